Source: an optimization exercise on an open RTL-to-GDS flow (aim: small area and a short achievable clock period). Production flows keep margins and buffers that such runs may drop. Where RTL was checked, it was by simulation tests only, not by an equivalence proof against the original. Runs are listed by start time; runs that overlapped did not see each other's results, and the first one shown may already differ from the original design. Some runs may be left out. An edit can pass the tests and still lose a function that they never use. For runs 3, 5 and 6, only the layout was checked, not whether the RTL still works. No activity file was given, so power comes from the tool's default toggle rates.

$ cat flow/run.sh
#!/bin/bash
# synth_recipe.tcl (not shown) runs the flow's synth.tcl, then flattens the netlist and writes it again
# the make line also repeats each setting of config.mk as NAME=value (left out here)
make -C /OpenROAD-flow-scripts/flow DESIGN_CONFIG=/design/flow/config.mk WORK_HOME=/design/flow/orfs CLKGATE_MAP_FILE= SYNTH_SCRIPT=/design/flow/synth_recipe.tcl finish
$ cat flow/config.mk
export PLATFORM = sky130hd
export DESIGN_NAME = pifo_pop_collector_top
export DESIGN_NICKNAME = pifo_pop_collector_top
export VERILOG_FILES = /design/flow/design.v
export SDC_FILE = /design/flow/constraint.sdc
export NUM_CORES = 4
export LEC_CHECK = 0
export CAP_MARGIN = 20
export CORE_MARGIN = 2
export CORE_UTILIZATION = 40
export SLEW_MARGIN = 20
$ cat flow/constraint.sdc
create_clock -name core_clock -period 7.0 [get_ports {i_clk}]
set_input_delay 1.4000 -clock core_clock [delete_from_list [all_inputs] [get_ports {i_clk}]]
set_output_delay 1.4000 -clock core_clock [all_outputs]
set_load 0.01 [all_outputs]
$ cat flow/design.v
module pifo_pop_collector #(
  parameter int PTW      = 16,
  parameter int MTW      = 0,
  parameter int LEVEL    = 4,
  parameter int TREE_NUM = 4,
  parameter int DEPTH    = 16,
  parameter int CNTW     = 8,
  localparam int TREE_NUM_BITS = $clog2(TREE_NUM),
  localparam int DW            = MTW + PTW,
  localparam int AW            = $clog2(DEPTH)
) (
  input  logic                     i_clk,
  input  logic                     i_arst_n,
  input  logic [LEVEL-1:0]         i_pop_req,
  input  logic [LEVEL-1:0][TREE_NUM_BITS-1:0] i_pop_req_tree_id,
  input  logic [LEVEL-1:0]         i_is_level0_pop,
  input  logic [LEVEL-1:0][TREE_NUM_BITS-1:0] i_tree_id,
  input  logic [LEVEL-1:0][DW-1:0] i_pop_data,
  output logic                     o_valid,
  input  logic                     i_ready,
  output logic [TREE_NUM_BITS-1:0] o_tree_id,
  output logic [DW-1:0]            o_data,
  output logic                     o_empty_pop,
  output logic [AW:0]              o_count,
  output logic [TREE_NUM-1:0][CNTW-1:0] o_outstanding,
  output logic                     o_overflow,
  output logic                     o_unexpected,
  input  logic                     i_clr_err
);
  localparam int CMAX = (1 << CNTW) - 1;
  logic [TREE_NUM_BITS-1:0] r_mem_tid  [0:DEPTH-1];
  logic [DW-1:0]            r_mem_data [0:DEPTH-1];
  logic [AW-1:0]            r_wr_ptr;
  logic [AW-1:0]            r_rd_ptr;
  logic [AW:0]              r_count;
  logic [CNTW-1:0]          r_outstanding [0:TREE_NUM-1];
  logic                     r_overflow;
  logic                     r_unexpected;
  logic [AW:0]              w_free;
  logic [AW:0]              w_wr_cnt;
  logic [LEVEL-1:0]         w_wen;
  logic [AW-1:0]            w_waddr [0:LEVEL-1];
  logic                     w_drop;
  logic                     w_fire;
  logic signed [CNTW+1:0]   w_sum [0:TREE_NUM-1];
  logic [CNTW-1:0]          w_out_nxt [0:TREE_NUM-1];
  logic                     w_unexp;
  always_comb begin
    w_free   = (AW+1)'(DEPTH) - r_count;
    w_wr_cnt = '0;
    w_drop   = 1'b0;
    w_wen    = '0;
    for (int l = 0; l < LEVEL; l++) begin
      w_waddr[l] = r_wr_ptr + w_wr_cnt[AW-1:0];
      if (i_is_level0_pop[l]) begin
        if (w_wr_cnt < w_free) begin
          w_wen[l] = 1'b1;
          w_wr_cnt = w_wr_cnt + (AW+1)'(1);
        end else begin
          w_drop = 1'b1;
        end
      end
    end
  end
  always_comb begin
    w_unexp = 1'b0;
    for (int t = 0; t < TREE_NUM; t++) begin
      w_sum[t] = signed'({2'b00, r_outstanding[t]});
      for (int l = 0; l < LEVEL; l++) begin
        if (i_pop_req[l] && (i_pop_req_tree_id[l] == TREE_NUM_BITS'(t)))
          w_sum[t] = w_sum[t] + (CNTW+2)'(1);
        if (i_is_level0_pop[l] && (i_tree_id[l] == TREE_NUM_BITS'(t)))
          w_sum[t] = w_sum[t] - (CNTW+2)'(1);
      end
      if (w_sum[t] < 0) begin
        w_out_nxt[t] = '0;
        w_unexp      = 1'b1;
      end else if (w_sum[t] > CMAX) begin
        w_out_nxt[t] = '1;
      end else begin
        w_out_nxt[t] = w_sum[t][CNTW-1:0];
      end
    end
  end
  assign w_fire = o_valid & i_ready;
  always_ff @(posedge i_clk or negedge i_arst_n) begin
    if (!i_arst_n) begin
      r_wr_ptr     <= '0;
      r_rd_ptr     <= '0;
      r_count      <= '0;
      r_overflow   <= 1'b0;
      r_unexpected <= 1'b0;
      for (int d = 0; d < DEPTH; d++) begin
        r_mem_tid[d]  <= '0;
        r_mem_data[d] <= '0;
      end
      for (int t = 0; t < TREE_NUM; t++) r_outstanding[t] <= '0;
    end else begin
      for (int l = 0; l < LEVEL; l++) begin
        if (w_wen[l]) begin
          r_mem_tid[w_waddr[l]]  <= i_tree_id[l];
          r_mem_data[w_waddr[l]] <= i_pop_data[l];
        end
      end
      r_wr_ptr <= r_wr_ptr + w_wr_cnt[AW-1:0];
      if (w_fire) r_rd_ptr <= r_rd_ptr + AW'(1);
      r_count <= r_count + w_wr_cnt - (AW+1)'(w_fire);
      for (int t = 0; t < TREE_NUM; t++) r_outstanding[t] <= w_out_nxt[t];
      r_overflow   <= w_drop  | (r_overflow   & ~i_clr_err);
      r_unexpected <= w_unexp | (r_unexpected & ~i_clr_err);
    end
  end
  assign o_valid      = (r_count != '0);
  assign o_tree_id    = r_mem_tid[r_rd_ptr];
  assign o_data       = r_mem_data[r_rd_ptr];
  assign o_empty_pop  = &o_data;
  assign o_count      = r_count;
  assign o_overflow   = r_overflow;
  assign o_unexpected = r_unexpected;
  always_comb begin
    for (int t = 0; t < TREE_NUM; t++) o_outstanding[t] = r_outstanding[t];
  end
endmodule
module pifo_pop_collector_top (
  input  logic        i_clk,
  input  logic        i_arst_n,
  input  logic [3:0]  i_pop_req,
  input  logic [7:0]  i_pop_req_tree_id,
  input  logic [3:0]  i_is_level0_pop,
  input  logic [7:0]  i_tree_id,
  input  logic [63:0] i_pop_data,
  output logic        o_valid,
  input  logic        i_ready,
  output logic [1:0]  o_tree_id,
  output logic [15:0] o_data,
  output logic        o_empty_pop,
  output logic [4:0]  o_count,
  output logic [31:0] o_outstanding,
  output logic        o_overflow,
  output logic        o_unexpected,
  input  logic        i_clr_err
);
  logic [3:0][1:0]  w_req_tid;
  logic [3:0][1:0]  w_tid;
  logic [3:0][15:0] w_data;
  logic [3:0][7:0]  w_out;
  always_comb begin
    for (int l = 0; l < 4; l++) begin
      w_req_tid[l] = i_pop_req_tree_id[2*l +: 2];
      w_tid[l]     = i_tree_id[2*l +: 2];
      w_data[l]    = i_pop_data[16*l +: 16];
    end
    for (int t = 0; t < 4; t++) o_outstanding[8*t +: 8] = w_out[t];
  end
  pifo_pop_collector #(
    .PTW(16), .MTW(0), .LEVEL(4), .TREE_NUM(4), .DEPTH(16), .CNTW(8)
  ) u_core (
    .i_clk             (i_clk),
    .i_arst_n          (i_arst_n),
    .i_pop_req         (i_pop_req),
    .i_pop_req_tree_id (w_req_tid),
    .i_is_level0_pop   (i_is_level0_pop),
    .i_tree_id         (w_tid),
    .i_pop_data        (w_data),
    .o_valid           (o_valid),
    .i_ready           (i_ready),
    .o_tree_id         (o_tree_id),
    .o_data            (o_data),
    .o_empty_pop       (o_empty_pop),
    .o_count           (o_count),
    .o_outstanding     (w_out),
    .o_overflow        (o_overflow),
    .o_unexpected      (o_unexpected),
    .i_clr_err         (i_clr_err)
  );
endmodule
==> results of run 1 <==
==> placed cells by master, fill, tap and decap left out, drive strengths merged, types with 20 or more instances in the layout <==
cell	instances
xnor2	155
or3	21
clkbuf	65
nand4	33
nand3b	20
a221oi	37
nor3	80
xor2	80
and2	28
nand3	65
nor2	460
a41oi	21
a21oi	353
o21ai	334
a22o	40
nand2	411
dfrtp	335
inv	56
buf	354
mux2i	334
o211ai	20
mux2	298
clkdlybuf4s50	146
and3	52
a22oi	39
ha	61
nor4	28
==> metrics by stage <==
step	total power [mW]	setup WS (ns)	hold slack [ns]
global route	19.52	0.05106	0.6885
global placement	15.44	-0.3457	0.6140
finish	18.34	0.5261	0.6408
CTS	18.03	0.06872	0.6358
detailed placement	15.63	-0.5152	0.6272
floorplan	11.30	0.04212	0.5573
==> path summary, 6_finish.rpt <==
| kind | end | slack, ns | cells past startpoint |
|---|---|---|---|
| max | u_core.r_outstanding[3][4] | 0.53 | 27 |
| min | u_core.r_rd_ptr[3] | 0.64 | 2 |
| max reg2reg | u_core.r_unexpected | 1.11 | 25 |
| min reg2reg | u_core.r_rd_ptr[3] | 0.64 | 2 |
| max in group asynchronous | u_core.r_mem_data[7][15] | 4.81 | 2 |
| min in group asynchronous | u_core.r_outstanding[3][7] | 0.81 | 1 |
==> worst min-delay path, cell delays in order (launching register included) <==
cell     delay, ns
dfrtp_1       0.41
nand4_1       0.13
xnor2_1       0.07
==> sequential cells by signal (all words and copies together) (netlist names) <==
name / count
u_core.r_mem_tid: 32
u_core.r_rd_ptr: 4
u_core.r_overflow: 1
u_core.r_count: 5
u_core.r_outstanding: 32
u_core.r_wr_ptr: 4
u_core.r_mem_data: 256
u_core.r_unexpected: 1
==> where the power goes <==
part           total (mW)  internal [mW]  switching, mW
registers            3.79           2.96          0.832
logic                12.2           5.51           6.69
clock network        2.35           1.35          0.997
==> routing by layer <==
layer  wire (um)  GRT usage [%]
met5         260              0
met4       10270          21.21
met2       60480          50.10
met1       52320          39.03
met3       14870          9.213
==> logic make-up (layout without fill, tap and decap cells) <==
family	after synthesis	count (layout)
and+or+nand+nor	1328	1328
DFF	335	335
adders and majority gates	66	66
AOI/OAI and AO/OA	987	987
buffers and inverters	406	636
xor gates and xnor gates	249	249
other	0	9
muxes	632	632
==> area by class of cell <==
type                       count  share of cell area (%)
clock inverter                14                  0.4752
clock buffer                  65                   3.304
timing repair buffer         503                   11.11
multi-input combinational   3262                   59.44
sequential                   335                   21.66
tap                         1060                   3.427
antenna                        9                 0.05819
inverter                      54                  0.5237
==> repair_timing <==
action / 4_1_cts / 5_1_grt
gates resized for setup: 0 / 18
setup buffers: 0 / 5
endpoints found under the setup margin: 0 / 24
==> results.py, run 1 <==
metrics = {
    "run_status": {
        "outcome": "no timing/DRC/antenna violations",
    },
    "yosys": {
        "ys_seq_elements": 335,
        "ys_warn_count": 8,
        "yosysUniqueCellTypes": 116,
        "yosys-top-cells-area": "dfrtp_1, mux2_2, mux2i_1",
        "yosysTopAreaCell": "dfrtp_1",
        "synth.top_cell.area_share_pct": 25.82,
        "synth_area_um2": 32470,
        "ys_seq_area_share_pct": 25.82,
        "synth_edf_count": 0,
        "syn_area_per_cell_um2": 8.110,
        "synthesis.nets": 4160,
        "dominantRegCellSynth": "dfrtp_1",
        "synth_mux_area_share_pct": 20.65,
        "synth_common_cells": "nor2_1, nand2_1, a21oi_1",
        "synth_most_common_cell": "nor2_1",
        "synthAdderAreaFrac_pct": 2.628,
        "synth_comb_area_leader": "multiplexers",
        "synth-xor-area-share_pct": 7.839,
        "synth_cells": 4003,
        "post_synth_and_or_nand_nor_area_fraction_pct": 19.66,
        "synth-compound-area-share_pct": 18.49,
        "synthArstFlopShare_pct": 100.0,
    },
    "global_routing": {
        "first_global_vias": 30551,
        "grt-ovfl-total": 0,
        "grt_max_degree": 155,
        "antenna_found_initial": 20,
        "track_usage_pct": 32.26,
        "grt_pass1_wl_mm": 200.2,
    },
    "clocking": {
        "h-tree-depth": 2,
        "cts_tree": "done",
        "cts_hold_buffers": 0,
        "cts_buffers": 43,
        "clk_latency_ns": 0.64,
        "clockBufferDepth": 3,
        "cts_root_buf": "clkbuf_16",
        "clkSlewWorstSetupHoldPaths_ns": 0.06,
        "clock_sinks": 335,
    },
    "route": {
        "drc": 0,
        "routedWlPerCell_um": 26.06,
        "viasPerCell": 6.122,
        "ant_nets": 0,
        "wirelength_mm": 138.2,
        "drtIter0Drc": 3795,
        "num_vias": 32459,
        "dr.pass1.iters": 7,
    },
    "timing": {
        "clock_skew_ns": 0.04246,
        "final_hold_viol_count": 0,
        "worst_pin_slew_ns": 1.240,
        "period_needed_ns": 6.474,
        "relSlewSlack_pct": 17.14,
        "setup_tns_ns": 0,
        "final_max_slew_viol_count": 0,
        "period_share_pct": 92.48,
        "fmax_mhz": 154.5,
        "rsz0062_at_grt": "no",
        "setup_violations": 0,
    },
    "place": {
        "dp_hpwl_mm": 88.21,
        "io_buffers": 150,
        "post_dp_cell_area_um2": 37020,
        "place.gp.congestion": 0.9074,
        "placed_cells": 5205,
    },
    "critical_path": {
        "crit_path_end_kind": "register",
        "crit_slowest_cell": "clkdlybuf4s50_1",
        "r2r_start": "u_core.r_outstanding[2][0]",
        "crit_top_cell": "ha_1",
        "cp_top_family": "simple AND/OR/NAND/NOR gates",
        "worstSetupStartpointType": "input port",
        "crit_type": "in -> reg",
        "crit_start": "i_tree_id[0]",
        "crit_arrival_ns": 6.96,
        "critPathMaxStageDelay_ns": 0.62,
        "path_max_fanout": 6,
        "required_ns": 7.49,
        "worst-path-buf-inv": 4,
    },
    "floorplanning": {
        "design.core.area_um2": 80420,
        "die_area_um2": 83460,
        "die_x_um": 288.9,
        "start_util_pct": 40.37,
        "die_h_um": 288.9,
        "ioPinCount": 151,
        "placementRows": 104,
    },
    "layout": {
        "multiInputGateArea_um2": 23000,
        "final_area_um2": 38700,
        "area_delta_synth_final_pct": 19.20,
        "regArea_um2": 8383,
        "fillers": 7833,
        "drive_gt1_share_pct": 20.69,
        "finalNonFillerCells": 5302,
        "final_core_util_pct": 48.13,
        "fin_nets": 4356,
    },
    "pwr": {
        "power_density_nw_per_um2": 474.0,
        "p_leak_nw": 15.46,
        "irDropWorstVdd_v": 0.0002985,
    },
    "job": {
        "cap_violations": 0,
    },
    "min_path": {
        "min_from": "u_core.r_rd_ptr[0]",
        "hp-class": "reg -> reg",
    },
}
==> run 2: changes to the inputs <==
--- a/flow/design.v
+++ b/flow/design.v
@@ -30,5 +30,6 @@
   localparam int CMAX = (1 << CNTW) - 1;
-  logic [TREE_NUM_BITS-1:0] r_mem_tid  [0:DEPTH-1];
-  logic [DW-1:0]            r_mem_data [0:DEPTH-1];
-  logic [AW-1:0]            r_wr_ptr;
+  localparam int EW   = TREE_NUM_BITS + DW;
+  localparam int BW   = $clog2(LEVEL);    
+  localparam int RW   = $clog2(LEVEL+1);  
+  logic [EW-1:0]            r_mem [0:DEPTH-1];
   logic [AW-1:0]            r_rd_ptr;
@@ -38,7 +39,12 @@
   logic                     r_unexpected;
-  logic [AW:0]              w_free;
-  logic [AW:0]              w_wr_cnt;
-  logic [LEVEL-1:0]         w_wen;
-  logic [AW-1:0]            w_waddr [0:LEVEL-1];
+  logic [AW-1:0]            w_wr_ptr;
+  logic [RW-1:0]            w_rank [0:LEVEL-1];
+  logic [RW-1:0]            w_npop;
+  logic [LEVEL:1]           w_pop_ge;    
+  logic [LEVEL:1]           w_room_ge;   
+  logic [LEVEL:1]           w_acc_ge;    
+  logic [RW-1:0]            w_nacc;
   logic                     w_drop;
+  logic [EW-1:0]            w_bank_d [0:LEVEL-1];
+  logic [DEPTH-1:0]         w_wen;
   logic                     w_fire;
@@ -47,17 +53,39 @@
   logic                     w_unexp;
+  assign w_wr_ptr = r_rd_ptr + r_count[AW-1:0];
   always_comb begin
-    w_free   = (AW+1)'(DEPTH) - r_count;
-    w_wr_cnt = '0;
-    w_drop   = 1'b0;
-    w_wen    = '0;
+    logic [RW-1:0] acc;
+    acc = '0;
     for (int l = 0; l < LEVEL; l++) begin
-      w_waddr[l] = r_wr_ptr + w_wr_cnt[AW-1:0];
-      if (i_is_level0_pop[l]) begin
-        if (w_wr_cnt < w_free) begin
-          w_wen[l] = 1'b1;
-          w_wr_cnt = w_wr_cnt + (AW+1)'(1);
-        end else begin
-          w_drop = 1'b1;
-        end
+      w_rank[l] = acc;
+      acc = acc + RW'(i_is_level0_pop[l]);
+    end
+    w_npop = acc;
+  end
+  always_comb begin
+    w_nacc = '0;
+    w_drop = 1'b0;
+    for (int k = 1; k <= LEVEL; k++) begin
+      w_pop_ge[k]  = (w_npop >= RW'(k));
+      w_room_ge[k] = (r_count <= (AW+1)'(DEPTH - k));
+      w_acc_ge[k]  = w_pop_ge[k] & w_room_ge[k];
+      w_nacc       = w_nacc + RW'(w_acc_ge[k]);
+      w_drop       = w_drop | (w_pop_ge[k] & ~w_room_ge[k]);
+    end
+  end
+  always_comb begin
+    for (int b = 0; b < LEVEL; b++) begin
+      w_bank_d[b] = '0;
+      for (int l = 0; l < LEVEL; l++) begin
+        if (i_is_level0_pop[l] && (BW'(w_wr_ptr[BW-1:0] + w_rank[l][BW-1:0]) == BW'(b)))
+          w_bank_d[b] = w_bank_d[b] | {i_tree_id[l], i_pop_data[l]};
       end
+    end
+  end
+  always_comb begin
+    logic [AW-1:0] off;
+    for (int e = 0; e < DEPTH; e++) begin
+      off = AW'(e) - w_wr_ptr;
+      w_wen[e] = 1'b0;
+      for (int k = 0; k < LEVEL; k++)
+        if (off == AW'(k)) w_wen[e] = w_acc_ge[k+1];
     end
@@ -85,5 +113,8 @@
   assign w_fire = o_valid & i_ready;
+  always_ff @(posedge i_clk) begin
+    for (int e = 0; e < DEPTH; e++)
+      if (w_wen[e]) r_mem[e] <= w_bank_d[e % LEVEL];
+  end
   always_ff @(posedge i_clk or negedge i_arst_n) begin
     if (!i_arst_n) begin
-      r_wr_ptr     <= '0;
       r_rd_ptr     <= '0;
@@ -92,17 +123,6 @@
       r_unexpected <= 1'b0;
-      for (int d = 0; d < DEPTH; d++) begin
-        r_mem_tid[d]  <= '0;
-        r_mem_data[d] <= '0;
-      end
       for (int t = 0; t < TREE_NUM; t++) r_outstanding[t] <= '0;
     end else begin
-      for (int l = 0; l < LEVEL; l++) begin
-        if (w_wen[l]) begin
-          r_mem_tid[w_waddr[l]]  <= i_tree_id[l];
-          r_mem_data[w_waddr[l]] <= i_pop_data[l];
-        end
-      end
-      r_wr_ptr <= r_wr_ptr + w_wr_cnt[AW-1:0];
       if (w_fire) r_rd_ptr <= r_rd_ptr + AW'(1);
-      r_count <= r_count + w_wr_cnt - (AW+1)'(w_fire);
+      r_count <= r_count + (AW+1)'(w_nacc) - (AW+1)'(w_fire);
       for (int t = 0; t < TREE_NUM; t++) r_outstanding[t] <= w_out_nxt[t];
@@ -113,4 +133,3 @@
   assign o_valid      = (r_count != '0);
-  assign o_tree_id    = r_mem_tid[r_rd_ptr];
-  assign o_data       = r_mem_data[r_rd_ptr];
+  assign {o_tree_id, o_data} = r_mem[r_rd_ptr];
   assign o_empty_pop  = &o_data;
==> run 2 against run 1 <==
First-iteration DRC count down 45%. Routed wire length down 41%. Register-to-register slack worse by 0.25 ns. Still clean. Flip-flop and latch count down 4. Via count down 37%. Setup slack worse by 0.21 ns. Cell area down 27%. Sequential share of layout area up 13 points. Utilization up 2.2 points. Critical path depth down 3. Critical path type unchanged. Maximum frequency down 3.2%.
==> results.py, run 2 <==
metrics = {
    "run_status": {
        "outcome": "no timing/DRC/antenna violations",
    },
    "global_routing": {
        "use_met1_pct": 31.06,
        "use_met3_pct": 5.739,
        "grt-ovfl-total": 0,
        "antenna_found_initial": 1,
        "busiest_layer": "met2",
        "track_usage_pct": 27.12,
        "grt_pass1_wl_mm": 122.0,
        "met2_usage_pct": 48.89,
        "grt_max_degree": 44,
        "first_global_vias": 20469,
    },
    "yosys": {
        "dominantRegCellSynth": "edfxtp_1",
        "synth_area_um2": 22790,
        "ys_seq_area_share_pct": 42.66,
        "synth_most_common_cell": "edfxtp_1",
        "syn_area_per_cell_um2": 10.27,
        "synthArstFlopShare_pct": 12.99,
        "synthesis.nets": 2376,
        "ys_seq_elements": 331,
        "synth_cells": 2219,
        "synth_common_cells": "edfxtp_1, nand2_1, xnor2_1",
        "yosys-top-cells-area": "edfxtp_1, xnor2_1, dfrtp_1",
        "synth_edf_count": 288,
        "synth.top_cell.area_share_pct": 37.94,
        "yosysUniqueCellTypes": 114,
        "yosysTopAreaCell": "edfxtp_1",
        "ys_warn_count": 8,
    },
    "place": {
        "dp_hpwl_mm": 57.22,
        "placed_cells": 3294,
        "io_buffers": 150,
        "place.gp.congestion": 0.8895,
    },
    "timing": {
        "period_needed_ns": 6.689,
        "period_share_pct": 95.55,
        "final_hold_viol_count": 0,
        "relSlewSlack_pct": 19.52,
        "setup_violations": 0,
        "setup_tns_ns": 0,
        "clock_skew_ns": 0.01172,
        "final_max_slew_viol_count": 0,
        "fmax_mhz": 149.5,
        "worst_pin_slew_ns": 1.207,
    },
    "layout": {
        "fin_nets": 2739,
        "fillers": 5207,
        "top_regs": "u_core.r_mem x288, u_core.r_outstanding x32, u_core.r_count x5",
        "finalNonFillerCells": 3367,
        "largest_register": "u_core.r_mem",
        "area_delta_synth_final_pct": 24.54,
        "final_common_cell": "buf_4",
        "largest_reg_flops": 288,
        "final_cell_mix": "buf_4, edfxtp_1, nand2_1",
        "drive_gt1_share_pct": 18.35,
        "final_core_util_pct": 50.34,
    },
    "route": {
        "viasPerCell": 6.050,
        "wirelength_mm": 82.19,
        "drc": 0,
        "drtIter0Drc": 2084,
        "dr.pass1.iters": 10,
        "routedWlPerCell_um": 24.41,
        "num_vias": 20372,
        "ant_nets": 0,
    },
    "critical_path": {
        "endpoint": "u_core.r_unexpected",
        "r2r-end": "u_core.r_outstanding[3][1]",
        "required_ns": 7.43,
        "worstSetupStartpointType": "input port",
        "crit_start": "i_pop_req_tree_id[1]",
        "r2r_start": "u_core.r_outstanding[3][0]",
        "crit_path_end_kind": "register",
        "path_max_fanout": 6,
        "crit_type": "in -> reg",
        "r2r_setup_slack_ns": 0.86,
        "crit_arrival_ns": 7.12,
        "rr_worst_depth": 26,
    },
    "clocking": {
        "clockBufferDepth": 3,
        "cts_buffers": 38,
        "cts_hold_buffers": 0,
        "clk_latency_ns": 0.56,
        "clock_sinks": 331,
        "clkSlewWorstSetupHoldPaths_ns": 0.06,
        "cts_root_buf": "clkbuf_16",
        "cts_tree": "done",
        "h-tree-depth": 2,
    },
    "job": {
        "cap_violations": 0,
    },
    "floorplanning": {
        "start_util_pct": 40.42,
        "die_area_um2": 58910,
        "die_h_um": 242.7,
        "placementRows": 87,
        "ioPinCount": 151,
        "die_x_um": 242.7,
        "design.core.area_um2": 56390,
    },
    "min_path": {
        "hp-class": "reg -> reg",
    },
}
[run 2: layout make-up]
cell class	instances	area, um2	area share (%)
clock buffers	47	1016	3.579
clock inverters	21	234.0	0.8243
repair buffers	451	3774	13.29
flip-flops and latches	331	9724	34.26
inverters	63	236.5	0.8331
diodes	1	2.502	0.008816
well taps	756	945.9	3.332
multi-input cells	1697	12450	43.87
[run 2: worst max-delay path, cell delays in order]
cell and delay [ns]:
clkdlybuf4s50_1 0.47, buf_4 0.18, or3b_1 0.39, a21oi_1 0.17, ha_1 0.27, a21oi_1 0.15
ha_1 0.27, a2bb2oi_2 0.23, ha_1 0.29, mux2i_2 0.19, ha_1 0.26, mux2i_1 0.22
ha_1 0.24, nand2_1 0.13, a21oi_1 0.15, a32oi_1 0.15, xnor2_1 0.27, and3b_1 0.21
nor3b_2 0.23, xnor2_1 0.12, and4_1 0.23, a32o_1 0.32, a21oi_1 0.13, or4b_1 0.43
[run 2: logic make-up after synthesis]
group | Yosys count | share of synthesized area [%]
AOI/OAI and AO/OA | 509 | 17.99
buffers and inverters | 191 | 3.359
DFF | 331 | 42.66
xor gates and xnor gates | 230 | 10.20
and+or+nand+nor | 832 | 19.26
adders and majority gates | 65 | 3.733
muxes | 61 | 2.794
[run 2: worst min-delay path by stage]
stage	start	end	slack [ns]	depth (start not counted)
CTS	u_core.r_overflow	u_core.r_overflow	0.54	2
finish	u_core.r_overflow	u_core.r_overflow	0.53	2
global route	u_core.r_overflow	u_core.r_overflow	0.58	2
floorplan	u_core.r_overflow	u_core.r_overflow	0.52	2
global placement	u_core.r_overflow	u_core.r_overflow	0.53	2
detailed placement	u_core.r_overflow	u_core.r_overflow	0.52	2
[run 2: stage by stage]
stage / instance area, um2 / setup slack [ns] / hold WS [ns]
CTS: 28270 / 0.2416 / 0.5353
floorplan: 22820 / 0.06028 / 0.5234
global placement: 27020 / -0.1864 / 0.5250
detailed placement: 27020 / -0.3493 / 0.5209
global route: 28390 / -0.03363 / 0.5829
finish: 28390 / 0.3112 / 0.5297
[run 2: repair_timing]
item / 4_1_cts / 5_1_grt
endpoints found under the setup margin: 0 / 21
gates resized for setup: 0 / 18
setup buffers: 0 / 4
[run 2: metal layers]
metal	share of wire [%]	routed length, um	vias up
li1	-	-	9321
met1	37	30220	9812
met2	50	41090	1018
met3	9.0	7423	221
met4	4.2	3448	0
met5	0	0	-
Power of run 2 is not shown: the default activity estimate is doubtful for this run.
==> run 3: changes to the inputs <==
--- a/flow/design.v
+++ b/flow/design.v
@@ -1 +1,43 @@
+module pifo_aoi222 (
+  input  logic a0, b0, a1, b1, a2, b2,
+  output logic y
+);
+  assign y = ~((a0 & b0) | (a1 & b1) | (a2 & b2));
+endmodule
+module pifo_nand3 (
+  input  logic a, b, c,
+  output logic y
+);
+  assign y = ~(a & b & c);
+endmodule
+module pifo_nand2 (
+  input  logic a, b,
+  output logic y
+);
+  assign y = ~(a & b);
+endmodule
+module pifo_ohmux16 (
+  input  logic [15:0] s,
+  input  logic [15:0] d,
+  output logic        y
+);
+  logic [5:0] n;
+  logic [1:0] o;
+  pifo_aoi222 u0 (.a0(s[0]),  .b0(d[0]),  .a1(s[1]),  .b1(d[1]),  .a2(s[2]),  .b2(d[2]),  .y(n[0]));
+  pifo_aoi222 u1 (.a0(s[3]),  .b0(d[3]),  .a1(s[4]),  .b1(d[4]),  .a2(s[5]),  .b2(d[5]),  .y(n[1]));
+  pifo_aoi222 u2 (.a0(s[6]),  .b0(d[6]),  .a1(s[7]),  .b1(d[7]),  .a2(s[8]),  .b2(d[8]),  .y(n[2]));
+  pifo_aoi222 u3 (.a0(s[9]),  .b0(d[9]),  .a1(s[10]), .b1(d[10]), .a2(s[11]), .b2(d[11]), .y(n[3]));
+  pifo_aoi222 u4 (.a0(s[12]), .b0(d[12]), .a1(s[13]), .b1(d[13]), .a2(s[14]), .b2(d[14]), .y(n[4]));
+  pifo_nand2  u5 (.a(s[15]), .b(d[15]), .y(n[5]));
+  pifo_nand3  v0 (.a(n[0]), .b(n[1]), .c(n[2]), .y(o[0]));
+  pifo_nand3  v1 (.a(n[3]), .b(n[4]), .c(n[5]), .y(o[1]));
+  assign y = o[0] | o[1];
+endmodule
+module pifo_ohmux4 (
+  input  logic [3:0] s,
+  input  logic [3:0] d,
+  output logic       y
+);
+  assign y = |(s & d);
+endmodule
 module pifo_pop_collector #(
@@ -29,44 +71,49 @@
 );
-  localparam int CMAX = (1 << CNTW) - 1;
-  localparam int EW   = TREE_NUM_BITS + DW;
-  localparam int BW   = $clog2(LEVEL);    
-  localparam int RW   = $clog2(LEVEL+1);  
-  logic [EW-1:0]            r_mem [0:DEPTH-1];
-  logic [AW-1:0]            r_rd_ptr;
-  logic [AW:0]              r_count;
-  logic [CNTW-1:0]          r_outstanding [0:TREE_NUM-1];
-  logic                     r_overflow;
-  logic                     r_unexpected;
-  logic [AW-1:0]            w_wr_ptr;
-  logic [RW-1:0]            w_rank [0:LEVEL-1];
-  logic [RW-1:0]            w_npop;
-  logic [LEVEL:1]           w_pop_ge;    
-  logic [LEVEL:1]           w_room_ge;   
-  logic [LEVEL:1]           w_acc_ge;    
-  logic [RW-1:0]            w_nacc;
-  logic                     w_drop;
-  logic [EW-1:0]            w_bank_d [0:LEVEL-1];
-  logic [DEPTH-1:0]         w_wen;
-  logic                     w_fire;
-  logic signed [CNTW+1:0]   w_sum [0:TREE_NUM-1];
-  logic [CNTW-1:0]          w_out_nxt [0:TREE_NUM-1];
-  logic                     w_unexp;
+  localparam int EW = TREE_NUM_BITS + DW;    
+  localparam int NB = 4;                     
+  localparam int HB = CNTW - 2;              
+  logic [EW-1:0]     r_mem [0:DEPTH-1];
+  logic [EW-1:0]     r_head;
+  logic              r_head_ones;
+  logic [AW-1:0]     r_rd_ptr;
+  logic [AW:0]       r_count;
+  logic              r_valid;
+  logic [CNTW-1:0]   r_outstanding [0:TREE_NUM-1];
+  logic              r_overflow;
+  logic              r_unexpected;
+  logic [3:0]        p;
+  assign p = i_is_level0_pop;
+  logic [AW-1:0]     w_wr_ptr;
+  logic [DEPTH-1:0]  w_wr_oh;
+  logic [NB-1:0]     w_rank_oh [0:NB-1];   
+  logic [NB:1]       w_pop_ge;             
+  logic [NB:1]       w_room_ge;            
+  logic [NB:1]       w_acc_ge;             
+  logic              w_drop;
+  logic [EW-1:0]     w_bank_d [0:NB-1];
+  logic [DEPTH-1:0]  w_wen;
+  logic [EW-1:0]     w_lane_d [0:NB-1];
   assign w_wr_ptr = r_rd_ptr + r_count[AW-1:0];
   always_comb begin
-    logic [RW-1:0] acc;
-    acc = '0;
-    for (int l = 0; l < LEVEL; l++) begin
-      w_rank[l] = acc;
-      acc = acc + RW'(i_is_level0_pop[l]);
-    end
-    w_npop = acc;
-  end
-  always_comb begin
-    w_nacc = '0;
+    for (int e = 0; e < DEPTH; e++) w_wr_oh[e] = (w_wr_ptr == AW'(e));
+    for (int l = 0; l < NB; l++) w_lane_d[l] = {i_tree_id[l], i_pop_data[l]};
+  end
+  always_comb begin
+    w_rank_oh[0] = 4'b0001;
+    w_rank_oh[1] = {2'b00, p[0], ~p[0]};
+    w_rank_oh[2] = {1'b0, p[0] & p[1], (p[0] & ~p[1]) | (~p[0] & p[1]), ~p[0] & ~p[1]};
+    w_rank_oh[3] = {p[0] & p[1] & p[2],
+                    (p[0] & p[1] & ~p[2]) | (p[0] & ~p[1] & p[2]) | (~p[0] & p[1] & p[2]),
+                    (p[0] & ~p[1] & ~p[2]) | (~p[0] & p[1] & ~p[2]) | (~p[0] & ~p[1] & p[2]),
+                    ~p[0] & ~p[1] & ~p[2]};
+    w_pop_ge[1] = |p;
+    w_pop_ge[2] = (p[0] & p[1]) | (p[0] & p[2]) | (p[0] & p[3]) | (p[1] & p[2]) | (p[1] & p[3]) | (p[2] & p[3]);
+    w_pop_ge[3] = (p[0] & p[1] & p[2]) | (p[0] & p[1] & p[3]) | (p[0] & p[2] & p[3]) | (p[1] & p[2] & p[3]);
+    w_pop_ge[4] = &p;
+  end
+  always_comb begin
     w_drop = 1'b0;
-    for (int k = 1; k <= LEVEL; k++) begin
-      w_pop_ge[k]  = (w_npop >= RW'(k));
+    for (int k = 1; k <= NB; k++) begin
       w_room_ge[k] = (r_count <= (AW+1)'(DEPTH - k));
       w_acc_ge[k]  = w_pop_ge[k] & w_room_ge[k];
-      w_nacc       = w_nacc + RW'(w_acc_ge[k]);
       w_drop       = w_drop | (w_pop_ge[k] & ~w_room_ge[k]);
@@ -74,20 +121,87 @@
   end
-  always_comb begin
-    for (int b = 0; b < LEVEL; b++) begin
-      w_bank_d[b] = '0;
-      for (int l = 0; l < LEVEL; l++) begin
-        if (i_is_level0_pop[l] && (BW'(w_wr_ptr[BW-1:0] + w_rank[l][BW-1:0]) == BW'(b)))
-          w_bank_d[b] = w_bank_d[b] | {i_tree_id[l], i_pop_data[l]};
-      end
-    end
-  end
-  always_comb begin
-    logic [AW-1:0] off;
+  logic [NB-1:0]     w_bsel [0:NB-1];      
+  always_comb begin
+    for (int b = 0; b < NB; b++) begin
+      logic [1:0] k;
+      k = 2'(b) - w_wr_ptr[1:0];
+      for (int l = 0; l < NB; l++) w_bsel[b][l] = p[l] & w_rank_oh[l][k];
+    end
+  end
+  for (genvar b = 0; b < NB; b++) begin : g_bank
+    for (genvar i = 0; i < EW; i++) begin : g_bit
+      pifo_ohmux4 u_mux (
+        .s (w_bsel[b]),
+        .d ({w_lane_d[3][i], w_lane_d[2][i], w_lane_d[1][i], w_lane_d[0][i]}),
+        .y (w_bank_d[b][i])
+      );
+    end
+  end
+  always_comb begin
     for (int e = 0; e < DEPTH; e++) begin
-      off = AW'(e) - w_wr_ptr;
       w_wen[e] = 1'b0;
-      for (int k = 0; k < LEVEL; k++)
-        if (off == AW'(k)) w_wen[e] = w_acc_ge[k+1];
-    end
-  end
+      for (int k = 0; k < NB; k++)
+        w_wen[e] = w_wen[e] | (w_wr_oh[(e - k + DEPTH) % DEPTH] & w_acc_ge[k+1]);
+    end
+  end
+  always_ff @(posedge i_clk) begin
+    for (int e = 0; e < DEPTH; e++)
+      if (w_wen[e]) r_mem[e] <= w_bank_d[e % NB];
+  end
+  logic              w_fire;
+  logic [DEPTH-1:0]  w_nx_oh;
+  logic [EW-1:0]     w_next;
+  logic [EW-1:0]     w_first;
+  logic              w_first_ones;
+  logic [NB-1:0]     w_first_sel;
+  logic              w_cnt0, w_cnt1, w_cnt_ge2;
+  assign w_fire    = r_valid & i_ready;
+  assign w_cnt0    = (r_count == '0);
+  assign w_cnt1    = (r_count == (AW+1)'(1));
+  assign w_cnt_ge2 = ~w_cnt0 & ~w_cnt1;
+  always_comb begin
+    for (int e = 0; e < DEPTH; e++) w_nx_oh[e] = (r_rd_ptr == AW'((e - 1 + DEPTH) % DEPTH));
+    w_first_sel  = {~p[0] & ~p[1] & ~p[2], ~p[0] & ~p[1] & p[2], ~p[0] & p[1], p[0]};
+    w_first_ones = 1'b0;
+    for (int l = 0; l < NB; l++)
+      w_first_ones = w_first_ones | (w_first_sel[l] & (&i_pop_data[l]));
+  end
+  for (genvar i = 0; i < EW; i++) begin : g_head_bit
+    logic [DEPTH-1:0] col;
+    for (genvar e = 0; e < DEPTH; e++) begin : g_col
+      assign col[e] = r_mem[e][i];
+    end
+    pifo_ohmux16 u_next (.s(w_nx_oh), .d(col), .y(w_next[i]));
+    pifo_ohmux4  u_first (
+      .s (w_first_sel),
+      .d ({w_lane_d[3][i], w_lane_d[2][i], w_lane_d[1][i], w_lane_d[0][i]}),
+      .y (w_first[i])
+    );
+  end
+  always_ff @(posedge i_clk) begin
+    if (w_fire | w_cnt0) begin
+      r_head      <= w_cnt_ge2 ? w_next : w_first;
+      r_head_ones <= w_cnt_ge2 ? (&w_next[DW-1:0]) : w_first_ones;
+    end
+  end
+  logic [CNTW-1:0]   w_out_nxt [0:TREE_NUM-1];
+  logic              w_unexp;
+  function automatic logic [HB-1:0] incr(input logic [HB-1:0] x);
+    logic c;
+    c = 1'b1;
+    for (int i = 0; i < HB; i++) begin
+      incr[i] = x[i] ^ c;
+      c       = c & x[i];
+    end
+  endfunction
+  function automatic logic [HB-1:0] decr(input logic [HB-1:0] x);
+    logic b;
+    b = 1'b1;
+    for (int i = 0; i < HB; i++) begin
+      decr[i] = x[i] ^ b;
+      b       = b & ~x[i];
+    end
+  endfunction
+  function automatic logic [1:0] fa(input logic a, input logic b, input logic c);
+    fa = {(a & b) | (a & c) | (b & c), a ^ b ^ c};
+  endfunction
   always_comb begin
@@ -95,24 +209,64 @@
     for (int t = 0; t < TREE_NUM; t++) begin
-      w_sum[t] = signed'({2'b00, r_outstanding[t]});
-      for (int l = 0; l < LEVEL; l++) begin
-        if (i_pop_req[l] && (i_pop_req_tree_id[l] == TREE_NUM_BITS'(t)))
-          w_sum[t] = w_sum[t] + (CNTW+2)'(1);
-        if (i_is_level0_pop[l] && (i_tree_id[l] == TREE_NUM_BITS'(t)))
-          w_sum[t] = w_sum[t] - (CNTW+2)'(1);
+      logic [3:0]    inc, ndec;
+      logic [1:0]    f1, f2, f3, f4, f5, f6;
+      logic          up, dn;      
+      logic [HB-1:0] hi, hi_up, hi_dn;
+      logic          hi_max, hi_zero;
+      for (int l = 0; l < NB; l++) begin
+        inc[l]  = i_pop_req[l] & (i_pop_req_tree_id[l] == TREE_NUM_BITS'(t));
+        ndec[l] = ~(p[l] & (i_tree_id[l] == TREE_NUM_BITS'(t)));
       end
-      if (w_sum[t] < 0) begin
-        w_out_nxt[t] = '0;
-        w_unexp      = 1'b1;
-      end else if (w_sum[t] > CMAX) begin
-        w_out_nxt[t] = '1;
+      f1 = fa(inc[0], inc[1], inc[2]);
+      f2 = fa(inc[3], ndec[0], ndec[1]);
+      f3 = fa(ndec[2], ndec[3], r_outstanding[t][0]);
+      f4 = fa(f1[0], f2[0], f3[0]);                   
+      f5 = fa(f1[1], f2[1], f3[1]);                   
+      f6 = fa(f5[0], f4[1], r_outstanding[t][1]);     
+      up = f5[1] & f6[1];
+      dn = ~f5[1] & ~f6[1];
+      hi      = r_outstanding[t][CNTW-1:2];
+      hi_max  = &hi;
+      hi_zero = ~|hi;
+      hi_up   = hi_max  ? hi : incr(hi);
+      hi_dn   = hi_zero ? hi : decr(hi);
+      w_out_nxt[t][CNTW-1:2] = ({HB{up}} & hi_up) | ({HB{dn}} & hi_dn) | ({HB{~up & ~dn}} & hi);
+      w_out_nxt[t][1:0]      = (up & hi_max) ? 2'b11 : (dn & hi_zero) ? 2'b00 : {f6[0], f4[0]};
+      w_unexp = w_unexp | (dn & hi_zero);
+    end
+  end
+  logic [AW:0]       w_count_nxt;
+  logic              w_valid_nxt;
+  always_comb begin
+    logic [AW:0]   cand [0:5];    
+    logic [NB+1:0] acc_t;         
+    logic [AW:0]   x;
+    logic          c;
+    for (int j = 0; j < 6; j++) begin
+      x = r_count;
+      if (j == 0) begin
+        c = 1'b1;
+        for (int i = 0; i <= AW; i++) begin
+          cand[j][i] = x[i] ^ c;
+          c          = c & ~x[i];
+        end
       end else begin
-        w_out_nxt[t] = w_sum[t][CNTW-1:0];
+        cand[j] = x;
+        for (int k = 1; k < j; k++) begin
+          c = 1'b1;
+          for (int i = 0; i <= AW; i++) begin
+            cand[j][i] = x[i] ^ c;
+            c          = c & x[i];
+          end
+          x = cand[j];
+        end
       end
     end
-  end
-  assign w_fire = o_valid & i_ready;
-  always_ff @(posedge i_clk) begin
-    for (int e = 0; e < DEPTH; e++)
-      if (w_wen[e]) r_mem[e] <= w_bank_d[e % LEVEL];
-  end
+    acc_t = {1'b0, w_acc_ge, 1'b1};
+    w_count_nxt = '0;
+    for (int n = 0; n <= NB; n++)
+      w_count_nxt = w_count_nxt
+                  | ({(AW+1){acc_t[n] & ~acc_t[n+1] &  w_fire}} & cand[n])
+                  | ({(AW+1){acc_t[n] & ~acc_t[n+1] & ~w_fire}} & cand[n+1]);
+  end
+  assign w_valid_nxt = w_acc_ge[1] | w_cnt_ge2 | (w_cnt1 & ~i_ready);
   always_ff @(posedge i_clk or negedge i_arst_n) begin
@@ -121,2 +275,3 @@
       r_count      <= '0;
+      r_valid      <= 1'b0;
       r_overflow   <= 1'b0;
@@ -126,3 +281,4 @@
       if (w_fire) r_rd_ptr <= r_rd_ptr + AW'(1);
-      r_count <= r_count + (AW+1)'(w_nacc) - (AW+1)'(w_fire);
+      r_count <= w_count_nxt;
+      r_valid <= w_valid_nxt;
       for (int t = 0; t < TREE_NUM; t++) r_outstanding[t] <= w_out_nxt[t];
@@ -132,5 +288,5 @@
   end
-  assign o_valid      = (r_count != '0);
-  assign {o_tree_id, o_data} = r_mem[r_rd_ptr];
-  assign o_empty_pop  = &o_data;
+  assign o_valid      = r_valid;
+  assign {o_tree_id, o_data} = r_head;
+  assign o_empty_pop  = r_head_ones;
   assign o_count      = r_count;
==> flow/flow/run.sh (new file) <==
#!/bin/bash
set -euo pipefail
export BUFFER_PORTS_ARGS="-buffer_cell sky130_fd_sc_hd__buf_2"
bash standard.sh > standard_flow.log 2>&1
==> flow/standard.sh (new file) <==
#!/bin/bash
# synth_recipe.tcl (not shown) runs the flow's synth.tcl, then flattens the netlist and writes it again
# the make line also repeats each setting of config.mk as NAME=value (left out here)
make -C /OpenROAD-flow-scripts/flow DESIGN_CONFIG=/design/flow/config.mk WORK_HOME=/design/flow/orfs CLKGATE_MAP_FILE= SYNTH_SCRIPT=/design/flow/synth_recipe.tcl "${@:-finish}"
--- a/flow/config.mk
+++ b/flow/config.mk
@@ -9,3 +9,7 @@
 export CORE_MARGIN = 2
-export CORE_UTILIZATION = 40
+export CORE_UTILIZATION = 60
+export GPL_TIMING_DRIVEN = 0
+export SETUP_SLACK_MARGIN = 3.3
 export SLEW_MARGIN = 20
+export SYNTH_HIERARCHICAL = 1
+export SYNTH_MINIMUM_KEEP_SIZE = 0
removed: flow/run.sh
==> run 3 against run 2 <==
Synthesized cell count down 38%. Utilization up 23 points. Sequential share of layout area up 15 points. Flip-flop and latch count up 20. Clock skew up 0.0050 ns. Register-to-register slack better by 2.5 ns. Critical path depth down 15. First-iteration DRC count up 43%. Maximum frequency up 84%. Highest routed layer unchanged.
==> results.py, run 3 <==
metrics = {
    "layout": {
        "regArea_um2": 10320,
        "final_core_util_pct": 73.52,
        "largest_reg_flops": 288,
        "drive_gt1_share_pct": 22.28,
        "multiInputGateArea_um2": 7422,
        "largest_register": "u_core.r_mem",
        "final_cell_mix": "edfxtp_1, a22oi_1, nand2_1",
        "fillers": 1953,
        "fin_nets": 1796,
        "n_antenna_cell": 0,
        "area_delta_synth_final_pct": 20.10,
        "final_common_cell": "edfxtp_1",
        "top_regs": "u_core.r_mem x288, u_core.r_outstanding x32, u_core.r_head x18",
    },
    "yosys": {
        "yosysUniqueCellTypes": 53,
        "yosysTopAreaCell": "edfxtp_1",
        "yosys-top-cells-area": "edfxtp_1, a22oi_1, dfrtp_1",
        "synthArstFlopShare_pct": 12.54,
        "ys_seq_area_share_pct": 58.58,
        "synth_area_um2": 17620,
        "ys_seq_elements": 351,
        "dominantRegCellSynth": "edfxtp_1",
        "synth_most_common_cell": "edfxtp_1",
        "synthesis.nets": 1572,
        "synth.top_cell.area_share_pct": 52.33,
        "synth_common_cells": "edfxtp_1, a22oi_1, nand2_1",
        "synth_cells": 1384,
        "synth_edf_count": 307,
        "ys_warn_count": 23,
        "syn_area_per_cell_um2": 12.73,
    },
    "global_routing": {
        "grt_max_degree": 45,
        "antenna_found_initial": 0,
        "busiest_layer": "met2",
        "track_usage_pct": 38.22,
        "grt_pass1_wl_mm": 86.44,
        "use_met3_pct": 11.13,
        "use_met1_pct": 51.11,
        "grt-ovfl-total": 0,
        "met2_usage_pct": 58.05,
        "first_global_vias": 14061,
    },
    "clocking": {
        "cts_root_buf": "clkbuf_16",
        "clockBufferDepth": 3,
        "clock_sinks": 351,
        "cts_buffers": 37,
        "clk_latency_ns": 0.53,
        "cts_tree": "done",
        "h-tree-depth": 2,
        "clkSlewWorstSetupHoldPaths_ns": 0.06,
    },
    "route": {
        "drtIter0Drc": 2985,
        "num_vias": 14629,
        "dr.pass1.iters": 11,
        "wirelength_mm": 60.13,
        "drc": 0,
        "ant_nets": 0,
        "viasPerCell": 7.249,
        "routedWlPerCell_um": 29.80,
    },
    "timing": {
        "fmax_mhz": 274.5,
        "rsz0062_at_grt": "no",
        "period_share_pct": 52.04,
        "worst_pin_slew_ns": 1.253,
        "setup_slack_ns": 3.357,
        "clock_skew_ns": 0.01668,
        "setup_violations": 0,
        "period_needed_ns": 3.643,
        "final_hold_viol_count": 0,
        "relSlewSlack_pct": 16.49,
        "final_max_slew_viol_count": 0,
        "setup_tns_ns": 0,
    },
    "floorplanning": {
        "die_x_um": 175.4,
        "start_util_pct": 61.21,
        "die_h_um": 175.4,
        "design.core.area_um2": 28780,
        "die_area_um2": 30750,
        "placementRows": 62,
        "ioPinCount": 151,
    },
    "min_path": {
        "hp-class": "reg -> reg",
    },
    "place": {
        "io_buffers": 150,
        "dp_hpwl_mm": 38.39,
        "place.gp.congestion": 0.9203,
        "dp_slack_ns": 2.026,
    },
    "critical_path": {
        "path_max_fanout": 18,
        "crit_arrival_ns": 3.78,
        "required_ns": 7.14,
        "worstSetupStartpointType": "input port",
        "crit_type": "in -> reg",
        "crit_path_end_kind": "register",
    },
    "job": {
        "cap_violations": 0,
    },
    "run_status": {
        "outcome": "no timing/DRC/antenna violations",
    },
}
==> run 3: cell count changes in the layout (fill, tap and decap cells not counted), sizes merged, moves of 83 or more <==
cell,before,now
a22oi,43,185
nor2,142,49
clkdlybuf4s50,147,0
buf,302,191
xnor2,152,19
nand2,256,173
==> run 3: metal layers <==
layer  part of all wire [%]  wire, um
met2                     43     26050
met5                      0         0
met4                    5.9      3570
met3                     15      9258
met1                     35     21260
==> run 3: critical path, cell delays in order <==
cell      delay, ns
buf_2          0.24
ha_1           0.20
buf_2          0.20
nand3_1        0.19
nor3_2         0.26
clkbuf_4       0.28
a22o_1         0.16
nor2_2         0.10
nor2_4         0.74
==> run 3: layout make-up <==
class / count / share of cell area (%)
sequential: 351 / 48.78
multi-input combinational: 940 / 35.08
timing repair buffer: 185 / 6.404
clock buffer: 43 / 4.583
tap: 384 / 2.271
inverter: 75 / 1.331
clock inverter: 22 / 1.035
buffer: 18 / 0.5204
==> run 3: logic make-up after synthesis <==
family / Yosys count / synth area share [%]
xor+xnor: 24 / 1.193
buf+inv: 93 / 2.031
flops: 351 / 58.58
fa+ha+maj: 96 / 7.884
compound gates: 383 / 17.41
simple gates: 409 / 11.13
mux: 28 / 1.776
==> run 3: through the flow <==
step / std cells / hold WS (ns) / instance area, um2
floorplan: 1384 / 0.5408 / 17900
global placement: 1918 / 0.5114 / 19130
detailed placement: 1934 / 0.5089 / 19630
CTS: 2007 / 0.5297 / 20970
global route: 2018 / 0.5750 / 21160
finish: 2018 / 0.5207 / 21160
==> run 3: path summary, 6_finish.rpt <==
path	startpoint	endpoint	slack (ns)	depth (start not counted)
worst max-delay path	i_is_level0_pop[1]	u_core.r_mem[11][3]	3.36	9
worst min-delay path	u_core.r_overflow	u_core.r_overflow	0.52	2
worst max register to register	u_core.r_count[0]	u_core.r_mem[10][10]	3.38	8
worst min register to register	u_core.r_overflow	u_core.r_overflow	0.52	2
max in group asynchronous	i_arst_n	u_core.r_rd_ptr[3]	5.68	1
min in group asynchronous	i_arst_n	u_core.r_outstanding[1][5]	0.88	1
==> run 3: what timing repair did <==
action                                  4_1_cts  5_1_grt
setup buffers                                 8       10
endpoints found under the setup margin      624      446
pin swaps                                     5        4
resized for setup                            17       16
hold buffers                                  0        0
==> run 3: Yosys stat by module, one instance, submodules excluded, excerpt <==
module | cell area [um2] | times used
pifo_ohmux4 | 18.77 | 90
pifo_nand3 | 5.005 | 36
pifo_ohmux16 | 6.256 | 18
pifo_nand2 | 3.754 | 18
pifo_aoi222 | 10.01 | 90
Power of run 3 is not shown: the default activity estimate is doubtful for this run.
==> run 4: changes to the inputs <==
--- a/flow/design.v
+++ b/flow/design.v
@@ -187,18 +187,2 @@
   logic              w_unexp;
-  function automatic logic [HB-1:0] incr(input logic [HB-1:0] x);
-    logic c;
-    c = 1'b1;
-    for (int i = 0; i < HB; i++) begin
-      incr[i] = x[i] ^ c;
-      c       = c & x[i];
-    end
-  endfunction
-  function automatic logic [HB-1:0] decr(input logic [HB-1:0] x);
-    logic b;
-    b = 1'b1;
-    for (int i = 0; i < HB; i++) begin
-      decr[i] = x[i] ^ b;
-      b       = b & ~x[i];
-    end
-  endfunction
   function automatic logic [1:0] fa(input logic a, input logic b, input logic c);
@@ -212,3 +196,4 @@
       logic          up, dn;      
-      logic [HB-1:0] hi, hi_up, hi_dn;
+      logic [HB-1:0] hi, tog;
+      logic          all1, all0;
       logic          hi_max, hi_zero;
@@ -229,5 +214,10 @@
       hi_zero = ~|hi;
-      hi_up   = hi_max  ? hi : incr(hi);
-      hi_dn   = hi_zero ? hi : decr(hi);
-      w_out_nxt[t][CNTW-1:2] = ({HB{up}} & hi_up) | ({HB{dn}} & hi_dn) | ({HB{~up & ~dn}} & hi);
+      all1 = 1'b1;
+      all0 = 1'b1;
+      for (int i = 0; i < HB; i++) begin
+        tog[i] = (up & ~hi_max & all1) | (dn & ~hi_zero & all0);
+        all1   = all1 & hi[i];
+        all0   = all0 & ~hi[i];
+      end
+      w_out_nxt[t][CNTW-1:2] = hi ^ tog;
       w_out_nxt[t][1:0]      = (up & hi_max) ? 2'b11 : (dn & hi_zero) ? 2'b00 : {f6[0], f4[0]};
@@ -239,32 +229,35 @@
   always_comb begin
-    logic [AW:0]   cand [0:5];    
     logic [NB+1:0] acc_t;         
-    logic [AW:0]   x;
-    logic          c;
-    for (int j = 0; j < 6; j++) begin
-      x = r_count;
-      if (j == 0) begin
-        c = 1'b1;
-        for (int i = 0; i <= AW; i++) begin
-          cand[j][i] = x[i] ^ c;
-          c          = c & ~x[i];
-        end
-      end else begin
-        cand[j] = x;
-        for (int k = 1; k < j; k++) begin
-          c = 1'b1;
-          for (int i = 0; i <= AW; i++) begin
-            cand[j][i] = x[i] ^ c;
-            c          = c & x[i];
-          end
-          x = cand[j];
-        end
+    logic [5:0]    n_oh;          
+    logic [3:0]    lo_oh;         
+    logic [1:0]    lo;
+    logic          up, dn;
+    logic [AW-2:0] hi, tog;
+    logic          all1, all0;
+    acc_t = {1'b0, w_acc_ge, 1'b1};
+    n_oh  = '0;
+    for (int j = 0; j <= NB; j++) begin
+      n_oh[j]   = n_oh[j]   | (acc_t[j] & ~acc_t[j+1] &  w_fire);
+      n_oh[j+1] = n_oh[j+1] | (acc_t[j] & ~acc_t[j+1] & ~w_fire);
+    end
+    for (int o = 0; o < 4; o++) lo_oh[o] = (r_count[1:0] == 2'(o));
+    lo = '0;
+    up = 1'b0;
+    dn = 1'b0;
+    for (int o = 0; o < 4; o++)
+      for (int j = 0; j < 6; j++) begin
+        if (o + j - 1 < 0)              dn    = dn    | (lo_oh[o] & n_oh[j]);
+        if (o + j - 1 >= 4)             up    = up    | (lo_oh[o] & n_oh[j]);
+        if (((o + j + 3) % 4) % 2 == 1) lo[0] = lo[0] | (lo_oh[o] & n_oh[j]);
+        if (((o + j + 3) % 4) >= 2)     lo[1] = lo[1] | (lo_oh[o] & n_oh[j]);
       end
+    hi   = r_count[AW:2];
+    all1 = 1'b1;
+    all0 = 1'b1;
+    for (int i = 0; i < AW - 1; i++) begin
+      tog[i] = (up & all1) | (dn & all0);
+      all1   = all1 & hi[i];
+      all0   = all0 & ~hi[i];
     end
-    acc_t = {1'b0, w_acc_ge, 1'b1};
-    w_count_nxt = '0;
-    for (int n = 0; n <= NB; n++)
-      w_count_nxt = w_count_nxt
-                  | ({(AW+1){acc_t[n] & ~acc_t[n+1] &  w_fire}} & cand[n])
-                  | ({(AW+1){acc_t[n] & ~acc_t[n+1] & ~w_fire}} & cand[n+1]);
+    w_count_nxt = {hi ^ tog, lo};
   end
--- a/flow/config.mk
+++ b/flow/config.mk
@@ -9,5 +9,6 @@
 export CORE_MARGIN = 2
-export CORE_UTILIZATION = 60
+export CORE_UTILIZATION = 65
+export CTS_BUF_LIST = sky130_fd_sc_hd__clkbuf_4 sky130_fd_sc_hd__clkbuf_8
 export GPL_TIMING_DRIVEN = 0
-export SETUP_SLACK_MARGIN = 3.3
+export SETUP_SLACK_MARGIN = 3.4
 export SLEW_MARGIN = 20
==> run 4 against run 3 <==
Synthesized cell count shrank 9.4%. Still clean on timing, DRC and antenna. Synthesized area shrank 5.7%. Largest cell class unchanged. Highest routed layer unchanged. Routed wire length shrank 2.9%. Register-to-register slack is essentially flat. Clock skew grew 0.00051 ns. Hold slack gained 0.0044 ns.
==> results.py, run 4 <==
metrics = {
    "global_routing": {
        "grt_pass1_wl_mm": 83.21,
        "grt-ovfl-total": 0,
        "grt_max_degree": 45,
        "track_usage_pct": 42.94,
        "antenna_found_initial": 1,
        "first_global_vias": 13843,
    },
    "floorplanning": {
        "ioPinCount": 151,
        "die_h_um": 163.9,
        "design.core.area_um2": 25110,
        "placementRows": 58,
        "start_util_pct": 66.19,
        "die_area_um2": 26870,
        "die_x_um": 163.9,
    },
    "critical_path": {
        "r2r_start": "u_core.r_rd_ptr[0]",
        "worstSetupStartpointType": "input port",
        "r2r_setup_slack_ns": 3.39,
        "crit_start": "i_is_level0_pop[0]",
        "r2r-end": "u_core.r_mem[8][14]",
        "required_ns": 7.40,
        "crit_type": "in -> reg",
        "path_max_fanout": 21,
        "rr_worst_depth": 8,
        "crit_path_end_kind": "register",
        "crit_arrival_ns": 4.05,
    },
    "route": {
        "wirelength_mm": 58.41,
        "dr.pass1.iters": 10,
        "viasPerCell": 7.565,
        "drc": 0,
        "routedWlPerCell_um": 30.97,
        "drtIter0Drc": 3116,
        "ant_nets": 0,
        "num_vias": 14267,
    },
    "yosys": {
        "synthArstFlopShare_pct": 12.54,
        "yosysUniqueCellTypes": 56,
        "synth.top_cell.area_share_pct": 55.47,
        "synth_most_common_cell": "edfxtp_1",
        "synth_common_cells": "edfxtp_1, a22oi_1, nand2_1",
        "synth_cells": 1254,
        "syn_area_per_cell_um2": 13.25,
        "ys_warn_count": 21,
        "synth_area_um2": 16620,
        "synthesis.nets": 1386,
        "synth_edf_count": 307,
        "ys_seq_area_share_pct": 62.09,
        "dominantRegCellSynth": "edfxtp_1",
        "yosys-top-cells-area": "edfxtp_1, a22oi_1, dfrtp_1",
        "ys_seq_elements": 351,
        "yosysTopAreaCell": "edfxtp_1",
    },
    "layout": {
        "largest_register": "u_core.r_mem",
        "largest_reg_flops": 288,
        "area_delta_synth_final_pct": 21.71,
        "n_antenna_cell": 0,
        "final_cell_mix": "edfxtp_1, a22oi_1, nand2_1",
        "fillers": 1450,
        "top_regs": "u_core.r_mem x288, u_core.r_outstanding x32, u_core.r_head x18",
        "final_area_um2": 20230,
        "finalNonFillerCells": 1886,
        "final_common_cell": "edfxtp_1",
        "fin_nets": 1644,
        "drive_gt1_share_pct": 25.96,
    },
    "place": {
        "post_dp_cell_area_um2": 18370,
        "place.gp.congestion": 0.9653,
        "placed_cells": 1748,
        "io_buffers": 149,
        "dp_hpwl_mm": 35.78,
    },
    "timing": {
        "setup_tns_ns": 0,
        "rsz0062_at_grt": "yes",
        "final_hold_viol_count": 0,
        "fmax_mhz": 273.5,
        "period_needed_ns": 3.657,
        "period_share_pct": 52.24,
        "setup_violations": 0,
        "worst_pin_slew_ns": 1.268,
        "final_max_slew_viol_count": 0,
        "clock_skew_ns": 0.01719,
        "relSlewSlack_pct": 15.45,
    },
    "clocking": {
        "cts_hold_buffers": 0,
        "clk_latency_ns": 0.59,
        "cts_root_buf": "clkbuf_8",
        "cts_buffers": 53,
        "clockBufferDepth": 3,
        "clock_sinks": 351,
        "clkSlewWorstSetupHoldPaths_ns": 0.06,
        "h-tree-depth": 2,
        "cts_tree": "done",
    },
    "min_path": {
        "hp-class": "reg -> reg",
        "holdPathStages": 1,
        "min_from": "u_core.r_outstanding[3][6]",
        "whs_endpoint": "u_core.r_outstanding[3][6]",
    },
    "run_status": {
        "outcome": "no timing/DRC/antenna violations",
    },
    "job": {
        "cap_violations": 0,
    },
}
run 4: how the worst max path moves through the flow:
stage	endpoint	slack, ns	depth (start not counted)
detailed placement	u_core.r_mem[5][7]	1.92	10
CTS	u_core.r_outstanding[0][6]	3.40	12
floorplan	u_core.r_outstanding[0][6]	2.99	10
global placement	u_core.r_mem[6][7]	1.73	10
finish	u_core.r_mem[10][14]	3.34	9
global route	u_core.r_outstanding[0][6]	3.35	12
run 4: timing repair:
action,4_1_cts,5_1_grt
resized for setup,25,30
setup endpoints to repair,611,448
setup buffers,15,23
pin swaps,10,20
cloned,1,0
run 4: final cells by class:
type / count / area (um2) / share of cell area, %
Clock inverter: 29 / 235.2 / 1.163
Tap cell: 330 / 412.9 / 2.041
Buffer: 20 / 138.9 / 0.6865
Sequential cell: 351 / 10320 / 51.01
Timing Repair Buffer: 203 / 1613 / 7.973
Clock buffer: 70 / 875.8 / 4.330
Inverter: 16 / 66.31 / 0.3278
Multi-Input combinational cell: 867 / 6568 / 32.47
run 4: modules after synthesis, one instance, submodules excluded, excerpt:
module        flip-flops and latches  copies in the design
pifo_ohmux4                        0                    90
pifo_ohmux16                       0                    18
pifo_nand2                         0                    18
pifo_aoi222                        0                    90
pifo_nand3                         0                    36
run 4: critical path, stage by stage:
cell and delay (ns):
buf_16 0.11, clkbuf_16 0.14, inv_2 0.07, ha_2 0.64, o21ai_0 0.28, a31oi_1 0.32
o211a_2 0.69, a22oi_1 0.17, nand2_1 0.22
run 4: cells by family after synthesis:
logic type | Yosys count | share of synthesized area (%)
flip-flops | 351 | 62.09
XOR/XNOR | 35 | 1.844
AO/OA/AOI/OAI | 368 | 17.37
buffers and inverters | 36 | 0.8657
AND/OR/NAND/NOR | 395 | 11.65
adder cells (fa/ha/maj) | 40 | 4.140
multiplexers | 29 | 2.040
run 4: layer usage:
layer | track usage (%) | wire length, um
met5 | 0.9470 | 0
met4 | 24.60 | 4219
met3 | 13.79 | 10210
met2 | 64.50 | 25580
met1 | 55.44 | 18400
run 4: per-stage QoR:
stage                     worst slack [ns]  hold WS (ns)  util (%)
after floorplan                      2.990        0.5277         -
after global placement               1.730        0.4903     71.47
after detailed placement             1.924        0.5100     73.15
after CTS                            3.400        0.5198     78.77
after global routing                 3.346        0.5468     80.57
final                                3.343        0.5252     80.57
Power of run 4 is not shown: the default activity estimate is doubtful for this run.
==> run 5: changes to the inputs <==
--- a/flow/design.v
+++ b/flow/design.v
@@ -18,9 +18,9 @@
 endmodule
-module pifo_ohmux16 (
-  input  logic [15:0] s,
-  input  logic [15:0] d,
+module pifo_ohmux20 (
+  input  logic [19:0] s,
+  input  logic [19:0] d,
   output logic        y
 );
-  logic [5:0] n;
-  logic [1:0] o;
+  logic [7:0] n;
+  logic [2:0] o;
   pifo_aoi222 u0 (.a0(s[0]),  .b0(d[0]),  .a1(s[1]),  .b1(d[1]),  .a2(s[2]),  .b2(d[2]),  .y(n[0]));
@@ -30,6 +30,9 @@
   pifo_aoi222 u4 (.a0(s[12]), .b0(d[12]), .a1(s[13]), .b1(d[13]), .a2(s[14]), .b2(d[14]), .y(n[4]));
-  pifo_nand2  u5 (.a(s[15]), .b(d[15]), .y(n[5]));
+  pifo_aoi222 u5 (.a0(s[15]), .b0(d[15]), .a1(s[16]), .b1(d[16]), .a2(s[17]), .b2(d[17]), .y(n[5]));
+  pifo_nand2  u6 (.a(s[18]), .b(d[18]), .y(n[6]));
+  pifo_nand2  u7 (.a(s[19]), .b(d[19]), .y(n[7]));
   pifo_nand3  v0 (.a(n[0]), .b(n[1]), .c(n[2]), .y(o[0]));
   pifo_nand3  v1 (.a(n[3]), .b(n[4]), .c(n[5]), .y(o[1]));
-  assign y = o[0] | o[1];
+  assign o[2] = ~(n[6] & n[7]);
+  assign y = |o;
 endmodule
@@ -138,8 +141,10 @@
   end
+  logic [NB-1:0]     w_wen_g [0:DEPTH-1];
   always_comb begin
-    for (int e = 0; e < DEPTH; e++) begin
-      w_wen[e] = 1'b0;
+    for (int e = 0; e < DEPTH; e++)
       for (int k = 0; k < NB; k++)
-        w_wen[e] = w_wen[e] | (w_wr_oh[(e - k + DEPTH) % DEPTH] & w_acc_ge[k+1]);
-    end
+        w_wen_g[e][k] = w_wr_oh[(e - k + DEPTH) % DEPTH] & w_room_ge[k+1];
+  end
+  for (genvar e = 0; e < DEPTH; e++) begin : g_wen
+    pifo_ohmux4 u_wen (.s(w_wen_g[e]), .d(w_pop_ge), .y(w_wen[e]));
   end
@@ -151,5 +156,2 @@
   logic [DEPTH-1:0]  w_nx_oh;
-  logic [EW-1:0]     w_next;
-  logic [EW-1:0]     w_first;
-  logic              w_first_ones;
   logic [NB-1:0]     w_first_sel;
@@ -163,6 +165,6 @@
     w_first_sel  = {~p[0] & ~p[1] & ~p[2], ~p[0] & ~p[1] & p[2], ~p[0] & p[1], p[0]};
-    w_first_ones = 1'b0;
-    for (int l = 0; l < NB; l++)
-      w_first_ones = w_first_ones | (w_first_sel[l] & (&i_pop_data[l]));
   end
+  logic [19:0]       w_head_sel;
+  logic [EW-1:0]     w_head_d;
+  assign w_head_sel = {w_first_sel & {NB{~w_cnt_ge2}}, w_nx_oh & {DEPTH{w_cnt_ge2}}};
   for (genvar i = 0; i < EW; i++) begin : g_head_bit
@@ -172,7 +174,6 @@
     end
-    pifo_ohmux16 u_next (.s(w_nx_oh), .d(col), .y(w_next[i]));
-    pifo_ohmux4  u_first (
-      .s (w_first_sel),
-      .d ({w_lane_d[3][i], w_lane_d[2][i], w_lane_d[1][i], w_lane_d[0][i]}),
-      .y (w_first[i])
+    pifo_ohmux20 u_head (
+      .s (w_head_sel),
+      .d ({w_lane_d[3][i], w_lane_d[2][i], w_lane_d[1][i], w_lane_d[0][i], col}),
+      .y (w_head_d[i])
     );
@@ -181,4 +182,4 @@
     if (w_fire | w_cnt0) begin
-      r_head      <= w_cnt_ge2 ? w_next : w_first;
-      r_head_ones <= w_cnt_ge2 ? (&w_next[DW-1:0]) : w_first_ones;
+      r_head      <= w_head_d;
+      r_head_ones <= &w_head_d[DW-1:0];
     end
==> run 5 against run 4 <==
Still clean on timing, DRC and antenna. Flip-flop and latch count stayed put. Via count is 3.6% higher. Register-to-register slack hardly changed. Non-clock buffer count is 12 higher. Highest routed layer is now met5.
==> results.py, run 5 <==
metrics = {
    "timing": {
        "period_share_pct": 51.44,
        "rsz0062_at_grt": "no",
        "setup_violations": 0,
        "period_needed_ns": 3.601,
        "fmax_mhz": 277.7,
        "relSlewSlack_pct": 8.592,
        "worst_pin_slew_ns": 1.371,
        "final_hold_viol_count": 0,
        "clock_skew_ns": 0.03059,
        "final_max_slew_viol_count": 0,
        "setup_tns_ns": 0,
    },
    "layout": {
        "finalNonFillerCells": 1979,
        "fillers": 1564,
        "drive_gt1_share_pct": 25.33,
        "final_common_cell": "edfxtp_1",
        "regArea_um2": 10320,
        "final_cell_mix": "edfxtp_1, a22oi_1, buf_2",
        "largest_register": "u_core.r_mem",
        "fin_nets": 1733,
        "largest_reg_flops": 288,
        "final_core_util_pct": 79.33,
        "multiInputGateArea_um2": 6877,
        "top_regs": "u_core.r_mem x288, u_core.r_outstanding x32, u_core.r_head x18",
        "area_delta_synth_final_pct": 20.71,
    },
    "place": {
        "placed_cells": 1843,
        "dp_hpwl_mm": 35.59,
        "io_buffers": 149,
        "place.gp.congestion": 0.9436,
    },
    "clocking": {
        "h-tree-depth": 2,
        "cts_buffers": 55,
        "clockBufferDepth": 3,
        "clk_latency_ns": 0.62,
        "clkSlewWorstSetupHoldPaths_ns": 0.07,
        "clock_sinks": 351,
        "cts_tree": "done",
        "cts_root_buf": "clkbuf_8",
    },
    "critical_path": {
        "rr_worst_depth": 8,
        "crit_arrival_ns": 4.00,
        "path_max_fanout": 18,
        "cp_top_family": "simple AND/OR/NAND/NOR gates",
        "crit_type": "reg -> reg",
        "worst-path-buf-inv": 1,
        "worstSetupStartpointType": "register",
        "critPathMaxStageDelay_ns": 0.71,
        "required_ns": 7.40,
        "r2r-end": "u_core.r_head_ones",
        "r2r_start": "u_core.r_rd_ptr[2]",
        "worstPathCellList": "clkbuf_1 > nand2b_1 > nor2_4 > a222oi_1 > nand3_1 > nand4bb_2 > nand4_1 > nor4_1",
        "crit_slowest_cell": "nor2_4",
        "crit_path_end_kind": "register",
        "r2r_setup_slack_ns": 3.40,
    },
    "global_routing": {
        "grt_max_degree": 45,
        "track_usage_pct": 42.44,
        "first_global_vias": 14762,
        "grt_pass1_wl_mm": 87.55,
        "antenna_found_initial": 3,
        "grt-ovfl-total": 0,
    },
    "yosys": {
        "ys_seq_area_share_pct": 60.78,
        "synth_cells": 1339,
        "synth.top_cell.area_share_pct": 54.30,
        "yosys-top-cells-area": "edfxtp_1, a22oi_1, dfrtp_1",
        "syn_area_per_cell_um2": 12.68,
        "ys_warn_count": 23,
        "synth_most_common_cell": "edfxtp_1",
        "yosysTopAreaCell": "edfxtp_1",
        "synthArstFlopShare_pct": 12.54,
        "synthesis.nets": 1471,
        "synth_edf_count": 307,
        "synth_area_um2": 16980,
        "ys_seq_elements": 351,
        "yosysUniqueCellTypes": 72,
        "synth_common_cells": "edfxtp_1, a22oi_1, nand2_1",
        "dominantRegCellSynth": "edfxtp_1",
    },
    "min_path": {
        "min_from": "u_core.r_outstanding[3][4]",
        "whs_endpoint": "u_core.r_outstanding[3][4]",
        "holdPathStages": 1,
        "hp-class": "reg -> reg",
    },
    "floorplanning": {
        "start_util_pct": 65.71,
        "die_h_um": 165.6,
        "die_x_um": 165.6,
        "die_area_um2": 27430,
        "placementRows": 59,
        "design.core.area_um2": 25840,
        "ioPinCount": 151,
    },
    "route": {
        "ant_nets": 0,
        "num_vias": 14786,
        "viasPerCell": 7.471,
        "drtIter0Drc": 3147,
        "drc": 0,
        "dr.pass1.iters": 16,
        "routedWlPerCell_um": 30.33,
        "wirelength_mm": 60.03,
    },
    "run_status": {
        "outcome": "no timing/DRC/antenna violations",
    },
    "job": {
        "cap_violations": 0,
    },
}
## run 5: cell type report
cell class,count,area share [%]
diodes,2,0.02442
plain buffers,30,0.9035
clock buffers,70,4.273
clock inverters,28,1.447
inverters,34,0.6349
multi-input cells,924,33.55
flip-flops and latches,351,50.35
well taps,335,2.045
repair buffers,205,6.770
## run 5: how the worst max path moves through the flow
stage                                   from             endpoint  slack (ns)  depth (start not counted)
after floorplan           i_is_level0_pop[2]  u_core.r_unexpected        3.16                         10
after global placement     u_core.r_count[4]   u_core.r_head_ones        1.36                         11
after detailed placement  i_is_level0_pop[0]   u_core.r_head_ones        2.63                         10
after CTS                 i_is_level0_pop[0]   u_core.r_head_ones        3.31                          9
after global routing       u_core.r_count[4]   u_core.r_head_ones        3.39                         13
final                     u_core.r_rd_ptr[2]   u_core.r_head_ones        3.40                          8
## run 5: what timing repair did
action                                  CTS  global route
setup buffers                            19            16
hold buffers                              0             0
endpoints found under the setup margin   74           280
endpoints found under the hold margin     0             0
pin swaps                                 7            11
gates resized for setup                  10            37
## run 5: Yosys stat by module, one instance, submodules excluded, a selection
module	cells	flip-flops and latches	cell area (um2)
pifo_aoi222	1	0	10.01
pifo_nand2	1	0	3.754
pifo_nand3	1	0	5.005
pifo_ohmux20	1	0	11.26
pifo_ohmux4	3	0	18.77
## run 5: per-stage QoR
stage / cell area (um2) / setup slack, ns / hold WS (ns)
floorplan: 17100 / 3.157 / 0.5379
global placement: 18270 / 1.364 / 0.4970
detailed placement: 18770 / 2.633 / 0.5008
CTS: 20200 / 3.312 / 0.5134
global route: 20490 / 3.394 / 0.5344
finish: 20500 / 3.399 / 0.5184
## run 5: kinds of logic (layout without fill, tap and decap cells)
family | Yosys count | in the layout | share of synthesized area [%]
mux | 5 | 5 | 0.3021
compound gates | 398 | 398 | 18.73
flops | 351 | 351 | 60.78
simple gates | 448 | 448 | 12.89
xor+xnor | 33 | 33 | 1.702
fa+ha+maj | 40 | 40 | 4.053
other cells | 0 | 2 | 0
buf+inv | 64 | 367 | 1.547
## run 5: per-layer routing
metal	vias up	track usage [%]	part of all wire, %
li1	6022	-	-
met1	6798	55.99	33
met2	1552	62.17	43
met3	410	14.00	17
met4	4	24.80	7.4
met5	-	0	0.095
Power of run 5 is not shown: the default activity estimate is doubtful for this run.
==> run 6: changes to the inputs <==
--- a/flow/design.v
+++ b/flow/design.v
@@ -18,2 +18,8 @@
 endmodule
+module pifo_tog (
+  input  logic h, up, u, dn, d,
+  output logic y
+);
+  assign y = h ^ ((up & u) | (dn & d));
+endmodule
 module pifo_ohmux20 (
@@ -81,2 +87,3 @@
   logic [AW-1:0]     r_rd_ptr;
+  logic [AW-1:0]     r_wr_ptr;    
   logic [AW:0]       r_count;
@@ -98,3 +105,3 @@
   logic [EW-1:0]     w_lane_d [0:NB-1];
-  assign w_wr_ptr = r_rd_ptr + r_count[AW-1:0];
+  assign w_wr_ptr = r_wr_ptr;
   always_comb begin
@@ -188,2 +195,15 @@
   logic              w_unexp;
+  logic [TREE_NUM-1:0] w_up, w_dn;
+  logic [HB-1:0]     w_tog_u [0:TREE_NUM-1];   
+  logic [HB-1:0]     w_tog_d [0:TREE_NUM-1];   
+  for (genvar t = 0; t < TREE_NUM; t++) begin : g_cnt
+    for (genvar i = 0; i < HB; i++) begin : g_bit
+      pifo_tog u_tog (
+        .h  (r_outstanding[t][i+2]),
+        .up (w_up[t]), .u (w_tog_u[t][i]),
+        .dn (w_dn[t]), .d (w_tog_d[t][i]),
+        .y  (w_out_nxt[t][i+2])
+      );
+    end
+  end
   function automatic logic [1:0] fa(input logic a, input logic b, input logic c);
@@ -197,3 +217,3 @@
       logic          up, dn;      
-      logic [HB-1:0] hi, tog;
+      logic [HB-1:0] hi;
       logic          all1, all0;
@@ -215,6 +235,7 @@
       hi_zero = ~|hi;
-      all1 = 1'b1;
-      all0 = 1'b1;
+      all1 = ~hi_max;
+      all0 = ~hi_zero;
       for (int i = 0; i < HB; i++) begin
-        tog[i] = (up & ~hi_max & all1) | (dn & ~hi_zero & all0);
+        w_tog_u[t][i] = all1;
+        w_tog_d[t][i] = all0;
         all1   = all1 & hi[i];
@@ -222,4 +243,5 @@
       end
-      w_out_nxt[t][CNTW-1:2] = hi ^ tog;
-      w_out_nxt[t][1:0]      = (up & hi_max) ? 2'b11 : (dn & hi_zero) ? 2'b00 : {f6[0], f4[0]};
+      w_up[t] = up;
+      w_dn[t] = dn;
+      w_out_nxt[t][1:0] = (up & hi_max) ? 2'b11 : (dn & hi_zero) ? 2'b00 : {f6[0], f4[0]};
       w_unexp = w_unexp | (dn & hi_zero);
@@ -264,2 +286,30 @@
   end
+  logic [AW-1:0]     w_wr_nxt;
+  always_comb begin
+    logic [NB+1:0] acc_t;
+    logic [NB:0]   a_oh;          
+    logic [3:0]    lo_oh;
+    logic [1:0]    lo;
+    logic          cy;
+    logic [AW-3:0] hi, tog;
+    logic          all1;
+    acc_t = {1'b0, w_acc_ge, 1'b1};
+    for (int j = 0; j <= NB; j++) a_oh[j] = acc_t[j] & ~acc_t[j+1];
+    for (int o = 0; o < 4; o++) lo_oh[o] = (r_wr_ptr[1:0] == 2'(o));
+    lo = '0;
+    cy = 1'b0;
+    for (int o = 0; o < 4; o++)
+      for (int j = 0; j <= NB; j++) begin
+        if (o + j >= 4)             cy    = cy    | (lo_oh[o] & a_oh[j]);
+        if (((o + j) % 4) % 2 == 1) lo[0] = lo[0] | (lo_oh[o] & a_oh[j]);
+        if (((o + j) % 4) >= 2)     lo[1] = lo[1] | (lo_oh[o] & a_oh[j]);
+      end
+    hi   = r_wr_ptr[AW-1:2];
+    all1 = 1'b1;
+    for (int i = 0; i < AW - 2; i++) begin
+      tog[i] = cy & all1;
+      all1   = all1 & hi[i];
+    end
+    w_wr_nxt = {hi ^ tog, lo};
+  end
   assign w_valid_nxt = w_acc_ge[1] | w_cnt_ge2 | (w_cnt1 & ~i_ready);
@@ -268,2 +318,3 @@
       r_rd_ptr     <= '0;
+      r_wr_ptr     <= '0;
       r_count      <= '0;
@@ -275,2 +326,3 @@
       if (w_fire) r_rd_ptr <= r_rd_ptr + AW'(1);
+      r_wr_ptr <= w_wr_nxt;
       r_count <= w_count_nxt;
==> run 6 against run 5 <==
Via count grew 1.0%. Clock-buffer cell count is the same. Die area grew 2.4%. Clock skew grew 0.00084 ns. Hold slack lost 0.0057 ns. Register-to-register slack gained 0.02 ns. Setup slack gained 0.0047 ns. Utilization shrank 1.4 points. Critical path depth grew 2. Synthesized cell count grew 3.4%. Sequential share of layout area grew 0.81 points. Critical endpoint is now u_core.r_mem[15][7]. Highest routed layer is now met4.
==> results.py, run 6 <==
metrics = {
    "run_status": {
        "outcome": "no timing/DRC/antenna violations",
    },
    "yosys": {
        "yosysTopAreaCell": "edfxtp_1",
        "dominantRegCellSynth": "edfxtp_1",
        "syn_area_per_cell_um2": 12.57,
        "synth_most_common_cell": "edfxtp_1",
        "synth_cells": 1384,
        "ys_seq_elements": 355,
        "yosysUniqueCellTypes": 65,
        "synth.top_cell.area_share_pct": 53.00,
        "yosys-top-cells-area": "edfxtp_1, a22oi_1, dfrtp_1",
        "synthesis.nets": 1513,
        "synth_edf_count": 307,
        "synthArstFlopShare_pct": 13.52,
        "synth_common_cells": "edfxtp_1, nand2_1, a22oi_1",
        "synth_area_um2": 17390,
        "ys_seq_area_share_pct": 59.91,
        "ys_warn_count": 51,
    },
    "global_routing": {
        "grt-ovfl-total": 0,
        "grt_max_degree": 49,
        "grt_pass1_wl_mm": 86.65,
        "antenna_found_initial": 1,
        "first_global_vias": 14502,
        "track_usage_pct": 41.57,
    },
    "critical_path": {
        "crit_path_end_kind": "register",
        "worst-path-buf-inv": 4,
        "crit_type": "in -> reg",
        "path_max_fanout": 18,
        "cp_top_family": "simple AND/OR/NAND/NOR gates",
        "cp_num_cells": 10,
        "crit_slowest_cell": "and2_1",
        "crit_top_cell": "buf_2",
        "crit_arrival_ns": 4.02,
        "rr_worst_depth": 11,
        "critPathMaxStageDelay_ns": 1.08,
        "worstPathCellList": "buf_2 > buf_6 > inv_2 > ha_1 > buf_2 > mux2i_1 > o21ai_0 > and2_1 > a22oi_1 > nand2_1",
        "worstSetupStartpointType": "input port",
        "required_ns": 7.42,
    },
    "route": {
        "dr.pass1.iters": 11,
        "viasPerCell": 7.486,
        "routedWlPerCell_um": 29.62,
        "drtIter0Drc": 3411,
        "num_vias": 14934,
        "drc": 0,
        "ant_nets": 0,
        "wirelength_mm": 59.09,
    },
    "timing": {
        "rsz0062_at_grt": "yes",
        "fmax_mhz": 278.1,
        "setup_tns_ns": 0,
        "final_hold_viol_count": 0,
        "final_max_slew_viol_count": 0,
        "clock_skew_ns": 0.03143,
        "setup_violations": 0,
        "worst_pin_slew_ns": 1.369,
        "relSlewSlack_pct": 8.732,
        "period_share_pct": 51.37,
        "period_needed_ns": 3.596,
    },
    "clocking": {
        "clock_sinks": 355,
        "clockBufferDepth": 3,
        "cts_buffers": 55,
        "cts_tree": "done",
        "cts_root_buf": "clkbuf_8",
        "h-tree-depth": 2,
        "clk_latency_ns": 0.62,
        "clkSlewWorstSetupHoldPaths_ns": 0.06,
        "cts_hold_buffers": 0,
    },
    "place": {
        "dp_hpwl_mm": 35.08,
        "io_buffers": 150,
        "post_dp_cell_area_um2": 19060,
        "placed_cells": 1885,
        "place.gp.congestion": 0.8656,
    },
    "layout": {
        "n_antenna_cell": 0,
        "largest_register": "u_core.r_mem",
        "top_regs": "u_core.r_mem x288, u_core.r_outstanding x32, u_core.r_head x18",
        "drive_gt1_share_pct": 23.37,
        "fin_nets": 1751,
        "final_area_um2": 20370,
        "final_cell_mix": "edfxtp_1, a22oi_1, nand2_1",
        "area_delta_synth_final_pct": 17.09,
        "finalNonFillerCells": 1995,
        "fillers": 1632,
        "final_core_util_pct": 77.93,
        "final_common_cell": "edfxtp_1",
        "largest_reg_flops": 288,
    },
    "floorplanning": {
        "start_util_pct": 66.56,
        "placementRows": 59,
        "ioPinCount": 151,
        "die_area_um2": 28080,
        "design.core.area_um2": 26130,
        "die_x_um": 167.6,
        "die_h_um": 167.6,
    },
    "min_path": {
        "holdPathStages": 1,
        "hp-class": "reg -> reg",
    },
    "job": {
        "cap_violations": 0,
    },
    "pwr": {
        "p_leak_nw": 7.704,
        "irDropWorstVdd_v": 0.0003203,
        "power_density_nw_per_um2": 423.5,
    },
}
-- run 6: cell count changes after synthesis, sizes merged, moves of 6 or more --
cell / before / now
a21oi: 28 / 13
and3: 15 / 24
a31oi: 13 / 7
a22oi: 176 / 203
nand2: 166 / 180
nand3: 65 / 56
and2: 8 / 23
or3: 11 / 3
inv: 34 / 56
nand2b: 6 / 13
-- run 6: stage by stage --
stage / hold WS [ns] / power, mW / setup WS (ns)
final: 0.5126 / 8.626 / 3.404
after global routing: 0.5474 / 8.904 / 3.307
after CTS: 0.5068 / 8.413 / 3.315
after detailed placement: 0.4976 / 6.764 / 2.657
after global placement: 0.4908 / 6.537 / 1.624
after floorplan: 0.5316 / 5.360 / 3.249
-- run 6: final timing paths --
path                                            start                          to  slack [ns]
max                                i_is_level0_pop[0]         u_core.r_mem[15][7]        3.40
min                        u_core.r_outstanding[2][4]  u_core.r_outstanding[2][4]        0.51
max reg2reg                         u_core.r_count[4]          u_core.r_head_ones        3.42
min reg2reg                u_core.r_outstanding[2][4]  u_core.r_outstanding[2][4]        0.51
max in group asynchronous                    i_arst_n  u_core.r_outstanding[3][3]        5.70
min in group asynchronous                    i_arst_n          u_core.r_wr_ptr[3]        0.83
-- run 6: cell type report --
| cell class | instances | area, um2 | share of cell area (%) |
|---|---|---|---|
| Inverter | 56 | 214.0 | 1.051 |
| Sequential cell | 355 | 10420 | 51.16 |
| Tap cell | 335 | 419.2 | 2.058 |
| Multi-Input combinational cell | 946 | 7009 | 34.42 |
| Clock buffer | 70 | 869.6 | 4.270 |
| Buffer | 27 | 181.4 | 0.8908 |
| Clock inverter | 25 | 153.9 | 0.7557 |
| Timing Repair Buffer | 181 | 1099 | 5.394 |
-- run 6: kinds of logic (layout without fill, tap and decap cells) --
kind of cell             count (synthesis)  in the layout  share of synthesized area, %
AND/OR/NAND/NOR                        494            494                         14.06
AO/OA/AOI/OAI                          375            375                         18.29
flip-flops                             355            355                         59.91
buffers and inverters                   83            359                         1.978
adder cells (fa/ha/maj)                 37             37                         3.698
XOR/XNOR                                34             34                         1.712
multiplexers                             6              6                        0.3453
-- run 6: metal layers --
metal | share of wire [%] | track usage (%) | vias up
li1 | - | - | 6086
met4 | 7.6 | 23.48 | 0
met5 | 0 | 0 | -
met2 | 43 | 62.57 | 1504
met1 | 33 | 53.97 | 6953
met3 | 17 | 13.14 | 391
-- run 6: per-module statistics from Yosys, one instance, submodules excluded, excerpt --
module | copies in the design | cells
pifo_nand3 | 36 | 1
pifo_ohmux4 | 88 | 3
pifo_aoi222 | 108 | 1
pifo_ohmux20 | 18 | 1
pifo_tog | 24 | 2
pifo_nand2 | 36 | 1
-- run 6: timing repair --
action | 4_1_cts | 5_1_grt
gates resized for setup | 18 | 21
setup buffers | 0 | 15
pin swaps | 0 | 6
setup endpoints to repair | 260 | 348
-- run 6: power by group --
part,internal (mW),switching (mW),total [mW]
combinational,1.19,2.44,3.63
sequential,3.09,0.249,3.34
clock,0.849,0.806,1.66
==> run 7: changes to the inputs <==
--- a/flow/design.v
+++ b/flow/design.v
@@ -18,2 +18,23 @@
 endmodule
+module pifo_xor2 (
+  input  logic a, b,
+  output logic y
+);
+  assign y = a ^ b;
+endmodule
+module pifo_maj3 (
+  input  logic a, b, c,
+  output logic y
+);
+  assign y = (a & b) | (a & c) | (b & c);
+endmodule
+module pifo_fa (
+  input  logic a, b, c,
+  output logic s, co
+);
+  logic x;
+  pifo_xor2 u_x0 (.a(a), .b(b), .y(x));
+  pifo_xor2 u_x1 (.a(x), .b(c), .y(s));
+  pifo_maj3 u_m  (.a(a), .b(b), .c(c), .y(co));
+endmodule
 module pifo_tog (
@@ -198,3 +219,22 @@
   logic [HB-1:0]     w_tog_d [0:TREE_NUM-1];   
+  logic [1:0]        w_f1 [0:TREE_NUM-1];    
+  logic [1:0]        w_f2 [0:TREE_NUM-1];
+  logic [1:0]        w_f3 [0:TREE_NUM-1];
+  logic [1:0]        w_f4 [0:TREE_NUM-1];    
+  logic [1:0]        w_f5 [0:TREE_NUM-1];    
+  logic [1:0]        w_f6 [0:TREE_NUM-1];    
   for (genvar t = 0; t < TREE_NUM; t++) begin : g_cnt
+    logic [NB-1:0] inc, ndec;
+    always_comb begin
+      for (int l = 0; l < NB; l++) begin
+        inc[l]  = i_pop_req[l] & (i_pop_req_tree_id[l] == TREE_NUM_BITS'(t));
+        ndec[l] = ~(p[l] & (i_tree_id[l] == TREE_NUM_BITS'(t)));
+      end
+    end
+    pifo_fa u_f1 (.a(inc[0]),  .b(inc[1]),  .c(inc[2]),  .s(w_f1[t][0]), .co(w_f1[t][1]));
+    pifo_fa u_f2 (.a(inc[3]),  .b(ndec[0]), .c(ndec[1]), .s(w_f2[t][0]), .co(w_f2[t][1]));
+    pifo_fa u_f3 (.a(ndec[2]), .b(ndec[3]), .c(r_outstanding[t][0]), .s(w_f3[t][0]), .co(w_f3[t][1]));
+    pifo_fa u_f4 (.a(w_f1[t][0]), .b(w_f2[t][0]), .c(w_f3[t][0]), .s(w_f4[t][0]), .co(w_f4[t][1]));
+    pifo_fa u_f5 (.a(w_f1[t][1]), .b(w_f2[t][1]), .c(w_f3[t][1]), .s(w_f5[t][0]), .co(w_f5[t][1]));
+    pifo_fa u_f6 (.a(w_f5[t][0]), .b(w_f4[t][1]), .c(r_outstanding[t][1]), .s(w_f6[t][0]), .co(w_f6[t][1]));
     for (genvar i = 0; i < HB; i++) begin : g_bit
@@ -208,5 +248,2 @@
   end
-  function automatic logic [1:0] fa(input logic a, input logic b, input logic c);
-    fa = {(a & b) | (a & c) | (b & c), a ^ b ^ c};
-  endfunction
   always_comb begin
@@ -214,4 +251,2 @@
     for (int t = 0; t < TREE_NUM; t++) begin
-      logic [3:0]    inc, ndec;
-      logic [1:0]    f1, f2, f3, f4, f5, f6;
       logic          up, dn;      
@@ -220,14 +255,4 @@
       logic          hi_max, hi_zero;
-      for (int l = 0; l < NB; l++) begin
-        inc[l]  = i_pop_req[l] & (i_pop_req_tree_id[l] == TREE_NUM_BITS'(t));
-        ndec[l] = ~(p[l] & (i_tree_id[l] == TREE_NUM_BITS'(t)));
-      end
-      f1 = fa(inc[0], inc[1], inc[2]);
-      f2 = fa(inc[3], ndec[0], ndec[1]);
-      f3 = fa(ndec[2], ndec[3], r_outstanding[t][0]);
-      f4 = fa(f1[0], f2[0], f3[0]);                   
-      f5 = fa(f1[1], f2[1], f3[1]);                   
-      f6 = fa(f5[0], f4[1], r_outstanding[t][1]);     
-      up = f5[1] & f6[1];
-      dn = ~f5[1] & ~f6[1];
+      up = w_f5[t][1] & w_f6[t][1];
+      dn = ~w_f5[t][1] & ~w_f6[t][1];
       hi      = r_outstanding[t][CNTW-1:2];
@@ -245,3 +270,3 @@
       w_dn[t] = dn;
-      w_out_nxt[t][1:0] = (up & hi_max) ? 2'b11 : (dn & hi_zero) ? 2'b00 : {f6[0], f4[0]};
+      w_out_nxt[t][1:0] = (up & hi_max) ? 2'b11 : (dn & hi_zero) ? 2'b00 : {w_f6[t][0], w_f4[t][0]};
       w_unexp = w_unexp | (dn & hi_zero);
--- a/flow/config.mk
+++ b/flow/config.mk
@@ -12,3 +12,3 @@
 export GPL_TIMING_DRIVEN = 0
-export SETUP_SLACK_MARGIN = 3.4
+export SETUP_SLACK_MARGIN = 4.3
 export SLEW_MARGIN = 20
@@ -16 +16,2 @@
 export SYNTH_MINIMUM_KEEP_SIZE = 0
+export TNS_END_PERCENT = 10
==> run 7 against run 6 <==
Clock power up 4%. Largest cell class unchanged. Hold slack better by 0.0038 ns. Critical path type is now reg -> reg. Largest power group unchanged. Sequential power up about 10%. Cell count up 2.7%. Synthesized cell count up 0.87%. Flip-flop and latch count unchanged.
==> results.py, run 7 <==
metrics = {
    "critical_path": {
        "required_ns": 7.34,
        "r2r_start": "u_core.r_count[2]",
        "path_max_fanout": 6,
        "crit_type": "reg -> reg",
        "r2r-end": "u_core.r_head_ones",
        "crit_arrival_ns": 3.53,
        "worstSetupStartpointType": "register",
        "r2r_setup_slack_ns": 3.80,
        "rr_worst_depth": 12,
        "crit_path_end_kind": "register",
    },
    "timing": {
        "period_needed_ns": 3.196,
        "worst_pin_slew_ns": 0.9246,
        "setup_slack_ns": 3.804,
        "final_hold_viol_count": 0,
        "rsz0062_at_grt": "yes",
        "whs_ns": 0.5165,
        "setup_violations": 0,
        "period_share_pct": 45.66,
        "clock_skew_ns": 0.03769,
        "setup_tns_ns": 0,
        "relSlewSlack_pct": 38.22,
        "fmax_mhz": 312.9,
        "final_max_slew_viol_count": 0,
    },
    "place": {
        "placed_cells": 1888,
        "place.gp.congestion": 0.9023,
        "dp_hpwl_mm": 34.61,
        "dp_slack_ns": 2.901,
        "io_buffers": 149,
    },
    "route": {
        "viasPerCell": 7.482,
        "num_vias": 15331,
        "dr.pass1.iters": 12,
        "wirelength_mm": 63.91,
        "drc": 0,
        "drtIter0Drc": 3379,
        "routedWlPerCell_um": 31.19,
        "ant_nets": 0,
    },
    "global_routing": {
        "grt_pass1_wl_mm": 89.15,
        "grt-ovfl-total": 0,
        "first_global_vias": 14446,
        "grt_max_degree": 49,
        "antenna_found_initial": 4,
        "track_usage_pct": 43.13,
    },
    "layout": {
        "fillers": 1501,
        "final_common_cell": "edfxtp_1",
        "drive_gt1_share_pct": 29.09,
        "final_core_util_pct": 81.22,
        "largest_register": "u_core.r_mem",
        "multiInputGateArea_um2": 7533,
        "final_cell_mix": "edfxtp_1, a22oi_1, buf_2",
        "area_delta_synth_final_pct": 22.00,
        "fin_nets": 1774,
        "largest_reg_flops": 288,
        "finalNonFillerCells": 2049,
        "regArea_um2": 10420,
        "top_regs": "u_core.r_mem x288, u_core.r_outstanding x32, u_core.r_head x18",
    },
    "pwr": {
        "seqPwrFrac_pct": 36.6,
        "combPwrFrac_pct": 46.2,
        "power_density_nw_per_um2": 473.1,
        "p_leak_nw": 7.979,
        "p_sw_mw": 4.181,
        "irDropWorstVdd_v": 0.0003520,
        "intPower_mw": 5.887,
        "pwr-share-clk_pct": 17.2,
        "switching_share_pct": 41.53,
    },
    "min_path": {
        "whs_endpoint": "u_core.r_outstanding[3][7]",
        "hp-class": "reg -> reg",
        "holdPathStages": 1,
        "min_from": "u_core.r_outstanding[3][7]",
    },
    "yosys": {
        "syn_area_per_cell_um2": 12.50,
        "synth_common_cells": "edfxtp_1, a22oi_1, nand2_1",
        "ys_seq_area_share_pct": 59.72,
        "synth_cells": 1396,
        "synth_most_common_cell": "edfxtp_1",
        "yosysTopAreaCell": "edfxtp_1",
        "synthArstFlopShare_pct": 13.52,
        "dominantRegCellSynth": "edfxtp_1",
        "ys_warn_count": 57,
        "yosys-top-cells-area": "edfxtp_1, a22oi_1, dfrtp_1",
        "yosysUniqueCellTypes": 56,
        "synth.top_cell.area_share_pct": 52.84,
        "synth_area_um2": 17450,
        "synthesis.nets": 1501,
        "synth_edf_count": 307,
        "ys_seq_elements": 355,
    },
    "job": {
        "cap_violations": 0,
    },
    "floorplanning": {
        "die_x_um": 167.8,
        "die_h_um": 167.8,
        "die_area_um2": 28170,
        "placementRows": 59,
        "design.core.area_um2": 26210,
        "start_util_pct": 66.57,
        "ioPinCount": 151,
    },
    "run_status": {
        "outcome": "no timing/DRC/antenna violations",
    },
    "clocking": {
        "cts_tree": "done",
        "clkSlewWorstSetupHoldPaths_ns": 0.06,
        "cts_buffers": 55,
        "h-tree-depth": 2,
        "clk_latency_ns": 0.62,
        "clockBufferDepth": 3,
        "clock_sinks": 355,
        "cts_root_buf": "clkbuf_8",
        "cts_hold_buffers": 0,
    },
}
[run 7: cell families after synthesis]
kind of cell / count (synthesis) / synth area share [%]
AND/OR/NAND/NOR: 464 / 13.10
AO/OA/AOI/OAI: 389 / 18.61
flip-flops: 355 / 59.72
XOR/XNOR: 84 / 4.217
buffers and inverters: 64 / 1.685
adder cells (fa/ha/maj): 37 / 2.481
multiplexers: 3 / 0.1865
[run 7: per-module statistics from Yosys (local to each module, per instance), excerpt]
module | flip-flops and latches | area, um2 | cells inside | copies in the design
pifo_tog | 0 | 21.27 | 2 | 24
pifo_ohmux4 | 0 | 18.77 | 3 | 88
pifo_maj3 | 0 | 11.26 | 1 | 24
pifo_ohmux20 | 0 | 11.26 | 1 | 18
pifo_aoi222 | 0 | 10.01 | 1 | 108
pifo_xor2 | 0 | 8.758 | 1 | 48
pifo_nand3 | 0 | 5.005 | 1 | 36
pifo_nand2 | 0 | 3.754 | 1 | 36
[run 7: worst max-delay path by stage]
| stage | depth (start not counted) | end | startpoint |
|---|---|---|---|
| global route | 10 | u_core.r_head_ones | u_core.r_count[2] |
| global placement | 10 | u_core.r_head_ones | i_is_level0_pop[0] |
| finish | 12 | u_core.r_head_ones | u_core.r_count[2] |
| CTS | 11 | u_core.r_outstanding[0][5] | i_is_level0_pop[0] |
| floorplan | 10 | u_core.r_outstanding[0][5] | i_is_level0_pop[2] |
| detailed placement | 8 | u_core.r_mem[2][9] | i_is_level0_pop[0] |
[run 7: critical path, stage by stage (launching register included)]
cell and delay (ns):
dfrtp_1 0.38, buf_6 0.12, or3_4 0.38, or2_4 0.28
and3_4 0.22, buf_12 0.14, buf_4 0.12, and2_4 0.19
a222oi_1 0.47, nand3_1 0.14, nand4bb_4 0.30, nand4_1 0.14
nor4_2 0.06
[run 7: power by group through the flow]
stage               Combinational [mW]  Sequential, mW  Clock, mW
finish                            4.65            3.69       1.73
floorplan                         2.20            3.73          0
global placement                  3.57            3.70          0
global route                      4.75            3.74       1.81
detailed placement                3.74            3.72          0
CTS                               4.15            3.67       1.72
[run 7: final cells by class]
type                    instances  share of cell area, %
repair buffers                204                  6.860
flip-flops and latches        355                  48.96
well taps                     335                  1.969
inverters                      39                 0.7525
plain buffers                  25                 0.9935
clock buffers                  70                  4.115
multi-input cells             989                  35.39
diodes                          2                0.02351
clock inverters                30                 0.9288
[run 7: what timing repair did]
action                     CTS  global route
cloned                       7             5
setup endpoints to repair  631           639
pin swaps                   36            23
setup buffers               37            10
resized for setup           93            78
[run 7: per-stage QoR]
step	cell area, um2	total power [mW]
2_1_floorplan	17560	5.929
3_3_place_gp	18720	7.267
3_5_place_dp	19000	7.463
4_1_cts	20870	9.535
5_1_grt	21280	10.31
6_report	21280	10.07
[run 7: layer usage]
layer	track usage, %	part of all wire, %
met3	14.46	17
met1	56.01	32
met5	0	0.18
met4	23.18	7.4
met2	64.80	43
==> run 8: changes to the inputs <==
--- a/flow/design.v
+++ b/flow/design.v
@@ -214,3 +214,4 @@
   end
-  logic [CNTW-1:0]   w_out_nxt [0:TREE_NUM-1];
+  logic [HB-1:0]     w_out_hi [0:TREE_NUM-1];   
+  logic [1:0]        w_out_lo [0:TREE_NUM-1];   
   logic              w_unexp;
@@ -244,3 +245,3 @@
         .dn (w_dn[t]), .d (w_tog_d[t][i]),
-        .y  (w_out_nxt[t][i+2])
+        .y  (w_out_hi[t][i])
       );
@@ -270,3 +271,3 @@
       w_dn[t] = dn;
-      w_out_nxt[t][1:0] = (up & hi_max) ? 2'b11 : (dn & hi_zero) ? 2'b00 : {w_f6[t][0], w_f4[t][0]};
+      w_out_lo[t] = (up & hi_max) ? 2'b11 : (dn & hi_zero) ? 2'b00 : {w_f6[t][0], w_f4[t][0]};
       w_unexp = w_unexp | (dn & hi_zero);
@@ -354,3 +355,3 @@
       r_valid <= w_valid_nxt;
-      for (int t = 0; t < TREE_NUM; t++) r_outstanding[t] <= w_out_nxt[t];
+      for (int t = 0; t < TREE_NUM; t++) r_outstanding[t] <= {w_out_hi[t], w_out_lo[t]};
       r_overflow   <= w_drop  | (r_overflow   & ~i_clr_err);
--- a/flow/config.mk
+++ b/flow/config.mk
@@ -10,5 +10,7 @@
 export CORE_UTILIZATION = 65
-export CTS_BUF_LIST = sky130_fd_sc_hd__clkbuf_4 sky130_fd_sc_hd__clkbuf_8
+export CTS_BUF_LIST = sky130_fd_sc_hd__clkbuf_8
+export CTS_CLUSTER_DIAMETER = 50
+export CTS_CLUSTER_SIZE = 14
 export GPL_TIMING_DRIVEN = 0
-export SETUP_SLACK_MARGIN = 4.3
+export SETUP_SLACK_MARGIN = 4.2
 export SLEW_MARGIN = 20
@@ -16,2 +18,2 @@
 export SYNTH_MINIMUM_KEEP_SIZE = 0
-export TNS_END_PERCENT = 10
+export TNS_END_PERCENT = 0
==> run 8 against run 7 <==
Clock power fell by 18%. Combinational power fell by 12%. Non-clock buffer count fell by 19. Die area did not move. Critical endpoint is now u_core.r_mem[2][17]. Clock skew fell by 0.0011 ns. Flip-flop and latch count did not move. Largest cell class unchanged. Via count fell by 4.4%. Synthesized cell count did not move. Hold slack got worse by 0.013 ns. Cell count fell by 3.6%. Sequential power barely moved.
==> results.py, run 8 <==
metrics = {
    "run_status": {
        "outcome": "no timing/DRC/antenna violations",
    },
    "layout": {
        "area_delta_synth_final_pct": 16.19,
        "top_regs": "u_core.r_mem x288, u_core.r_outstanding x32, u_core.r_head x18",
        "final_cell_mix": "edfxtp_1, a22oi_1, nand2_1",
        "final_area_um2": 20270,
        "final_common_cell": "edfxtp_1",
        "largest_register": "u_core.r_mem",
        "fillers": 1662,
        "largest_reg_flops": 288,
        "fin_nets": 1726,
        "drive_gt1_share_pct": 24.02,
    },
    "pwr": {
        "seqPwrFrac_pct": 40.0,
        "combPwrFrac_pct": 44.7,
        "pwr-share-clk_pct": 15.3,
        "irDropWorstVdd_v": 0.0003877,
        "switching_share_pct": 41.15,
        "p_sw_mw": 3.781,
        "p_leak_nw": 7.548,
        "intPower_mw": 5.409,
        "power_density_nw_per_um2": 453.4,
    },
    "critical_path": {
        "crit_arrival_ns": 3.52,
        "crit_path_end_kind": "register",
        "required_ns": 7.40,
        "worstSetupStartpointType": "input port",
        "path_max_fanout": 18,
        "crit_type": "in -> reg",
    },
    "route": {
        "wirelength_mm": 57.51,
        "dr.pass1.iters": 7,
        "routedWlPerCell_um": 29.10,
        "num_vias": 14663,
        "drtIter0Drc": 2684,
        "ant_nets": 0,
        "viasPerCell": 7.421,
        "drc": 0,
    },
    "yosys": {
        "yosysUniqueCellTypes": 56,
        "synth_edf_count": 307,
        "synthesis.nets": 1501,
        "synth_most_common_cell": "edfxtp_1",
        "yosysTopAreaCell": "edfxtp_1",
        "dominantRegCellSynth": "edfxtp_1",
        "synth_common_cells": "edfxtp_1, a22oi_1, nand2_1",
        "synth.top_cell.area_share_pct": 52.84,
        "synthArstFlopShare_pct": 13.52,
        "synth_cells": 1396,
        "yosys-top-cells-area": "edfxtp_1, a22oi_1, dfrtp_1",
        "ys_seq_area_share_pct": 59.72,
        "syn_area_per_cell_um2": 12.50,
        "ys_seq_elements": 355,
        "ys_warn_count": 34,
        "synth_area_um2": 17450,
    },
    "timing": {
        "setup_violations": 0,
        "relSlewSlack_pct": 12.30,
        "rsz0062_at_grt": "yes",
        "final_hold_viol_count": 0,
        "period_share_pct": 44.66,
        "worst_pin_slew_ns": 1.316,
        "fmax_mhz": 319.9,
        "clock_skew_ns": 0.03656,
        "setup_tns_ns": 0,
        "period_needed_ns": 3.126,
        "final_max_slew_viol_count": 0,
    },
    "clocking": {
        "clockBufferDepth": 3,
        "cts_root_buf": "clkbuf_8",
        "cts_tree": "done",
        "h-tree-depth": 2,
        "cts_buffers": 36,
        "clk_latency_ns": 0.59,
        "clock_sinks": 355,
        "clkSlewWorstSetupHoldPaths_ns": 0.09,
    },
    "floorplanning": {
        "design.core.area_um2": 26210,
        "ioPinCount": 151,
        "die_h_um": 167.8,
        "die_x_um": 167.8,
        "start_util_pct": 66.57,
        "die_area_um2": 28170,
        "placementRows": 59,
    },
    "place": {
        "io_buffers": 149,
        "post_dp_cell_area_um2": 18830,
        "place.gp.congestion": 0.9515,
        "dp_hpwl_mm": 34.35,
    },
    "global_routing": {
        "antenna_found_initial": 2,
        "grt-ovfl-total": 0,
        "track_usage_pct": 40.29,
        "first_global_vias": 14292,
        "grt_max_degree": 49,
        "grt_pass1_wl_mm": 84.50,
    },
    "job": {
        "cap_violations": 0,
    },
    "min_path": {
        "hp-class": "reg -> reg",
    },
}
-- run 8: cell counts after synthesis --
Identical to the previous run, type by type.
-- run 8: per-stage QoR --
step                      hold slack (ns)  worst slack, ns  power [mW]  util [%]  cells
final                              0.5037            3.874       9.190     77.35   1976
after global routing               0.5305            3.774       9.491     77.34   1975
after CTS                          0.5081            3.906       8.959     77.00   1970
after floorplan                    0.4992            3.476       5.907         -   1396
after detailed placement           0.4853            2.753       7.362     71.85   1886
after global placement             0.4761            2.338       7.217     71.21   1880
-- run 8: per-module statistics from Yosys, one instance, submodules excluded, excerpt --
| module | copies in the design | flip-flops and latches | area (um2) | cells inside |
|---|---|---|---|---|
| pifo_ohmux20 | 18 | 0 | 11.26 | 1 |
| pifo_maj3 | 24 | 0 | 11.26 | 1 |
| pifo_nand2 | 36 | 0 | 3.754 | 1 |
| pifo_aoi222 | 108 | 0 | 10.01 | 1 |
| pifo_tog | 24 | 0 | 21.27 | 2 |
| pifo_xor2 | 48 | 0 | 8.758 | 1 |
| pifo_ohmux4 | 88 | 0 | 18.77 | 3 |
| pifo_nand3 | 36 | 0 | 5.005 | 1 |
-- run 8: what timing repair did --
item,CTS,global route
hold buffers,0,0
resized for setup,102,12
endpoints found under the setup margin,629,636
setup buffers,25,5
pin swaps,18,11
cloned,2,0
-- run 8: cell families after synthesis --
family	synth area share [%]
AND/OR/NAND/NOR	13.10
AO/OA/AOI/OAI	18.61
flip-flops	59.72
XOR/XNOR	4.217
buffers and inverters	1.685
adder cells (fa/ha/maj)	2.481
multiplexers	0.1865
-- run 8: power groups by stage --
stage / clock network [mW] / registers (mW) / logic, mW
floorplan: 0 / 3.73 / 2.18
global placement: 0 / 3.70 / 3.51
detailed placement: 0 / 3.72 / 3.64
CTS: 1.39 / 3.67 / 3.90
global route: 1.47 / 3.73 / 4.29
finish: 1.41 / 3.68 / 4.11
-- run 8: path summary, 6_finish.rpt --
path	startpoint	end	slack (ns)	cells past startpoint
min in group asynchronous	i_arst_n	u_core.r_count[1]	0.86	1
max in group asynchronous	i_arst_n	u_core.r_outstanding[2][0]	5.68	1
min	u_core.r_unexpected	u_core.r_unexpected	0.50	2
max	i_is_level0_pop[0]	u_core.r_mem[2][17]	3.87	11
min reg2reg	u_core.r_unexpected	u_core.r_unexpected	0.50	2
max reg2reg	u_core.r_count[3]	u_core.r_head_ones	3.89	10
-- run 8: worst max-delay path, cell delays in order --
cell	delay, ns
buf_8	0.10
clkbuf_16	0.15
inv_6	0.06
ha_1	0.23
nand2_1	0.14
o21ai_0	0.12
a21oi_1	0.12
nand2_1	0.10
o211a_2	0.71
a22oi_1	0.15
nand2_1	0.22
-- run 8: final cells by class --
type | instances | area (um2) | share of cell area [%]
Sequential cell | 355 | 10420 | 51.40
Inverter | 39 | 157.7 | 0.7777
Buffer | 25 | 210.2 | 1.037
Tap cell | 335 | 419.2 | 2.068
Clock inverter | 21 | 236.5 | 1.167
Multi-Input combinational cell | 979 | 7222 | 35.63
Timing Repair Buffer | 185 | 1107 | 5.463
Antenna cell | 1 | 2.502 | 0.01234
Clock buffer | 36 | 495.5 | 2.444
-- run 8: per-layer routing --
| metal | GRT usage, % | vias to the layer above | share of wire [%] |
|---|---|---|---|
| li1 | - | 6100 | - |
| met1 | 51.83 | 6884 | 34 |
| met2 | 60.96 | 1342 | 43 |
| met3 | 12.69 | 335 | 16 |
| met4 | 23.25 | 2 | 7.1 |
| met5 | 0 | - | 0.026 |
==> run 9: changes to the inputs <==
==> flow/flow/run.sh (replaced) <==
#!/bin/bash
set -euo pipefail
export BUFFER_PORTS_ARGS="-buffer_cell sky130_fd_sc_hd__buf_1"
bash standard.sh > standard_flow.log 2>&1
==> run 9 against run 8 <==
Combinational power fell by 1%. Sequential share of layout area increased by 0.72 points. Synthesized area unchanged. Register-to-register slack lost 0.03 ns. Maximum frequency down 0.90%. Cell count fell by 0.40%. Clock skew is 0.0092 ns higher. Hold slack improved by 0.0022 ns. Synthesized cell count unchanged. Via count fell by 0.30%. Critical path depth decreased by 1. Global-route usage fell by 0.78 points.
==> results.py, run 9 <==
metrics = {
    "timing": {
        "worst_pin_slew_ns": 1.307,
        "setup_violations": 0,
        "final_max_slew_viol_count": 0,
        "setup_tns_ns": 0,
        "rsz0062_at_grt": "yes",
        "fmax_mhz": 317.0,
        "relSlewSlack_pct": 12.84,
        "period_share_pct": 45.07,
        "final_hold_viol_count": 0,
        "whs_ns": 0.5060,
        "period_needed_ns": 3.155,
        "clock_skew_ns": 0.04581,
    },
    "layout": {
        "drive_gt1_share_pct": 15.20,
        "largest_register": "u_core.r_mem",
        "top_regs": "u_core.r_mem x288, u_core.r_outstanding x32, u_core.r_head x18",
        "fin_nets": 1718,
        "final_common_cell": "edfxtp_1",
        "largest_reg_flops": 288,
        "final_cell_mix": "edfxtp_1, a22oi_1, nand2_1",
        "final_area_um2": 19990,
        "fillers": 1713,
        "final_core_util_pct": 76.29,
        "area_delta_synth_final_pct": 14.59,
    },
    "critical_path": {
        "crit_type": "in -> reg",
        "r2r_setup_slack_ns": 3.86,
        "rr_worst_depth": 10,
        "crit_path_end_kind": "register",
        "worstSetupStartpointType": "input port",
        "crit_arrival_ns": 3.53,
        "endpoint": "u_core.r_head_ones",
        "r2r_start": "u_core.r_count[3]",
        "r2r-end": "u_core.r_head_ones",
        "path_max_fanout": 18,
        "required_ns": 7.38,
        "crit_start": "i_is_level0_pop[0]",
    },
    "route": {
        "drc": 0,
        "dr.pass1.iters": 10,
        "ant_nets": 0,
        "wirelength_mm": 57.28,
        "viasPerCell": 7.428,
        "routedWlPerCell_um": 29.10,
        "num_vias": 14619,
        "drtIter0Drc": 2658,
    },
    "yosys": {
        "dominantRegCellSynth": "edfxtp_1",
        "synth_most_common_cell": "edfxtp_1",
        "ys_warn_count": 34,
        "ys_seq_elements": 355,
        "synth_cells": 1396,
        "synthArstFlopShare_pct": 13.52,
        "yosysUniqueCellTypes": 56,
        "synth.top_cell.area_share_pct": 52.84,
        "yosysTopAreaCell": "edfxtp_1",
        "synth_area_um2": 17450,
        "synth_edf_count": 307,
        "synth_common_cells": "edfxtp_1, a22oi_1, nand2_1",
        "ys_seq_area_share_pct": 59.72,
        "syn_area_per_cell_um2": 12.50,
        "yosys-top-cells-area": "edfxtp_1, a22oi_1, dfrtp_1",
        "synthesis.nets": 1501,
    },
    "place": {
        "dp_hpwl_mm": 33.61,
        "post_dp_cell_area_um2": 18640,
        "place.gp.congestion": 0.9426,
        "io_buffers": 149,
    },
    "pwr": {
        "p_leak_nw": 7.133,
        "power_density_nw_per_um2": 451.9,
        "power_mw": 9.034,
        "irDropWorstVdd_v": 0.0003291,
    },
    "floorplanning": {
        "design.core.area_um2": 26210,
        "die_x_um": 167.8,
        "start_util_pct": 66.57,
        "die_h_um": 167.8,
        "die_area_um2": 28170,
        "placementRows": 59,
        "ioPinCount": 151,
    },
    "clocking": {
        "cts_buffers": 35,
        "clk_latency_ns": 0.58,
        "cts_root_buf": "clkbuf_8",
        "cts_tree": "done",
        "clkSlewWorstSetupHoldPaths_ns": 0.08,
        "clock_sinks": 355,
        "clockBufferDepth": 3,
        "h-tree-depth": 2,
    },
    "global_routing": {
        "grt_max_degree": 28,
        "track_usage_pct": 39.51,
        "antenna_found_initial": 2,
        "grt-ovfl-total": 0,
        "grt_pass1_wl_mm": 83.20,
        "first_global_vias": 13964,
    },
    "min_path": {
        "hp-class": "reg -> reg",
    },
    "job": {
        "cap_violations": 0,
    },
    "run_status": {
        "outcome": "no timing/DRC/antenna violations",
    },
}
[run 9: cell counts after synthesis]
No cell type changed its count.
[run 9: metrics by stage]
stage,instances,worst slack [ns]
floorplan,1396,3.476
global placement,1880,2.298
detailed placement,1885,2.764
CTS,1961,3.869
global route,1967,3.765
finish,1968,3.845
[run 9: worst min-delay path by stage]
stage,from,end,cells after the start
finish,u_core.r_unexpected,u_core.r_unexpected,2
global route,u_core.r_unexpected,u_core.r_unexpected,2
CTS,u_core.r_unexpected,u_core.r_unexpected,2
detailed placement,u_core.r_unexpected,u_core.r_unexpected,2
global placement,u_core.r_unexpected,u_core.r_unexpected,2
floorplan,u_core.r_rd_ptr[3],u_core.r_rd_ptr[3],1
[run 9: cells by family (layout without fill, tap and decap cells)]
logic type,Yosys count,after routing,synth area share [%]
AND/OR/NAND/NOR,464,466,13.10
adder cells (fa/ha/maj),37,37,2.481
other,0,1,0
flip-flops,355,355,59.72
XOR/XNOR,84,84,4.217
buffers and inverters,64,298,1.685
AO/OA/AOI/OAI,389,389,18.61
multiplexers,3,3,0.1865
[run 9: critical path, stage by stage]
cell,delay [ns]
buf_8,0.11
buf_8,0.13
inv_6,0.07
ha_1,0.19
and2_2,0.62
a222oi_1,0.23
nand3_1,0.15
nand4bb_4,0.18
nand4_1,0.15
nor4_1,0.30
[run 9: area by class of cell]
type	instances	area [um2]	area share, %
plain buffers	25	195.2	0.9763
well taps	335	419.2	2.097
clock inverters	20	177.7	0.8887
clock buffers	36	495.5	2.478
multi-input cells	979	7243	36.23
repair buffers	178	883.3	4.419
inverters	39	155.1	0.7761
diodes	1	2.502	0.01252
flip-flops and latches	355	10420	52.12
[run 9: modules after synthesis, one instance, submodules excluded, excerpt]
module	area [um2]	times used	cells inside
pifo_aoi222	10.01	108	1
pifo_maj3	11.26	24	1
pifo_nand2	3.754	36	1
pifo_nand3	5.005	36	1
pifo_ohmux20	11.26	18	1
pifo_ohmux4	18.77	88	3
pifo_tog	21.27	24	2
pifo_xor2	8.758	48	1
[run 9: where the power goes]
group	switching, mW	total [mW]	internal (mW)
logic	2.71	4.05	1.33
clock network	0.731	1.30	0.569
registers	0.324	3.69	3.36
total	3.77	9.03	5.26
[run 9: routing by layer]
layer	global-route usage, %	part of all wire [%]
met4	20.49	6.3
met5	0	0.014
met1	52.98	34
met2	59.32	43
met3	11.33	17
[run 9: repair_timing]
item                                    4_1_cts  5_1_grt
hold buffers                                  0        0
setup buffers                                20        4
pin swaps                                    12       16
endpoints found under the setup margin      635      637
resized for setup                            92       32
gates cloned                                  0        2
==> run 10: changes to the inputs <==
--- a/flow/design.v
+++ b/flow/design.v
@@ -106,3 +106,2 @@
   logic [EW-1:0]     r_head;
-  logic              r_head_ones;
   logic [AW-1:0]     r_rd_ptr;
@@ -211,3 +210,2 @@
       r_head      <= w_head_d;
-      r_head_ones <= &w_head_d[DW-1:0];
     end
@@ -227,9 +225,12 @@
   for (genvar t = 0; t < TREE_NUM; t++) begin : g_cnt
-    logic [NB-1:0] inc, ndec;
+    logic [NB-1:0] inc, ndec, rmatch;
     always_comb begin
       for (int l = 0; l < NB; l++) begin
-        inc[l]  = i_pop_req[l] & (i_pop_req_tree_id[l] == TREE_NUM_BITS'(t));
-        ndec[l] = ~(p[l] & (i_tree_id[l] == TREE_NUM_BITS'(t)));
+        inc[l]    = i_pop_req[l] & (i_pop_req_tree_id[l] == TREE_NUM_BITS'(t));
+        rmatch[l] = (i_tree_id[l] == TREE_NUM_BITS'(t));
       end
     end
+    for (genvar l = 0; l < NB; l++) begin : g_dec
+      pifo_nand2 u_ndec (.a(p[l]), .b(rmatch[l]), .y(ndec[l]));
+    end
     pifo_fa u_f1 (.a(inc[0]),  .b(inc[1]),  .c(inc[2]),  .s(w_f1[t][0]), .co(w_f1[t][1]));
@@ -362,3 +363,3 @@
   assign {o_tree_id, o_data} = r_head;
-  assign o_empty_pop  = r_head_ones;
+  assign o_empty_pop  = &r_head[DW-1:0];
   assign o_count      = r_count;
==> run 10 against run 9 <==
Still clean. Flip-flop and latch count shrank 1. First-iteration DRC count grew 22%. Non-clock buffer count up 23. Cell count is 3.3% higher. Critical path depth shrank 3. Register-to-register slack gained 0.10 ns. Critical endpoint is now u_core.r_head[7]. Largest cell class unchanged. Largest power group unchanged. Highest routed layer is now met4.
==> results.py, run 10 <==
metrics = {
    "min_path": {
        "hp-class": "reg -> reg",
        "whs_endpoint": "u_core.r_outstanding[0][7]",
        "min_from": "u_core.r_outstanding[0][7]",
        "holdPathStages": 1,
    },
    "global_routing": {
        "grt_max_degree": 21,
        "antenna_found_initial": 2,
        "grt-ovfl-total": 0,
        "track_usage_pct": 43.63,
        "first_global_vias": 15117,
        "grt_pass1_wl_mm": 90.80,
    },
    "floorplanning": {
        "design.core.area_um2": 26800,
        "start_util_pct": 65.64,
        "die_x_um": 168.5,
        "placementRows": 60,
        "die_h_um": 168.5,
        "die_area_um2": 28400,
        "ioPinCount": 151,
    },
    "yosys": {
        "synth_common_cells": "edfxtp_1, a22oi_1, nand2_1",
        "synthArstFlopShare_pct": 13.56,
        "synth.top_cell.area_share_pct": 52.23,
        "ys_seq_elements": 354,
        "syn_area_per_cell_um2": 12.37,
        "dominantRegCellSynth": "edfxtp_1",
        "synth_most_common_cell": "edfxtp_1",
        "ys_warn_count": 34,
        "ys_seq_area_share_pct": 59.06,
        "synthesis.nets": 1529,
        "yosysTopAreaCell": "edfxtp_1",
        "synth_area_um2": 17590,
        "yosysUniqueCellTypes": 65,
        "synth_edf_count": 306,
        "synth_cells": 1422,
        "yosys-top-cells-area": "edfxtp_1, a22oi_1, dfrtp_1",
    },
    "route": {
        "wl_met3_mm": 11.04,
        "dr.pass1.iters": 12,
        "wirelength_mm": 63.33,
        "drc": 0,
        "dr_wl_met2_mm": 26.77,
        "top_layer_used": "met4",
        "drt-met1-wl_mm": 20.48,
        "routedWlPerCell_um": 31.15,
        "viasPerCell": 7.606,
        "ant_nets": 0,
        "num_vias": 15462,
        "drtIter0Drc": 3233,
    },
    "layout": {
        "area_delta_synth_final_pct": 18.80,
        "final_cell_mix": "edfxtp_1, a22oi_1, nand2_1",
        "final_core_util_pct": 77.99,
        "drive_gt1_share_pct": 20.17,
        "largest_register": "u_core.r_mem",
        "fillers": 1622,
        "final_area_um2": 20900,
        "fin_nets": 1780,
        "largest_reg_flops": 288,
        "final_common_cell": "edfxtp_1",
        "top_regs": "u_core.r_mem x288, u_core.r_outstanding x32, u_core.r_head x18",
    },
    "place": {
        "place.gp.congestion": 0.9171,
        "dp_hpwl_mm": 34.24,
        "post_dp_cell_area_um2": 18870,
        "io_buffers": 150,
    },
    "pwr": {
        "power_density_nw_per_um2": 368.1,
        "power_mw": 7.693,
        "p_leak_nw": 7.450,
        "irDropWorstVdd_v": 0.0003057,
    },
    "critical_path": {
        "crit_arrival_ns": 3.33,
        "rr_worst_depth": 7,
        "crit_path_end_kind": "register",
        "r2r-end": "u_core.r_head[7]",
        "required_ns": 7.29,
        "r2r_start": "u_core.r_count[4]",
        "path_max_fanout": 18,
        "r2r_setup_slack_ns": 3.96,
        "worstSetupStartpointType": "register",
        "crit_type": "reg -> reg",
    },
    "timing": {
        "fmax_mhz": 329.0,
        "final_hold_viol_count": 0,
        "final_max_slew_viol_count": 0,
        "setup_tns_ns": 0,
        "whs_ns": 0.5416,
        "clock_skew_ns": 0.02279,
        "relSlewSlack_pct": 7.913,
        "period_share_pct": 43.42,
        "rsz0062_at_grt": "yes",
        "setup_violations": 0,
        "period_needed_ns": 3.040,
        "worst_pin_slew_ns": 1.381,
    },
    "clocking": {
        "cts_tree": "done",
        "h-tree-depth": 2,
        "clk_latency_ns": 0.58,
        "cts_buffers": 36,
        "cts_root_buf": "clkbuf_8",
        "cts_hold_buffers": 0,
        "clock_sinks": 354,
        "clockBufferDepth": 3,
        "clkSlewWorstSetupHoldPaths_ns": 0.08,
    },
    "job": {
        "cap_violations": 0,
    },
    "run_status": {
        "outcome": "no timing/DRC/antenna violations",
    },
}
run 10: cell types whose count changed in the layout (fill, tap and decap cells not counted), sizes merged, moves of 4 or more:
cell / before / now
nor2: 94 / 101
a21oi: 14 / 10
nor2b: 16 / 25
nand3b: 8 / 1
nand2: 175 / 179
buf: 189 / 211
o211a: 5 / 14
run 10: logic make-up after synthesis:
family | synth area share, %
AND/OR/NAND/NOR | 13.72
AO/OA/AOI/OAI | 18.63
flip-flops | 59.06
XOR/XNOR | 4.032
buffers and inverters | 1.664
adder cells (fa/ha/maj) | 2.603
multiplexers | 0.2916
run 10: power by group:
group          switching (mW)  internal, mW
registers               0.235          2.81
clock network           0.760         0.512
logic                    2.22          1.15
total                    3.22          4.47
run 10: how the worst max path moves through the flow:
stage	start	to	slack, ns	cells past startpoint
5_1_grt	i_pop_req_tree_id[1]	u_core.r_outstanding[2][1]	4.00	11
2_1_floorplan	i_tree_id[3]	u_core.r_outstanding[2][5]	3.87	9
3_3_place_gp	i_is_level0_pop[0]	u_core.r_mem[0][14]	2.45	7
6_report	u_core.r_count[4]	u_core.r_head[7]	3.96	7
4_1_cts	u_core.r_head[14]	o_empty_pop	4.07	3
3_5_place_dp	i_is_level0_pop[1]	u_core.r_mem[14][15]	2.50	8
run 10: per-stage QoR:
step	worst slack, ns	cells
2_1_floorplan	3.872	1422
3_3_place_gp	2.448	1913
3_5_place_dp	2.497	1918
4_1_cts	4.070	2027
5_1_grt	3.999	2032
6_report	3.960	2033
run 10: modules after synthesis, one instance, submodules excluded, a selection:
module        cells  flip-flops and latches  times used  area, um2
pifo_aoi222       1                       0         108      10.01
pifo_ohmux4       3                       0          88      18.77
pifo_nand2        1                       0          52      3.754
pifo_tog          2                       0          24      21.27
pifo_maj3         1                       0          24      11.26
pifo_nand3        1                       0          36      5.005
pifo_xor2         1                       0          48      8.758
pifo_ohmux20      1                       0          18      11.26
run 10: final cells by class:
type	count	area [um2]	area share (%)
Buffer	23	150.1	0.7183
Sequential cell	354	10390	49.71
Inverter	44	177.7	0.8500
Clock buffer	37	509.2	2.436
Timing Repair Buffer	203	1431	6.848
Clock inverter	19	130.1	0.6226
Antenna cell	1	2.502	0.01197
Multi-Input combinational cell	1011	7684	36.76
Tap cell	341	426.7	2.041
run 10: per-layer routing:
layer / GRT usage [%] / vias to the layer above
li1: - / 6273
met1: 56.29 / 7207
met2: 65.00 / 1585
met3: 13.86 / 397
met4: 26.61 / 0
met5: 0.5217 / -
run 10: what timing repair did:
| item | in CTS | in global routing |
|---|---|---|
| gates cloned | 10 | 0 |
| resized for setup | 109 | 70 |
| setup buffers | 43 | 5 |
| pin swaps | 32 | 24 |
| setup endpoints to repair | 638 | 632 |
run 10: worst max-delay path: stages, from the launching register on:
cell	delay, ns
dfrtp_1	0.46
buf_2	0.23
nor4_4	0.52
nor3_1	0.20
and2_2	0.50
a222oi_1	0.42
nand3_1	0.15
nand4bb_1	0.28
==> run 11: changes to the inputs <==
--- a/flow/design.v
+++ b/flow/design.v
@@ -225,12 +225,9 @@
   for (genvar t = 0; t < TREE_NUM; t++) begin : g_cnt
-    logic [NB-1:0] inc, ndec, rmatch;
+    logic [NB-1:0] inc, ndec;
     always_comb begin
       for (int l = 0; l < NB; l++) begin
-        inc[l]    = i_pop_req[l] & (i_pop_req_tree_id[l] == TREE_NUM_BITS'(t));
-        rmatch[l] = (i_tree_id[l] == TREE_NUM_BITS'(t));
+        inc[l]  = i_pop_req[l] & (i_pop_req_tree_id[l] == TREE_NUM_BITS'(t));
+        ndec[l] = ~(p[l] & (i_tree_id[l] == TREE_NUM_BITS'(t)));
       end
     end
-    for (genvar l = 0; l < NB; l++) begin : g_dec
-      pifo_nand2 u_ndec (.a(p[l]), .b(rmatch[l]), .y(ndec[l]));
-    end
     pifo_fa u_f1 (.a(inc[0]),  .b(inc[1]),  .c(inc[2]),  .s(w_f1[t][0]), .co(w_f1[t][1]));
==> run 11 against run 10 <==
Still clean on timing, DRC and antenna. Die area shrank 0.78%. Routed wire length shrank 7.3%. Non-clock buffer count shrank 19. Maximum frequency shrank 4.2%. Cell count shrank 2.7%. Clock power is essentially flat. Flip-flop and latch count is the same. Register-to-register slack lost 0.13 ns. Critical endpoint is now u_core.r_head[17]. Highest routed layer unchanged.
==> results.py, run 11 <==
metrics = {
    "layout": {
        "drive_gt1_share_pct": 14.91,
        "final_cell_mix": "edfxtp_1, a22oi_1, nand2_1",
        "largest_register": "u_core.r_mem",
        "final_core_util_pct": 75.92,
        "n_antenna_cell": 0,
        "top_regs": "u_core.r_mem x288, u_core.r_outstanding x32, u_core.r_head x18",
        "multiInputGateArea_um2": 7201,
        "finalNonFillerCells": 1978,
        "final_common_cell": "edfxtp_1",
        "largest_reg_flops": 288,
        "fillers": 1712,
        "regArea_um2": 10390,
        "fin_nets": 1731,
        "area_delta_synth_final_pct": 14.00,
    },
    "timing": {
        "worst_pin_slew_ns": 1.336,
        "period_share_pct": 45.31,
        "period_needed_ns": 3.171,
        "clock_skew_ns": 0.03575,
        "final_max_slew_viol_count": 0,
        "whs_ns": 0.5274,
        "rsz0062_at_grt": "yes",
        "setup_slack_ns": 3.829,
        "relSlewSlack_pct": 10.94,
        "fmax_mhz": 315.3,
        "setup_violations": 0,
        "setup_tns_ns": 0,
        "final_hold_viol_count": 0,
    },
    "yosys": {
        "synthArstFlopShare_pct": 13.56,
        "ys_warn_count": 34,
        "ys_seq_area_share_pct": 59.53,
        "yosysTopAreaCell": "edfxtp_1",
        "yosysUniqueCellTypes": 55,
        "synth_area_um2": 17450,
        "synth_common_cells": "edfxtp_1, a22oi_1, nand2_1",
        "synth_cells": 1406,
        "ys_seq_elements": 354,
        "synth_most_common_cell": "edfxtp_1",
        "synth_edf_count": 306,
        "syn_area_per_cell_um2": 12.41,
        "synth.top_cell.area_share_pct": 52.65,
        "synthesis.nets": 1513,
        "yosys-top-cells-area": "edfxtp_1, a22oi_1, dfrtp_1",
        "dominantRegCellSynth": "edfxtp_1",
    },
    "clocking": {
        "clkSlewWorstSetupHoldPaths_ns": 0.08,
        "cts_buffers": 36,
        "clockBufferDepth": 3,
        "h-tree-depth": 2,
        "cts_root_buf": "clkbuf_8",
        "clk_latency_ns": 0.59,
        "cts_tree": "done",
        "clock_sinks": 354,
    },
    "place": {
        "placed_cells": 1906,
        "dp_hpwl_mm": 34.28,
        "io_buffers": 150,
        "dp_slack_ns": 2.792,
        "place.gp.congestion": 0.8814,
    },
    "critical_path": {
        "crit_type": "reg -> reg",
        "required_ns": 7.28,
        "path_max_fanout": 10,
        "crit_arrival_ns": 3.46,
        "crit_path_end_kind": "register",
        "worstSetupStartpointType": "register",
    },
    "floorplanning": {
        "ioPinCount": 151,
        "die_h_um": 167.9,
        "die_x_um": 167.9,
        "design.core.area_um2": 26210,
        "placementRows": 59,
        "start_util_pct": 66.60,
        "die_area_um2": 28180,
    },
    "route": {
        "dr.pass1.iters": 11,
        "routedWlPerCell_um": 29.68,
        "ant_nets": 0,
        "num_vias": 14752,
        "wirelength_mm": 58.71,
        "drc": 0,
        "drtIter0Drc": 3249,
        "viasPerCell": 7.458,
    },
    "pwr": {
        "power_density_nw_per_um2": 361.3,
        "irDropWorstVdd_v": 0.0003118,
        "p_leak_nw": 6.999,
    },
    "global_routing": {
        "busiest_layer": "met2",
        "use_met3_pct": 14.03,
        "met2_usage_pct": 61.75,
        "first_global_vias": 14115,
        "antenna_found_initial": 0,
        "track_usage_pct": 41.27,
        "grt_max_degree": 29,
        "use_met1_pct": 54.76,
        "grt_pass1_wl_mm": 85.78,
        "grt-ovfl-total": 0,
    },
    "run_status": {
        "outcome": "no timing/DRC/antenna violations",
    },
    "job": {
        "cap_violations": 0,
    },
    "min_path": {
        "hp-class": "reg -> reg",
    },
}
run 11: where the power goes:
group	internal [mW]	total, mW	switching [mW]
registers	2.76	2.99	0.233
clock network	0.536	1.29	0.750
logic	0.997	2.91	1.92
run 11: cell type report:
class,count,area share [%]
plain buffers,28,1.088
multi-input cells,985,36.19
repair inverters,1,0.03773
inverters,39,0.7861
flip-flops and latches,354,52.22
repair buffers,179,4.264
clock inverters,21,0.8175
clock buffers,36,2.490
well taps,335,2.107
run 11: worst paths after layout:
path | start | to | slack (ns) | cells past startpoint
worst max-delay path | u_core.r_count[1] | u_core.r_head[17] | 3.83 | 10
worst min-delay path | u_core.r_outstanding[1][7] | u_core.r_outstanding[1][7] | 0.53 | 1
worst max register to register | u_core.r_count[1] | u_core.r_head[17] | 3.83 | 10
worst min register to register | u_core.r_outstanding[1][7] | u_core.r_outstanding[1][7] | 0.53 | 1
max in group asynchronous | i_arst_n | u_core.r_outstanding[3][5] | 5.61 | 2
min in group asynchronous | i_arst_n | u_core.r_rd_ptr[0] | 0.82 | 1
run 11: through the flow:
stage	total power, mW	area [um2]
after global routing	7.429	19900
after floorplan	4.681	17510
after detailed placement	5.724	18860
after CTS	7.037	19820
after global placement	5.560	18500
final	7.190	19900
run 11: logic make-up (layout without fill, tap and decap cells):
kind of cell             count (synthesis)  count (layout)  synth area share (%)
AND/OR/NAND/NOR                        475             475                 13.40
buffers and inverters                   67             304                 1.728
AO/OA/AOI/OAI                          385             385                 18.37
multiplexers                             5               5                0.2868
flip-flops                             354             354                 59.53
adder cells (fa/ha/maj)                 39              39                 2.624
XOR/XNOR                                81              81                 4.065
run 11: what timing repair did:
action | CTS | global route
gates cloned | 0 | 1
pin swaps | 11 | 2
endpoints found under the setup margin | 634 | 638
setup buffers | 12 | 2
hold buffers | 0 | 0
gates resized for setup | 61 | 21
hold endpoints to repair | 0 | 0
run 11: per-layer routing:
layer	up-vias	part of all wire, %
met4	0	6.5
met2	1461	43
li1	6116	-
met5	-	0
met1	6863	33
met3	312	18
run 11: per-module statistics from Yosys, one instance, submodules excluded, a selection:
| module | copies in the design | area, um2 |
|---|---|---|
| pifo_nand2 | 36 | 3.754 |
| pifo_xor2 | 48 | 8.758 |
| pifo_tog | 24 | 21.27 |
| pifo_nand3 | 36 | 5.005 |
| pifo_ohmux20 | 18 | 11.26 |
| pifo_maj3 | 24 | 11.26 |
| pifo_ohmux4 | 88 | 18.77 |
| pifo_aoi222 | 108 | 10.01 |
run 11: worst max-delay path: stages (launching register included):
cell       delay [ns]
dfrtp_1          0.45
buf_2            0.21
or4_1            0.54
buf_4            0.24
nand2_4          0.15
nor3_2           0.11
buf_6            0.21
buf_6            0.14
a222oi_1         0.42
nand3_1          0.17
nand4bb_1        0.26
==> run 12: changes to the inputs <==
--- a/flow/design.v
+++ b/flow/design.v
@@ -225,9 +225,12 @@
   for (genvar t = 0; t < TREE_NUM; t++) begin : g_cnt
-    logic [NB-1:0] inc, ndec;
+    logic [NB-1:0] inc, ndec, rmatch;
     always_comb begin
       for (int l = 0; l < NB; l++) begin
-        inc[l]  = i_pop_req[l] & (i_pop_req_tree_id[l] == TREE_NUM_BITS'(t));
-        ndec[l] = ~(p[l] & (i_tree_id[l] == TREE_NUM_BITS'(t)));
+        inc[l]    = i_pop_req[l] & (i_pop_req_tree_id[l] == TREE_NUM_BITS'(t));
+        rmatch[l] = (i_tree_id[l] == TREE_NUM_BITS'(t));
       end
     end
+    for (genvar l = 0; l < NB; l++) begin : g_dec
+      pifo_nand2 u_ndec (.a(p[l]), .b(rmatch[l]), .y(ndec[l]));
+    end
     pifo_fa u_f1 (.a(inc[0]),  .b(inc[1]),  .c(inc[2]),  .s(w_f1[t][0]), .co(w_f1[t][1]));
--- a/flow/config.mk
+++ b/flow/config.mk
@@ -7,3 +7,3 @@
 export LEC_CHECK = 0
-export CAP_MARGIN = 20
+export CAP_MARGIN = 10
 export CORE_MARGIN = 2
@@ -15,3 +15,3 @@
 export SETUP_SLACK_MARGIN = 4.2
-export SLEW_MARGIN = 20
+export SLEW_MARGIN = 10
 export SYNTH_HIERARCHICAL = 1
==> run 12 against run 11 <==
Cell count up 3.3%. Largest power group is now combinational cells. Highest routed layer is now met5. Critical path type is now in -> reg. Cell area up 6.4%. Critical endpoint is now u_core.r_mem[1][7]. Flip-flop and latch count unchanged.
==> results.py, run 12 <==
metrics = {
    "yosys": {
        "synth_common_cells": "edfxtp_1, a22oi_1, nand2_1",
        "yosysTopAreaCell": "edfxtp_1",
        "synth_most_common_cell": "edfxtp_1",
        "synth.top_cell.area_share_pct": 52.23,
        "synthArstFlopShare_pct": 13.56,
        "ys_seq_area_share_pct": 59.06,
        "synth_cells": 1422,
        "yosys-top-cells-area": "edfxtp_1, a22oi_1, dfrtp_1",
        "synth_area_um2": 17590,
        "ys_seq_elements": 354,
        "synth_edf_count": 306,
        "syn_area_per_cell_um2": 12.37,
        "synthesis.nets": 1529,
        "dominantRegCellSynth": "edfxtp_1",
        "yosysUniqueCellTypes": 65,
        "ys_warn_count": 34,
    },
    "timing": {
        "rsz0062_at_grt": "yes",
        "clock_skew_ns": 0.03104,
        "setup_violations": 0,
        "setup_tns_ns": 0,
        "relSlewSlack_pct": 9.401,
        "period_needed_ns": 2.989,
        "fmax_mhz": 334.5,
        "period_share_pct": 42.70,
        "final_hold_viol_count": 0,
        "final_max_slew_viol_count": 0,
        "worst_pin_slew_ns": 1.359,
    },
    "floorplanning": {
        "start_util_pct": 65.64,
        "die_h_um": 168.5,
        "placementRows": 60,
        "die_x_um": 168.5,
        "die_area_um2": 28400,
        "ioPinCount": 151,
        "design.core.area_um2": 26800,
    },
    "clocking": {
        "clk_latency_ns": 0.58,
        "cts_tree": "done",
        "cts_buffers": 36,
        "cts_root_buf": "clkbuf_8",
        "clkSlewWorstSetupHoldPaths_ns": 0.09,
        "cts_hold_buffers": 0,
        "clockBufferDepth": 3,
        "h-tree-depth": 2,
        "clock_sinks": 354,
    },
    "layout": {
        "largest_register": "u_core.r_mem",
        "area_delta_synth_final_pct": 20.32,
        "fillers": 1604,
        "largest_reg_flops": 288,
        "top_regs": "u_core.r_mem x288, u_core.r_outstanding x32, u_core.r_head x18",
        "drive_gt1_share_pct": 21.80,
        "fin_nets": 1788,
        "n_antenna_cell": 0,
        "final_common_cell": "edfxtp_1",
        "finalNonFillerCells": 2043,
        "final_cell_mix": "edfxtp_1, a22oi_1, nand2_1",
    },
    "route": {
        "viasPerCell": 7.673,
        "num_vias": 15676,
        "wirelength_mm": 64.40,
        "routedWlPerCell_um": 31.52,
        "dr.pass1.iters": 8,
        "drc": 0,
        "ant_nets": 0,
        "drtIter0Drc": 3431,
    },
    "critical_path": {
        "path_max_fanout": 18,
        "r2r_setup_slack_ns": 4.01,
        "crit_slowest_cell": "o21a_2",
        "worstPathCellList": "buf_6 > buf_8 > clkinvlp_4 > ha_4 > and3_1 > o21a_2 > a22oi_2 > nand2_2",
        "required_ns": 7.41,
        "crit_start": "i_is_level0_pop[0]",
        "crit_path_end_kind": "register",
        "crit_arrival_ns": 3.40,
        "critPathMaxStageDelay_ns": 0.78,
        "worstSetupStartpointType": "input port",
        "r2r_start": "u_core.r_count[4]",
        "cp_top_family": "compound AO/OA/AOI/OAI gates",
        "worst-path-buf-inv": 3,
        "crit_type": "in -> reg",
    },
    "pwr": {
        "p_leak_nw": 7.564,
        "pwr-share-clk_pct": 17.0,
        "power_mw": 7.823,
        "intPower_mw": 4.562,
        "combPwrFrac_pct": 44.1,
        "switching_share_pct": 41.69,
        "power_density_nw_per_um2": 369.6,
        "seqPwrFrac_pct": 38.9,
        "irDropWorstVdd_v": 0.0002996,
        "p_sw_mw": 3.261,
    },
    "place": {
        "dp_hpwl_mm": 34.43,
        "io_buffers": 150,
        "placed_cells": 1920,
        "place.gp.congestion": 0.9171,
    },
    "global_routing": {
        "track_usage_pct": 43.79,
        "antenna_found_initial": 1,
        "first_global_vias": 15105,
        "grt_max_degree": 34,
        "grt_pass1_wl_mm": 91.02,
        "grt-ovfl-total": 0,
    },
    "min_path": {
        "min_from": "u_core.r_outstanding[0][7]",
        "hp-class": "reg -> reg",
    },
    "job": {
        "cap_violations": 0,
    },
    "run_status": {
        "outcome": "no timing/DRC/antenna violations",
    },
}
run 12: logic make-up (layout without fill, tap and decap cells):
family | after synthesis | after routing | share of synthesized area (%)
DFF | 354 | 354 | 59.06
muxes | 5 | 5 | 0.2916
and+or+nand+nor | 486 | 488 | 13.72
adders and majority gates | 39 | 39 | 2.603
buffers and inverters | 67 | 336 | 1.664
xor gates and xnor gates | 81 | 81 | 4.032
AOI/OAI and AO/OA | 390 | 399 | 18.63
run 12: path summary, 6_finish.rpt:
check | to | cells past startpoint
hold / removal | u_core.r_outstanding[0][7] | 1
setup / recovery | u_core.r_mem[1][7] | 8
setup reg to reg | u_core.r_head[7] | 7
hold reg to reg | u_core.r_outstanding[0][7] | 1
min in group asynchronous | u_core.r_outstanding[1][7] | 1
max in group asynchronous | u_core.r_outstanding[2][7] | 2
run 12: what timing repair did:
action / CTS / global route
endpoints found under the hold margin: 0 / 0
cloned: 10 / 1
setup endpoints to repair: 638 / 633
setup buffers: 40 / 13
gates resized for setup: 103 / 154
pin swaps: 25 / 65
run 12: routing by layer:
layer  vias to the layer above  share of wire [%]  global-route usage [%]
li1                       6284                  -                       -
met1                      7258                 32                   57.28
met2                      1687                 42                   63.25
met3                       445                 18                   15.10
met4                         2                8.2                   27.36
met5                         -              0.012                       0
run 12: cell type report:
| cell class | count | area, um2 | area share [%] |
|---|---|---|---|
| Timing Repair Buffer | 210 | 1553 | 7.335 |
| Buffer | 23 | 146.4 | 0.6916 |
| Clock inverter | 21 | 165.2 | 0.7802 |
| Clock buffer | 38 | 523.0 | 2.471 |
| Multi-Input combinational cell | 1012 | 7789 | 36.80 |
| Sequential cell | 354 | 10390 | 49.08 |
| Inverter | 44 | 175.2 | 0.8275 |
| Tap cell | 341 | 426.7 | 2.016 |
run 12: power by group through the flow:
stage | sequential, mW | clock (mW) | combinational, mW
6_report | 3.04 | 1.33 | 3.45
5_1_grt | 3.07 | 1.39 | 3.55
4_1_cts | 3.03 | 1.31 | 3.08
3_5_place_dp | 3.08 | 0 | 2.85
3_3_place_gp | 3.07 | 0 | 2.74
2_1_floorplan | 3.10 | 0 | 1.77
run 12: metrics by stage:
step / hold WS [ns] / area (um2) / util (%) / setup slack, ns
after detailed placement: 0.5210 / 18850 / 70.34 / 2.510
after global routing: 0.5654 / 21170 / 78.98 / 4.000
after floorplan: 0.4991 / 17720 / - / 3.872
final: 0.5408 / 21170 / 78.98 / 4.011
after global placement: 0.5108 / 18710 / 69.80 / 2.448
after CTS: 0.5344 / 20590 / 76.83 / 4.061
run 12: worst reg2reg max path, delay by kind of cell, from the launching register on:
family / cells / cell delay [ns]
compound gates: 1 / 0.46
flops: 1 / 0.46
buf+inv: 1 / 0.23
simple gates: 5 / 1.57
run 12: per-module statistics from Yosys, one instance, submodules excluded, a selection:
module,flops+latches,copies in the design,cell area [um2]
pifo_ohmux4,0,88,18.77
pifo_maj3,0,24,11.26
pifo_ohmux20,0,18,11.26
pifo_xor2,0,48,8.758
pifo_nand3,0,36,5.005
pifo_nand2,0,52,3.754

what the ideal ports hide:
The flow's constraints put no driver on any port. The routed layouts listed below were extracted and timed again, unchanged, in two steps. Step 1 assumes that a clkbuf_16 drives the clock port and a buf_2 every other input. Step 2 adds t to the input delays and takes it off the output delays; t is the mean of the earliest and latest rising clock arrival at the registers after step 1. Input paths then give back, and output paths get back, about the clock's delay inside the block. Three values: no drivers, after step 1, after step 2; two values: the first two.
run | t, ns | setup slack, ns | worst data-port slew with drivers (ns)
run 1 | 0.685 | 0.526 / 0.475 / -0.126 | 0.22
run 2 | 0.612 | 0.311 / 0.347 / -0.265 | 0.10
run 3 | 0.572 | 3.357 / 3.381 / 2.811 | 0.06
run 4 | 0.631 | 3.343 / 3.276 / 2.644 | 0.18
run 5 | 0.655 | 3.399 / 3.399 / 2.846 | 0.06
run 6 | 0.651 | 3.404 / 3.419 / 2.779 | 0.06
run 7 | 0.650 | 3.804 / 3.804 / 3.211 | 0.08
run 8 | 0.621 | 3.874 / 3.874 / 3.253 | 0.07
run 9 | 0.602 | 3.845 / 3.851 / 3.249 | 0.09
run 10 | 0.611 | 3.960 / 3.960 / 3.432 | 0.09
run 11 | 0.611 | 3.829 / 3.829 / 3.227 | 0.05
run 12 | 0.611 | 4.011 / 4.009 / 3.399 | 0.10
With both steps, setup timing fails in run 1 and run 2, where it was met with ideal ports. For run 4, which loses most, drivers alone change the setup slack by -0.067 ns; drivers and shift together by -0.699 ns.
